Context: an optimization exercise on an open-source flow, tuned for small area, a short achievable clock period and few clock cycles per item. The choices shown serve that exercise and are no tape-out recipe.
At most, simulation tests tie the RTL to the original design; equivalence was not proved.
Runs are listed by start time; runs that overlapped did not see each other's results, and the first one shown may already differ from the original design.
The series may have gaps, and a smaller design here may also do less where the tests do not look.
For runs 3 to 5, 10, 20, 21, 25 and 26, only the layout was checked, not whether the RTL still works.
Power figures rest on the tool's default switching activity, not on a simulated workload.

`flow/constraint.sdc`:
```
create_clock -name core_clock -period 5.0 [get_ports {i_clk}]
set_input_delay 1.0000 -clock core_clock [delete_from_list [all_inputs] [get_ports {i_clk}]]
set_output_delay 1.0000 -clock core_clock [all_outputs]
set_load 0.01 [all_outputs]
```
`flow/run.sh`:
```
#!/bin/bash
# synth_recipe.tcl (not shown) runs the flow's synth.tcl, then flattens the netlist and writes it again
# the make line also repeats each setting of config.mk as NAME=value (left out here)
make -C /OpenROAD-flow-scripts/flow DESIGN_CONFIG=/design/flow/config.mk WORK_HOME=/design/flow/orfs CLKGATE_MAP_FILE= SYNTH_SCRIPT=/design/flow/synth_recipe.tcl finish
```
`flow/design.v`:
```
package ostb_pkg;
    localparam int TIMER_COUNT_DEF = 16;
    localparam int PERIOD_BITS_DEF = 16;
    localparam int CMD_BITS    = 3;
    localparam int INDEX_BITS  = 4;
    localparam int PERIOD_W    = 16;
    localparam int MASK_BITS   = 16;
    localparam int PRESC_BITS  = 8;
    localparam logic [PRESC_BITS-1:0] PRESCALE_RESET = 8'd100;
    typedef enum logic [CMD_BITS-1:0] {
        CMD_TICK       = 3'd0,
        CMD_CONFIGURE  = 3'd1,
        CMD_START      = 3'd2,
        CMD_STOP       = 3'd3,
        CMD_DEINIT     = 3'd4,
        CMD_CLEAR_FLAG = 3'd5,
        CMD_QUERY      = 3'd6,
        CMD_DEINIT_ALL = 3'd7
    } t_cmd;
    typedef enum logic [2:0] {
        S_IDLE,
        S_EXEC,
        S_START_WR,
        S_PASS,
        S_FINISH
    } t_state;
    typedef struct packed {
        logic active;    
        logic expired;   
    } t_step;
endpackage
module ostb_ram #(
    parameter int WIDTH = 16,
    parameter int DEPTH = 16,
    localparam int AW   = (DEPTH > 1) ? $clog2(DEPTH) : 1
) (
    input  logic             i_clk,
    input  logic             i_we,
    input  logic [AW-1:0]    i_waddr,
    input  logic [WIDTH-1:0] i_wdata,
    input  logic [AW-1:0]    i_raddr,
    output logic [WIDTH-1:0] o_rdata
);
    logic [WIDTH-1:0] r_mem [DEPTH];
    logic [WIDTH-1:0] r_rdata;
    always_ff @(posedge i_clk) begin
        if (i_we) begin
            r_mem[i_waddr] <= i_wdata;
        end
        r_rdata <= r_mem[i_raddr];
    end
    assign o_rdata = r_rdata;
endmodule
module ostb_step #(
    parameter int PERIOD_BITS = 16
) (
    input  logic [PERIOD_BITS-1:0] i_period,
    input  logic [PERIOD_BITS-1:0] i_remaining,
    output logic [PERIOD_BITS-1:0] o_remaining,
    output ostb_pkg::t_step        o_res
);
    always_comb begin
        o_res.active  = (i_period != '0) && (i_remaining != '0);
        o_remaining   = i_remaining - PERIOD_BITS'(1);
        o_res.expired = o_res.active && (o_remaining == '0);
    end
endmodule
module one_shot_timer_bank #(
    parameter int TIMER_COUNT = ostb_pkg::TIMER_COUNT_DEF,
    parameter int PERIOD_BITS = ostb_pkg::PERIOD_BITS_DEF
) (
    input  logic                            i_clk,
    input  logic                            i_rst_n,
    input  logic                            i_cfg_we,
    input  logic [ostb_pkg::PRESC_BITS-1:0] i_cfg_wdata,
    input  logic                            i_cmd_valid,
    output logic                            o_cmd_ready,
    input  logic [ostb_pkg::CMD_BITS-1:0]   i_cmd,
    input  logic [ostb_pkg::INDEX_BITS-1:0] i_cmd_index,
    input  logic [ostb_pkg::PERIOD_W-1:0]   i_cmd_period,
    input  logic                            i_cmd_cben,
    output logic                            o_res_valid,
    input  logic                            i_res_ready,
    output logic                            o_res_pass_done,
    output logic [ostb_pkg::MASK_BITS-1:0]  o_res_expired_mask,
    output logic [ostb_pkg::MASK_BITS-1:0]  o_res_fire_mask,
    output logic                            o_res_elapsed
);
    localparam int CMD_BITS   = ostb_pkg::CMD_BITS;
    localparam int INDEX_BITS = ostb_pkg::INDEX_BITS;
    localparam int MASK_BITS  = ostb_pkg::MASK_BITS;
    localparam int PRESC_BITS = ostb_pkg::PRESC_BITS;
    localparam logic [PRESC_BITS-1:0] PRESCALE_RESET = ostb_pkg::PRESCALE_RESET;
    localparam logic [2:0] S_IDLE     = 3'd0;
    localparam logic [2:0] S_EXEC     = 3'd1;
    localparam logic [2:0] S_START_WR = 3'd2;
    localparam logic [2:0] S_PASS     = 3'd3;
    localparam logic [2:0] S_FINISH   = 3'd4;
    localparam logic [CMD_BITS-1:0] CMD_TICK       = 3'd0;
    localparam logic [CMD_BITS-1:0] CMD_CONFIGURE  = 3'd1;
    localparam logic [CMD_BITS-1:0] CMD_START      = 3'd2;
    localparam logic [CMD_BITS-1:0] CMD_STOP       = 3'd3;
    localparam logic [CMD_BITS-1:0] CMD_DEINIT     = 3'd4;
    localparam logic [CMD_BITS-1:0] CMD_CLEAR_FLAG = 3'd5;
    localparam logic [CMD_BITS-1:0] CMD_QUERY      = 3'd6;
    localparam logic [CMD_BITS-1:0] CMD_DEINIT_ALL = 3'd7;
    localparam int IW = (TIMER_COUNT > 1) ? $clog2(TIMER_COUNT) : 1;
    localparam int CW = $clog2(TIMER_COUNT + 1);
    localparam int PB = PERIOD_BITS;
    logic [2:0]            r_state, n_state;
    logic [CMD_BITS-1:0]   r_cmd;
    logic [INDEX_BITS-1:0] r_idx;
    logic [PB-1:0]         r_period;
    logic                  r_cben_in;
    logic [PRESC_BITS-1:0] r_limit;
    logic [PRESC_BITS-1:0] r_presc, n_presc;
    logic [TIMER_COUNT-1:0] r_pvld, n_pvld;
    logic [TIMER_COUNT-1:0] r_rvld, n_rvld;
    logic [TIMER_COUNT-1:0] r_flag, n_flag;
    logic [TIMER_COUNT-1:0] r_cben, n_cben;
    logic [CW-1:0] r_cnt, n_cnt;
    logic [IW-1:0] r_proc;
    logic                 r_pass, n_pass;
    logic [MASK_BITS-1:0] r_exp, n_exp;
    logic [MASK_BITS-1:0] r_fire, n_fire;
    logic                 r_out_valid, n_out_valid;
    logic                 r_out_pass;
    logic [MASK_BITS-1:0] r_out_exp;
    logic [MASK_BITS-1:0] r_out_fire;
    logic                 r_out_elapsed;
    logic                 load_out;
    logic [IW-1:0] raddr;
    logic          p_we, rm_we;
    logic [IW-1:0] p_waddr, rm_waddr;
    logic [PB-1:0] p_wdata, rm_wdata;
    logic [PB-1:0] p_rdata, rm_rdata;
    logic          r_pv_q, r_rv_q;
    logic [PB-1:0] per_q, rem_q;
    logic [PB-1:0] step_rem;
    ostb_pkg::t_step step_res;
    logic          in_range;
    logic [IW-1:0] ia;
    logic [PRESC_BITS-1:0] presc_inc;
    assign ia       = IW'(r_idx);
    assign in_range = (32'(r_idx) < TIMER_COUNT);
    assign per_q    = r_pv_q ? p_rdata : '0;
    assign rem_q    = r_rv_q ? rm_rdata : '0;
    assign presc_inc = r_presc + PRESC_BITS'(1);
    ostb_ram #(.WIDTH(PB), .DEPTH(TIMER_COUNT)) u_period_ram (
        .i_clk   (i_clk),
        .i_we    (p_we),
        .i_waddr (p_waddr),
        .i_wdata (p_wdata),
        .i_raddr (raddr),
        .o_rdata (p_rdata)
    );
    ostb_ram #(.WIDTH(PB), .DEPTH(TIMER_COUNT)) u_remain_ram (
        .i_clk   (i_clk),
        .i_we    (rm_we),
        .i_waddr (rm_waddr),
        .i_wdata (rm_wdata),
        .i_raddr (raddr),
        .o_rdata (rm_rdata)
    );
    ostb_step #(.PERIOD_BITS(PB)) u_step (
        .i_period    (per_q),
        .i_remaining (rem_q),
        .o_remaining (step_rem),
        .o_res       (step_res)
    );
    assign o_cmd_ready = (r_state == S_IDLE);
    assign o_res_valid        = r_out_valid;
    assign o_res_pass_done    = r_out_pass;
    assign o_res_expired_mask = r_out_exp;
    assign o_res_fire_mask    = r_out_fire;
    assign o_res_elapsed      = r_out_elapsed;
    assign load_out = (r_state == S_FINISH) && (!r_out_valid || i_res_ready);
    always_comb begin
        n_state  = r_state;
        n_presc  = r_presc;
        n_pvld   = r_pvld;
        n_rvld   = r_rvld;
        n_flag   = r_flag;
        n_cben   = r_cben;
        n_cnt    = r_cnt;
        n_pass   = r_pass;
        n_exp    = r_exp;
        n_fire   = r_fire;
        raddr    = IW'(r_cnt);
        p_we     = 1'b0;
        p_waddr  = ia;
        p_wdata  = r_period;
        rm_we    = 1'b0;
        rm_waddr = ia;
        rm_wdata = per_q;
        n_out_valid = r_out_valid;
        if (i_res_ready) begin
            n_out_valid = 1'b0;
        end
        if (load_out) begin
            n_out_valid = 1'b1;
        end
        case (r_state)
            S_IDLE: begin
                if (i_cmd_valid) begin
                    n_state = S_EXEC;
                end
            end
            S_EXEC: begin
                n_pass  = 1'b0;
                n_exp   = '0;
                n_fire  = '0;
                n_state = S_FINISH;
                case (r_cmd)
                    CMD_TICK: begin
                        if (presc_inc >= r_limit) begin
                            n_presc = '0;
                            n_pass  = 1'b1;
                            n_cnt   = '0;
                            n_state = S_PASS;
                        end else begin
                            n_presc = presc_inc;
                        end
                    end
                    CMD_CONFIGURE: begin
                        if (in_range) begin
                            p_we       = 1'b1;
                            n_pvld[ia] = 1'b1;
                            n_flag[ia] = 1'b0;
                            n_cben[ia] = r_cben_in;
                        end
                    end
                    CMD_START: begin
                        raddr   = ia;
                        n_state = S_START_WR;
                    end
                    CMD_STOP: begin
                        if (in_range) begin
                            n_rvld[ia] = 1'b0;
                        end
                    end
                    CMD_DEINIT: begin
                        if (in_range) begin
                            n_pvld[ia] = 1'b0;
                            n_rvld[ia] = 1'b0;
                            n_flag[ia] = 1'b0;
                            n_cben[ia] = 1'b0;
                        end
                    end
                    CMD_CLEAR_FLAG: begin
                        if (in_range) begin
                            n_flag[ia] = 1'b0;
                        end
                    end
                    CMD_QUERY: begin
                    end
                    CMD_DEINIT_ALL: begin
                        n_pvld = '0;
                        n_rvld = '0;
                        n_flag = '0;
                        n_cben = '0;
                    end
                    default: begin
                    end
                endcase
            end
            S_START_WR: begin
                if (in_range) begin
                    rm_we      = 1'b1;
                    rm_wdata   = per_q;
                    n_rvld[ia] = 1'b1;
                end
                n_state = S_FINISH;
            end
            S_PASS: begin
                if (r_cnt != '0) begin
                    rm_waddr = r_proc;
                    rm_wdata = step_rem;
                    rm_we    = step_res.active;
                    if (step_res.expired) begin
                        n_flag[r_proc] = 1'b1;
                        if (32'(r_proc) < MASK_BITS) begin
                            n_exp = r_exp | (MASK_BITS'(1) << r_proc);
                            if (r_cben[r_proc]) begin
                                n_fire = r_fire | (MASK_BITS'(1) << r_proc);
                            end
                        end
                    end
                end
                if (r_cnt == CW'(TIMER_COUNT)) begin
                    n_state = S_FINISH;
                end else begin
                    n_cnt = r_cnt + CW'(1);
                end
            end
            S_FINISH: begin
                if (load_out) begin
                    n_state = S_IDLE;
                end
            end
            default: begin
                n_state = S_IDLE;
            end
        endcase
    end
    always_ff @(posedge i_clk) begin
        if (!i_rst_n) begin
            r_state     <= S_IDLE;
            r_limit     <= PRESCALE_RESET;
            r_presc     <= '0;
            r_pvld      <= '0;
            r_rvld      <= '0;
            r_flag      <= '0;
            r_cben      <= '0;
            r_cnt       <= '0;
            r_out_valid <= 1'b0;
        end else begin
            r_state     <= n_state;
            r_presc     <= n_presc;
            r_pvld      <= n_pvld;
            r_rvld      <= n_rvld;
            r_flag      <= n_flag;
            r_cben      <= n_cben;
            r_cnt       <= n_cnt;
            r_out_valid <= n_out_valid;
            if (i_cfg_we) begin
                r_limit <= i_cfg_wdata;
            end
        end
    end
    always_ff @(posedge i_clk) begin
        if (i_cmd_valid && o_cmd_ready) begin
            r_cmd     <= i_cmd;
            r_idx     <= i_cmd_index;
            r_period  <= PB'(i_cmd_period);
            r_cben_in <= i_cmd_cben;
        end
        r_pass <= n_pass;
        r_exp  <= n_exp;
        r_fire <= n_fire;
        r_proc <= raddr;
        r_pv_q <= r_pvld[raddr];
        r_rv_q <= r_rvld[raddr];
        if (load_out) begin
            r_out_pass    <= r_pass;
            r_out_exp     <= r_exp;
            r_out_fire    <= r_fire;
            r_out_elapsed <= in_range && r_flag[ia];
        end
    end
endmodule
```
`flow/config.mk`:
```
export PLATFORM = sky130hd
export DESIGN_NAME = one_shot_timer_bank
export DESIGN_NICKNAME = one_shot_timer_bank
export VERILOG_FILES = /design/flow/design.v
export SDC_FILE = /design/flow/constraint.sdc
export NUM_CORES = 4
export LEC_CHECK = 0
export CAP_MARGIN = 20
export CORE_MARGIN = 2
export CORE_UTILIZATION = 40
export PLACE_DENSITY = 0.6
export SLEW_MARGIN = 20
```
==> results_dict.tcl, run 1 <==
set metrics [dict create \
    setup_violators_final 0 \
    synth_async_sr_flop_share_pct 0 \
    detail_route.wirelength_um 83500 \
    synthCells 2256 \
    final_core_utilization_pct 46.1 \
    fmaxAchievable_mhz 266 \
    drt.antenna.violating_nets 0 \
    final_hold_viol_count 0 \
    arrival_ns 4.29 \
    synth_seq_cells 730 \
    gr-usage-all-layers_pct 20.5 \
    ys.flop_type "edfxtp_1" \
    finish.net_count 2381 \
    detail_route.drc_violations 0 \
    worst_slew_pin_slew_ns 1.10 \
    synth_top_cell_by_area "edfxtp_1" \
    postCtsSetupRepairBufs 0 \
    crit_fanout 37 \
    routabilityCongestion 0.878 \
    worst_setup_path_start_kind "register" \
    synthesized_cell_area_um2 31700 \
    synth_edf_count 603 \
    start_util_pct 40.2 \
    worst_hold_path_type "reg2reg" \
    placed_cells 3290 \
    netlist_top_cells_area "edfxtp_1 57%, mux4_2 9.8%, dfxtp_1 8.0%" \
    vertical_extent_of_the_die_um 285 \
    peakVddDrop_uv 233 \
    synth_sequential_area_ratio_pct 65.2 \
    timing.clock.skew_ns 0.0217 \
    die_area_um2 81500 \
    outcome "timing/DRC/antenna clean" \
    cts_inserted_buffers 76 \
    port_buffers 72 \
    mux_contribution_to_synthesized_area_pct 11.4 \
    fill_cells 6776 \
    final_layout_size_suffix_gt1_share_pct 15.3 \
    post-route-min-period_ns 3.76 \
    stdcell_area_um2 36300 \
    compound_gate_portion_of_the_synthesized_area_pct 9.55 \
    detail_route.vias_per_cell 5.88 \
    unrepaired_setup_endpoints_after_global_routing "false" \
    synthesis_to_layout_area_growth_pct 14.5 \
    pwr_density_cell_nw_per_um2 358 \
    yosysWarnings 3 \
    power.static_leakage_nw 11.5 \
    worstSetupEndpointType "register" \
    largest_family_of_logic_cells_by_synthesized_area "multiplexers" \
    grt_pass1_wl_um 127000 \
    routed-via-count 20200 \
    cts_hold_buf 0 \
    slew_headroom_pct 26.4 \
    synth_simple_gate_area_share_pct 9.79 \
    h-tree-depth 3 \
    grt_antenna_before_repair 1 \
    io_pins 73 \
    detail_route.iter0.violations 2248 \
    core_area_um2 78700 \
    cts_repair_resize_count 0 \
    grt_pass1_vias 20500 \
    cts_tree "built" \
    dp_hpwl_um 50000 \
    yosys.cell_types.count 84 \
    clock_tree.root_cell "clkbuf_16" \
    globalRouteOverflowTotal 0 \
    max-clock-path-buffers 3 \
    rows 103 \
    synth_top_area_share_pct 57.1 \
    post_dp_cell_area_um2 33700 \
    clock-sinks 730 \
    clk_slew_on_worst_s_h_paths_ns 0.06 \
    finalCritPeriodShare_pct 75.3 \
    layout.cells.non_filler 3431 \
    critical_path_required_ns 5.53 \
    total_power_mw 13.0 \
    clk-insertion-delay-late_ns 0.63 \
    synth.net_count 2319 \
    max_cap_viol_count 0 \
    synth_fa_ha_area_share_pct 1.05 \
    initial_drt_pass_iterations 5 \
    antennaDiodeCount 0 \
    grt_max_degree 89 \
    reg.largest.list "u_period_ram.r_mem x256, u_remain_ram.r_mem x256" \
    xor_xnor_share_of_the_synthesized_area_pct 0.498 \
    worstSetupPathType "reg2reg" \
    syn_avg_cell_area_um2 14.0 \
    die_w_um 285 \
    setup_tns_ns 0 \
    final_report_max_slew_violation_count 0 \
    routedWlPerCell_um 24.3 \
]
where the power goes:
part / leakage, nW / switching, mW / internal [mW]
logic: 4.00 / 0.288 / 0.167
registers: 6.24 / 0.0739 / 6.60
clock network: 1.26 / 2.40 / 3.45
total: 11.5 / 2.76 / 10.2
placed cells by master, fill, tap and decap left out, types with 33 or more instances in the layout:
master / n
dfxtp_1: 124
clkbuf_16: 77
mux4_2: 138
clkdlybuf4s50_1: 71
nor2_1: 114
edfxtp_1: 603
a211o_1: 37
o221ai_1: 33
mux2i_1: 48
nand2_1: 249
a21boi_0: 51
buf_4: 67
and3_1: 40
o211ai_1: 48
a21oi_1: 65
o21ai_0: 105
nand3_1: 136
o22ai_1: 38
final cells by class:
| class | instances | area [µm²] | area share, % |
|---|---|---|---|
| clock buffers | 98 | 2050 | 5.64 |
| clock inverters | 43 | 543 | 1.50 |
| inverters | 31 | 116 | 0.321 |
| repair buffers | 141 | 1260 | 3.47 |
| well taps | 1050 | 1310 | 3.62 |
| flip-flops and latches | 730 | 20700 | 57.0 |
| multi-input cells | 1338 | 10300 | 28.5 |
Yosys cell counts, types with 4 or more instances:
library cell and number:
a21oi_1 68, and3_1 40, mux4_2 138, nor3b_1 4, nand2b_1 11, a211o_1 37
a211oi_1 5, buf_6 4, xor2_1 8, a31oi_1 14, mux2i_1 49, inv_1 26
o211ai_1 48, dfxtp_1 127, nand2_1 249, a22oi_1 4, edfxtp_1 603, clkbuf_1 90
nand3_1 136, o31ai_1 4, o221ai_1 33, and2_1 9, nand4_1 6, nor2_1 114
nor4_1 11, ha_1 25, nor2b_1 20, a21boi_0 51, nand3b_1 4, o21ai_0 106
o21a_1 4, buf_2 28, xnor2_1 10, buf_1 27, nor3_1 20, o22ai_1 38
a21o_1 5
worst max-delay path, stage by stage (launching register included):
cell	delay [ns]
edfxtp_1	0.54
or3b_1	0.52
o21ai_1	0.20
and2_1	0.15
buf_4	0.50
inv_1	0.60
buf_4	0.42
a211o_1	0.29
o2111a_1	0.14
a211o_1	0.26
stage by stage:
step                hold WS [ns]  worst slack, ns
global placement           0.440             1.41
global route               0.468             1.03
floorplan                  0.400             1.41
CTS                        0.453             1.31
finish                     0.451             1.24
detailed placement         0.439             1.36
worst paths after layout:
| check | start | end | slack, ns | cells past startpoint |
|---|---|---|---|---|
| setup reg to reg | r_cmd[1]$_DFFE_PP_ | r_pv_q$_DFF_P_ | 1.24 | 9 |
| setup / recovery | r_cmd[1]$_DFFE_PP_ | r_pv_q$_DFF_P_ | 1.24 | 9 |
| hold / removal | r_fire[0]$_SDFFCE_PN0P_ | r_out_fire[0]$_DFFE_PP_ | 0.45 | 0 |
| hold reg to reg | r_fire[0]$_SDFFCE_PN0P_ | r_out_fire[0]$_DFFE_PP_ | 0.45 | 0 |
routing by layer:
metal / share of wire [%] / up-vias / GRT usage (%)
li1: - / 8917 / -
met1: 42 / 10300 / 28.2
met2: 48 / 833 / 33.4
met3: 7.1 / 148 / 3.30
met4: 2.7 / 0 / 6.37
met5: 0 / - / 0
kinds of logic after synthesis:
group / after synthesis
xor gates and xnor gates: 18
muxes: 187
and+or+nand+nor: 658
AOI/OAI and AO/OA: 449
adders and majority gates: 26
DFF: 730
buffers and inverters: 188
Testbench counts, summed over its fixed seeds: cycles 31,037, items 4,800.
==> inputs of run 2 (changes only) <==
==> flow/design.v (replaced) <==
package ostb_pkg;
    localparam int TIMER_COUNT_DEF = 16;
    localparam int PERIOD_BITS_DEF = 16;
    localparam int CMD_BITS    = 3;
    localparam int INDEX_BITS  = 4;
    localparam int PERIOD_W    = 16;
    localparam int MASK_BITS   = 16;
    localparam int PRESC_BITS  = 8;
    localparam logic [PRESC_BITS-1:0] PRESCALE_RESET = 8'd100;
    typedef enum logic [CMD_BITS-1:0] {
        CMD_TICK       = 3'd0,
        CMD_CONFIGURE  = 3'd1,
        CMD_START      = 3'd2,
        CMD_STOP       = 3'd3,
        CMD_DEINIT     = 3'd4,
        CMD_CLEAR_FLAG = 3'd5,
        CMD_QUERY      = 3'd6,
        CMD_DEINIT_ALL = 3'd7
    } t_cmd;
    typedef enum logic [2:0] {
        S_IDLE,
        S_EXEC,
        S_START_WR,
        S_PASS,
        S_FINISH
    } t_state;
    typedef struct packed {
        logic active;    
        logic expired;   
    } t_step;
endpackage
module ostb_ram #(
    parameter int WIDTH = 16,
    parameter int DEPTH = 16,
    localparam int AW   = (DEPTH > 1) ? $clog2(DEPTH) : 1
) (
    input  logic             i_clk,
    input  logic             i_we,
    input  logic [AW-1:0]    i_waddr,
    input  logic [WIDTH-1:0] i_wdata,
    input  logic [AW-1:0]    i_raddr,
    output logic [WIDTH-1:0] o_rdata
);
    logic [WIDTH-1:0] r_mem [DEPTH];
    logic [WIDTH-1:0] r_rdata;
    always_ff @(posedge i_clk) begin
        if (i_we) begin
            r_mem[i_waddr] <= i_wdata;
        end
        r_rdata <= r_mem[i_raddr];
    end
    assign o_rdata = r_rdata;
endmodule
module ostb_step #(
    parameter int PERIOD_BITS = 16
) (
    input  logic [PERIOD_BITS-1:0] i_period,
    input  logic [PERIOD_BITS-1:0] i_remaining,
    output logic [PERIOD_BITS-1:0] o_remaining,
    output ostb_pkg::t_step        o_res
);
    always_comb begin
        o_res.active  = (i_period != '0) && (i_remaining != '0);
        o_remaining   = i_remaining - PERIOD_BITS'(1);
        o_res.expired = o_res.active && (o_remaining == '0);
    end
endmodule
module one_shot_timer_bank #(
    parameter int TIMER_COUNT = ostb_pkg::TIMER_COUNT_DEF,
    parameter int PERIOD_BITS = ostb_pkg::PERIOD_BITS_DEF
) (
    input  logic                            i_clk,
    input  logic                            i_rst_n,
    input  logic                            i_cfg_we,
    input  logic [ostb_pkg::PRESC_BITS-1:0] i_cfg_wdata,
    input  logic                            i_cmd_valid,
    output logic                            o_cmd_ready,
    input  logic [ostb_pkg::CMD_BITS-1:0]   i_cmd,
    input  logic [ostb_pkg::INDEX_BITS-1:0] i_cmd_index,
    input  logic [ostb_pkg::PERIOD_W-1:0]   i_cmd_period,
    input  logic                            i_cmd_cben,
    output logic                            o_res_valid,
    input  logic                            i_res_ready,
    output logic                            o_res_pass_done,
    output logic [ostb_pkg::MASK_BITS-1:0]  o_res_expired_mask,
    output logic [ostb_pkg::MASK_BITS-1:0]  o_res_fire_mask,
    output logic                            o_res_elapsed
);
    localparam int NT = 16;
    localparam int PB = 16;
    localparam logic [2:0] CMD_TICK       = 3'd0;
    localparam logic [2:0] CMD_CONFIGURE  = 3'd1;
    localparam logic [2:0] CMD_START      = 3'd2;
    localparam logic [2:0] CMD_STOP       = 3'd3;
    localparam logic [2:0] CMD_DEINIT     = 3'd4;
    localparam logic [2:0] CMD_CLEAR_FLAG = 3'd5;
    localparam logic [2:0] CMD_QUERY      = 3'd6;
    localparam logic [2:0] CMD_DEINIT_ALL = 3'd7;
    logic          r_rdy;       
    logic          r_qv;        
    logic          r_space;     
    logic [2:0]    r_cmd;
    logic [3:0]    r_idx;
    logic [PB-1:0] r_per;
    logic          r_pnz;       
    logic          r_cb;
    logic x_tick, x_cfg, x_start, x_stop, x_deinit, x_clr, x_dall;
    logic [7:0] r_limit;
    logic [7:0] r_presc;
    logic       r_pn;           
    logic [PB-1:0] r_p [NT];
    logic [PB-1:0] r_r [NT];
    logic [NT-1:0] r_pnz_t;     
    logic [NT-1:0] r_rnz_t;     
    logic [NT-1:0] r_flag;
    logic [NT-1:0] r_cben;
    logic          r_ov, r_sv;
    logic [33:0]   r_o, r_s;
    logic          go, pass;
    logic [NT-1:0] sel, active, ones, expd;
    logic [NT-1:0] n_flag, n_pnz, n_rnz;
    logic [33:0]   res;
    logic          out_free;
    assign go   = r_qv & r_space;
    assign pass = x_tick & r_pn;
    always_comb begin
        x_tick   = go && (r_cmd == CMD_TICK);
        x_cfg    = go && (r_cmd == CMD_CONFIGURE);
        x_start  = go && (r_cmd == CMD_START);
        x_stop   = go && (r_cmd == CMD_STOP);
        x_deinit = go && (r_cmd == CMD_DEINIT);
        x_clr    = go && (r_cmd == CMD_CLEAR_FLAG);
        x_dall   = go && (r_cmd == CMD_DEINIT_ALL);
    end
    always_comb begin
        for (int t = 0; t < NT; t++) begin
            sel[t]    = (r_idx == 4'(t));
            active[t] = r_pnz_t[t] & r_rnz_t[t];
            ones[t]   = (r_r[t] == PB'(1));
            expd[t]   = pass & active[t] & ones[t];
            n_flag[t] = r_flag[t];
            n_pnz[t]  = r_pnz_t[t];
            n_rnz[t]  = r_rnz_t[t];
            if (expd[t]) begin
                n_flag[t] = 1'b1;
                n_rnz[t]  = 1'b0;
            end
            if (sel[t] & x_cfg) begin
                n_pnz[t]  = r_pnz;
                n_flag[t] = 1'b0;
            end
            if (sel[t] & x_start) n_rnz[t] = r_pnz_t[t];
            if (sel[t] & x_stop)  n_rnz[t] = 1'b0;
            if ((sel[t] & x_deinit) | x_dall) begin
                n_pnz[t]  = 1'b0;
                n_rnz[t]  = 1'b0;
                n_flag[t] = 1'b0;
            end
            if (sel[t] & x_clr) n_flag[t] = 1'b0;
        end
    end
    assign res = {pass, expd, expd & r_cben, n_flag[r_idx]};
    always_ff @(posedge i_clk) begin
        for (int t = 0; t < NT; t++) begin
            if (sel[t] & x_cfg) begin
                r_p[t]    <= r_per;
                r_cben[t] <= r_cb;
            end
            if (sel[t] & x_start) begin
                r_r[t] <= r_p[t];
            end else if (pass & active[t]) begin
                r_r[t] <= r_r[t] - PB'(1);
            end
        end
    end
    assign out_free = !r_ov | i_res_ready;
    logic n_ov, n_sv, n_qv;
    always_comb begin
        n_ov = r_ov;
        n_sv = r_sv;
        if (out_free) begin
            n_ov = r_sv | go;
            n_sv = r_sv & go;
        end else if (go) begin
            n_sv = 1'b1;
        end
        n_qv = r_rdy ? i_cmd_valid : (r_qv & !go);
    end
    always_ff @(posedge i_clk) begin
        if (out_free) begin
            r_o <= r_sv ? r_s : res;
        end
        if (go & (r_sv | !out_free)) begin
            r_s <= res;
        end
    end
    always_ff @(posedge i_clk) begin
        if (r_rdy) begin
            r_cmd <= i_cmd;
            r_idx <= i_cmd_index;
            r_per <= i_cmd_period;
            r_pnz <= (i_cmd_period != '0);
            r_cb  <= i_cmd_cben;
        end
    end
    always_ff @(posedge i_clk) begin
        if (!i_rst_n) begin
            r_rdy   <= 1'b1;
            r_qv    <= 1'b0;
            r_space <= 1'b1;
            r_ov    <= 1'b0;
            r_sv    <= 1'b0;
            r_limit <= 8'd100;
            r_presc <= '0;
            r_pn    <= 1'b0;
            r_pnz_t <= '0;
            r_rnz_t <= '0;
            r_flag  <= '0;
        end else begin
            r_qv    <= n_qv;
            r_ov    <= n_ov;
            r_sv    <= n_sv;
            r_space <= !(n_ov & n_sv);
            r_rdy   <= !n_qv | !(n_ov & n_sv);
            r_pnz_t <= n_pnz;
            r_rnz_t <= n_rnz;
            r_flag  <= n_flag;
            if (i_cfg_we) begin
                r_limit <= i_cfg_wdata;
            end
            if (x_tick) begin
                if (r_pn) begin
                    r_presc <= '0;
                    r_pn    <= (9'd1 >= {1'b0, r_limit});
                end else begin
                    r_presc <= r_presc + 8'd1;
                    r_pn    <= ({1'b0, r_presc} + 9'd2 >= {1'b0, r_limit});
                end
            end else begin
                r_pn <= ({1'b0, r_presc} + 9'd1 >= {1'b0, r_limit});
            end
        end
    end
    assign o_cmd_ready        = r_rdy;
    assign o_res_valid        = r_ov;
    assign o_res_pass_done    = r_o[33];
    assign o_res_expired_mask = r_o[32:17];
    assign o_res_fire_mask    = r_o[16:1];
    assign o_res_elapsed      = r_o[0];
endmodule
==> results_dict.tcl, run 2 <==
set metrics [dict create \
    grt_max_degree 49 \
    synthesized_cell_area_um2 30200 \
    setup_tns_ns 0 \
    synth.net_count 2545 \
    critical_path_buf_inv_count 2 \
    fmaxAchievable_mhz 304 \
    final_report_max_slew_violation_count 0 \
    postCtsSetupRepairBufs 0 \
    antennaDiodeCount 0 \
    finalCritPeriodShare_pct 65.9 \
    cts_tree "built" \
    grt_antenna_before_repair 6 \
    internal_power_summed_over_all_cells_mw 9.32 \
    fill_cells 6665 \
    post-route-min-period_ns 3.29 \
    synth_top_area_share_pct 61.7 \
    whs_ns 0.468 \
    grt.met2_usage_pct 29.8 \
    max-clock-path-buffers 3 \
    cts_repair_resize_count 0 \
    crit_fanout 31 \
    routed-via-count 19700 \
    switching_power_mw 2.41 \
    grt_pass1_vias 19000 \
    synth_edf_count 621 \
    most_used_routing_layer_in_global_routing "met2" \
    synthesis_to_layout_area_growth_pct 14.8 \
    synth_top_cell_by_area "edfxtp_1" \
    outcome "timing/DRC/antenna clean" \
    dp_hpwl_um 47500 \
    sw_frac_of_total_pct 20.5 \
    critical-path-slowest-cell "or3_1" \
    max_cap_viol_count 0 \
    worst_hold_path_type "reg2reg" \
    placed_cells 3492 \
    gr-usage-all-layers_pct 18.7 \
    drt.antenna.violating_nets 0 \
    synth_sequential_area_ratio_pct 66.3 \
    final_hold_viol_count 0 \
    synth_most_common_cell "edfxtp_1" \
    comb_power_share_pct 2.2 \
    cts_inserted_buffers 74 \
    synth.top_cells.by_count "621 x edfxtp_1, 340 x nand2_1, 258 x o21ai_0, 211 x nor2_1, 146 x xnor2_1" \
    arrival_ns 3.51 \
    cp_slowest_stage_delay_ns 0.71 \
    initial_drt_pass_iterations 5 \
    synthCells 2458 \
    clock_tree.root_cell "clkbuf_16" \
    globalRouteOverflowTotal 0 \
    pwr_density_cell_nw_per_um2 338 \
    routedWlPerCell_um 20.2 \
    die_area_um2 77800 \
    setup_violators_final 0 \
    ys.flop_type "edfxtp_1" \
    syn_avg_cell_area_um2 12.3 \
    grt_util_met1_pct 26.5 \
    netlist_top_cells_area "edfxtp_1 62%, dfxtp_1 4.6%, o21ai_0 4.3%" \
    h-tree-depth 3 \
    vertical_extent_of_the_die_um 279 \
    layout.cells.non_filler 3621 \
    routabilityCongestion 0.865 \
    detail_route.wirelength_um 73200 \
    worst_slew_pin_slew_ns 1.10 \
    grt_pass1_wl_um 112000 \
    clock_power_share_pct 43.7 \
    timing.clock.skew_ns 0.0303 \
    peakVddDrop_uv 207 \
    start_util_pct 40.5 \
    detail_route.vias_per_cell 5.43 \
    cpLargestDelayFamily "simple AND/OR/NAND/NOR gates" \
    cts_hold_buf 0 \
    die_w_um 279 \
    synth_async_sr_flop_share_pct 0 \
    clk-insertion-delay-late_ns 0.62 \
    worstSetupEndpointType "register" \
    io_pins 73 \
    detail_route.drc_violations 0 \
    met3_usage_pct 3.29 \
    slew_headroom_pct 27.0 \
    yosysWarnings 3 \
    clock-sinks 691 \
    yosys.cell_types.count 61 \
    layout.cells.most_common_list "621 x edfxtp_1, 340 x nand2_1, 251 x o21ai_0" \
    finish.net_count 2688 \
    critical_path.cell_chain "nand3b_1 -> or3_1 -> buf_4 -> nor2_1 -> buf_4 -> a21o_1" \
    clk_slew_on_worst_s_h_paths_ns 0.06 \
    synth_seq_cells 691 \
    reg.largest.list "r_p x256, r_r x256" \
    unrepaired_setup_endpoints_after_global_routing "false" \
    final_layout_size_suffix_gt1_share_pct 8.45 \
    critPathMostFrequentCell "buf_4" \
    port_buffers 72 \
    rows 100 \
    power.static_leakage_nw 10.9 \
    core_area_um2 74600 \
    seqPwrFrac_pct 54.0 \
    worstSetupPathType "reg2reg" \
    final_core_utilization_pct 46.6 \
    detail_route.iter0.violations 2052 \
    worst_setup_path_start_kind "register" \
    final_common_cell "edfxtp_1" \
    critical_path_required_ns 5.22 \
]
## run 2: changes by cell type in the layout (fill, tap and decap cells not counted), moves of 60 or more
cell,previous run,this run
o21ai_0,105,251
mux4_2,138,0
xnor2_1,10,146
nand3_1,136,31
nor2_1,114,208
nand2_1,249,340
nor3_1,19,79
## run 2: final timing paths
kind | start | to | slack, ns | cells past startpoint
min | r_per[13]$_DFFE_PP_ | r_p[11][13]$_DFFE_PP_ | 0.47 | 0
max reg2reg | r_cmd[2]$_DFFE_PP_ | r_r[12][11]$_DFFE_PP_ | 1.71 | 6
min reg2reg | r_per[13]$_DFFE_PP_ | r_p[11][13]$_DFFE_PP_ | 0.47 | 0
max | r_cmd[2]$_DFFE_PP_ | r_r[12][11]$_DFFE_PP_ | 1.71 | 6
## run 2: logic make-up after synthesis
group,share of synthesized area [%]
and+or+nand+nor,14.2
xor gates and xnor gates,6.05
muxes,1.50
buffers and inverters,1.69
DFF,66.3
adders and majority gates,2.07
AOI/OAI and AO/OA,8.17
## run 2: per-layer routing
metal	wire, µm	vias to the layer above
li1	-	9320
met1	33400	9632
met4	1530	0
met3	4790	116
met5	0	-
met2	33500	599
## run 2: per-stage QoR
step,worst slack (ns),instance area (µm²),power (mW)
after floorplan,1.82,30200,6.53
after global placement,1.66,32400,6.71
after detailed placement,1.68,32400,6.72
after CTS,1.73,34700,11.8
after global routing,1.49,34700,12.1
final,1.71,34700,11.7
## run 2: power groups by stage
stage	combinational [mW]	sequential (mW)	clock (mW)
6_report	0.260	6.34	5.13
5_1_grt	0.276	6.34	5.46
4_1_cts	0.258	6.34	5.24
3_5_place_dp	0.257	6.46	0
3_3_place_gp	0.251	6.46	0
2_1_floorplan	0.0863	6.44	0
## run 2: cell type report
cell class              count  area [µm²]  share of cell area [%]
multi-input cells        1634        9690                    27.9
clock buffers             102        2040                    5.87
clock inverters            25         190                   0.548
well taps                 969        1210                    3.49
flip-flops and latches    691       20100                    57.8
inverters                  51         191                   0.551
repair buffers            149        1350                    3.88
Testbench counts for the RTL of run 2, summed over its fixed seeds: cycles 4,816, items 4,800.
==> inputs of run 3 (changes only) <==
--- a/flow/design.v
+++ b/flow/design.v
@@ -99,5 +99,4 @@
     logic          r_rdy;       
     logic          r_qv;        
-    logic          r_space;     
     logic [2:0]    r_cmd;
     logic [3:0]    r_idx;
@@ -106,4 +105,7 @@
     logic          r_cb;
     logic x_tick, x_cfg, x_start, x_stop, x_deinit, x_clr, x_dall;
+    logic [2:0] n_cmd;
+    logic n_space, n_go;
+    logic x_pass, n_pn;
     logic [7:0] r_limit;
     logic [7:0] r_presc;
@@ -122,15 +124,7 @@
     logic [33:0]   res;
     logic          out_free;
-    assign go   = r_qv & r_space;
-    assign pass = x_tick & r_pn;
-    always_comb begin
-        x_tick   = go && (r_cmd == CMD_TICK);
-        x_cfg    = go && (r_cmd == CMD_CONFIGURE);
-        x_start  = go && (r_cmd == CMD_START);
-        x_stop   = go && (r_cmd == CMD_STOP);
-        x_deinit = go && (r_cmd == CMD_DEINIT);
-        x_clr    = go && (r_cmd == CMD_CLEAR_FLAG);
-        x_dall   = go && (r_cmd == CMD_DEINIT_ALL);
-    end
+    logic r_go;
+    assign go   = r_go;
+    assign pass = x_pass;
     always_comb begin
         for (int t = 0; t < NT; t++) begin
@@ -185,5 +179,8 @@
             n_sv = 1'b1;
         end
-        n_qv = r_rdy ? i_cmd_valid : (r_qv & !go);
+        n_qv    = r_rdy ? i_cmd_valid : (r_qv & !go);
+        n_space = !(n_ov & n_sv);
+        n_go    = n_qv & n_space;
+        n_cmd   = r_rdy ? i_cmd : r_cmd;
     end
     always_ff @(posedge i_clk) begin
@@ -208,5 +205,12 @@
             r_rdy   <= 1'b1;
             r_qv    <= 1'b0;
-            r_space <= 1'b1;
+            r_go    <= 1'b0;
+            x_tick   <= 1'b0;
+            x_cfg    <= 1'b0;
+            x_start  <= 1'b0;
+            x_stop   <= 1'b0;
+            x_deinit <= 1'b0;
+            x_clr    <= 1'b0;
+            x_dall   <= 1'b0;
             r_ov    <= 1'b0;
             r_sv    <= 1'b0;
@@ -214,4 +218,5 @@
             r_presc <= '0;
             r_pn    <= 1'b0;
+            x_pass  <= 1'b0;
             r_pnz_t <= '0;
             r_rnz_t <= '0;
@@ -221,6 +226,13 @@
             r_ov    <= n_ov;
             r_sv    <= n_sv;
-            r_space <= !(n_ov & n_sv);
-            r_rdy   <= !n_qv | !(n_ov & n_sv);
+            r_rdy   <= !n_qv | n_space;
+            r_go    <= n_go;
+            x_tick   <= n_go && (n_cmd == CMD_TICK);
+            x_cfg    <= n_go && (n_cmd == CMD_CONFIGURE);
+            x_start  <= n_go && (n_cmd == CMD_START);
+            x_stop   <= n_go && (n_cmd == CMD_STOP);
+            x_deinit <= n_go && (n_cmd == CMD_DEINIT);
+            x_clr    <= n_go && (n_cmd == CMD_CLEAR_FLAG);
+            x_dall   <= n_go && (n_cmd == CMD_DEINIT_ALL);
             r_pnz_t <= n_pnz;
             r_rnz_t <= n_rnz;
@@ -230,14 +242,16 @@
             end
             if (x_tick) begin
-                if (r_pn) begin
-                    r_presc <= '0;
-                    r_pn    <= (9'd1 >= {1'b0, r_limit});
-                end else begin
-                    r_presc <= r_presc + 8'd1;
-                    r_pn    <= ({1'b0, r_presc} + 9'd2 >= {1'b0, r_limit});
-                end
-            end else begin
-                r_pn <= ({1'b0, r_presc} + 9'd1 >= {1'b0, r_limit});
-            end
+                r_presc <= pass ? 8'd0 : r_presc + 8'd1;
+            end
+            r_pn   <= n_pn;
+            x_pass <= n_go && (n_cmd == CMD_TICK) && n_pn;
+        end
+    end
+    always_comb begin
+        if (x_tick) begin
+            if (pass) n_pn = (9'd1 >= {1'b0, r_limit});
+            else      n_pn = ({1'b0, r_presc} + 9'd2 >= {1'b0, r_limit});
+        end else begin
+            n_pn = ({1'b0, r_presc} + 9'd1 >= {1'b0, r_limit});
         end
     end
--- a/flow/config.mk
+++ b/flow/config.mk
@@ -10,3 +10,4 @@
 export CORE_UTILIZATION = 40
 export PLACE_DENSITY = 0.6
+export SETUP_SLACK_MARGIN = 2.6
 export SLEW_MARGIN = 20
==> results_dict.tcl, run 3 <==
set metrics [dict create \
    outcome "timing/DRC/antenna clean" \
    synthesized_cell_area_um2 30400 \
    setup_tns_ns 0 \
    critical_path_required_ns 5.48 \
    synth_top_area_share_pct 61.0 \
    post-route-min-period_ns 2.55 \
    start_util_pct 40.2 \
    ys.flop_type "edfxtp_1" \
    worstSetupEndpointType "register" \
    netlist_top_cells_area "edfxtp_1 61%, dfxtp_1 5.3%, o21ai_0 3.9%" \
    unrepaired_setup_endpoints_after_global_routing "true" \
    routedWlPerCell_um 20.6 \
    synth.net_count 2557 \
    timing.clock.skew_ns 0.0312 \
    synthCells 2470 \
    crit_fanout 4 \
    pwr_density_cell_nw_per_um2 341 \
    worst_setup_path_start_kind "register" \
    critical_path.cell_chain "or3_1 -> nor2_1 -> a41oi_1 -> mux4_2 -> a211oi_2 -> o221ai_2 -> a31oi_2" \
    final_layout_size_suffix_gt1_share_pct 12.3 \
    routabilityCongestion 0.864 \
    slew_headroom_pct 27.8 \
    routed-via-count 19800 \
    setup_violators_final 0 \
    vertical_extent_of_the_die_um 280 \
    final_hold_viol_count 0 \
    arrival_ns 3.03 \
    core_area_um2 75600 \
    power.static_leakage_nw 11.5 \
    internal_power_summed_over_all_cells_mw 9.54 \
    globalRouteOverflowTotal 0 \
    h-tree-depth 3 \
    synth_seq_cells 698 \
    clk_slew_on_worst_s_h_paths_ns 0.06 \
    synth_async_sr_flop_share_pct 0 \
    clock_power_share_pct 44.8 \
    worst_slew_pin_slew_ns 1.08 \
    worst_hold_path_type "reg2reg" \
    synth_sequential_area_ratio_pct 66.3 \
    finish.net_count 2687 \
    synth.top_cells.by_count "618 x edfxtp_1, 313 x nand2_1, 236 x o21ai_0, 219 x nor2_1, 120 x xnor2_1" \
    clock_tree.root_cell "clkbuf_16" \
    grt_pass1_wl_um 113000 \
    fill_cells 6724 \
    fmaxAchievable_mhz 392 \
    peakVddDrop_uv 214 \
    final_core_utilization_pct 46.7 \
    synthesis_to_layout_area_growth_pct 16.0 \
    clk-insertion-delay-late_ns 0.63 \
    finalCritPeriodShare_pct 51.0 \
    initial_drt_pass_iterations 6 \
    syn_avg_cell_area_um2 12.3 \
    max-clock-path-buffers 3 \
    die_w_um 280 \
    final_common_cell "edfxtp_1" \
    port_buffers 72 \
    comb_power_share_pct 2.2 \
    synth_top_cell_by_area "edfxtp_1" \
    reg.largest.list "r_p x256, r_r x256" \
    dp_hpwl_um 46300 \
    io_pins 73 \
    detail_route.drc_violations 0 \
    final_report_max_slew_violation_count 0 \
    seqPwrFrac_pct 53.0 \
    detail_route.vias_per_cell 5.43 \
    synth_edf_count 618 \
    layout.cells.most_common_list "618 x edfxtp_1, 306 x nand2_1, 232 x o21ai_0" \
    drt.antenna.violating_nets 0 \
    critical-path-slowest-cell "mux4_2" \
    clock-sinks 698 \
    max_cap_viol_count 0 \
    grt_antenna_before_repair 13 \
    cp_slowest_stage_delay_ns 0.53 \
    cts_inserted_buffers 76 \
    grt_pass1_vias 19300 \
    detail_route.wirelength_um 75000 \
    yosysWarnings 3 \
    rows 101 \
    gr-usage-all-layers_pct 18.9 \
    worstSetupPathType "reg2reg" \
    synth_most_common_cell "edfxtp_1" \
    die_area_um2 78200 \
    cts_hold_buf 0 \
    switching_power_mw 2.50 \
    cts_tree "built" \
    sw_frac_of_total_pct 20.7 \
    grt_max_degree 48 \
    yosys.cell_types.count 74 \
    detail_route.iter0.violations 1858 \
]
[run 3: cell count changes after synthesis, sizes merged, moves of 11 or more]
| cell | previous run | this run |
|---|---|---|
| nand2 | 340 | 313 |
| and3 | 6 | 18 |
| a22oi | 3 | 15 |
| or4 | 20 | 9 |
| inv | 50 | 61 |
| nand4b | 19 | 3 |
| xnor2 | 146 | 120 |
| o31a | 2 | 14 |
| a21oi | 61 | 73 |
| xor2 | 63 | 83 |
| o21ai | 258 | 236 |
| nor2 | 211 | 222 |
[run 3: critical path, delay by kind of cell, from the launching register on]
family	cells	cell delay, ns
AND/OR/NAND/NOR	2	0.70
flip-flops	1	0.43
multiplexers	1	0.53
AO/OA/AOI/OAI	4	0.75
[run 3: power groups by stage]
stage / Clock [mW] / Combinational [mW] / Sequential (mW)
finish: 5.39 / 0.265 / 6.38
global route: 5.72 / 0.280 / 6.38
CTS: 5.50 / 0.262 / 6.38
detailed placement: 0 / 0.255 / 6.50
global placement: 0 / 0.254 / 6.50
floorplan: 0 / 0.0804 / 6.49
[run 3: metrics by stage]
| stage | std cells | hold slack (ns) | instance area (µm²) | setup WS [ns] | total power, mW |
|---|---|---|---|---|---|
| 6_report | 3638 | 0.486 | 35300 | 2.45 | 12.0 |
| 5_1_grt | 3636 | 0.499 | 35300 | 2.36 | 12.4 |
| 4_1_cts | 3630 | 0.485 | 35000 | 2.43 | 12.1 |
| 3_5_place_dp | 3470 | 0.476 | 32300 | 1.64 | 6.76 |
| 3_3_place_gp | 3470 | 0.467 | 32300 | 1.76 | 6.76 |
| 2_1_floorplan | 2470 | 0.449 | 30400 | 2.62 | 6.57 |
[run 3: routing by layer]
layer | track usage [%] | wire length [µm] | vias up | part of all wire [%]
met5 | 0 | 0 | - | 0
met2 | 30.7 | 34900 | 619 | 46
met4 | 5.94 | 1700 | 0 | 2.3
met3 | 2.74 | 4640 | 103 | 6.2
met1 | 26.3 | 33800 | 9725 | 45
li1 | - | - | 9319 | -
[run 3: path summary, 6_finish.rpt]
check | startpoint | endpoint | slack, ns | depth (start not counted)
worst min-delay path | r_rnz_t[6]$_SDFFE_PP0P_ | r_rnz_t[6]$_SDFFE_PP0P_ | 0.49 | 2
worst max-delay path | r_r[7][7]$_DFFE_PP_ | r_o[0]$_DFFE_PN_ | 2.45 | 7
worst min register to register | r_rnz_t[6]$_SDFFE_PP0P_ | r_rnz_t[6]$_SDFFE_PP0P_ | 0.49 | 2
worst max register to register | r_r[7][7]$_DFFE_PP_ | r_o[0]$_DFFE_PN_ | 2.45 | 7
[run 3: cells by family after synthesis]
logic type,synth area share (%)
fa+ha+maj,2.09
mux,1.30
buf+inv,1.86
xor+xnor,5.85
simple gates,13.8
flops,66.3
compound gates,8.77
[run 3: area by class of cell]
| type | count | area, µm² | area share, % |
|---|---|---|---|
| sequential | 698 | 20200 | 57.2 |
| multi-input combinational | 1624 | 10100 | 28.6 |
| antenna | 2 | 5.00 | 0.0142 |
| timing repair inverter | 1 | 7.51 | 0.0213 |
| clock buffer | 96 | 2060 | 5.84 |
| timing repair buffer | 138 | 1190 | 3.38 |
| inverter | 61 | 233 | 0.660 |
| tap | 978 | 1220 | 3.47 |
| clock inverter | 40 | 307 | 0.869 |
[run 3: what timing repair did]
action | in CTS | in global routing
cloned | 3 | 2
pin swaps | 7 | 10
setup endpoints to repair | 562 | 349
gates resized for setup | 113 | 54
setup buffers | 21 | 4
hold endpoints to repair | 0 | 0
==> inputs of run 4 (changes only) <==
--- a/flow/config.mk
+++ b/flow/config.mk
@@ -8,6 +8,6 @@
 export CAP_MARGIN = 20
 export CORE_MARGIN = 2
-export CORE_UTILIZATION = 40
-export PLACE_DENSITY = 0.6
+export CORE_UTILIZATION = 60
+export PLACE_DENSITY = 0.7
 export SETUP_SLACK_MARGIN = 2.6
 export SLEW_MARGIN = 20
==> results_dict.tcl, run 4 <==
set metrics [dict create \
    outcome "timing/DRC/antenna clean" \
    cpLargestDelayFamily "simple AND/OR/NAND/NOR gates" \
    peakVddDrop_uv 311 \
    initial_drt_pass_iterations 5 \
    detail_route.iter0.violations 2095 \
    synth_sequential_area_ratio_pct 66.3 \
    netlist_top_cells_area "edfxtp_1 61%, dfxtp_1 5.3%, o21ai_0 3.9%" \
    grt_pass1_vias 19500 \
    synth_most_common_cell "edfxtp_1" \
    slew_headroom_pct 31.9 \
    port_buffers 72 \
    start_util_pct 60.7 \
    compound_gate_portion_of_the_synthesized_area_pct 8.77 \
    routedWlPerCell_um 22.0 \
    globalRouteOverflowTotal 0 \
    h-tree-depth 3 \
    vertical_extent_of_the_die_um 229 \
    power.static_leakage_nw 11.7 \
    synthesized_cell_area_um2 30400 \
    syn_avg_cell_area_um2 12.3 \
    grt_max_degree 48 \
    grt_antenna_before_repair 5 \
    worstSetupPathType "reg2reg" \
    max-clock-path-buffers 3 \
    xor_xnor_share_of_the_synthesized_area_pct 5.85 \
    ys.flop_type "edfxtp_1" \
    post-route-min-period_ns 2.62 \
    unrepaired_setup_endpoints_after_global_routing "true" \
    cp_slowest_stage_delay_ns 0.48 \
    setup_tns_ns 0 \
    routabilityCongestion 0.889 \
    final_hold_viol_count 0 \
    final_report_max_slew_violation_count 0 \
    critical_path_required_ns 5.45 \
    synth_top_area_share_pct 61.0 \
    clk-insertion-delay-late_ns 0.61 \
    cts_inserted_buffers 74 \
    detail_route.vias_per_cell 5.98 \
    grt_pass1_wl_um 112000 \
    largest_family_of_logic_cells_by_synthesized_area "simple AND/OR/NAND/NOR gates" \
    gr-usage-all-layers_pct 27.9 \
    synth.top_cells.by_count "618 x edfxtp_1, 313 x nand2_1, 236 x o21ai_0, 219 x nor2_1, 120 x xnor2_1" \
    cts_tree "built" \
    critical_path.cell_chain "inv_2 -> ha_4 -> or4b_4 -> nor3_4 -> a21oi_2 -> mux4_2 -> a211oi_2 -> o221ai_2 -> a31oi_2" \
    arrival_ns 3.07 \
    clock_tree.root_cell "clkbuf_16" \
    synth_seq_cells 698 \
    reg.largest.list "r_p x256, r_r x256" \
    die_w_um 229 \
    dp_hpwl_um 45300 \
    synth.net_count 2557 \
    clock-sinks 698 \
    synth_fa_ha_area_share_pct 2.09 \
    finish.net_count 2697 \
    rows 82 \
    worst_setup_path_start_kind "register" \
    final_common_cell "edfxtp_1" \
    synth_edf_count 618 \
    critical-path-slowest-cell "or4b_4" \
    routed-via-count 20000 \
    layout.cells.most_common_list "618 x edfxtp_1, 303 x nand2_1, 233 x o21ai_0" \
    synthCells 2470 \
    worst_slew_pin_slew_ns 1.02 \
    mux_contribution_to_synthesized_area_pct 1.30 \
    worst_hold_path_type "reg2reg" \
    fill_cells 3558 \
    timing.clock.skew_ns 0.0177 \
    detail_route.wirelength_um 73400 \
    synth_async_sr_flop_share_pct 0 \
    cts_hold_buf 0 \
    total_power_mw 12.1 \
    yosysWarnings 3 \
    detail_route.drc_violations 0 \
    antennaDiodeCount 0 \
    yosys.cell_types.count 74 \
    worstSetupEndpointType "register" \
    crit_fanout 3 \
    critical_path_buf_inv_count 1 \
    drt.antenna.violating_nets 0 \
    fmaxAchievable_mhz 381 \
    setup_violators_final 0 \
    pwr_density_cell_nw_per_um2 345 \
    synth_top_cell_by_area "edfxtp_1" \
    finalCritPeriodShare_pct 52.4 \
    die_area_um2 52500 \
    core_area_um2 50100 \
    synthesis_to_layout_area_growth_pct 15.7 \
    final_layout_size_suffix_gt1_share_pct 12.7 \
    clk_slew_on_worst_s_h_paths_ns 0.06 \
    synth_simple_gate_area_share_pct 13.8 \
    max_cap_viol_count 0 \
    io_pins 73 \
]
run 4: cell counts after synthesis:
Identical to the previous run, type by type.
run 4: power breakdown:
group	internal, mW	leakage [nW]	switching (mW)
Combinational	0.0823	4.14	0.171
Clock	3.28	1.17	2.22
Sequential	6.33	6.37	0.0512
run 4: worst register-to-register path, stage by stage (launching register included):
cell and delay (ns):
edfxtp_1 0.41, inv_2 0.10, ha_4 0.11, or4b_4 0.48
nor3_4 0.22, a21oi_2 0.10, mux4_2 0.48, a211oi_2 0.23
o221ai_2 0.14, a31oi_2 0.19
run 4: kinds of logic (layout without fill, tap and decap cells):
| family | count (synthesis) | in the layout |
|---|---|---|
| AO/OA/AOI/OAI | 452 | 452 |
| adder cells (fa/ha/maj) | 51 | 51 |
| multiplexers | 35 | 35 |
| AND/OR/NAND/NOR | 881 | 883 |
| XOR/XNOR | 203 | 203 |
| flip-flops | 698 | 698 |
| buffers and inverters | 150 | 347 |
run 4: cell type report:
cell class | instances | area (µm²) | area share (%)
Sequential cell | 698 | 20200 | 57.3
Clock buffer | 105 | 2090 | 5.95
Timing Repair inverter | 1 | 7.51 | 0.0213
Inverter | 61 | 233 | 0.661
Timing Repair Buffer | 150 | 1380 | 3.93
Tap cell | 672 | 841 | 2.39
Clock inverter | 30 | 322 | 0.914
Multi-Input combinational cell | 1624 | 10100 | 28.8
run 4: final timing paths:
check                               start                      end  slack (ns)  depth (start not counted)
hold reg to reg   r_rnz_t[6]$_SDFFE_PP0P_  r_rnz_t[6]$_SDFFE_PP0P_        0.49                          2
hold / removal    r_rnz_t[6]$_SDFFE_PP0P_  r_rnz_t[6]$_SDFFE_PP0P_        0.49                          2
setup / recovery      r_r[6][1]$_DFFE_PP_         r_o[0]$_DFFE_PN_        2.38                          9
setup reg to reg      r_r[6][1]$_DFFE_PP_         r_o[0]$_DFFE_PN_        2.38                          9
run 4: metrics by stage:
step / util (%) / cells / instance area [µm²] / worst slack [ns] / hold WS (ns)
3_3_place_gp: 63.8 / 3161 / 31900 / 1.87 / 0.464
2_1_floorplan: - / 2470 / 30400 / 2.62 / 0.449
4_1_cts: 69.4 / 3317 / 34700 / 2.41 / 0.485
3_5_place_dp: 63.8 / 3162 / 32000 / 1.77 / 0.476
5_1_grt: 70.3 / 3341 / 35200 / 2.30 / 0.518
6_report: 70.3 / 3341 / 35200 / 2.38 / 0.485
run 4: repair_timing:
| item | in CTS | in global routing |
|---|---|---|
| endpoints found under the setup margin | 538 | 429 |
| resized for setup | 103 | 66 |
| cloned | 2 | 2 |
| pin swaps | 9 | 14 |
| setup buffers | 18 | 22 |
run 4: metal layers:
layer | track usage, % | up-vias | routed length [µm]
li1 | - | 9324 | -
met3 | 5.24 | 143 | 5730
met2 | 43.9 | 778 | 34000
met4 | 9.52 | 2 | 2090
met5 | 0 | - | 8
met1 | 39.4 | 9722 | 31500
==> inputs of run 5 (changes only) <==
--- a/flow/design.v
+++ b/flow/design.v
@@ -100,5 +100,5 @@
     logic          r_qv;        
     logic [2:0]    r_cmd;
-    logic [3:0]    r_idx;
+    logic [NT-1:0] r_sel;       
     logic [PB-1:0] r_per;
     logic          r_pnz;       
@@ -129,5 +129,4 @@
     always_comb begin
         for (int t = 0; t < NT; t++) begin
-            sel[t]    = (r_idx == 4'(t));
             active[t] = r_pnz_t[t] & r_rnz_t[t];
             ones[t]   = (r_r[t] == PB'(1));
@@ -154,5 +153,6 @@
         end
     end
-    assign res = {pass, expd, expd & r_cben, n_flag[r_idx]};
+    assign sel = r_sel;
+    assign res = {pass, expd, expd & r_cben, |(n_flag & r_sel)};
     always_ff @(posedge i_clk) begin
         for (int t = 0; t < NT; t++) begin
@@ -161,9 +161,6 @@
                 r_cben[t] <= r_cb;
             end
-            if (sel[t] & x_start) begin
-                r_r[t] <= r_p[t];
-            end else if (pass & active[t]) begin
-                r_r[t] <= r_r[t] - PB'(1);
-            end
+            r_r[t] <= (sel[t] & x_start) ? r_p[t]
+                                         : r_r[t] - PB'(pass & active[t]);
         end
     end
@@ -195,5 +192,5 @@
         if (r_rdy) begin
             r_cmd <= i_cmd;
-            r_idx <= i_cmd_index;
+            r_sel <= NT'(1) << i_cmd_index;
             r_per <= i_cmd_period;
             r_pnz <= (i_cmd_period != '0);
--- a/flow/config.mk
+++ b/flow/config.mk
@@ -6,8 +6,9 @@
 export NUM_CORES = 4
 export LEC_CHECK = 0
+export ABC_AREA = 1
 export CAP_MARGIN = 20
 export CORE_MARGIN = 2
-export CORE_UTILIZATION = 60
-export PLACE_DENSITY = 0.7
+export CORE_UTILIZATION = 40
+export PLACE_DENSITY = 0.6
 export SETUP_SLACK_MARGIN = 2.6
 export SLEW_MARGIN = 20
==> results_dict.tcl, run 5 <==
set metrics [dict create \
    gr-usage-all-layers_pct 19.3 \
    routed-via-count 21100 \
    worst_slew_pin_slew_ns 1.05 \
    post_dp_cell_area_um2 31300 \
    routedWlPerCell_um 17.2 \
    port_buffers 72 \
    die_w_um 276 \
    routabilityCongestion 0.845 \
    setup.worst_path.end "r_r[3][14]$_DFF_P_" \
    grt_max_degree 45 \
    final_hold_viol_count 0 \
    grt_pass1_wl_um 112000 \
    clock-sinks 710 \
    final_layout_size_suffix_gt1_share_pct 10.3 \
    netlist_top_cells_area "edfxtp_1 38%, dfxtp_1 23%, nand2_1 9.6%" \
    io_pins 73 \
    dp_hpwl_um 47000 \
    reg2reg_depth 14 \
    stdcell_area_um2 34300 \
    core_area_um2 73000 \
    clk-insertion-delay-late_ns 0.62 \
    peakVddDrop_uv 230 \
    detail_route.iter0.violations 1610 \
    max_cap_viol_count 0 \
    ys.flop_type "edfxtp_1" \
    timing.critical_path.from "x_pass$_SDFF_PN0_" \
    r2r_start "x_pass$_SDFF_PN0_" \
    globalRouteOverflowTotal 0 \
    clock_tree.root_cell "clkbuf_16" \
    cts_hold_buf 0 \
    xor_xnor_share_of_the_synthesized_area_pct 3.98 \
    drt.antenna.violating_nets 0 \
    synth_most_common_cell "nand2_1" \
    timing.clock.skew_ns 0.0238 \
    crit_fanout 7 \
    cts_tree "built" \
    synth_seq_cells 710 \
    largest_family_of_logic_cells_by_synthesized_area "simple AND/OR/NAND/NOR gates" \
    fill_cells 6864 \
    critical_path_required_ns 5.50 \
    r2r_slack_ns 2.63 \
    synthesis_to_layout_area_growth_pct 16.2 \
    worst_setup_path_start_kind "register" \
    layout.cells.most_common_list "744 x nand2_1, 435 x nor2_1, 374 x edfxtp_1" \
    detail_route.wirelength_um 73000 \
    mux_contribution_to_synthesized_area_pct 0.0339 \
    initial_drt_pass_iterations 5 \
    finish.net_count 3315 \
    synth.top_cells.by_count "753 x nand2_1, 455 x nor2_1, 374 x edfxtp_1, 336 x dfxtp_1, 232 x inv_1" \
    detail_route.drc_violations 0 \
    synth_simple_gate_area_share_pct 21.9 \
    synth_top_area_share_pct 38.1 \
    grt_pass1_vias 19800 \
    unrepaired_setup_endpoints_after_global_routing "true" \
    final_core_utilization_pct 47.0 \
    synth_sequential_area_ratio_pct 60.9 \
    start_util_pct 40.4 \
    pwr_density_cell_nw_per_um2 374 \
    h-tree-depth 3 \
    synth_async_sr_flop_share_pct 0 \
    synth_top_cell_by_area "edfxtp_1" \
    power.static_leakage_nw 14.0 \
    post-route-min-period_ns 2.37 \
    max-clock-path-buffers 3 \
    setup_violators_final 0 \
    synthCells 3111 \
    vertical_extent_of_the_die_um 276 \
    fmaxAchievable_mhz 422 \
    arrival_ns 2.87 \
    worstSetupEndpointType "register" \
    die_area_um2 75900 \
    cts_inserted_buffers 75 \
    rows 99 \
    rr_endpoint "r_r[3][14]$_DFF_P_" \
    final_report_max_slew_violation_count 0 \
    synth_fa_ha_area_share_pct 2.12 \
    compound_gate_portion_of_the_synthesized_area_pct 6.60 \
    worst_hold_path_type "reg2reg" \
    detail_route.vias_per_cell 4.97 \
    yosys.cell_types.count 50 \
    grt_antenna_before_repair 12 \
    outcome "timing/DRC/antenna clean" \
    setup_tns_ns 0 \
    synth_edf_count 374 \
    finalCritPeriodShare_pct 47.4 \
    syn_avg_cell_area_um2 9.48 \
    final_common_cell "nand2_1" \
    slew_headroom_pct 29.6 \
    synthesized_cell_area_um2 29500 \
    synth.net_count 3198 \
    yosysWarnings 3 \
    reg.largest.list "r_p x256, r_r x256" \
    clk_slew_on_worst_s_h_paths_ns 0.07 \
    whs_ns 0.420 \
    worstSetupPathType "reg2reg" \
]
run 5: layout make-up:
type	count	area (µm²)	area share (%)
diodes	2	5.00	0.0146
clock buffers	103	2080	6.08
clock inverters	36	398	1.16
inverters	275	1100	3.20
multi-input cells	2057	10500	30.8
flip-flops and latches	710	18000	52.4
well taps	959	1200	3.50
repair buffers	109	975	2.84
run 5: what timing repair did:
action | in CTS | in global routing
gates cloned | 1 | 0
pin swaps | 3 | 15
setup buffers | 4 | 11
setup endpoints to repair | 274 | 55
gates resized for setup | 99 | 80
run 5: how the worst min path moves through the flow:
stage	start	endpoint	slack, ns	cells after the start
floorplan	r_p[0][3]$_DFFE_PP_	r_r[0][3]$_DFF_P_	0.42	2
global placement	r_p[3][15]$_DFFE_PP_	r_r[3][15]$_DFF_P_	0.42	2
detailed placement	r_p[3][13]$_DFFE_PP_	r_r[3][13]$_DFF_P_	0.42	2
CTS	r_p[14][14]$_DFFE_PP_	r_r[14][14]$_DFF_P_	0.42	2
global route	r_p[14][14]$_DFFE_PP_	r_r[14][14]$_DFF_P_	0.43	2
finish	r_p[14][14]$_DFFE_PP_	r_r[14][14]$_DFF_P_	0.42	2
run 5: logic make-up after synthesis:
family,count (synthesis)
fa+ha+maj,50
mux,1
compound gates,345
xor+xnor,134
flops,710
simple gates,1526
buf+inv,345
run 5: where the power goes:
part	total (mW)	internal, mW	switching, mW
sequential	6.53	6.32	0.210
clock	5.63	3.30	2.32
combinational	0.674	0.251	0.423
total	12.8	9.87	2.96
run 5: worst max-delay path: stages (launching register included):
cell and delay, ns:
dfxtp_4 0.40, buf_8 0.15, inv_6 0.08, nor2_4 0.13, ha_1 0.18, ha_1 0.16, nand2_1 0.08, nor2_2 0.12
nand2_2 0.09, or3_4 0.36, nor2_4 0.13, nand2_1 0.10, xnor2_2 0.15, nand2_1 0.06, nand2_1 0.06
run 5: stage by stage:
stage / worst slack, ns / cells / total power [mW]
finish: 2.63 / 4251 / 12.8
global route: 2.48 / 4249 / 13.3
CTS: 2.55 / 4238 / 12.9
detailed placement: 1.54 / 4094 / 7.31
global placement: 1.54 / 4094 / 7.30
floorplan: 2.56 / 3111 / 7.02
run 5: layer usage:
layer  wire, µm  GRT usage, %  share of wire (%)  vias to the layer above
li1           -             -                  -                    10600
met1      34700          27.4                 48                     9935
met2      32000          29.9                 44                      481
met3       3940          3.06                5.4                      123
met4       2270          6.69                3.1                        4
met5         20             0              0.027                        -
==> inputs of run 6 (changes only) <==
==> flow/design.v (replaced) <==
package ostb_pkg;
    localparam int TIMER_COUNT_DEF = 16;
    localparam int PERIOD_BITS_DEF = 16;
    localparam int CMD_BITS    = 3;
    localparam int INDEX_BITS  = 4;
    localparam int PERIOD_W    = 16;
    localparam int MASK_BITS   = 16;
    localparam int PRESC_BITS  = 8;
    localparam logic [PRESC_BITS-1:0] PRESCALE_RESET = 8'd100;
    typedef enum logic [CMD_BITS-1:0] {
        CMD_TICK       = 3'd0,
        CMD_CONFIGURE  = 3'd1,
        CMD_START      = 3'd2,
        CMD_STOP       = 3'd3,
        CMD_DEINIT     = 3'd4,
        CMD_CLEAR_FLAG = 3'd5,
        CMD_QUERY      = 3'd6,
        CMD_DEINIT_ALL = 3'd7
    } t_cmd;
    typedef enum logic [2:0] {
        S_IDLE,
        S_EXEC,
        S_START_WR,
        S_PASS,
        S_FINISH
    } t_state;
    typedef struct packed {
        logic active;    
        logic expired;   
    } t_step;
endpackage
module ostb_ram #(
    parameter int WIDTH = 16,
    parameter int DEPTH = 16,
    localparam int AW   = (DEPTH > 1) ? $clog2(DEPTH) : 1
) (
    input  logic             i_clk,
    input  logic             i_we,
    input  logic [AW-1:0]    i_waddr,
    input  logic [WIDTH-1:0] i_wdata,
    input  logic [AW-1:0]    i_raddr,
    output logic [WIDTH-1:0] o_rdata
);
    logic [WIDTH-1:0] r_mem [DEPTH];
    logic [WIDTH-1:0] r_rdata;
    always_ff @(posedge i_clk) begin
        if (i_we) begin
            r_mem[i_waddr] <= i_wdata;
        end
        r_rdata <= r_mem[i_raddr];
    end
    assign o_rdata = r_rdata;
endmodule
module ostb_step #(
    parameter int PERIOD_BITS = 16
) (
    input  logic [PERIOD_BITS-1:0] i_period,
    input  logic [PERIOD_BITS-1:0] i_remaining,
    output logic [PERIOD_BITS-1:0] o_remaining,
    output ostb_pkg::t_step        o_res
);
    always_comb begin
        o_res.active  = (i_period != '0) && (i_remaining != '0);
        o_remaining   = i_remaining - PERIOD_BITS'(1);
        o_res.expired = o_res.active && (o_remaining == '0);
    end
endmodule
module one_shot_timer_bank #(
    parameter int TIMER_COUNT = ostb_pkg::TIMER_COUNT_DEF,
    parameter int PERIOD_BITS = ostb_pkg::PERIOD_BITS_DEF
) (
    input  logic                            i_clk,
    input  logic                            i_rst_n,
    input  logic                            i_cfg_we,
    input  logic [ostb_pkg::PRESC_BITS-1:0] i_cfg_wdata,
    input  logic                            i_cmd_valid,
    output logic                            o_cmd_ready,
    input  logic [ostb_pkg::CMD_BITS-1:0]   i_cmd,
    input  logic [ostb_pkg::INDEX_BITS-1:0] i_cmd_index,
    input  logic [ostb_pkg::PERIOD_W-1:0]   i_cmd_period,
    input  logic                            i_cmd_cben,
    output logic                            o_res_valid,
    input  logic                            i_res_ready,
    output logic                            o_res_pass_done,
    output logic [ostb_pkg::MASK_BITS-1:0]  o_res_expired_mask,
    output logic [ostb_pkg::MASK_BITS-1:0]  o_res_fire_mask,
    output logic                            o_res_elapsed
);
    localparam int NT = 16;
    localparam int PB = 16;
    localparam logic [2:0] CMD_TICK       = 3'd0;
    localparam logic [2:0] CMD_CONFIGURE  = 3'd1;
    localparam logic [2:0] CMD_START      = 3'd2;
    localparam logic [2:0] CMD_STOP       = 3'd3;
    localparam logic [2:0] CMD_DEINIT     = 3'd4;
    localparam logic [2:0] CMD_CLEAR_FLAG = 3'd5;
    localparam logic [2:0] CMD_QUERY      = 3'd6;
    localparam logic [2:0] CMD_DEINIT_ALL = 3'd7;
    logic          r_rdy;
    logic [7:0]    r_limit;
    logic [7:0]    r_presc;
    logic          r_pn;        
    logic          n_pn;
    logic [PB-1:0] r_p [NT];
    logic [PB-1:0] r_r [NT];
    logic [NT-1:0] r_pnz;       
    logic [NT-1:0] r_rnz;       
    logic [NT-1:0] r_flag;
    logic [NT-1:0] r_cben;
    logic          r_ov, r_sv;
    logic          r_o_pass, r_o_el;
    logic [NT-1:0] r_o_exp, r_o_fire;
    logic          r_s_pass, r_s_el;
    logic [NT-1:0] r_s_exp;
    logic          acc;
    logic          c_tick, c_cfg, c_start, c_stop, c_deinit, c_clr, c_dall, c_keep;
    logic          pass;
    logic [NT-1:0] sel;
    logic [NT-1:0] active, last, expd, dec;
    logic [PB-1:0] zlo [NT];
    logic [NT-1:0] n_flag, n_pnz, n_rnz;
    logic          elapsed;
    logic          out_free, n_ov, n_sv;
    function automatic logic [PB-1:0] zeros_below(input logic [PB-1:0] v);
        logic [PB-1:0] z;
        z[0] = 1'b1;
        for (int k = 1; k < PB; k++) z[k] = z[k-1] & !v[k-1];
        zeros_below = z;
    endfunction
    assign acc = i_cmd_valid & r_rdy;
    always_comb begin
        c_tick   = acc && (i_cmd == CMD_TICK);
        c_cfg    = acc && (i_cmd == CMD_CONFIGURE);
        c_start  = acc && (i_cmd == CMD_START);
        c_stop   = acc && (i_cmd == CMD_STOP);
        c_deinit = acc && (i_cmd == CMD_DEINIT);
        c_clr    = acc && (i_cmd == CMD_CLEAR_FLAG);
        c_dall   = acc && (i_cmd == CMD_DEINIT_ALL);
        c_keep   = (i_cmd == CMD_TICK) || (i_cmd == CMD_START) ||
                   (i_cmd == CMD_STOP) || (i_cmd == CMD_QUERY);
        pass     = c_tick & r_pn;
        sel      = NT'(1) << i_cmd_index;
    end
    always_comb begin
        for (int t = 0; t < NT; t++) begin
            active[t] = r_pnz[t] & r_rnz[t];
            last[t]   = active[t] & (r_r[t] == PB'(1));
            expd[t]   = pass & last[t];
            zlo[t]    = zeros_below(r_r[t]);
            dec[t]    = pass & active[t];
            n_flag[t] = r_flag[t] | expd[t];
            n_pnz[t]  = r_pnz[t];
            n_rnz[t]  = r_rnz[t] & !expd[t];
            if (sel[t] & c_cfg) begin
                n_pnz[t]  = (i_cmd_period != '0);
                n_flag[t] = 1'b0;
            end
            if (sel[t] & c_start) n_rnz[t] = r_pnz[t];
            if (sel[t] & c_stop)  n_rnz[t] = 1'b0;
            if ((sel[t] & c_deinit) | c_dall) begin
                n_pnz[t]  = 1'b0;
                n_rnz[t]  = 1'b0;
                n_flag[t] = 1'b0;
            end
            if (sel[t] & c_clr) n_flag[t] = 1'b0;
        end
        elapsed = c_keep & (r_flag[i_cmd_index] | (pass & last[i_cmd_index]));
    end
    always_ff @(posedge i_clk) begin
        for (int t = 0; t < NT; t++) begin
            if (sel[t] & c_cfg) begin
                r_p[t]    <= i_cmd_period;
                r_cben[t] <= i_cmd_cben;
            end
            r_r[t] <= (sel[t] & c_start) ? r_p[t] : r_r[t] ^ ({PB{dec[t]}} & zlo[t]);
        end
    end
    always_comb begin
        out_free = !r_ov | i_res_ready;
        n_ov = r_ov;
        n_sv = r_sv;
        if (out_free) begin
            n_ov = r_sv | acc;
            n_sv = r_sv & acc;
        end else if (acc) begin
            n_sv = 1'b1;
        end
    end
    always_ff @(posedge i_clk) begin
        if (out_free) begin
            if (r_sv) begin
                r_o_pass <= r_s_pass;
                r_o_exp  <= r_s_exp;
                r_o_fire <= r_s_exp & r_cben;
                r_o_el   <= r_s_el;
            end else begin
                r_o_pass <= pass;
                r_o_exp  <= expd;
                r_o_fire <= expd & r_cben;
                r_o_el   <= elapsed;
            end
        end
        if (acc & !out_free) begin
            r_s_pass <= pass;
            r_s_exp  <= expd;
            r_s_el   <= elapsed;
        end
    end
    always_comb begin
        if (i_cfg_we)    n_pn = ({1'b0, r_presc} + 9'd1 >= {1'b0, i_cfg_wdata});
        else if (pass)   n_pn = (8'd1 >= r_limit);
        else if (c_tick) n_pn = ({1'b0, r_presc} + 9'd2 >= {1'b0, r_limit});
        else             n_pn = r_pn;
    end
    always_ff @(posedge i_clk) begin
        if (!i_rst_n) begin
            r_rdy   <= 1'b1;
            r_ov    <= 1'b0;
            r_sv    <= 1'b0;
            r_limit <= 8'd100;
            r_presc <= '0;
            r_pn    <= 1'b0;
            r_pnz   <= '0;
            r_rnz   <= '0;
            r_flag  <= '0;
        end else begin
            r_ov    <= n_ov;
            r_sv    <= n_sv;
            r_rdy   <= !(n_ov & n_sv);
            r_pnz   <= n_pnz;
            r_rnz   <= n_rnz;
            r_flag  <= n_flag;
            r_pn    <= n_pn;
            if (i_cfg_we) begin
                r_limit <= i_cfg_wdata;
            end
            if (c_tick) begin
                r_presc <= pass ? 8'd0 : r_presc + 8'd1;
            end
        end
    end
    assign o_cmd_ready        = r_rdy;
    assign o_res_valid        = r_ov;
    assign o_res_pass_done    = r_o_pass;
    assign o_res_expired_mask = r_o_exp;
    assign o_res_fire_mask    = r_o_fire;
    assign o_res_elapsed      = r_o_el;
endmodule
--- a/flow/config.mk
+++ b/flow/config.mk
@@ -11,4 +11,4 @@
 export CORE_UTILIZATION = 40
 export PLACE_DENSITY = 0.6
-export SETUP_SLACK_MARGIN = 2.6
+export SETUP_SLACK_MARGIN = 3.0
 export SLEW_MARGIN = 20
==> results_dict.tcl, run 6 <==
set metrics [dict create \
    detail_route.vias_per_cell 5.27 \
    die_w_um 263 \
    finalCritPeriodShare_pct 44.5 \
    pwr_density_cell_nw_per_um2 350 \
    dp_hpwl_um 43900 \
    vertical_extent_of_the_die_um 263 \
    comb_power_share_pct 10.4 \
    routedWlPerCell_um 18.6 \
    routabilityCongestion 0.834 \
    worst_setup_path_start_kind "register" \
    r2r_slack_ns 2.91 \
    grt_max_degree 35 \
    slew_headroom_pct 37.1 \
    critical_path_buf_inv_count 1 \
    port_buffers 72 \
    critical_path.cell_chain "buf_2" \
    synthesized_cell_area_um2 26800 \
    internal_power_summed_over_all_cells_mw 9.18 \
    highest-signal-layer "met5" \
    synth_top_area_share_pct 36.3 \
    start_util_pct 40.6 \
    routed-via-count 21700 \
    drt.antenna.violating_nets 0 \
    timing.hold.worst_endpoint "r_r[10][15]$_DFF_P_" \
    crit_fanout 1 \
    cts_tree "built" \
    clock_tree.root_cell "clkbuf_16" \
    grt_pass1_vias 20900 \
    sw_frac_of_total_pct 25.5 \
    synth.top_cells.by_count "508 x nand2_1, 481 x nor2_1, 324 x dfxtp_1, 324 x edfxtp_1, 286 x inv_1" \
    critical_path_required_ns 4.00 \
    final_report_max_slew_violation_count 0 \
    setup_tns_ns 0 \
    clk-insertion-delay-late_ns 0.62 \
    synth_top_cell_by_area "edfxtp_1" \
    reg2reg_depth 15 \
    worst_slew_pin_slew_ns 0.940 \
    min_delay_path_depth 2 \
    synth_async_sr_flop_share_pct 0 \
    arrival_ns 1.23 \
    wl_met3_um 4360 \
    syn_avg_cell_area_um2 9.35 \
    synth_most_common_cell "nand2_1" \
    rr_endpoint "r_r[0][14]$_DFF_P_" \
    clock_power_share_pct 40.1 \
    reg.largest.list "r_p x256, r_r x256" \
    critical-path-slowest-cell "edfxtp_1" \
    max-clock-path-buffers 3 \
    die_area_um2 69100 \
    layout.cells.most_common_list "422 x nand2_1, 391 x nor2_1, 324 x edfxtp_1" \
    r2r_start "r_rdy$_SDFF_PN1_" \
    grt_antenna_before_repair 6 \
    synth.net_count 2941 \
    post-route-min-period_ns 2.23 \
    seqPwrFrac_pct 49.5 \
    synth_seq_cells 648 \
    outcome "timing/DRC/antenna clean" \
    rows 94 \
    wl_met1_um 33400 \
    grt_pass1_wl_um 116000 \
    worstSetupPathType "reg2out" \
    final_hold_viol_count 0 \
    met2RoutedLength_um 37000 \
    unrepaired_setup_endpoints_after_global_routing "true" \
    setup_violators_final 0 \
    cts_hold_buf 0 \
    clk_slew_on_worst_s_h_paths_ns 0.06 \
    cp_slowest_stage_delay_ns 0.44 \
    worstSetupEndpointType "output port" \
    core_area_um2 66100 \
    finish.net_count 3273 \
    netlist_top_cells_area "edfxtp_1 36%, dfxtp_1 24%, nand2_1 7.1%" \
    power.static_leakage_nw 13.6 \
    io_pins 73 \
    fmaxAchievable_mhz 449 \
    final_common_cell "nand2_1" \
    yosysWarnings 4 \
    timing.clock.skew_ns 0.0241 \
    gr-usage-all-layers_pct 21.5 \
    yosys.cell_types.count 51 \
    initial_drt_pass_iterations 6 \
    switching_power_mw 3.14 \
    peakVddDrop_uv 228 \
    max_cap_viol_count 0 \
    worst_hold_path_type "reg2reg" \
    detail_route.drc_violations 0 \
    cts_inserted_buffers 69 \
    globalRouteOverflowTotal 0 \
    final_layout_size_suffix_gt1_share_pct 25.3 \
    synth_edf_count 324 \
    detail_route.iter0.violations 1790 \
    detail_route.wirelength_um 76900 \
    clock-sinks 648 \
    worstSetupPathDepth 1 \
    synthCells 2870 \
    min-delay-start "r_p[10][15]$_DFFE_PP_" \
    cpLargestDelayFamily "flip-flops" \
    ys.flop_type "edfxtp_1" \
    h-tree-depth 3 \
    final_core_utilization_pct 53.2 \
    synthesis_to_layout_area_growth_pct 31.1 \
    synth_sequential_area_ratio_pct 60.5 \
]
## run 6: power by group through the flow
| stage | Clock [mW] | Sequential, mW | Combinational (mW) |
|---|---|---|---|
| 2_1_floorplan | 0 | 6.14 | 0.765 |
| 3_3_place_gp | 0 | 6.16 | 1.08 |
| 3_5_place_dp | 0 | 6.17 | 1.11 |
| 4_1_cts | 5.03 | 6.08 | 1.18 |
| 5_1_grt | 5.22 | 6.14 | 1.41 |
| 6_report | 4.94 | 6.10 | 1.27 |
## run 6: logic make-up after synthesis
| family | Yosys count | synth area share, % |
|---|---|---|
| and+or+nand+nor | 1340 | 21.8 |
| adders and majority gates | 34 | 1.59 |
| xor gates and xnor gates | 35 | 1.14 |
| AOI/OAI and AO/OA | 443 | 9.65 |
| DFF | 648 | 60.5 |
| buffers and inverters | 370 | 5.32 |
## run 6: repair_timing
action,in CTS,in global routing
resized for setup,385,293
setup buffers,153,64
endpoints found under the setup margin,693,486
pin swaps,120,174
gates cloned,6,4
## run 6: worst max path at each step
stage	start	end
3_3_place_gp	i_cmd[0]	r_r[11][7]$_DFF_P_
3_5_place_dp	i_cmd[0]	r_r[13][14]$_DFF_P_
2_1_floorplan	i_cmd_valid	r_r[2][15]$_DFF_P_
4_1_cts	r_o_fire[15]$_DFFE_PN_	o_res_fire_mask[15]
5_1_grt	i_cmd[1]	r_r[0][13]$_DFF_P_
6_report	r_o_fire[15]$_DFFE_PN_	o_res_fire_mask[15]
## run 6: layout make-up
| type | instances | area (µm²) |
|---|---|---|
| fill | 5725 | 30900 |
| tap | 864 | 1080 |
| inverter | 306 | 1290 |
| clock buffer | 111 | 2040 |
| sequential | 648 | 16200 |
| antenna | 6 | 15.0 |
| clock inverter | 16 | 121 |
| timing repair buffer | 319 | 3170 |
| timing repair inverter | 2 | 15.0 |
| multi-input combinational | 1856 | 11200 |
## run 6: metrics by stage
step           instance area (µm²)  hold WS, ns  power (mW)  cells  worst slack [ns]
6_report                     35200        0.445        12.3   4128              2.77
3_3_place_gp                 29200        0.428        7.24   3768              1.34
4_1_cts                      33500        0.441        12.3   4054              2.74
3_5_place_dp                 29200        0.432        7.28   3768              1.26
2_1_floorplan                27900        0.419        6.90   2870              2.51
5_1_grt                      35200        0.478        12.8   4126              2.72
## run 6: per-layer routing
layer,vias up,GRT usage [%]
met4,2,7.88
met5,-,0
met3,140,4.07
met2,613,35.6
met1,10500,28.0
li1,10500,-
Testbench counts for the RTL of run 6, summed over its fixed seeds: cycles 4,808, items 4,800.
==> inputs of run 7 (changes only) <==
--- a/flow/config.mk
+++ b/flow/config.mk
@@ -10,5 +10,6 @@
 export CORE_MARGIN = 2
 export CORE_UTILIZATION = 40
+export CTS_BUF_LIST = sky130_fd_sc_hd__clkbuf_4 sky130_fd_sc_hd__clkbuf_8
 export PLACE_DENSITY = 0.6
-export SETUP_SLACK_MARGIN = 3.0
+export SETUP_SLACK_MARGIN = 2.6
 export SLEW_MARGIN = 20
==> results_dict.tcl, run 7 <==
set metrics [dict create \
    gr-usage-all-layers_pct 20.6 \
    yosysWarnings 4 \
    yosys.cell_types.count 51 \
    internal_power_summed_over_all_cells_mw 9.22 \
    core_area_um2 66100 \
    drt.antenna.violating_nets 0 \
    clock-sinks 648 \
    synth.top_cells.by_count "508 x nand2_1, 481 x nor2_1, 324 x dfxtp_1, 324 x edfxtp_1, 286 x inv_1" \
    max-clock-path-buffers 3 \
    synthesized_cell_area_um2 26800 \
    detail_route.drc_violations 0 \
    start_util_pct 40.6 \
    critical_path_buf_inv_count 2 \
    cts_hold_buf 0 \
    die_area_um2 69100 \
    worstSetupPathType "in2reg" \
    arrival_ns 2.78 \
    grt_pass1_wl_um 111000 \
    switching_power_mw 3.02 \
    critical_path.cell_chain "clkdlybuf4s15_1 -> nand2_2 -> nor3_4 -> buf_4 -> a21oi_1 -> nand3_1 -> nand2_1 -> nand3_1 -> nand2_1" \
    detail_route.wirelength_um 71600 \
    outcome "timing/DRC/antenna clean" \
    seqPwrFrac_pct 49.6 \
    final_common_cell "nand2_1" \
    largest_family_of_logic_cells_by_synthesized_area "simple AND/OR/NAND/NOR gates" \
    synth.net_count 2941 \
    power.static_leakage_nw 12.6 \
    detail_route.iter0.violations 1948 \
    worst_slew_pin_slew_ns 0.682 \
    synth_fa_ha_area_share_pct 1.59 \
    cts_inserted_buffers 108 \
    compound_gate_portion_of_the_synthesized_area_pct 9.65 \
    grt_antenna_before_repair 11 \
    syn_avg_cell_area_um2 9.35 \
    slew_headroom_pct 54.2 \
    synth_async_sr_flop_share_pct 0 \
    synth_most_common_cell "nand2_1" \
    final_layout_size_suffix_gt1_share_pct 14.3 \
    routedWlPerCell_um 17.8 \
    ys.flop_type "edfxtp_1" \
    cpLargestDelayFamily "simple AND/OR/NAND/NOR gates" \
    h-tree-depth 3 \
    clock_tree.root_cell "clkbuf_8" \
    timing.clock.skew_ns 0.0351 \
    synth_top_area_share_pct 36.3 \
    final_report_max_slew_violation_count 0 \
    synthesis_to_layout_area_growth_pct 19.7 \
    synth_sequential_area_ratio_pct 60.5 \
    max_cap_viol_count 0 \
    worstSetupEndpointType "register" \
    globalRouteOverflowTotal 0 \
    peakVddDrop_uv 225 \
    routabilityCongestion 0.864 \
    comb_power_share_pct 8.9 \
    routed-via-count 20900 \
    initial_drt_pass_iterations 6 \
    vertical_extent_of_the_die_um 263 \
    netlist_top_cells_area "edfxtp_1 36%, dfxtp_1 24%, nand2_1 7.1%" \
    clk-insertion-delay-late_ns 0.71 \
    detail_route.vias_per_cell 5.19 \
    final_hold_viol_count 0 \
    port_buffers 72 \
    sw_frac_of_total_pct 24.7 \
    rows 94 \
    synthCells 2870 \
    worst_hold_path_type "reg2reg" \
    layout.cells.most_common_list "496 x nand2_1, 449 x nor2_1, 324 x edfxtp_1" \
    synth_simple_gate_area_share_pct 21.8 \
    clock_power_share_pct 41.4 \
    pwr_density_cell_nw_per_um2 381 \
    post-route-min-period_ns 2.36 \
    setup_tns_ns 0 \
    unrepaired_setup_endpoints_after_global_routing "false" \
    io_pins 73 \
    dp_hpwl_um 43500 \
    worst_setup_path_start_kind "input port" \
    grt_pass1_vias 20300 \
    xor_xnor_share_of_the_synthesized_area_pct 1.14 \
    crit_fanout 9 \
    finalCritPeriodShare_pct 47.3 \
    grt_max_degree 35 \
    setup_violators_final 0 \
    mux_contribution_to_synthesized_area_pct 0 \
    critical-path-slowest-cell "clkdlybuf4s15_1" \
    clk_slew_on_worst_s_h_paths_ns 0.07 \
    cp_slowest_stage_delay_ns 0.41 \
    die_w_um 263 \
    reg.largest.list "r_p x256, r_r x256" \
    synth_top_cell_by_area "edfxtp_1" \
    critical_path_required_ns 5.41 \
    cts_tree "built" \
    synth_edf_count 324 \
    fmaxAchievable_mhz 423 \
    finish.net_count 3140 \
    final_core_utilization_pct 48.6 \
    synth_seq_cells 648 \
]
-- run 7: per-stage QoR --
stage          power [mW]  worst slack, ns  area (µm²)  instances  hold slack (ns)
6_report             12.2             2.64       32100       4032            0.421
5_1_grt              12.8             2.60       32100       4029            0.469
4_1_cts              12.3             2.43       31900       4019            0.429
3_5_place_dp         7.25            0.939       28800       3773            0.427
3_3_place_gp         7.21            0.964       28800       3773            0.425
2_1_floorplan        6.86             2.47       27100       2870            0.419
-- run 7: power groups by stage --
stage | sequential (mW) | combinational (mW) | clock, mW
2_1_floorplan | 6.14 | 0.724 | 0
3_3_place_gp | 6.16 | 1.04 | 0
3_5_place_dp | 6.17 | 1.07 | 0
4_1_cts | 6.07 | 1.08 | 5.20
5_1_grt | 6.11 | 1.24 | 5.44
6_report | 6.08 | 1.09 | 5.07
-- run 7: logic make-up after synthesis --
| group | Yosys count |
|---|---|
| adders and majority gates | 34 |
| AOI/OAI and AO/OA | 443 |
| xor gates and xnor gates | 35 |
| DFF | 648 |
| buffers and inverters | 370 |
| and+or+nand+nor | 1340 |
-- run 7: layout make-up --
type                       instances  area, µm²
antenna                            5       12.5
clock buffer                     180       2210
clock inverter                    24        204
fill                            6141      34000
inverter                         306       1200
multi-input combinational       1855       9680
sequential                       648      16200
tap                              864       1080
timing repair buffer             150       1490
-- run 7: final timing paths --
path / start / endpoint / slack [ns] / cells past startpoint
max: i_cmd_index[1] / r_o_el$_DFFE_PN_ / 2.64 / 9
min: r_p[7][2]$_DFFE_PP_ / r_r[7][2]$_DFF_P_ / 0.42 / 2
max reg2reg: r_r[2][10]$_DFF_P_ / r_o_el$_DFFE_PN_ / 2.74 / 12
min reg2reg: r_p[7][2]$_DFFE_PP_ / r_r[7][2]$_DFF_P_ / 0.42 / 2
-- run 7: routing by layer --
metal	global-route usage (%)	up-vias	share of wire, %
li1	-	10200	-
met1	27.1	9935	44
met2	33.4	612	45
met3	4.43	163	7.1
met4	7.72	6	3.3
met5	0	-	0.063
-- run 7: repair_timing --
action	in CTS	in global routing
endpoints found under the hold margin	0	0
cloned	3	0
setup buffers	39	8
setup endpoints to repair	631	246
pin swaps	27	8
gates resized for setup	117	45
-- run 7: worst register-to-register path, cell delays in order (launching register included) --
cell	delay, ns
dfxtp_1	0.32
or2_2	0.31
nor3_1	0.27
nand3_1	0.27
nand2_1	0.13
inv_1	0.04
nor2_1	0.11
nand2_1	0.07
nand2_1	0.07
nand3_1	0.17
nand2_1	0.11
nand3_1	0.07
nand2_1	0.15
==> inputs of run 8 (changes only) <==
--- a/flow/config.mk
+++ b/flow/config.mk
@@ -10,6 +10,5 @@
 export CORE_MARGIN = 2
 export CORE_UTILIZATION = 40
-export CTS_BUF_LIST = sky130_fd_sc_hd__clkbuf_4 sky130_fd_sc_hd__clkbuf_8
 export PLACE_DENSITY = 0.6
-export SETUP_SLACK_MARGIN = 2.6
+export SETUP_SLACK_MARGIN = 2.3
 export SLEW_MARGIN = 20
==> results_dict.tcl, run 8 <==
set metrics [dict create \
    fmaxAchievable_mhz 387 \
    routabilityCongestion 0.883 \
    unrepaired_setup_endpoints_after_global_routing "false" \
    synthCells 2870 \
    min_delay_path_depth 2 \
    final_critical_path_setup_slack_ns 2.41 \
    power.static_leakage_nw 12.1 \
    worstSetupPathType "reg2out" \
    critical_path_required_ns 4.00 \
    yosys.cell_types.count 51 \
    xor_xnor_share_of_the_synthesized_area_pct 1.14 \
    critical_path_buf_inv_count 1 \
    port_buffers 72 \
    final_core_utilization_pct 47.5 \
    dpl_worst_slack_ns 1.01 \
    worst_hold_path_type "reg2reg" \
    yosysWarnings 4 \
    peakVddDrop_uv 298 \
    die_w_um 263 \
    synth_most_common_cell "nand2_1" \
    cpLargestDelayFamily "buffers and inverters" \
    final_report_max_slew_violation_count 0 \
    cts_tree "built" \
    synth_fa_ha_area_share_pct 1.59 \
    grt_pass1_wl_um 107000 \
    detail_route.iter0.violations 1589 \
    worst_setup_path_start_kind "register" \
    synth_seq_cells 648 \
    rows 94 \
    crit_fanout 2 \
    clk_slew_on_worst_s_h_paths_ns 0.06 \
    layout.cells.non_filler 3954 \
    outcome "timing/DRC/antenna clean" \
    synth_top_area_share_pct 36.3 \
    grt_max_degree 35 \
    worst_slew_pin_slew_ns 0.720 \
    rr_endpoint "r_r[15][12]$_DFF_P_" \
    timing.clock.skew_ns 0.0277 \
    clock-sinks 648 \
    highest-signal-layer "met5" \
    synth.top_cells.by_count "508 x nand2_1, 481 x nor2_1, 324 x dfxtp_1, 324 x edfxtp_1, 286 x inv_1" \
    worstSetupEndpointType "output port" \
    final_common_cell "nand2_1" \
    globalRouteOverflowTotal 0 \
    synth_simple_gate_area_share_pct 21.8 \
    vertical_extent_of_the_die_um 263 \
    drt.antenna.violating_nets 0 \
    min-delay-start "r_p[15][15]$_DFFE_PP_" \
    r2r_start "r_pn$_SDFFE_PN0P_" \
    syn_avg_cell_area_um2 9.35 \
    clock_tree.root_cell "clkbuf_16" \
    initial_drt_pass_iterations 5 \
    gr-usage-all-layers_pct 19.9 \
    h-tree-depth 3 \
    io_pins 73 \
    start_util_pct 40.6 \
    wl_met1_um 31600 \
    wl_met3_um 4270 \
    clk-insertion-delay-late_ns 0.62 \
    max_cap_viol_count 0 \
    r2r_slack_ns 2.66 \
    setup_tns_ns 0 \
    placed_cells 3794 \
    final_layout_size_suffix_gt1_share_pct 9.59 \
    max-clock-path-buffers 3 \
    dp_hpwl_um 43200 \
    core_area_um2 66100 \
    post-route-min-period_ns 2.59 \
    detail_route.vias_per_cell 5.15 \
    synth_top_cell_by_area "edfxtp_1" \
    finish.net_count 3097 \
    detail_route.drc_violations 0 \
    layout.cells.most_common_list "503 x nand2_1, 469 x nor2_1, 324 x edfxtp_1, 324 x dfxtp_1, 283 x inv_1" \
    cp_slowest_stage_delay_ns 0.58 \
    mux_contribution_to_synthesized_area_pct 0 \
    pwr_density_cell_nw_per_um2 387 \
    critical-path-slowest-cell "clkdlybuf4s50_1" \
    synthesized_cell_area_um2 26800 \
    cts_inserted_buffers 71 \
    netlist_top_cells_area "edfxtp_1 36%, dfxtp_1 24%, nand2_1 7.1%" \
    finalCritPeriodShare_pct 51.7 \
    synthesis_to_layout_area_growth_pct 17.0 \
    largest_family_of_logic_cells_by_synthesized_area "simple AND/OR/NAND/NOR gates" \
    grt_antenna_before_repair 3 \
    timing.hold.worst_endpoint "r_r[15][15]$_DFF_P_" \
    die_area_um2 69100 \
    setup_violators_final 0 \
    final_hold_viol_count 0 \
    slew_headroom_pct 51.9 \
    reg2reg_depth 12 \
    synth_sequential_area_ratio_pct 60.5 \
    routed-via-count 20400 \
    synth.net_count 2941 \
    critical_path.cell_chain "clkdlybuf4s50_1" \
    routedWlPerCell_um 17.6 \
    compound_gate_portion_of_the_synthesized_area_pct 9.65 \
    synth_async_sr_flop_share_pct 0 \
    ys.flop_type "edfxtp_1" \
    synth_edf_count 324 \
    detail_route.wirelength_um 69700 \
    whs_ns 0.443 \
    arrival_ns 1.59 \
    reg.largest.list "r_p x256, r_r x256" \
    met2RoutedLength_um 31900 \
    grt_pass1_vias 19300 \
]
## run 8: routing by layer
layer / vias up / track usage, %
li1: 10100 / -
met1: 9605 / 26.9
met2: 549 / 32.2
met3: 119 / 3.73
met4: 4 / 6.30
met5: - / 0
## run 8: kinds of logic after synthesis
kind of cell | after synthesis
xor gates and xnor gates | 35
AOI/OAI and AO/OA | 443
buffers and inverters | 370
and+or+nand+nor | 1340
DFF | 648
adders and majority gates | 34
## run 8: power by group
group	switching (mW)	leakage [nW]	internal, mW
combinational	0.673	5.39	0.397
clock	2.12	1.08	2.89
sequential	0.194	5.67	5.88
## run 8: repair_timing
action / 4_1_cts / 5_1_grt
setup endpoints to repair: 556 / 126
cloned: 3 / 0
hold buffers: 0 / 0
pin swaps: 10 / 5
setup buffers: 20 / 0
resized for setup: 32 / 13
## run 8: through the flow
stage / cell area, µm² / total power, mW
after floorplan: 26800 / 6.85
after global placement: 28800 / 7.19
after detailed placement: 28800 / 7.23
after CTS: 31300 / 12.3
after global routing: 31400 / 12.6
final: 31400 / 12.2
## run 8: layout make-up
cell class,instances,area [µm²]
Multi-Input combinational cell,1854,9320
Timing Repair Buffer,145,1340
Inverter,306,1170
Clock buffer,106,2030
Fill cell,6162,34700
Antenna cell,5,12.5
Clock inverter,26,215
Tap cell,864,1080
Sequential cell,648,16200
## run 8: worst max-delay path by stage
stage | startpoint | endpoint | cells after the start | slack (ns)
2_1_floorplan | i_cmd_valid | r_cben[13]$_DFFE_PP_ | 7 | 2.10
3_3_place_gp | i_cmd_index[3] | r_pnz[14]$_SDFFE_PP0P_ | 7 | 1.08
3_5_place_dp | i_cmd_index[3] | r_p[14][11]$_DFFE_PP_ | 5 | 1.01
4_1_cts | i_cmd[2] | r_p[7][14]$_DFFE_PP_ | 8 | 2.33
5_1_grt | i_cmd[1] | r_r[15][12]$_DFF_P_ | 15 | 2.31
6_report | r_rdy$_SDFF_PN1_ | o_cmd_ready | 1 | 2.41
## run 8: worst min-delay path: stages, from the launching register on
cell	delay, ns
edfxtp_1	0.32
nand2_1	0.05
nand2_1	0.05
==> inputs of run 9 (changes only) <==
--- a/flow/config.mk
+++ b/flow/config.mk
@@ -10,5 +10,7 @@
 export CORE_MARGIN = 2
 export CORE_UTILIZATION = 40
+export CTS_CLUSTER_DIAMETER = 100
+export CTS_CLUSTER_SIZE = 30
 export PLACE_DENSITY = 0.6
-export SETUP_SLACK_MARGIN = 2.3
+export SETUP_SLACK_MARGIN = 2.6
 export SLEW_MARGIN = 20
==> results_dict.tcl, run 9 <==
set metrics [dict create \
    grt_max_degree 35 \
    peakVddDrop_uv 320 \
    critical_path_required_ns 5.35 \
    synth_most_common_cell "nand2_1" \
    final_common_cell "nand2_1" \
    synth.top_cells.by_count "508 x nand2_1, 481 x nor2_1, 324 x dfxtp_1, 324 x edfxtp_1, 286 x inv_1" \
    worst_hold_path_type "reg2reg" \
    grt_pass1_wl_um 109000 \
    crit_fanout 7 \
    max_cap_viol_count 0 \
    unrepaired_setup_endpoints_after_global_routing "true" \
    max-clock-path-buffers 3 \
    critical_path_buf_inv_count 4 \
    synth.net_count 2941 \
    setup_tns_ns 0 \
    dp_hpwl_um 43500 \
    synth_top_area_share_pct 36.3 \
    synth_top_cell_by_area "edfxtp_1" \
    critical_path.cell_chain "clkdlybuf4s50_1 -> buf_12 -> buf_4 -> nor3_4 -> buf_4 -> a21oi_1 -> nand3_2 -> nand2_1 -> nand3_1 -> nand2_1" \
    post_dp_cell_area_um2 28800 \
    worstSetupPathType "in2reg" \
    cp_slowest_stage_delay_ns 0.45 \
    finish.net_count 3075 \
    synthesized_cell_area_um2 26800 \
    final_report_max_slew_violation_count 0 \
    critical-path-slowest-cell "clkdlybuf4s50_1" \
    start_util_pct 40.6 \
    area_used_by_sequential_logic_in_the_layout_um2 16200 \
    reg.largest.list "r_p x256, r_r x256" \
    slew_headroom_pct 55.0 \
    synth_sequential_area_ratio_pct 60.5 \
    cts_tree "built" \
    outcome "timing/DRC/antenna clean" \
    detail_route.wirelength_um 70400 \
    clk_slew_on_worst_s_h_paths_ns 0.12 \
    power.static_leakage_nw 11.8 \
    whs_ns 0.453 \
    detail_route.iter0.violations 1940 \
    drt.antenna.violating_nets 0 \
    final_layout_size_suffix_gt1_share_pct 10.3 \
    timing.clock.skew_ns 0.0332 \
    clock-sinks 648 \
    gr-usage-all-layers_pct 19.9 \
    post-route-min-period_ns 2.38 \
    detail_route.drc_violations 0 \
    synthCells 2870 \
    stdcell_area_um2 30800 \
    rows 94 \
    final_core_utilization_pct 46.5 \
    yosysWarnings 4 \
    final_hold_viol_count 0 \
    vertical_extent_of_the_die_um 263 \
    routabilityCongestion 0.864 \
    worstSetupEndpointType "register" \
    core_area_um2 66100 \
    synth_edf_count 324 \
    cts_inserted_buffers 26 \
    multiInputGateArea_um2 9790 \
    netlist_top_cells_area "edfxtp_1 36%, dfxtp_1 24%, nand2_1 7.1%" \
    yosys.cell_types.count 51 \
    routedWlPerCell_um 18.1 \
    port_buffers 72 \
    synthesis_to_layout_area_growth_pct 14.7 \
    setup_violators_final 0 \
    worst_setup_path_start_kind "input port" \
    routed-via-count 20400 \
    layout.cells.most_common_list "494 x nand2_1, 447 x nor2_1, 324 x edfxtp_1" \
    grt_antenna_before_repair 10 \
    h-tree-depth 1 \
    grt_pass1_vias 19500 \
    initial_drt_pass_iterations 6 \
    clk-insertion-delay-late_ns 0.63 \
    die_w_um 263 \
    ys.flop_type "edfxtp_1" \
    cpLargestDelayFamily "buffers and inverters" \
    globalRouteOverflowTotal 0 \
    finalCritPeriodShare_pct 47.6 \
    detail_route.vias_per_cell 5.25 \
    clock_tree.root_cell "clkbuf_16" \
    die_area_um2 69100 \
    synth_async_sr_flop_share_pct 0 \
    pwr_density_cell_nw_per_um2 320 \
    arrival_ns 2.73 \
    synth_seq_cells 648 \
    worst_slew_pin_slew_ns 0.675 \
    io_pins 73 \
    syn_avg_cell_area_um2 9.35 \
    fill_cells 6240 \
    fmaxAchievable_mhz 420 \
]
-- run 9: cell counts after synthesis --
Identical to the previous run, type by type.
-- run 9: layout make-up --
class	count	share of cell area, %
sequential	648	52.7
inverter	306	4.00
timing repair buffer	166	5.28
tap	864	3.52
clock inverter	6	0.228
clock buffer	41	2.30
multi-input combinational	1855	31.8
antenna	8	0.0651
timing repair inverter	1	0.0285
-- run 9: power by group --
| group | switching [mW] | internal [mW] | total, mW |
|---|---|---|---|
| clock network | 1.66 | 1.01 | 2.68 |
| registers | 0.198 | 5.87 | 6.06 |
| logic | 0.709 | 0.398 | 1.11 |
-- run 9: layer usage --
layer | track usage, % | up-vias | wire (µm)
met5 | 0 | - | 13
met4 | 5.39 | 2 | 1730
met3 | 2.50 | 98 | 4510
met2 | 33.1 | 559 | 32500
met1 | 27.4 | 9768 | 31600
li1 | - | 10000 | -
-- run 9: logic make-up after synthesis --
| family | after synthesis | synth area share (%) |
|---|---|---|
| AOI/OAI and AO/OA | 443 | 9.65 |
| adders and majority gates | 34 | 1.59 |
| DFF | 648 | 60.5 |
| buffers and inverters | 370 | 5.32 |
| and+or+nand+nor | 1340 | 21.8 |
| xor gates and xnor gates | 35 | 1.14 |
-- run 9: path summary, 6_finish.rpt --
| path | from | to | slack (ns) | cells past startpoint |
|---|---|---|---|---|
| worst min-delay path | r_p[0][15]$_DFFE_PP_ | r_r[0][15]$_DFF_P_ | 0.45 | 2 |
| worst max register to register | r_r[3][10]$_DFF_P_ | r_o_el$_DFFE_PN_ | 2.78 | 9 |
| worst min register to register | r_p[0][15]$_DFFE_PP_ | r_r[0][15]$_DFF_P_ | 0.45 | 2 |
| worst max-delay path | i_cmd_index[3] | r_o_el$_DFFE_PN_ | 2.62 | 10 |
-- run 9: through the flow --
step,setup slack (ns),power [mW],instances
6_report,2.62,9.85,3895
5_1_grt,2.57,10.3,3887
4_1_cts,2.57,9.90,3865
3_5_place_dp,0.939,7.25,3773
3_3_place_gp,0.964,7.21,3773
2_1_floorplan,2.47,6.86,2870
-- run 9: worst register-to-register path, stage by stage (launching register included) --
cell     delay, ns
dfxtp_1       0.34
nor2_1        0.15
inv_1         0.08
nor4_1        0.36
nand4_1       0.39
a21oi_1       0.27
nand3_2       0.15
nand2_1       0.09
nand3_1       0.07
nand2_1       0.16
-- run 9: repair_timing --
item	in CTS	in global routing
endpoints found under the hold margin	0	0
pin swaps	38	13
setup buffers	42	21
endpoints found under the setup margin	648	277
hold buffers	0	0
cloned	3	1
gates resized for setup	118	43
==> inputs of run 10 (changes only) <==
--- a/flow/design.v
+++ b/flow/design.v
@@ -97,5 +97,4 @@
     localparam logic [2:0] CMD_QUERY      = 3'd6;
     localparam logic [2:0] CMD_DEINIT_ALL = 3'd7;
-    logic          r_rdy;
     logic [7:0]    r_limit;
     logic [7:0]    r_presc;
@@ -108,9 +107,7 @@
     logic [NT-1:0] r_flag;
     logic [NT-1:0] r_cben;
-    logic          r_ov, r_sv;
+    logic          r_ov;
     logic          r_o_pass, r_o_el;
     logic [NT-1:0] r_o_exp, r_o_fire;
-    logic          r_s_pass, r_s_el;
-    logic [NT-1:0] r_s_exp;
     logic          acc;
     logic          c_tick, c_cfg, c_start, c_stop, c_deinit, c_clr, c_dall, c_keep;
@@ -121,5 +118,5 @@
     logic [NT-1:0] n_flag, n_pnz, n_rnz;
     logic          elapsed;
-    logic          out_free, n_ov, n_sv;
+    logic          out_free;
     function automatic logic [PB-1:0] zeros_below(input logic [PB-1:0] v);
         logic [PB-1:0] z;
@@ -128,5 +125,6 @@
         zeros_below = z;
     endfunction
-    assign acc = i_cmd_valid & r_rdy;
+    assign out_free = !r_ov | i_res_ready;
+    assign acc      = i_cmd_valid & out_free;
     always_comb begin
         c_tick   = acc && (i_cmd == CMD_TICK);
@@ -176,33 +174,10 @@
         end
     end
-    always_comb begin
-        out_free = !r_ov | i_res_ready;
-        n_ov = r_ov;
-        n_sv = r_sv;
+    always_ff @(posedge i_clk) begin
         if (out_free) begin
-            n_ov = r_sv | acc;
-            n_sv = r_sv & acc;
-        end else if (acc) begin
-            n_sv = 1'b1;
-        end
-    end
-    always_ff @(posedge i_clk) begin
-        if (out_free) begin
-            if (r_sv) begin
-                r_o_pass <= r_s_pass;
-                r_o_exp  <= r_s_exp;
-                r_o_fire <= r_s_exp & r_cben;
-                r_o_el   <= r_s_el;
-            end else begin
-                r_o_pass <= pass;
-                r_o_exp  <= expd;
-                r_o_fire <= expd & r_cben;
-                r_o_el   <= elapsed;
-            end
-        end
-        if (acc & !out_free) begin
-            r_s_pass <= pass;
-            r_s_exp  <= expd;
-            r_s_el   <= elapsed;
+            r_o_pass <= pass;
+            r_o_exp  <= expd;
+            r_o_fire <= expd & r_cben;
+            r_o_el   <= elapsed;
         end
     end
@@ -215,7 +190,5 @@
     always_ff @(posedge i_clk) begin
         if (!i_rst_n) begin
-            r_rdy   <= 1'b1;
             r_ov    <= 1'b0;
-            r_sv    <= 1'b0;
             r_limit <= 8'd100;
             r_presc <= '0;
@@ -225,7 +198,5 @@
             r_flag  <= '0;
         end else begin
-            r_ov    <= n_ov;
-            r_sv    <= n_sv;
-            r_rdy   <= !(n_ov & n_sv);
+            r_ov    <= acc | (r_ov & !i_res_ready);
             r_pnz   <= n_pnz;
             r_rnz   <= n_rnz;
@@ -240,5 +211,5 @@
         end
     end
-    assign o_cmd_ready        = r_rdy;
+    assign o_cmd_ready        = out_free;
     assign o_res_valid        = r_ov;
     assign o_res_pass_done    = r_o_pass;
--- a/flow/config.mk
+++ b/flow/config.mk
@@ -10,6 +10,4 @@
 export CORE_MARGIN = 2
 export CORE_UTILIZATION = 40
-export CTS_CLUSTER_DIAMETER = 100
-export CTS_CLUSTER_SIZE = 30
 export PLACE_DENSITY = 0.6
 export SETUP_SLACK_MARGIN = 2.6
==> results_dict.tcl, run 10 <==
set metrics [dict create \
    worst_hold_path_type "reg2reg" \
    grt_pass1_wl_um 107000 \
    routedWlPerCell_um 17.8 \
    synth_top_cell_by_area "edfxtp_1" \
    timing.clock.skew_ns 0.0256 \
    critical_path_required_ns 4.00 \
    dp_hpwl_um 42800 \
    peakVddDrop_uv 395 \
    cts_hold_buf 0 \
    setup_tns_ns 0 \
    core_area_um2 64500 \
    final_critical_path_setup_slack_ns 2.61 \
    routabilityCongestion 0.851 \
    synthesis_to_layout_area_growth_pct 23.2 \
    r2r_start "r_ov$_SDFF_PN0_" \
    synth_sequential_area_ratio_pct 60.0 \
    timing.critical_path.from "i_res_ready" \
    syn_avg_cell_area_um2 9.45 \
    clk_slew_on_worst_s_h_paths_ns 0.06 \
    gr-usage-all-layers_pct 20.5 \
    detail_route.wirelength_um 69100 \
    pwr_density_cell_nw_per_um2 376 \
    min_delay_path_depth 2 \
    arrival_ns 1.39 \
    drt.antenna.violating_nets 0 \
    fmaxAchievable_mhz 419 \
    worst_slew_pin_slew_ns 1.04 \
    yosysWarnings 4 \
    synth_top_area_share_pct 35.3 \
    reg2reg_depth 15 \
    io_pins 73 \
    final_common_cell "nand2_1" \
    detail_route.drc_violations 0 \
    layout.cells.non_filler 3883 \
    synth_seq_cells 628 \
    slew_headroom_pct 30.7 \
    detail_route.vias_per_cell 5.17 \
    cts_inserted_buffers 68 \
    rows 93 \
    total_power_mw 12.0 \
    detail_route.iter0.violations 1421 \
    whs_ns 0.442 \
    routed-via-count 20100 \
    placed_cells 3659 \
    die_area_um2 67200 \
    clock-sinks 628 \
    setup_violators_final 0 \
    synth_most_common_cell "nand2_1" \
    ys.flop_type "dfxtp_1" \
    grt_antenna_before_repair 7 \
    die_w_um 259 \
    layout.cells.most_common_list "463 x nand2_1, 404 x nor2_1, 318 x dfxtp_1" \
    unrepaired_setup_endpoints_after_global_routing "true" \
    post_dp_cell_area_um2 28300 \
    port_buffers 72 \
    synthCells 2757 \
    h-tree-depth 3 \
    reg.largest.list "r_p x256, r_r x256" \
    stdcell_area_um2 32100 \
    grt_pass1_vias 19100 \
    synth_async_sr_flop_share_pct 0 \
    crit_fanout 3 \
    worstSetupPathType "in2out" \
    synth.top_cells.by_count "472 x nand2_1, 435 x nor2_1, 322 x dfxtp_1, 306 x edfxtp_1, 255 x inv_1" \
    max_cap_viol_count 0 \
    final_hold_viol_count 0 \
    final_core_utilization_pct 49.8 \
    start_util_pct 40.4 \
    min-delay-start "r_p[2][0]$_DFFE_PP_" \
    vertical_extent_of_the_die_um 259 \
    outcome "timing/DRC/antenna clean" \
    yosys.cell_types.count 48 \
    synth.net_count 2828 \
    final_layout_size_suffix_gt1_share_pct 15.7 \
    post-route-min-period_ns 2.39 \
    worst_setup_path_start_kind "input port" \
    initial_drt_pass_iterations 5 \
    power.static_leakage_nw 12.5 \
    synth_edf_count 306 \
    final_report_max_slew_violation_count 0 \
    clock_tree.root_cell "clkbuf_16" \
    synthesized_cell_area_um2 26000 \
    finalCritPeriodShare_pct 47.8 \
    fill_cells 5862 \
    finish.net_count 3044 \
    clk-insertion-delay-late_ns 0.61 \
    cts_tree "built" \
    worstSetupEndpointType "output port" \
    netlist_top_cells_area "edfxtp_1 35%, dfxtp_1 25%, nand2_1 6.8%" \
    globalRouteOverflowTotal 0 \
    dpl_worst_slack_ns 0.977 \
    max-clock-path-buffers 3 \
    grt_max_degree 35 \
]
==> run 10: worst paths after layout <==
kind                         to  slack (ns)
min reg2reg   r_r[2][0]$_DFF_P_        0.44
max                 o_cmd_ready        2.61
min           r_r[2][0]$_DFF_P_        0.44
max reg2reg  r_r[14][8]$_DFF_P_        2.77
==> run 10: area by class of cell <==
type | count | area, µm² | area share, %
clock inverters | 25 | 285 | 0.889
inverters | 287 | 1170 | 3.65
multi-input cells | 1783 | 9760 | 30.4
repair inverters | 6 | 45.0 | 0.140
clock buffers | 99 | 2030 | 6.34
well taps | 855 | 1070 | 3.33
diodes | 1 | 2.50 | 0.00780
repair buffers | 199 | 2070 | 6.44
flip-flops and latches | 628 | 15600 | 48.8
==> run 10: timing repair <==
item                       CTS  global route
setup endpoints to repair  654           346
pin swaps                   31            19
resized for setup          130            69
setup buffers               65            23
gates cloned                11             0
==> run 10: logic make-up after synthesis <==
family | Yosys count | synth area share (%)
and+or+nand+nor | 1241 | 21.5
DFF | 628 | 60.0
AOI/OAI and AO/OA | 455 | 9.88
buffers and inverters | 348 | 5.21
xor gates and xnor gates | 49 | 1.65
adders and majority gates | 34 | 1.63
muxes | 2 | 0.0865
==> run 10: where the power goes <==
| group | switching (mW) | internal [mW] |
|---|---|---|
| Sequential | 0.191 | 5.67 |
| Combinational | 0.660 | 0.384 |
| Clock | 2.05 | 3.09 |
| Total | 2.90 | 9.14 |
==> run 10: critical path, stage by stage <==
cell            delay [ns]
buf_8                 0.11
inv_12                0.07
nand2_8               0.04
dlymetal6s2s_1        0.16
==> run 10: layer usage <==
| layer | part of all wire, % | up-vias | wire, µm | track usage [%] |
|---|---|---|---|---|
| met5 | 0.025 | - | 17 | 0 |
| met4 | 2.2 | 4 | 1540 | 5.95 |
| met3 | 6.2 | 94 | 4250 | 3.13 |
| met2 | 45 | 514 | 30900 | 32.8 |
| met1 | 47 | 9615 | 32400 | 28.9 |
| li1 | - | 9841 | - | - |
==> inputs of run 11 (changes only) <==
==> flow/design.v: back to that of run 6 <==
==> results_dict.tcl, run 11 <==
set metrics [dict create \
    dp_hpwl_um 43500 \
    synthesized_cell_area_um2 26800 \
    clock_power_share_pct 42.6 \
    max_cap_viol_count 0 \
    initial_drt_pass_iterations 7 \
    synth_edf_count 324 \
    synth_most_common_cell "nand2_1" \
    worst_slew_pin_slew_ns 0.686 \
    detail_route.iter0.violations 1833 \
    port_buffers 72 \
    final_layout_size_suffix_gt1_share_pct 12.0 \
    pwr_density_cell_nw_per_um2 388 \
    detail_route.vias_per_cell 5.24 \
    routabilityCongestion 0.864 \
    synth.net_count 2941 \
    mux_contribution_to_synthesized_area_pct 0 \
    switching_power_mw 3.06 \
    cts_tree "built" \
    netlist_top_cells_area "edfxtp_1 36%, dfxtp_1 24%, nand2_1 7.1%" \
    gr-usage-all-layers_pct 20.6 \
    die_w_um 263 \
    worst_hold_path_type "reg2reg" \
    core_area_um2 66100 \
    drt.antenna.violating_nets 0 \
    die_area_um2 69100 \
    final_common_cell "nand2_1" \
    largest_family_of_logic_cells_by_synthesized_area "simple AND/OR/NAND/NOR gates" \
    io_pins 73 \
    synthCells 2870 \
    synth_async_sr_flop_share_pct 0 \
    finish.net_count 3115 \
    globalRouteOverflowTotal 0 \
    fmaxAchievable_mhz 426 \
    synth_fa_ha_area_share_pct 1.59 \
    xor_xnor_share_of_the_synthesized_area_pct 1.14 \
    sw_frac_of_total_pct 24.5 \
    seqPwrFrac_pct 48.6 \
    setup_tns_ns 0 \
    fill_cells 6088 \
    crit_fanout 17 \
    grt_max_degree 35 \
    cts_hold_buf 0 \
    grt_antenna_before_repair 11 \
    final_hold_viol_count 0 \
    worstSetupEndpointType "register" \
    detail_route.wirelength_um 72000 \
    routed-via-count 20800 \
    h-tree-depth 3 \
    ys.flop_type "edfxtp_1" \
    clock_tree.root_cell "clkbuf_16" \
    synth_top_area_share_pct 36.3 \
    whs_ns 0.440 \
    final_report_max_slew_violation_count 0 \
    power.static_leakage_nw 12.6 \
    finalCritPeriodShare_pct 47.0 \
    internal_power_summed_over_all_cells_mw 9.44 \
    routedWlPerCell_um 18.1 \
    post-route-min-period_ns 2.35 \
    setup_violators_final 0 \
    placed_cells 3773 \
    start_util_pct 40.6 \
    layout.cells.non_filler 3969 \
    vertical_extent_of_the_die_um 263 \
    clk-insertion-delay-late_ns 0.62 \
    peakVddDrop_uv 272 \
    layout.cells.most_common_list "493 x nand2_1, 444 x nor2_1, 324 x edfxtp_1" \
    synthesis_to_layout_area_growth_pct 20.1 \
    yosys.cell_types.count 51 \
    slew_headroom_pct 54.3 \
    outcome "timing/DRC/antenna clean" \
    syn_avg_cell_area_um2 9.35 \
    compound_gate_portion_of_the_synthesized_area_pct 9.65 \
    worst_setup_path_start_kind "input port" \
    arrival_ns 2.67 \
    clock-sinks 648 \
    unrepaired_setup_endpoints_after_global_routing "true" \
    grt_pass1_vias 20100 \
    detail_route.drc_violations 0 \
    reg2reg_depth 9 \
    synth_simple_gate_area_share_pct 21.8 \
    yosysWarnings 4 \
    rows 94 \
    comb_power_share_pct 8.8 \
    timing.clock.skew_ns 0.0218 \
    synth_top_cell_by_area "edfxtp_1" \
    max-clock-path-buffers 3 \
    critical_path_required_ns 5.32 \
    synth_sequential_area_ratio_pct 60.5 \
    clk_slew_on_worst_s_h_paths_ns 0.06 \
    grt_pass1_wl_um 111000 \
    cts_inserted_buffers 71 \
    synth.top_cells.by_count "508 x nand2_1, 481 x nor2_1, 324 x dfxtp_1, 324 x edfxtp_1, 286 x inv_1" \
    worstSetupPathType "in2reg" \
    min_delay_path_depth 2 \
    reg.largest.list "r_p x256, r_r x256" \
    synth_seq_cells 648 \
]
## run 11: logic make-up after synthesis
kind of cell	count (synthesis)
adders and majority gates	34
and+or+nand+nor	1340
DFF	648
buffers and inverters	370
xor gates and xnor gates	35
AOI/OAI and AO/OA	443
## run 11: routing by layer
metal,vias to the layer above,track usage [%],share of wire [%]
met4,8,7.92,3.6
met3,166,4.34,7.4
met1,9808,27.1,44
met5,-,0,0.086
li1,10100,-,-
met2,682,33.4,45
## run 11: repair_timing
item	4_1_cts	5_1_grt
endpoints found under the setup margin	650	251
gates cloned	3	1
pin swaps	33	14
setup buffers	42	16
resized for setup	100	54
## run 11: power by group through the flow
stage | registers (mW) | clock network (mW) | logic, mW
floorplan | 6.14 | 0 | 0.724
CTS | 6.07 | 5.45 | 1.09
global placement | 6.16 | 0 | 1.04
global route | 6.11 | 5.66 | 1.25
finish | 6.07 | 5.32 | 1.10
detailed placement | 6.17 | 0 | 1.07
## run 11: final timing paths
path	from	endpoint	slack [ns]
max reg2reg	r_r[3][10]$_DFF_P_	r_o_el$_DFFE_PN_	2.73
min reg2reg	r_p[0][15]$_DFFE_PP_	r_r[0][15]$_DFF_P_	0.44
min	r_p[0][15]$_DFFE_PP_	r_r[0][15]$_DFF_P_	0.44
max	i_cmd_index[0]	r_p[1][14]$_DFFE_PP_	2.65
## run 11: layout make-up
cell class	instances	area, µm²	share of cell area (%)
Tap cell	864	1080	3.36
Multi-Input combinational cell	1855	9750	30.3
Clock buffer	101	1960	6.09
Antenna cell	2	5.00	0.0155
Clock inverter	31	405	1.26
Sequential cell	648	16200	50.3
Inverter	306	1210	3.77
Timing Repair Buffer	162	1580	4.92
## run 11: critical path, stage by stage
cell	delay, ns
dlygate4sd2_1	0.30
inv_1	0.12
nor2_4	0.14
inv_2	0.11
nor2_1	0.13
inv_1	0.09
nor2_2	0.31
inv_1	0.15
nor2_4	0.14
buf_12	0.17
## run 11: per-stage QoR
| step | setup slack, ns | total power, mW | utilization [%] | instance area, µm² |
|---|---|---|---|---|
| floorplan | 2.47 | 6.86 | - | 27100 |
| global placement | 0.964 | 7.21 | 43.6 | 28800 |
| detailed placement | 0.939 | 7.25 | 43.6 | 28800 |
| CTS | 2.60 | 12.6 | 48.3 | 31900 |
| global route | 2.56 | 13.0 | 48.7 | 32200 |
| finish | 2.65 | 12.5 | 48.7 | 32200 |
Testbench counts for the RTL of run 11, summed over its fixed seeds: cycles 4,808, items 4,800.
==> inputs of run 12 (changes only) <==
--- a/flow/config.mk
+++ b/flow/config.mk
@@ -10,4 +10,6 @@
 export CORE_MARGIN = 2
 export CORE_UTILIZATION = 40
+export CTS_CLUSTER_DIAMETER = 80
+export CTS_CLUSTER_SIZE = 24
 export PLACE_DENSITY = 0.6
 export SETUP_SLACK_MARGIN = 2.6
==> results_dict.tcl, run 12 <==
set metrics [dict create \
    grt_max_degree 35 \
    h-tree-depth 2 \
    timing.clock.skew_ns 0.0227 \
    yosysWarnings 4 \
    layout.cells.most_common_list "494 x nand2_1, 446 x nor2_1, 324 x edfxtp_1" \
    synth.top_cells.by_count "508 x nand2_1, 481 x nor2_1, 324 x dfxtp_1, 324 x edfxtp_1, 286 x inv_1" \
    synth_seq_cells 648 \
    final_common_cell "nand2_1" \
    detail_route.drc_violations 0 \
    synth_async_sr_flop_share_pct 0 \
    clk-insertion-delay-late_ns 0.59 \
    io_pins 73 \
    globalRouteOverflowTotal 0 \
    routabilityCongestion 0.864 \
    xor_xnor_share_of_the_synthesized_area_pct 1.14 \
    detail_route.wirelength_um 70600 \
    reg.largest.list "r_p x256, r_r x256" \
    gr-usage-all-layers_pct 20.3 \
    die_w_um 263 \
    worst_slew_pin_slew_ns 0.679 \
    compound_gate_portion_of_the_synthesized_area_pct 9.65 \
    detail_route.iter0.violations 1859 \
    final_report_max_slew_violation_count 0 \
    netlist_top_cells_area "edfxtp_1 36%, dfxtp_1 24%, nand2_1 7.1%" \
    synthCells 2870 \
    rows 94 \
    worstSetupEndpointType "register" \
    grt_antenna_before_repair 9 \
    clock_tree.root_cell "clkbuf_16" \
    synthesis_to_layout_area_growth_pct 15.6 \
    worstSetupPathType "in2reg" \
    ys.flop_type "edfxtp_1" \
    finalCritPeriodShare_pct 47.5 \
    outcome "timing/DRC/antenna clean" \
    finish.net_count 3082 \
    vertical_extent_of_the_die_um 263 \
    synth_top_area_share_pct 36.3 \
    port_buffers 72 \
    setup_violators_final 0 \
    sw_frac_of_total_pct 26.0 \
    routedWlPerCell_um 18.1 \
    synth_most_common_cell "nand2_1" \
    initial_drt_pass_iterations 6 \
    synth.net_count 2941 \
    critical_path_required_ns 5.45 \
    cts_tree "built" \
    whs_ns 0.445 \
    synth_top_cell_by_area "edfxtp_1" \
    fill_cells 6184 \
    clock-sinks 648 \
    max_cap_viol_count 0 \
    pwr_density_cell_nw_per_um2 336 \
    fmaxAchievable_mhz 421 \
    grt_pass1_wl_um 110000 \
    power.static_leakage_nw 12.0 \
    worst_setup_path_start_kind "input port" \
    core_area_um2 66100 \
    peakVddDrop_uv 250 \
    final_layout_size_suffix_gt1_share_pct 10.7 \
    routed-via-count 20500 \
    synth_fa_ha_area_share_pct 1.59 \
    setup_tns_ns 0 \
    die_area_um2 69100 \
    syn_avg_cell_area_um2 9.35 \
    synth_edf_count 324 \
    max-clock-path-buffers 3 \
    final_hold_viol_count 0 \
    cts_inserted_buffers 36 \
    synthesized_cell_area_um2 26800 \
    synth_sequential_area_ratio_pct 60.5 \
    synth_simple_gate_area_share_pct 21.8 \
    clock_power_share_pct 31.3 \
    switching_power_mw 2.72 \
    internal_power_summed_over_all_cells_mw 7.71 \
    slew_headroom_pct 54.7 \
    arrival_ns 2.83 \
    grt_pass1_vias 19600 \
    start_util_pct 40.6 \
    post-route-min-period_ns 2.37 \
    clk_slew_on_worst_s_h_paths_ns 0.10 \
    comb_power_share_pct 10.5 \
    yosys.cell_types.count 51 \
    detail_route.vias_per_cell 5.26 \
    seqPwrFrac_pct 58.1 \
    cts_hold_buf 0 \
    worst_hold_path_type "reg2reg" \
    mux_contribution_to_synthesized_area_pct 0 \
    drt.antenna.violating_nets 0 \
    unrepaired_setup_endpoints_after_global_routing "true" \
    dp_hpwl_um 43500 \
    largest_family_of_logic_cells_by_synthesized_area "simple AND/OR/NAND/NOR gates" \
    crit_fanout 29 \
]
==> run 12: cell families (layout without fill, tap and decap cells) <==
| family | count (synthesis) | after routing |
|---|---|---|
| XOR/XNOR | 35 | 35 |
| AND/OR/NAND/NOR | 1340 | 1343 |
| other | 0 | 4 |
| buffers and inverters | 370 | 536 |
| AO/OA/AOI/OAI | 443 | 443 |
| flip-flops | 648 | 648 |
| adder cells (fa/ha/maj) | 34 | 34 |
==> run 12: area by class of cell <==
| class | instances | area (µm²) | area share [%] |
|---|---|---|---|
| timing repair buffer | 164 | 1590 | 5.12 |
| antenna | 4 | 10.0 | 0.0323 |
| clock buffer | 53 | 996 | 3.21 |
| tap | 864 | 1080 | 3.49 |
| clock inverter | 13 | 133 | 0.428 |
| multi-input combinational | 1855 | 9760 | 31.5 |
| inverter | 306 | 1210 | 3.92 |
| sequential | 648 | 16200 | 52.3 |
==> run 12: layer usage <==
layer	share of wire [%]	global-route usage, %
met1	45	27.4
met2	46	33.3
met3	6.8	3.22
met4	2.9	6.76
met5	0.034	0
==> run 12: final timing paths <==
path         cells past startpoint                  from  slack [ns]                  end
max                              9        i_cmd_index[3]        2.63  r_rnz[3]$_SDFF_PP0_
min                              2  r_p[4][15]$_DFFE_PP_        0.44   r_r[4][15]$_DFF_P_
max reg2reg                      9     r_r[3][7]$_DFF_P_        2.78     r_o_el$_DFFE_PN_
min reg2reg                      2  r_p[4][15]$_DFFE_PP_        0.44   r_r[4][15]$_DFF_P_
==> run 12: worst max-delay path: stages <==
cell and delay (ns):
clkdlybuf4s50_1 0.45, buf_12 0.16, buf_4 0.16, nor3_4 0.22, inv_2 0.11, nor2_2 0.27, inv_4 0.18, o211ai_1 0.21
a21oi_1 0.05
==> run 12: metrics by stage <==
step	cells	util (%)	power (mW)	setup WS (ns)	area (µm²)
after floorplan	2870	-	6.86	2.47	27100
after global placement	3773	43.6	7.21	0.964	28800
after detailed placement	3773	43.6	7.25	0.939	28800
after CTS	3890	46.6	10.5	2.60	30800
after global routing	3903	46.9	10.9	2.53	31000
final	3907	46.9	10.4	2.63	31000
==> run 12: repair_timing <==
item | CTS | global route
pin swaps | 35 | 15
setup buffers | 48 | 13
setup endpoints to repair | 657 | 246
gates resized for setup | 115 | 38
gates cloned | 3 | 0
==> run 12: power groups by stage <==
| stage | combinational [mW] | clock (mW) | sequential [mW] |
|---|---|---|---|
| 2_1_floorplan | 0.724 | 0 | 6.14 |
| 3_3_place_gp | 1.04 | 0 | 6.16 |
| 3_5_place_dp | 1.07 | 0 | 6.17 |
| 4_1_cts | 1.09 | 3.36 | 6.06 |
| 5_1_grt | 1.25 | 3.55 | 6.10 |
| 6_report | 1.10 | 3.27 | 6.06 |
==> inputs of run 13 (changes only) <==
--- a/flow/config.mk
+++ b/flow/config.mk
@@ -13,4 +13,4 @@
 export CTS_CLUSTER_SIZE = 24
 export PLACE_DENSITY = 0.6
-export SETUP_SLACK_MARGIN = 2.6
+export SETUP_SLACK_MARGIN = 3.0
 export SLEW_MARGIN = 20
==> results_dict.tcl, run 13 <==
set metrics [dict create \
    synth.top_cells.by_count "508 x nand2_1, 481 x nor2_1, 324 x dfxtp_1, 324 x edfxtp_1, 286 x inv_1" \
    met2RoutedLength_um 37000 \
    grt_antenna_before_repair 5 \
    synth.net_count 2941 \
    power.static_leakage_nw 13.4 \
    worstSetupPathType "reg2out" \
    finish.net_count 3279 \
    rr_endpoint "r_r[0][8]$_DFF_P_" \
    final_layout_size_suffix_gt1_share_pct 26.4 \
    total_power_mw 10.6 \
    finalCritPeriodShare_pct 44.4 \
    synth_edf_count 324 \
    clock_tree.root_cell "clkbuf_16" \
    vertical_extent_of_the_die_um 263 \
    crit_fanout 1 \
    core_area_um2 66100 \
    yosysWarnings 4 \
    critical_path_required_ns 4.00 \
    min-delay-start "r_p[10][15]$_DFFE_PP_" \
    grt_max_degree 35 \
    setup_tns_ns 0 \
    reg.largest.list "r_p x256, r_r x256" \
    cp_slowest_stage_delay_ns 0.46 \
    synth_async_sr_flop_share_pct 0 \
    gr-usage-all-layers_pct 21.6 \
    clk-insertion-delay-late_ns 0.58 \
    fmaxAchievable_mhz 451 \
    port_buffers 72 \
    h-tree-depth 2 \
    setup_violators_final 0 \
    critical_path_buf_inv_count 1 \
    worst_hold_path_type "reg2reg" \
    timing.hold.worst_endpoint "r_r[10][15]$_DFF_P_" \
    multiInputGateArea_um2 11400 \
    cts_hold_buf 0 \
    worst_setup_path_start_kind "register" \
    r2r_slack_ns 2.90 \
    detail_route.wirelength_um 78700 \
    clk_slew_on_worst_s_h_paths_ns 0.10 \
    timing.clock.skew_ns 0.0196 \
    routed-via-count 21800 \
    reg2reg_depth 15 \
    rows 94 \
    slew_headroom_pct 40.7 \
    r2r_start "r_rdy$_SDFF_PN1_" \
    cts_tree "built" \
    fill_cells 5750 \
    grt_pass1_wl_um 116000 \
    final_common_cell "nand2_1" \
    worstSetupEndpointType "output port" \
    cpLargestDelayFamily "flip-flops" \
    critical-path-slowest-cell "edfxtp_1" \
    synthesis_to_layout_area_growth_pct 29.6 \
    max_cap_viol_count 0 \
    critical_path.cell_chain "buf_2" \
    cts_inserted_buffers 34 \
    start_util_pct 40.6 \
    detail_route.iter0.violations 1907 \
    unrepaired_setup_endpoints_after_global_routing "true" \
    final_report_max_slew_violation_count 0 \
    outcome "timing/DRC/antenna clean" \
    dp_hpwl_um 43900 \
    synth_seq_cells 648 \
    routabilityCongestion 0.834 \
    arrival_ns 1.22 \
    ys.flop_type "edfxtp_1" \
    pwr_density_cell_nw_per_um2 306 \
    synth_top_area_share_pct 36.3 \
    synth_most_common_cell "nand2_1" \
    netlist_top_cells_area "edfxtp_1 36%, dfxtp_1 24%, nand2_1 7.1%" \
    highest-signal-layer "met5" \
    wl_met3_um 5030 \
    clock-sinks 648 \
    final_hold_viol_count 0 \
    wl_met1_um 34200 \
    post-route-min-period_ns 2.22 \
    synth_sequential_area_ratio_pct 60.5 \
    layout.cells.most_common_list "415 x nand2_1, 382 x nor2_1, 324 x edfxtp_1" \
    yosys.cell_types.count 51 \
    synthCells 2870 \
    synthesized_cell_area_um2 26800 \
    globalRouteOverflowTotal 0 \
    grt_pass1_vias 20600 \
    peakVddDrop_uv 233 \
    whs_ns 0.452 \
    die_area_um2 69100 \
    drt.antenna.violating_nets 0 \
    min_delay_path_depth 2 \
    syn_avg_cell_area_um2 9.35 \
    final_core_utilization_pct 52.6 \
    detail_route.vias_per_cell 5.31 \
    max-clock-path-buffers 3 \
    initial_drt_pass_iterations 5 \
    die_w_um 263 \
    detail_route.drc_violations 0 \
    placed_cells 3768 \
    area_used_by_sequential_logic_in_the_layout_um2 16200 \
    io_pins 73 \
    routedWlPerCell_um 19.2 \
    layout.cells.non_filler 4097 \
    worst_slew_pin_slew_ns 0.888 \
    synth_top_cell_by_area "edfxtp_1" \
]
run 13: worst max-delay path by stage:
stage	from	endpoint	slack, ns	cells after the start
finish	r_o_fire[15]$_DFFE_PN_	o_res_fire_mask[15]	2.78	1
global route	i_cmd[0]	r_r[15][12]$_DFF_P_	2.66	15
CTS	r_o_fire[15]$_DFFE_PN_	o_res_fire_mask[15]	2.77	1
detailed placement	i_cmd[0]	r_r[13][14]$_DFF_P_	1.26	13
global placement	i_cmd[0]	r_r[11][7]$_DFF_P_	1.34	12
floorplan	i_cmd_valid	r_r[2][15]$_DFF_P_	2.51	14
run 13: cell type report:
cell class                 count  area share [%]
sequential                   648            46.7
multi-input combinational   1858            32.7
timing repair buffer         357            10.6
inverter                     306            3.72
tap                          864            3.11
clock buffer                  52            2.89
clock inverter                 8           0.176
timing repair inverter         3          0.0612
antenna                        1         0.00720
run 13: kinds of logic (layout without fill, tap and decap cells):
logic type / after synthesis / in the layout / share of synthesized area [%]
adders and majority gates: 34 / 34 / 1.59
and+or+nand+nor: 1340 / 1346 / 21.8
other: 0 / 1 / 0
DFF: 648 / 648 / 60.5
xor gates and xnor gates: 35 / 35 / 1.14
buffers and inverters: 370 / 726 / 5.32
AOI/OAI and AO/OA: 443 / 443 / 9.65
run 13: power by group:
part / switching, mW / leakage, nW / internal, mW
clock network: 1.76 / 0.513 / 1.42
logic: 0.848 / 7.20 / 0.498
registers: 0.238 / 5.67 / 5.87
total: 2.84 / 13.4 / 7.79
run 13: repair_timing:
item	in CTS	in global routing
setup buffers	158	95
endpoints found under the setup margin	693	592
cloned	7	8
pin swaps	136	181
endpoints found under the hold margin	0	0
resized for setup	474	323
run 13: through the flow:
step / setup slack, ns / instance area (µm²)
detailed placement: 1.26 / 29200
global route: 2.66 / 34800
CTS: 2.77 / 32700
finish: 2.78 / 34800
floorplan: 2.51 / 27900
global placement: 1.34 / 29200
run 13: layer usage:
layer  track usage (%)  up-vias
met5                 0        -
met4              7.40        2
met3              3.30      134
met2              35.5      633
met1              29.0    10600
li1                  -    10400
==> inputs of run 14 (changes only) <==
--- a/flow/config.mk
+++ b/flow/config.mk
@@ -9,8 +9,8 @@
 export CAP_MARGIN = 20
 export CORE_MARGIN = 2
-export CORE_UTILIZATION = 40
+export CORE_UTILIZATION = 55
 export CTS_CLUSTER_DIAMETER = 80
 export CTS_CLUSTER_SIZE = 24
-export PLACE_DENSITY = 0.6
-export SETUP_SLACK_MARGIN = 3.0
+export PLACE_DENSITY = 0.75
+export SETUP_SLACK_MARGIN = 2.8
 export SLEW_MARGIN = 20
==> results_dict.tcl, run 14 <==
set metrics [dict create \
    slew_headroom_pct 57.2 \
    synth_async_sr_flop_share_pct 0 \
    yosys.cell_types.count 51 \
    sw_frac_of_total_pct 25.9 \
    io_pins 73 \
    start_util_pct 55.9 \
    whs_ns 0.450 \
    synth_simple_gate_area_share_pct 21.8 \
    cts_inserted_buffers 34 \
    globalRouteOverflowTotal 0 \
    clock-sinks 648 \
    final_layout_size_suffix_gt1_share_pct 15.3 \
    routed-via-count 21000 \
    cts_hold_buf 0 \
    antennaDiodeCount 0 \
    worst_slew_pin_slew_ns 0.642 \
    post_dp_cell_area_um2 28800 \
    core_area_um2 47900 \
    detail_route.wirelength_um 69300 \
    final_common_cell "nand2_1" \
    finalCritPeriodShare_pct 46.0 \
    syn_avg_cell_area_um2 9.35 \
    detail_route.iter0.violations 1964 \
    worstSetupPathType "in2reg" \
    yosysWarnings 4 \
    total_power_mw 10.3 \
    fmaxAchievable_mhz 435 \
    stdcell_area_um2 31300 \
    final_report_max_slew_violation_count 0 \
    synth.top_cells.by_count "508 x nand2_1, 481 x nor2_1, 324 x dfxtp_1, 324 x edfxtp_1, 286 x inv_1" \
    finish.net_count 3116 \
    synth.net_count 2941 \
    die_w_um 225 \
    initial_drt_pass_iterations 6 \
    largest_family_of_logic_cells_by_synthesized_area "simple AND/OR/NAND/NOR gates" \
    comb_power_share_pct 11.2 \
    crit_fanout 4 \
    worst_hold_path_type "reg2reg" \
    detail_route.vias_per_cell 5.69 \
    routabilityCongestion 0.883 \
    worst_setup_path_start_kind "input port" \
    pwr_density_cell_nw_per_um2 329 \
    arrival_ns 2.79 \
    setup_tns_ns 0 \
    rows 80 \
    routedWlPerCell_um 18.8 \
    unrepaired_setup_endpoints_after_global_routing "true" \
    final_core_utilization_pct 65.2 \
    netlist_top_cells_area "edfxtp_1 36%, dfxtp_1 24%, nand2_1 7.1%" \
    cts_tree "built" \
    placed_cells 3520 \
    timing.clock.skew_ns 0.0271 \
    layout.cells.most_common_list "474 x nand2_1, 428 x nor2_1, 324 x edfxtp_1" \
    setup_violators_final 0 \
    switching_power_mw 2.67 \
    synth_top_area_share_pct 36.3 \
    gr-usage-all-layers_pct 26.9 \
    synth_seq_cells 648 \
    power.static_leakage_nw 12.2 \
    clk_slew_on_worst_s_h_paths_ns 0.09 \
    h-tree-depth 2 \
    grt_pass1_wl_um 104000 \
    ys.flop_type "edfxtp_1" \
    clk-insertion-delay-late_ns 0.58 \
    clock_power_share_pct 29.7 \
    synth_edf_count 324 \
    clock_tree.root_cell "clkbuf_16" \
    vertical_extent_of_the_die_um 225 \
    port_buffers 72 \
    synthCells 2870 \
    synthesis_to_layout_area_growth_pct 16.6 \
    drt.antenna.violating_nets 0 \
    grt_pass1_vias 19600 \
    max_cap_viol_count 0 \
    synth_top_cell_by_area "edfxtp_1" \
    final_critical_path_setup_slack_ns 2.70 \
    worstSetupEndpointType "register" \
    mux_contribution_to_synthesized_area_pct 0 \
    fill_cells 3704 \
    synth_most_common_cell "nand2_1" \
    post-route-min-period_ns 2.30 \
    outcome "timing/DRC/antenna clean" \
    peakVddDrop_uv 328 \
    final_hold_viol_count 0 \
    max-clock-path-buffers 3 \
    synth_sequential_area_ratio_pct 60.5 \
    dpl_worst_slack_ns 1.24 \
    reg.largest.list "r_p x256, r_r x256" \
    compound_gate_portion_of_the_synthesized_area_pct 9.65 \
    synthesized_cell_area_um2 26800 \
    synth_fa_ha_area_share_pct 1.59 \
    critical_path_required_ns 5.49 \
    xor_xnor_share_of_the_synthesized_area_pct 1.14 \
    die_area_um2 50600 \
    grt_antenna_before_repair 6 \
    layout.cells.non_filler 3685 \
    internal_power_summed_over_all_cells_mw 7.61 \
    detail_route.drc_violations 0 \
    grt_max_degree 35 \
    dp_hpwl_um 42600 \
    seqPwrFrac_pct 59.1 \
]
[run 14: cell counts after synthesis]
No cell type changed its count.
[run 14: logic make-up (layout without fill, tap and decap cells)]
group,after synthesis,after routing
simple gates,1340,1343
flops,648,648
compound gates,443,443
buf+inv,370,567
xor+xnor,35,35
fa+ha+maj,34,34
[run 14: area by class of cell]
cell class,instances,area (µm²),area share (%)
Clock inverter,7,66.3,0.212
Tap cell,615,769,2.46
Timing Repair Buffer,200,1860,5.94
Clock buffer,54,947,3.03
Multi-Input combinational cell,1855,10200,32.5
Inverter,306,1240,3.96
Sequential cell,648,16200,51.9
[run 14: timing repair]
action                     4_1_cts  5_1_grt
gates resized for setup        202      127
setup endpoints to repair      684      269
gates cloned                     3        0
setup buffers                   49       52
pin swaps                       40       62
[run 14: final timing paths]
kind / slack [ns] / end / cells past startpoint / start
setup / recovery: 2.70 / r_r[2][15]$_DFF_P_ / 14 / i_cmd[1]
hold reg to reg: 0.45 / r_r[3][15]$_DFF_P_ / 2 / r_p[3][15]$_DFFE_PP_
hold / removal: 0.45 / r_r[3][15]$_DFF_P_ / 2 / r_p[3][15]$_DFFE_PP_
setup reg to reg: 2.78 / r_r[2][15]$_DFF_P_ / 12 / r_pn$_SDFFE_PN0P_
[run 14: power by group through the flow]
stage          clock, mW  sequential [mW]  combinational, mW
2_1_floorplan          0             6.14              0.754
3_3_place_gp           0             6.16               1.05
3_5_place_dp           0             6.17               1.10
4_1_cts             3.10             6.06               1.11
5_1_grt             3.28             6.11               1.28
6_report            3.05             6.08               1.15
[run 14: critical path, stage by stage]
cell and delay, ns:
buf_8 0.10, nor2_4 0.13, nand3_4 0.17, nor2_8 0.21, buf_12 0.16, nand2_8 0.06
clkinv_4 0.06, nand2_2 0.05, or2_4 0.27, nor2_4 0.09, nand4_2 0.10, or2_0 0.25
nand3_1 0.07, nand2_1 0.05
[run 14: per-layer routing]
layer	share of wire [%]	routed length [µm]	vias to the layer above	GRT usage, %
met2	46	32200	768	43.5
met3	7.4	5120	185	4.09
met1	41	28300	9930	35.4
li1	-	-	10100	-
met5	0.019	13	-	0
met4	5.4	3750	2	13.9
==> inputs of run 15 (changes only) <==
--- a/flow/config.mk
+++ b/flow/config.mk
@@ -9,8 +9,8 @@
 export CAP_MARGIN = 20
 export CORE_MARGIN = 2
-export CORE_UTILIZATION = 55
-export CTS_CLUSTER_DIAMETER = 80
-export CTS_CLUSTER_SIZE = 24
-export PLACE_DENSITY = 0.75
+export CORE_UTILIZATION = 40
+export CTS_CLUSTER_DIAMETER = 100
+export CTS_CLUSTER_SIZE = 30
+export PLACE_DENSITY = 0.6
 export SETUP_SLACK_MARGIN = 2.8
 export SLEW_MARGIN = 20
==> results_dict.tcl, run 15 <==
set metrics [dict create \
    unrepaired_setup_endpoints_after_global_routing "true" \
    synth.net_count 2941 \
    cts_hold_buf 0 \
    clk_slew_on_worst_s_h_paths_ns 0.11 \
    routed-via-count 20500 \
    layout.cells.most_common_list "488 x nand2_1, 432 x nor2_1, 324 x edfxtp_1" \
    dp_hpwl_um 43800 \
    globalRouteOverflowTotal 0 \
    sw_frac_of_total_pct 26.3 \
    synth_simple_gate_area_share_pct 21.8 \
    pwr_density_cell_nw_per_um2 319 \
    clock_tree.root_cell "clkbuf_16" \
    rr_endpoint "r_r[2][15]$_DFF_P_" \
    crit_fanout 5 \
    mux_contribution_to_synthesized_area_pct 0 \
    compound_gate_portion_of_the_synthesized_area_pct 9.65 \
    post-route-min-period_ns 2.22 \
    start_util_pct 40.6 \
    switching_power_mw 2.65 \
    final_core_utilization_pct 47.6 \
    cp_slowest_stage_delay_ns 0.27 \
    comb_power_share_pct 11.6 \
    die_area_um2 69100 \
    clock-sinks 648 \
    detail_route.drc_violations 0 \
    arrival_ns 2.75 \
    vertical_extent_of_the_die_um 263 \
    max_cap_viol_count 0 \
    h-tree-depth 1 \
    worst_slew_pin_slew_ns 0.902 \
    synthesized_cell_area_um2 26800 \
    critical_path_required_ns 5.53 \
    finish.net_count 3113 \
    core_area_um2 66100 \
    xor_xnor_share_of_the_synthesized_area_pct 1.14 \
    fill_cells 6145 \
    worst_hold_path_type "reg2reg" \
    min-delay-start "r_p[0][15]$_DFFE_PP_" \
    routabilityCongestion 0.888 \
    worst_setup_path_start_kind "input port" \
    gr-usage-all-layers_pct 19.9 \
    multiInputGateArea_um2 10100 \
    min_delay_path_depth 2 \
    timing.clock.skew_ns 0.0240 \
    synth_seq_cells 648 \
    peakVddDrop_uv 270 \
    synth_sequential_area_ratio_pct 60.5 \
    synth_top_area_share_pct 36.3 \
    yosys.cell_types.count 51 \
    setup_violators_final 0 \
    setup_tns_ns 0 \
    synthesis_to_layout_area_growth_pct 17.4 \
    final_common_cell "nand2_1" \
    routedWlPerCell_um 18.0 \
    synth_edf_count 324 \
    final_report_max_slew_violation_count 0 \
    critical-path-slowest-cell "or2_4" \
    io_pins 73 \
    outcome "timing/DRC/antenna clean" \
    port_buffers 72 \
    detail_route.vias_per_cell 5.22 \
    yosysWarnings 4 \
    detail_route.wirelength_um 70600 \
    syn_avg_cell_area_um2 9.35 \
    internal_power_summed_over_all_cells_mw 7.41 \
    r2r_start "r_rdy$_SDFF_PN1_" \
    synth_most_common_cell "nand2_1" \
    drt.antenna.violating_nets 0 \
    detail_route.iter0.violations 1717 \
    rows 94 \
    synth_async_sr_flop_share_pct 0 \
    clk-insertion-delay-late_ns 0.62 \
    reg2reg_depth 15 \
    critical_path.cell_chain "buf_12 -> nor2_4 -> nand3_4 -> nor2_8 -> buf_12 -> nand2_8 -> inv_8 -> nand2_4 -> or2_4 -> nor2_4 -> nand4_4 -> or2_1 -> nand3_2 -> nand2_1" \
    grt_antenna_before_repair 5 \
    synthCells 2870 \
    r2r_slack_ns 2.83 \
    finalCritPeriodShare_pct 44.4 \
    initial_drt_pass_iterations 5 \
    area_used_by_sequential_logic_in_the_layout_um2 16200 \
    synth_fa_ha_area_share_pct 1.59 \
    ys.flop_type "edfxtp_1" \
    worstSetupEndpointType "register" \
    worstSetupPathType "in2reg" \
    netlist_top_cells_area "edfxtp_1 36%, dfxtp_1 24%, nand2_1 7.1%" \
    fmaxAchievable_mhz 451 \
    synth.top_cells.by_count "508 x nand2_1, 481 x nor2_1, 324 x dfxtp_1, 324 x edfxtp_1, 286 x inv_1" \
    slew_headroom_pct 39.2 \
    grt_pass1_vias 19400 \
    final_layout_size_suffix_gt1_share_pct 14.6 \
    grt_pass1_wl_um 109000 \
    clock_power_share_pct 28.1 \
    die_w_um 263 \
    final_hold_viol_count 0 \
    timing.hold.worst_endpoint "r_r[0][15]$_DFF_P_" \
    cts_inserted_buffers 27 \
    cts_tree "built" \
    largest_family_of_logic_cells_by_synthesized_area "simple AND/OR/NAND/NOR gates" \
    power.static_leakage_nw 12.1 \
    max-clock-path-buffers 3 \
    seqPwrFrac_pct 60.3 \
    synth_top_cell_by_area "edfxtp_1" \
    grt_max_degree 35 \
    reg.largest.list "r_p x256, r_r x256" \
]
[run 15: logic make-up after synthesis]
kind of cell               Yosys count
xor gates and xnor gates            35
buffers and inverters              370
adders and majority gates           34
DFF                                648
AOI/OAI and AO/OA                  443
and+or+nand+nor                   1340
[run 15: what timing repair did]
item | in CTS | in global routing
endpoints found under the setup margin | 662 | 132
endpoints found under the hold margin | 0 | 0
pin swaps | 40 | 43
resized for setup | 225 | 112
cloned | 3 | 1
setup buffers | 53 | 50
[run 15: power groups by stage]
| stage | Clock [mW] | Sequential, mW | Combinational (mW) |
|---|---|---|---|
| final | 2.82 | 6.07 | 1.17 |
| after global routing | 3.07 | 6.11 | 1.31 |
| after CTS | 2.90 | 6.06 | 1.11 |
| after detailed placement | 0 | 6.17 | 1.10 |
| after global placement | 0 | 6.16 | 1.06 |
| after floorplan | 0 | 6.14 | 0.754 |
[run 15: final cells by class]
class | count | share of cell area [%]
Sequential cell | 648 | 51.5
Multi-Input combinational cell | 1855 | 32.2
Timing Repair Buffer | 204 | 6.11
Inverter | 306 | 3.98
Tap cell | 864 | 3.43
Clock buffer | 40 | 2.33
Clock inverter | 10 | 0.382
Antenna cell | 5 | 0.0398
[run 15: worst max path at each step]
stage	startpoint	endpoint	slack, ns	depth (start not counted)
2_1_floorplan	i_cmd_valid	r_r[2][15]$_DFF_P_	2.51	14
3_3_place_gp	i_cmd_index[0]	r_rnz[9]$_SDFF_PP0_	1.26	10
3_5_place_dp	i_cmd_index[0]	r_rnz[9]$_SDFF_PP0_	1.19	10
4_1_cts	r_o_exp[15]$_DFFE_PN_	o_res_expired_mask[15]	2.75	1
5_1_grt	r_rdy$_SDFF_PN1_	r_r[2][15]$_DFF_P_	2.72	15
6_report	i_cmd[0]	r_r[2][15]$_DFF_P_	2.78	14
[run 15: worst max-delay path: cells and delay by family]
family,cells,cell delay (ns)
buf+inv,3,0.32
simple gates,11,1.42
[run 15: routing by layer]
metal,vias to the layer above,GRT usage (%),part of all wire [%]
met5,-,0,0.038
met4,4,6.02,2.9
met3,115,2.72,6.1
met2,561,32.2,46
met1,9766,27.8,45
li1,10100,-,-
[run 15: metrics by stage]
stage | hold slack, ns | instance area [µm²] | setup slack [ns] | power (mW) | cells
2_1_floorplan | 0.419 | 27500 | 2.51 | 6.89 | 2870
3_3_place_gp | 0.423 | 29100 | 1.26 | 7.23 | 3770
3_5_place_dp | 0.426 | 29100 | 1.19 | 7.27 | 3770
4_1_cts | 0.454 | 30600 | 2.75 | 10.1 | 3876
5_1_grt | 0.481 | 31500 | 2.72 | 10.5 | 3928
6_report | 0.452 | 31500 | 2.78 | 10.1 | 3932
==> inputs of run 16 (changes only) <==
--- a/flow/config.mk
+++ b/flow/config.mk
@@ -10,6 +10,6 @@
 export CORE_MARGIN = 2
 export CORE_UTILIZATION = 40
-export CTS_CLUSTER_DIAMETER = 100
-export CTS_CLUSTER_SIZE = 30
+export CTS_CLUSTER_DIAMETER = 80
+export CTS_CLUSTER_SIZE = 24
 export PLACE_DENSITY = 0.6
 export SETUP_SLACK_MARGIN = 2.8
==> results_dict.tcl, run 16 <==
set metrics [dict create \
    detail_route.vias_per_cell 5.26 \
    synth_seq_cells 648 \
    initial_drt_pass_iterations 6 \
    synthesized_cell_area_um2 26800 \
    cts_tree "built" \
    yosys.cell_types.count 51 \
    netlist_top_cells_area "edfxtp_1 36%, dfxtp_1 24%, nand2_1 7.1%" \
    start_util_pct 40.6 \
    final_layout_size_suffix_gt1_share_pct 16.2 \
    setup_violators_final 0 \
    synth_top_area_share_pct 36.3 \
    clock-sinks 648 \
    synthesis_to_layout_area_growth_pct 19.8 \
    detail_route.iter0.violations 1736 \
    grt_antenna_before_repair 2 \
    layout.cells.most_common_list "482 x nand2_1, 432 x nor2_1, 324 x edfxtp_1" \
    slew_headroom_pct 39.0 \
    routed-via-count 20900 \
    clk_slew_on_worst_s_h_paths_ns 0.10 \
    synth.net_count 2941 \
    port_buffers 72 \
    sw_frac_of_total_pct 25.8 \
    clk-insertion-delay-late_ns 0.58 \
    detail_route.drc_violations 0 \
    vertical_extent_of_the_die_um 263 \
    dp_hpwl_um 43800 \
    worstSetupEndpointType "register" \
    comb_power_share_pct 11.1 \
    globalRouteOverflowTotal 0 \
    total_power_mw 10.5 \
    switching_power_mw 2.72 \
    ys.flop_type "edfxtp_1" \
    die_area_um2 69100 \
    dpl_worst_slack_ns 1.19 \
    arrival_ns 2.70 \
    finalCritPeriodShare_pct 44.8 \
    peakVddDrop_uv 221 \
    synth_async_sr_flop_share_pct 0 \
    seqPwrFrac_pct 57.7 \
    rows 94 \
    pwr_density_cell_nw_per_um2 327 \
    routabilityCongestion 0.888 \
    syn_avg_cell_area_um2 9.35 \
    internal_power_summed_over_all_cells_mw 7.80 \
    cts_hold_buf 0 \
    synth_most_common_cell "nand2_1" \
    h-tree-depth 2 \
    core_area_um2 66100 \
    worst_setup_path_start_kind "input port" \
    drt.antenna.violating_nets 0 \
    cts_inserted_buffers 35 \
    max-clock-path-buffers 3 \
    clock_tree.root_cell "clkbuf_16" \
    power.static_leakage_nw 12.5 \
    final_hold_viol_count 0 \
    fill_cells 6075 \
    gr-usage-all-layers_pct 20.2 \
    synth.top_cells.by_count "508 x nand2_1, 481 x nor2_1, 324 x dfxtp_1, 324 x edfxtp_1, 286 x inv_1" \
    synth_top_cell_by_area "edfxtp_1" \
    die_w_um 263 \
    worst_slew_pin_slew_ns 0.905 \
    outcome "timing/DRC/antenna clean" \
    synthCells 2870 \
    max_cap_viol_count 0 \
    worst_hold_path_type "reg2reg" \
    setup_tns_ns 0 \
    synth_sequential_area_ratio_pct 60.5 \
    final_critical_path_setup_slack_ns 2.76 \
    grt_pass1_vias 19500 \
    timing.clock.skew_ns 0.0223 \
    detail_route.wirelength_um 71800 \
    critical_path_required_ns 5.46 \
    yosysWarnings 4 \
    worstSetupPathType "in2reg" \
    final_report_max_slew_violation_count 0 \
    final_common_cell "nand2_1" \
    whs_ns 0.448 \
    synth_edf_count 324 \
    crit_fanout 5 \
    grt_max_degree 35 \
    unrepaired_setup_endpoints_after_global_routing "true" \
    post-route-min-period_ns 2.24 \
    routedWlPerCell_um 18.0 \
    grt_pass1_wl_um 110000 \
    reg.largest.list "r_p x256, r_r x256" \
    finish.net_count 3161 \
    clock_power_share_pct 31.2 \
    io_pins 73 \
    fmaxAchievable_mhz 446 \
]
==> run 16: cell counts after synthesis <==
No cell type changed its count.
==> run 16: path summary, 6_finish.rpt <==
path	startpoint	end	slack (ns)	cells past startpoint
worst min-delay path	r_p[0][15]$_DFFE_PP_	r_r[0][15]$_DFF_P_	0.45	2
worst max register to register	r_pn$_SDFFE_PN0P_	r_r[2][15]$_DFF_P_	2.84	12
worst min register to register	r_p[0][15]$_DFFE_PP_	r_r[0][15]$_DFF_P_	0.45	2
worst max-delay path	i_cmd[1]	r_r[8][11]$_DFF_P_	2.76	13
==> run 16: worst max-delay path, cell delays in order <==
cell and delay (ns):
buf_12 0.11, nor2_4 0.12, nand3_4 0.16, inv_8 0.15, nand2_8 0.12, buf_12 0.20
nor2_4 0.14, nand3_4 0.11, nor2_4 0.15, inv_2 0.05, or2_1 0.22, nand2_1 0.06
a31oi_1 0.08
==> run 16: cell families after synthesis <==
kind of cell    share of synthesized area, %
simple gates                            21.8
xor+xnor                                1.14
flops                                   60.5
compound gates                          9.65
fa+ha+maj                               1.59
buf+inv                                 5.32
==> run 16: power by group through the flow <==
stage	clock network, mW	logic [mW]	registers (mW)
6_report	3.28	1.17	6.07
5_1_grt	3.56	1.31	6.11
4_1_cts	3.38	1.12	6.06
3_5_place_dp	0	1.10	6.17
3_3_place_gp	0	1.06	6.16
2_1_floorplan	0	0.754	6.14
==> run 16: cell type report <==
cell class / instances / area, µm² / share of cell area [%]
sequential: 648 / 16200 / 50.5
multi-input combinational: 1855 / 10100 / 31.6
timing repair buffer: 244 / 2320 / 7.21
inverter: 306 / 1240 / 3.87
tap: 864 / 1080 / 3.36
clock buffer: 55 / 1020 / 3.19
clock inverter: 8 / 100 / 0.312
antenna: 2 / 5.00 / 0.0156
==> run 16: per-stage QoR <==
stage	instance area [µm²]	instances	util, %
floorplan	27500	2870	-
global placement	29100	3770	44.0
detailed placement	29100	3770	44.1
CTS	31200	3908	47.2
global route	32100	3980	48.6
finish	32100	3982	48.6
==> run 16: what timing repair did <==
item,in CTS,in global routing
pin swaps,53,57
endpoints found under the setup margin,664,143
setup buffers,72,72
gates resized for setup,234,125
gates cloned,3,0
==> run 16: routing by layer <==
layer	GRT usage (%)	vias up	routed length, µm
met5	0	-	13
met4	6.47	2	1820
met3	3.03	111	4300
met2	32.8	566	33300
met1	27.9	10000	32400
li1	-	10200	-
==> inputs of run 17 (changes only) <==
--- a/flow/config.mk
+++ b/flow/config.mk
@@ -10,7 +10,8 @@
 export CORE_MARGIN = 2
 export CORE_UTILIZATION = 40
-export CTS_CLUSTER_DIAMETER = 80
-export CTS_CLUSTER_SIZE = 24
+export CTS_CLUSTER_DIAMETER = 100
+export CTS_CLUSTER_SIZE = 30
 export PLACE_DENSITY = 0.6
-export SETUP_SLACK_MARGIN = 2.8
+export SETUP_SLACK_MARGIN = 3.0
 export SLEW_MARGIN = 20
+export TNS_END_PERCENT = 20
==> results_dict.tcl, run 17 <==
set metrics [dict create \
    final_hold_viol_count 0 \
    r2r_slack_ns 2.90 \
    power.static_leakage_nw 12.5 \
    clock_power_share_pct 27.6 \
    clock-sinks 648 \
    area_used_by_sequential_logic_in_the_layout_um2 16200 \
    r2r_start "r_pn$_SDFFE_PN0P_" \
    detail_route.iter0.violations 1603 \
    die_w_um 263 \
    min-delay-start "r_p[10][1]$_DFFE_PP_" \
    routed-via-count 21100 \
    h-tree-depth 1 \
    synth_seq_cells 648 \
    drt.antenna.violating_nets 0 \
    multiInputGateArea_um2 10300 \
    arrival_ns 1.22 \
    gr-usage-all-layers_pct 20.3 \
    detail_route.wirelength_um 73800 \
    syn_avg_cell_area_um2 9.35 \
    synthCells 2870 \
    layout.cells.most_common_list "480 x nand2_1, 417 x nor2_1, 324 x edfxtp_1" \
    cts_hold_buf 0 \
    grt_antenna_before_repair 3 \
    post-route-min-period_ns 2.22 \
    final_core_utilization_pct 49.1 \
    setup_tns_ns 0 \
    timing.hold.worst_endpoint "r_r[10][1]$_DFF_P_" \
    pwr_density_cell_nw_per_um2 311 \
    rr_endpoint "r_o_fire[11]$_DFFE_PN_" \
    ys.flop_type "edfxtp_1" \
    clock_tree.root_cell "clkbuf_16" \
    worstSetupPathType "reg2out" \
    outcome "timing/DRC/antenna clean" \
    detail_route.drc_violations 0 \
    final_common_cell "nand2_1" \
    peakVddDrop_uv 244 \
    critical-path-slowest-cell "edfxtp_1" \
    unrepaired_setup_endpoints_after_global_routing "true" \
    synth_edf_count 324 \
    start_util_pct 40.6 \
    max_cap_viol_count 0 \
    max-clock-path-buffers 3 \
    dp_hpwl_um 43500 \
    routedWlPerCell_um 18.4 \
    rows 94 \
    worst_setup_path_start_kind "register" \
    sw_frac_of_total_pct 26.6 \
    detail_route.vias_per_cell 5.28 \
    finalCritPeriodShare_pct 44.3 \
    clk_slew_on_worst_s_h_paths_ns 0.12 \
    cts_inserted_buffers 27 \
    worst_hold_path_type "reg2reg" \
    cpLargestDelayFamily "flip-flops" \
    port_buffers 72 \
    seqPwrFrac_pct 60.2 \
    netlist_top_cells_area "edfxtp_1 36%, dfxtp_1 24%, nand2_1 7.1%" \
    synth_top_area_share_pct 36.3 \
    setup_violators_final 0 \
    critical_path_required_ns 4.00 \
    initial_drt_pass_iterations 5 \
    synth.top_cells.by_count "508 x nand2_1, 481 x nor2_1, 324 x dfxtp_1, 324 x edfxtp_1, 286 x inv_1" \
    clk-insertion-delay-late_ns 0.63 \
    internal_power_summed_over_all_cells_mw 7.41 \
    switching_power_mw 2.69 \
    timing.clock.skew_ns 0.0338 \
    globalRouteOverflowTotal 0 \
    vertical_extent_of_the_die_um 263 \
    critical_path_buf_inv_count 1 \
    yosys.cell_types.count 51 \
    routabilityCongestion 0.921 \
    die_area_um2 69100 \
    io_pins 73 \
    crit_fanout 1 \
    synth_most_common_cell "nand2_1" \
    synth.net_count 2941 \
    cp_slowest_stage_delay_ns 0.43 \
    critical_path.cell_chain "buf_2" \
    grt_max_degree 35 \
    worst_slew_pin_slew_ns 0.947 \
    grt_pass1_vias 20100 \
    synthesis_to_layout_area_growth_pct 21.0 \
    synth_top_cell_by_area "edfxtp_1" \
    fill_cells 6007 \
    slew_headroom_pct 36.8 \
    synthesized_cell_area_um2 26800 \
    grt_pass1_wl_um 111000 \
    worstSetupEndpointType "output port" \
    core_area_um2 66100 \
    yosysWarnings 4 \
    reg2reg_depth 7 \
    final_report_max_slew_violation_count 0 \
    final_layout_size_suffix_gt1_share_pct 18.3 \
    cts_tree "built" \
    finish.net_count 3182 \
    synth_sequential_area_ratio_pct 60.5 \
    reg.largest.list "r_p x256, r_r x256" \
    synth_async_sr_flop_share_pct 0 \
    comb_power_share_pct 12.2 \
    min_delay_path_depth 2 \
    fmaxAchievable_mhz 451 \
]
run 17: cell count changes in the layout (fill, tap and decap cells not counted), sizes merged:
cell / before / now
buf: 213 / 225
bufbuf: 0 / 1
bufinv: 1 / 0
clkbuf: 57 / 59
clkdlybuf4s15: 2 / 0
clkdlybuf4s50: 19 / 24
clkinv: 3 / 4
clkinvlp: 2 / 3
diode: 2 / 5
dlygate4sd2: 1 / 0
dlymetal6s2s: 7 / 4
inv: 308 / 310
nand2: 519 / 518
run 17: kinds of logic (layout without fill, tap and decap cells):
kind of cell    Yosys count  in the layout  share of synthesized area, %
buf+inv                 370            630                          5.32
flops                   648            648                          60.5
xor+xnor                 35             35                          1.14
compound gates          443            443                          9.65
fa+ha+maj                34             34                          1.59
other cells               0              5                             0
simple gates           1340           1342                          21.8
run 17: power groups by stage:
stage                     combinational (mW)  sequential [mW]  clock (mW)
after floorplan                        0.731             6.14           0
final                                   1.23             6.08        2.79
after global placement                  1.05             6.16           0
after global routing                    1.37             6.11        3.02
after detailed placement                1.08             6.17           0
after CTS                               1.13             6.06        2.86
run 17: cell type report:
| type | count | share of cell area, % |
|---|---|---|
| Antenna cell | 5 | 0.0385 |
| Clock buffer | 40 | 2.30 |
| Clock inverter | 10 | 0.281 |
| Inverter | 306 | 3.82 |
| Multi-Input combinational cell | 1854 | 31.7 |
| Sequential cell | 648 | 50.0 |
| Tap cell | 864 | 3.33 |
| Timing Repair Buffer | 273 | 8.48 |
| Timing Repair inverter | 1 | 0.0193 |
run 17: repair_timing:
item	in CTS	in global routing
endpoints found under the setup margin	693	567
pin swaps	85	47
resized for setup	308	196
cloned	4	5
setup buffers	113	49
run 17: worst max-delay path by stage:
stage | from | to | depth (start not counted)
global route | r_o_fire[15]$_DFFE_PN_ | o_res_fire_mask[15] | 1
global placement | i_cmd_valid | r_r[1][14]$_DFF_P_ | 14
finish | r_o_fire[15]$_DFFE_PN_ | o_res_fire_mask[15] | 1
floorplan | i_cmd_valid | r_r[2][15]$_DFF_P_ | 14
CTS | r_o_fire[15]$_DFFE_PN_ | o_res_fire_mask[15] | 1
detailed placement | i_cmd_valid | r_r[14][11]$_DFF_P_ | 13
run 17: worst reg2reg max path, delay by kind of cell (launching register included):
family | cells | cell delay [ns]
AOI/OAI and AO/OA | 1 | 0.44
buffers and inverters | 4 | 0.56
and+or+nand+nor | 2 | 0.25
DFF | 1 | 0.61
run 17: per-stage QoR:
stage | worst slack, ns | instances | instance area, µm² | hold WS (ns) | power (mW)
after detailed placement | 0.939 | 3775 | 28900 | 0.434 | 7.25
after global placement | 1.06 | 3775 | 28900 | 0.426 | 7.21
final | 2.78 | 4001 | 32500 | 0.454 | 10.1
after CTS | 2.73 | 3942 | 31400 | 0.454 | 10.1
after floorplan | 2.49 | 2870 | 27200 | 0.419 | 6.87
after global routing | 2.73 | 3996 | 32400 | 0.478 | 10.5
run 17: layer usage:
metal  wire length (µm)  share of wire [%]  global-route usage, %  vias to the layer above
met5                 13              0.018                      0                        -
met4               2100                2.8                   5.42                        2
met3               4520                6.1                   2.48                      118
met2              34100                 46                   33.6                      615
met1              33100                 45                   28.3                    10200
li1                   -                  -                      -                    10200
==> inputs of run 18 (changes only) <==
--- a/flow/config.mk
+++ b/flow/config.mk
@@ -13,5 +13,5 @@
 export CTS_CLUSTER_SIZE = 30
 export PLACE_DENSITY = 0.6
-export SETUP_SLACK_MARGIN = 3.0
+export SETUP_SLACK_MARGIN = 2.8
 export SLEW_MARGIN = 20
 export TNS_END_PERCENT = 20
==> results_dict.tcl, run 18 <==
set metrics [dict create \
    outcome "timing/DRC/antenna clean" \
    core_area_um2 66100 \
    post-route-min-period_ns 2.32 \
    final_layout_size_suffix_gt1_share_pct 12.9 \
    synthesized_cell_area_um2 26800 \
    detail_route.wirelength_um 70300 \
    critical_path_buf_inv_count 1 \
    reg.largest.list "r_p x256, r_r x256" \
    dp_hpwl_um 44500 \
    arrival_ns 1.32 \
    io_pins 73 \
    timing.clock.skew_ns 0.0321 \
    clk_slew_on_worst_s_h_paths_ns 0.11 \
    pwr_density_cell_nw_per_um2 323 \
    worst_hold_path_type "reg2reg" \
    critical-path-slowest-cell "edfxtp_1" \
    gr-usage-all-layers_pct 19.7 \
    critical_path.cell_chain "clkdlybuf4s15_2" \
    final_hold_viol_count 0 \
    dpl_worst_slack_ns 0.938 \
    synth_top_cell_by_area "edfxtp_1" \
    grt_antenna_before_repair 10 \
    worstSetupPathType "reg2out" \
    layout.cells.non_filler 3924 \
    netlist_top_cells_area "edfxtp_1 36%, dfxtp_1 24%, nand2_1 7.1%" \
    max-clock-path-buffers 3 \
    globalRouteOverflowTotal 0 \
    setup.worst_path.end "o_res_fire_mask[13]" \
    stdcell_area_um2 31300 \
    final_core_utilization_pct 47.4 \
    synth_sequential_area_ratio_pct 60.5 \
    final_critical_path_setup_slack_ns 2.68 \
    fmaxAchievable_mhz 431 \
    cpLargestDelayFamily "flip-flops" \
    die_area_um2 69100 \
    routed-via-count 20400 \
    crit_fanout 1 \
    cts_hold_buf 0 \
    final_report_max_slew_violation_count 0 \
    clock-sinks 648 \
    cts_tree "built" \
    finish.net_count 3108 \
    synthesis_to_layout_area_growth_pct 16.7 \
    r2r_start "r_rdy$_SDFF_PN1_" \
    h-tree-depth 1 \
    synth_top_area_share_pct 36.3 \
    setup_tns_ns 0 \
    synthCells 2870 \
    timing.critical_path.from "r_o_fire[13]$_DFFE_PN_" \
    grt_max_degree 35 \
    routedWlPerCell_um 17.9 \
    start_util_pct 40.6 \
    synth.top_cells.by_count "508 x nand2_1, 481 x nor2_1, 324 x dfxtp_1, 324 x edfxtp_1, 286 x inv_1" \
    clk-insertion-delay-late_ns 0.62 \
    power.static_leakage_nw 12.0 \
    die_w_um 263 \
    vertical_extent_of_the_die_um 263 \
    cts_inserted_buffers 28 \
    synth.net_count 2941 \
    worst_slew_pin_slew_ns 1.06 \
    placed_cells 3776 \
    grt_pass1_wl_um 107000 \
    routabilityCongestion 0.877 \
    post_dp_cell_area_um2 28900 \
    whs_ns 0.452 \
    yosysWarnings 4 \
    peakVddDrop_uv 251 \
    syn_avg_cell_area_um2 9.35 \
    setup_violators_final 0 \
    layout.cells.most_common_list "490 x nand2_1, 439 x nor2_1, 324 x edfxtp_1" \
    grt_pass1_vias 19200 \
    worstSetupEndpointType "output port" \
    total_power_mw 10.1 \
    clock_tree.root_cell "clkbuf_16" \
    detail_route.drc_violations 0 \
    yosys.cell_types.count 51 \
    final_common_cell "nand2_1" \
    detail_route.vias_per_cell 5.21 \
    slew_headroom_pct 29.2 \
    max_cap_viol_count 0 \
    rows 94 \
    synth_edf_count 324 \
    reg2reg_depth 16 \
    worstSetupPathDepth 1 \
    detail_route.iter0.violations 1705 \
    synth_most_common_cell "nand2_1" \
    critical_path_required_ns 4.00 \
    unrepaired_setup_endpoints_after_global_routing "true" \
    drt.antenna.violating_nets 0 \
    port_buffers 72 \
    finalCritPeriodShare_pct 46.4 \
    synth_async_sr_flop_share_pct 0 \
    rr_endpoint "r_r[2][15]$_DFF_P_" \
    worst_setup_path_start_kind "register" \
    ys.flop_type "edfxtp_1" \
    r2r_slack_ns 2.75 \
    initial_drt_pass_iterations 6 \
    cp_slowest_stage_delay_ns 0.46 \
    synth_seq_cells 648 \
]
-- run 18: changes by cell type in the layout (fill, tap and decap cells not counted), sizes merged --
cell           previous run  this run
diode                     5         1
dlygate4sd2               0        20
clkbuf                   59        48
buf                     225       134
clkdlybuf4s15             0        10
clkdlybuf4s50            24        25
clkinvlp                  3         4
clkinv                    4         6
inv                     310       307
dlymetal6s2s              4         2
-- run 18: routing by layer --
layer / routed length, µm / vias up / global-route usage, %
li1: - / 10100 / -
met1: 32900 / 9743 / 28.3
met2: 31200 / 551 / 31.2
met3: 4650 / 89 / 3.30
met4: 1550 / 6 / 4.45
met5: 30 / - / 0
-- run 18: cells by family (layout without fill, tap and decap cells) --
family,Yosys count,in the layout,share of synthesized area [%]
XOR/XNOR,35,35,1.14
AO/OA/AOI/OAI,443,443,9.65
AND/OR/NAND/NOR,1340,1342,21.8
other,0,1,0
buffers and inverters,370,557,5.32
flip-flops,648,648,60.5
adder cells (fa/ha/maj),34,34,1.59
-- run 18: what timing repair did --
item / 4_1_cts / 5_1_grt
endpoints found under the setup margin: 693 / 393
gates cloned: 3 / 0
setup buffers: 56 / 36
gates resized for setup: 140 / 116
pin swaps: 39 / 49
-- run 18: cell type report --
class                   instances  area [µm²]
clock buffers                  41         823
inverters                     306        1240
well taps                     864        1080
multi-input cells            1854        9910
repair buffers                199        1900
fillers                      6165       34800
clock inverters                11         118
flip-flops and latches        648       16200
diodes                          1        2.50
-- run 18: worst min-delay path by stage --
stage / endpoint / startpoint / slack (ns) / depth (start not counted)
5_1_grt: r_r[10][15]$_DFF_P_ / r_p[10][15]$_DFFE_PP_ / 0.47 / 2
6_report: r_r[13][15]$_DFF_P_ / r_p[13][15]$_DFFE_PP_ / 0.45 / 2
3_3_place_gp: r_r[15][15]$_DFF_P_ / r_p[15][15]$_DFFE_PP_ / 0.43 / 2
4_1_cts: r_r[13][15]$_DFF_P_ / r_p[13][15]$_DFFE_PP_ / 0.46 / 2
2_1_floorplan: r_r[7][2]$_DFF_P_ / r_p[7][2]$_DFFE_PP_ / 0.42 / 2
3_5_place_dp: r_r[13][15]$_DFF_P_ / r_p[13][15]$_DFFE_PP_ / 0.43 / 2
-- run 18: tightest hold or removal path, stage by stage, from the launching register on --
cell	delay (ns)
edfxtp_1	0.34
nand2_1	0.05
nand2_1	0.05
-- run 18: where the power goes --
group          internal, mW  leakage [nW]  total [mW]  switching [mW]
registers              5.87          5.67        6.07           0.202
clock network          1.20         0.449        2.92            1.72
logic                 0.406          5.92        1.13           0.726
total                  7.48          12.0        10.1            2.65
==> inputs of run 19 (changes only) <==
--- a/flow/config.mk
+++ b/flow/config.mk
@@ -12,6 +12,6 @@
 export CTS_CLUSTER_DIAMETER = 100
 export CTS_CLUSTER_SIZE = 30
+export GPL_ROUTABILITY_DRIVEN = 0
 export PLACE_DENSITY = 0.6
 export SETUP_SLACK_MARGIN = 2.8
 export SLEW_MARGIN = 20
-export TNS_END_PERCENT = 20
==> results_dict.tcl, run 19 <==
set metrics [dict create \
    outcome "timing/DRC/antenna clean" \
    synthCells 2870 \
    h-tree-depth 1 \
    dp_hpwl_um 43800 \
    worst_slew_pin_slew_ns 0.902 \
    synth_top_area_share_pct 36.3 \
    io_pins 73 \
    grt_max_degree 35 \
    ys.flop_type "edfxtp_1" \
    synthesis_to_layout_area_growth_pct 17.4 \
    final_hold_viol_count 0 \
    cts_inserted_buffers 27 \
    critical_path_required_ns 5.53 \
    globalRouteOverflowTotal 0 \
    clk_slew_on_worst_s_h_paths_ns 0.11 \
    clock_tree.root_cell "clkbuf_16" \
    start_util_pct 40.6 \
    routed-via-count 20500 \
    vertical_extent_of_the_die_um 263 \
    slew_headroom_pct 39.2 \
    synth.top_cells.by_count "508 x nand2_1, 481 x nor2_1, 324 x dfxtp_1, 324 x edfxtp_1, 286 x inv_1" \
    synth_most_common_cell "nand2_1" \
    setup_violators_final 0 \
    clk-insertion-delay-late_ns 0.62 \
    setup_tns_ns 0 \
    critical-path-slowest-cell "or2_4" \
    placed_cells 3770 \
    post_dp_cell_area_um2 29100 \
    routedWlPerCell_um 18.0 \
    final_core_utilization_pct 47.6 \
    cpLargestDelayFamily "simple AND/OR/NAND/NOR gates" \
    max-clock-path-buffers 3 \
    grt_pass1_vias 19400 \
    rows 94 \
    whs_ns 0.452 \
    syn_avg_cell_area_um2 9.35 \
    finish.net_count 3113 \
    clock-sinks 648 \
    detail_route.iter0.violations 1717 \
    detail_route.drc_violations 0 \
    pwr_density_cell_nw_per_um2 319 \
    gr-usage-all-layers_pct 19.9 \
    yosys.cell_types.count 51 \
    cp_slowest_stage_delay_ns 0.27 \
    detail_route.wirelength_um 70600 \
    final_common_cell "nand2_1" \
    die_area_um2 69100 \
    synthesized_cell_area_um2 26800 \
    final_report_max_slew_violation_count 0 \
    peakVddDrop_uv 270 \
    timing.clock.skew_ns 0.0240 \
    synth_top_cell_by_area "edfxtp_1" \
    cts_tree "built" \
    unrepaired_setup_endpoints_after_global_routing "true" \
    worst_hold_path_type "reg2reg" \
    power.static_leakage_nw 12.1 \
    grt_antenna_before_repair 5 \
    layout.cells.non_filler 3932 \
    initial_drt_pass_iterations 5 \
    final_layout_size_suffix_gt1_share_pct 14.6 \
    fmaxAchievable_mhz 451 \
    arrival_ns 2.75 \
    critical_path.cell_chain "buf_12 -> nor2_4 -> nand3_4 -> nor2_8 -> buf_12 -> nand2_8 -> inv_8 -> nand2_4 -> or2_4 -> nor2_4 -> nand4_4 -> or2_1 -> nand3_2 -> nand2_1" \
    reg.largest.list "r_p x256, r_r x256" \
    synth_async_sr_flop_share_pct 0 \
    worstSetupEndpointType "register" \
    layout.cells.most_common_list "488 x nand2_1, 432 x nor2_1, 324 x edfxtp_1" \
    max_cap_viol_count 0 \
    synth.net_count 2941 \
    synth_edf_count 324 \
    critical_path_buf_inv_count 3 \
    core_area_um2 66100 \
    final_critical_path_setup_slack_ns 2.78 \
    cts_hold_buf 0 \
    post-route-min-period_ns 2.22 \
    yosysWarnings 4 \
    worstSetupPathType "in2reg" \
    total_power_mw 10.1 \
    grt_pass1_wl_um 109000 \
    stdcell_area_um2 31500 \
    die_w_um 263 \
    port_buffers 72 \
    worst_setup_path_start_kind "input port" \
    synth_seq_cells 648 \
    crit_fanout 5 \
    drt.antenna.violating_nets 0 \
    dpl_worst_slack_ns 1.19 \
    synth_sequential_area_ratio_pct 60.5 \
    detail_route.vias_per_cell 5.22 \
    finalCritPeriodShare_pct 44.4 \
    fill_cells 6145 \
    netlist_top_cells_area "edfxtp_1 36%, dfxtp_1 24%, nand2_1 7.1%" \
]
run 19: changes by cell type in the layout (fill, tap and decap cells not counted), sizes merged, moves of 4 or more:
cell	change
diode	+4
buf	+40
dlygate4sd2	-19
clkbuf	-6
clkdlybuf4s50	-5
dlymetal6s2s	+4
clkdlybuf4s15	-9
run 19: timing repair:
action | in CTS | in global routing
setup buffers | 53 | 50
gates cloned | 3 | 1
pin swaps | 40 | 43
endpoints found under the setup margin | 662 | 132
resized for setup | 225 | 112
run 19: path summary, 6_finish.rpt:
kind	startpoint	endpoint	slack, ns	depth (start not counted)
max	i_cmd[0]	r_r[2][15]$_DFF_P_	2.78	14
min	r_p[0][15]$_DFFE_PP_	r_r[0][15]$_DFF_P_	0.45	2
max reg2reg	r_rdy$_SDFF_PN1_	r_r[2][15]$_DFF_P_	2.83	15
min reg2reg	r_p[0][15]$_DFFE_PP_	r_r[0][15]$_DFF_P_	0.45	2
run 19: worst min-delay path, stage by stage (launching register included):
cell,delay [ns]
edfxtp_1,0.33
nand2_1,0.05
nand2_1,0.05
run 19: layer usage:
metal  global-route usage, %  vias up  share of wire, %
li1                        -    10100                 -
met1                    27.8     9766                45
met2                    32.2      561                46
met3                    2.72      115               6.1
met4                    6.02        4               2.9
met5                       0        -             0.038
run 19: logic make-up after synthesis:
| kind of cell | Yosys count | synth area share (%) |
|---|---|---|
| AND/OR/NAND/NOR | 1340 | 21.8 |
| flip-flops | 648 | 60.5 |
| AO/OA/AOI/OAI | 443 | 9.65 |
| buffers and inverters | 370 | 5.32 |
| XOR/XNOR | 35 | 1.14 |
| adder cells (fa/ha/maj) | 34 | 1.59 |
run 19: power by group:
group	total [mW]	leakage (nW)	internal, mW	switching, mW
sequential	6.07	5.67	5.87	0.201
combinational	1.17	6.04	0.419	0.746
clock	2.82	0.413	1.12	1.70
total	10.1	12.1	7.41	2.65
run 19: layout make-up:
cell class | count | area [µm²] | share of cell area [%]
Clock buffer | 40 | 734 | 2.33
Sequential cell | 648 | 16200 | 51.5
Tap cell | 864 | 1080 | 3.43
Timing Repair Buffer | 204 | 1920 | 6.11
Inverter | 306 | 1250 | 3.98
Multi-Input combinational cell | 1855 | 10100 | 32.2
Antenna cell | 5 | 12.5 | 0.0398
Clock inverter | 10 | 120 | 0.382
==> inputs of run 20 (changes only) <==
--- a/flow/design.v
+++ b/flow/design.v
@@ -102,6 +102,6 @@
     logic          r_pn;        
     logic          n_pn;
-    logic [PB-1:0] r_p [NT];
-    logic [PB-1:0] r_r [NT];
+    logic [PB-1:0] r_p [NT];    
+    logic [PB-1:0] r_r [NT];    
     logic [NT-1:0] r_pnz;       
     logic [NT-1:0] r_rnz;       
@@ -145,7 +145,7 @@
         for (int t = 0; t < NT; t++) begin
             active[t] = r_pnz[t] & r_rnz[t];
-            last[t]   = active[t] & (r_r[t] == PB'(1));
+            zlo[t]    = zeros_below(r_r[t]);
+            last[t]   = active[t] & zlo[t][PB-1] & !r_r[t][PB-1];
             expd[t]   = pass & last[t];
-            zlo[t]    = zeros_below(r_r[t]);
             dec[t]    = pass & active[t];
             n_flag[t] = r_flag[t] | expd[t];
@@ -170,5 +170,5 @@
         for (int t = 0; t < NT; t++) begin
             if (sel[t] & c_cfg) begin
-                r_p[t]    <= i_cmd_period;
+                r_p[t]    <= i_cmd_period - PB'(1);
                 r_cben[t] <= i_cmd_cben;
             end
--- a/flow/config.mk
+++ b/flow/config.mk
@@ -12,5 +12,4 @@
 export CTS_CLUSTER_DIAMETER = 100
 export CTS_CLUSTER_SIZE = 30
-export GPL_ROUTABILITY_DRIVEN = 0
 export PLACE_DENSITY = 0.6
 export SETUP_SLACK_MARGIN = 2.8
==> results_dict.tcl, run 20 <==
set metrics [dict create \
    detail_route.wirelength_um 66900 \
    finish.net_count 3031 \
    synth_top_cell_by_area "edfxtp_1" \
    highest-signal-layer "met5" \
    min-delay-start "r_p[12][2]$_DFFE_PP_" \
    grt_max_degree 35 \
    whs_ns 0.449 \
    synth_async_sr_flop_share_pct 0 \
    critical_path_required_ns 5.51 \
    worstSetupPathType "in2reg" \
    post-route-min-period_ns 2.26 \
    routabilityCongestion 0.856 \
    area_used_by_sequential_logic_in_the_layout_um2 16200 \
    yosysWarnings 4 \
    grt_antenna_before_repair 7 \
    globalRouteOverflowTotal 0 \
    multiInputGateArea_um2 10400 \
    reg.largest.list "r_p x256, r_r x256" \
    internal_power_summed_over_all_cells_mw 7.35 \
    ys.flop_type "edfxtp_1" \
    synthesis_to_layout_area_growth_pct 20.6 \
    start_util_pct 40.2 \
    crit_fanout 5 \
    routedWlPerCell_um 17.4 \
    worst_hold_path_type "reg2reg" \
    h-tree-depth 1 \
    detail_route.vias_per_cell 5.16 \
    max-clock-path-buffers 3 \
    detail_route.iter0.violations 1484 \
    cts_tree "built" \
    critical_path.cell_chain "buf_2 -> clkinvlp_4 -> nand4_4 -> buf_12 -> buf_16 -> nor2_4 -> nand2_4 -> nor2_4 -> inv_2 -> nor2_4 -> nand2_4 -> nor2_4 -> nand3_2 -> nand2_2 -> a21oi_1" \
    clock_tree.root_cell "clkbuf_16" \
    power.static_leakage_nw 11.9 \
    comb_power_share_pct 10.7 \
    final_layout_size_suffix_gt1_share_pct 21.9 \
    dp_hpwl_um 41800 \
    cp_slowest_stage_delay_ns 0.21 \
    sw_frac_of_total_pct 25.4 \
    critical-path-slowest-cell "nand4_4" \
    cpLargestDelayFamily "simple AND/OR/NAND/NOR gates" \
    unrepaired_setup_endpoints_after_global_routing "true" \
    synth_most_common_cell "nor2_1" \
    synthCells 2757 \
    wl_met1_um 29700 \
    critical_path_buf_inv_count 5 \
    synth.top_cells.by_count "489 x nor2_1, 485 x nand2_1, 324 x dfxtp_1, 324 x edfxtp_1, 253 x inv_1" \
    final_report_max_slew_violation_count 0 \
    gr-usage-all-layers_pct 19.1 \
    peakVddDrop_uv 253 \
    io_pins 73 \
    switching_power_mw 2.50 \
    grt_pass1_vias 18400 \
    timing.critical_path.from "i_cmd[2]" \
    fill_cells 5914 \
    wl_met3_um 3420 \
    r2r_slack_ns 2.80 \
    r2r_start "r_rdy$_SDFF_PN1_" \
    layout.cells.most_common_list "449 x nand2_1, 391 x nor2_1, 324 x edfxtp_1" \
    rows 94 \
    worstSetupEndpointType "register" \
    core_area_um2 65500 \
    detail_route.drc_violations 0 \
    synth_top_area_share_pct 36.9 \
    netlist_top_cells_area "edfxtp_1 37%, dfxtp_1 25%, nor2_1 7.0%" \
    clk_slew_on_worst_s_h_paths_ns 0.12 \
    critPathMostFrequentCell "nor2_4" \
    slew_headroom_pct 30.0 \
    die_w_um 261 \
    antennaDiodeCount 0 \
    syn_avg_cell_area_um2 9.56 \
    fmaxAchievable_mhz 443 \
    setup_tns_ns 0 \
    seqPwrFrac_pct 61.7 \
    synthesized_cell_area_um2 26400 \
    port_buffers 72 \
    synth_seq_cells 648 \
    max_cap_viol_count 0 \
    synth.net_count 2829 \
    clock_power_share_pct 27.7 \
    die_area_um2 68000 \
    timing.clock.skew_ns 0.0301 \
    initial_drt_pass_iterations 5 \
    worst_setup_path_start_kind "input port" \
    drt.antenna.violating_nets 0 \
    worst_slew_pin_slew_ns 1.05 \
    routed-via-count 19800 \
    clock-sinks 648 \
    final_hold_viol_count 0 \
    grt_pass1_wl_um 101000 \
    cts_hold_buf 0 \
    vertical_extent_of_the_die_um 261 \
    final_common_cell "nand2_1" \
    met2RoutedLength_um 31800 \
    pwr_density_cell_nw_per_um2 309 \
    cts_inserted_buffers 26 \
    finalCritPeriodShare_pct 45.1 \
    clk-insertion-delay-late_ns 0.62 \
    setup_violators_final 0 \
    synth_edf_count 324 \
    synth_sequential_area_ratio_pct 61.5 \
    outcome "timing/DRC/antenna clean" \
    arrival_ns 2.77 \
    yosys.cell_types.count 53 \
]
-- run 20: cell type report --
class,instances,share of cell area [%]
Inverter,293,3.74
Multi-Input combinational cell,1772,32.8
Timing Repair Buffer,217,6.51
Clock inverter,4,0.138
Sequential cell,648,51.0
Tap cell,864,3.40
Clock buffer,44,2.42
Timing Repair inverter,1,0.0236
-- run 20: final timing paths --
kind | end | cells after the start
setup / recovery | r_r[9][14]$_DFF_P_ | 15
hold / removal | r_r[12][2]$_DFF_P_ | 2
setup reg to reg | r_r[9][14]$_DFF_P_ | 16
hold reg to reg | r_r[12][2]$_DFF_P_ | 2
-- run 20: cells by family (layout without fill, tap and decap cells) --
| family | count (synthesis) | in the layout | share of synthesized area, % |
|---|---|---|---|
| AOI/OAI and AO/OA | 454 | 454 | 10.0 |
| xor gates and xnor gates | 45 | 45 | 1.50 |
| adders and majority gates | 35 | 35 | 1.66 |
| buffers and inverters | 346 | 559 | 5.05 |
| DFF | 648 | 648 | 61.5 |
| muxes | 1 | 1 | 0.0380 |
| and+or+nand+nor | 1228 | 1237 | 20.3 |
-- run 20: tightest hold or removal path, delay by kind of cell (launching register included) --
| family | cells | cell delay, ns |
|---|---|---|
| DFF | 1 | 0.33 |
| and+or+nand+nor | 2 | 0.12 |
-- run 20: repair_timing --
item	in CTS	in global routing
pin swaps	65	85
setup endpoints to repair	915	341
gates cloned	13	0
setup buffers	70	54
gates resized for setup	317	143
-- run 20: power by group through the flow --
| stage | clock network (mW) | logic (mW) | registers, mW |
|---|---|---|---|
| 6_report | 2.72 | 1.05 | 6.07 |
| 5_1_grt | 2.97 | 1.17 | 6.11 |
| 4_1_cts | 2.81 | 1.01 | 6.06 |
| 3_5_place_dp | 0 | 0.974 | 6.18 |
| 3_3_place_gp | 0 | 0.948 | 6.16 |
| 2_1_floorplan | 0 | 0.649 | 6.14 |
-- run 20: routing by layer --
layer / GRT usage (%) / up-vias
li1: - / 9696
met1: 25.7 / 9553
met2: 32.0 / 475
met3: 2.60 / 100
met4: 5.43 / 4
met5: 0 / -
-- run 20: stage by stage --
step | total power [mW] | setup slack, ns | utilization, % | cell area, µm² | instances
after floorplan | 6.79 | 2.33 | - | 27400 | 2757
after global placement | 7.11 | 1.25 | 44.4 | 29100 | 3658
after detailed placement | 7.15 | 1.20 | 44.4 | 29100 | 3658
after CTS | 9.88 | 2.61 | 47.3 | 31000 | 3789
after global routing | 10.3 | 2.63 | 48.5 | 31800 | 3843
final | 9.84 | 2.74 | 48.5 | 31800 | 3843
==> inputs of run 21 (changes only) <==
--- a/flow/config.mk
+++ b/flow/config.mk
@@ -13,4 +13,4 @@
 export CTS_CLUSTER_SIZE = 30
 export PLACE_DENSITY = 0.6
-export SETUP_SLACK_MARGIN = 2.8
+export SETUP_SLACK_MARGIN = 2.9
 export SLEW_MARGIN = 20
==> results_dict.tcl, run 21 <==
set metrics [dict create \
    post-route-min-period_ns 2.25 \
    peakVddDrop_uv 349 \
    r2r_slack_ns 2.84 \
    stdcell_area_um2 33300 \
    worst_setup_path_start_kind "register" \
    worstSetupEndpointType "output port" \
    unrepaired_setup_endpoints_after_global_routing "true" \
    layout.cells.most_common_list "431 x nand2_1, 367 x nor2_1, 324 x edfxtp_1" \
    cts_tree "built" \
    detail_route.drc_violations 0 \
    cts_hold_buf 0 \
    setup_tns_ns 0 \
    timing.critical_path.from "r_o_el$_DFFE_PN_" \
    grt_antenna_before_repair 4 \
    final_layout_size_suffix_gt1_share_pct 26.9 \
    clock-sinks 648 \
    die_w_um 261 \
    clock_tree.root_cell "clkbuf_16" \
    min_delay_path_depth 2 \
    detail_route.wirelength_um 68900 \
    synth_async_sr_flop_share_pct 0 \
    gr-usage-all-layers_pct 19.7 \
    worst_slew_pin_slew_ns 0.990 \
    whs_ns 0.451 \
    synth_edf_count 324 \
    worstSetupPathDepth 1 \
    rows 94 \
    port_buffers 72 \
    synth.net_count 2829 \
    total_power_mw 10.0 \
    timing.clock.skew_ns 0.0257 \
    setup_violators_final 0 \
    routed-via-count 20200 \
    outcome "timing/DRC/antenna clean" \
    cp_slowest_stage_delay_ns 0.47 \
    final_common_cell "nand2_1" \
    grt_pass1_wl_um 105000 \
    final_core_utilization_pct 50.9 \
    r2r_start "r_r[0][5]$_DFF_P_" \
    grt_max_degree 35 \
    critical_path_required_ns 4.00 \
    synthesis_to_layout_area_growth_pct 26.4 \
    dpl_worst_slack_ns 0.970 \
    final_report_max_slew_violation_count 0 \
    cpLargestDelayFamily "flip-flops" \
    synth.top_cells.by_count "489 x nor2_1, 485 x nand2_1, 324 x dfxtp_1, 324 x edfxtp_1, 253 x inv_1" \
    final_hold_viol_count 0 \
    synth_most_common_cell "nor2_1" \
    synthCells 2757 \
    pwr_density_cell_nw_per_um2 301 \
    final_critical_path_setup_slack_ns 2.75 \
    clk-insertion-delay-late_ns 0.61 \
    detail_route.iter0.violations 1462 \
    reg.largest.list "r_p x256, r_r x256" \
    setup.worst_path.end "o_res_elapsed" \
    initial_drt_pass_iterations 5 \
    synth_seq_cells 648 \
    routabilityCongestion 0.872 \
    drt.antenna.violating_nets 0 \
    critical_path.cell_chain "buf_2" \
    yosys.cell_types.count 53 \
    routedWlPerCell_um 17.6 \
    crit_fanout 1 \
    layout.cells.non_filler 3915 \
    finalCritPeriodShare_pct 45.1 \
    ys.flop_type "edfxtp_1" \
    io_pins 73 \
    critical-path-slowest-cell "edfxtp_1" \
    post_dp_cell_area_um2 29300 \
    h-tree-depth 1 \
    finish.net_count 3102 \
    arrival_ns 1.25 \
    rr_endpoint "r_o_el$_DFFE_PN_" \
    yosysWarnings 4 \
    slew_headroom_pct 33.9 \
    max_cap_viol_count 0 \
    max-clock-path-buffers 3 \
    synth_top_area_share_pct 36.9 \
    netlist_top_cells_area "edfxtp_1 37%, dfxtp_1 25%, nor2_1 7.0%" \
    reg2reg_depth 11 \
    core_area_um2 65500 \
    start_util_pct 40.2 \
    syn_avg_cell_area_um2 9.56 \
    vertical_extent_of_the_die_um 261 \
    worst_hold_path_type "reg2reg" \
    dp_hpwl_um 42200 \
    synth_top_cell_by_area "edfxtp_1" \
    die_area_um2 68000 \
    synthesized_cell_area_um2 26400 \
    detail_route.vias_per_cell 5.15 \
    synth_sequential_area_ratio_pct 61.5 \
    globalRouteOverflowTotal 0 \
    worstSetupPathType "reg2out" \
    placed_cells 3654 \
    critical_path_buf_inv_count 1 \
    grt_pass1_vias 19200 \
    cts_inserted_buffers 27 \
    clk_slew_on_worst_s_h_paths_ns 0.12 \
    fmaxAchievable_mhz 444 \
    power.static_leakage_nw 12.5 \
]
## run 21: cell counts after synthesis
No cell type changed its count.
## run 21: power breakdown
| part | switching [mW] | total (mW) | leakage [nW] | internal, mW |
|---|---|---|---|---|
| logic | 0.712 | 1.13 | 6.39 | 0.423 |
| registers | 0.211 | 6.08 | 5.67 | 5.87 |
| clock network | 1.68 | 2.81 | 0.408 | 1.13 |
## run 21: cell type report
type	count	area, µm²
Tap cell	864	1080
Clock inverter	7	76.3
Multi-Input combinational cell	1775	11000
Timing Repair Buffer	283	2870
Sequential cell	648	16200
Timing Repair inverter	2	15.0
Antenna cell	1	2.50
Fill cell	5725	32200
Clock buffer	42	785
Inverter	293	1240
## run 21: how the worst min path moves through the flow
stage / startpoint / to / slack, ns
5_1_grt: r_p[2][2]$_DFFE_PP_ / r_r[2][2]$_DFF_P_ / 0.47
3_5_place_dp: r_p[14][2]$_DFFE_PP_ / r_r[14][2]$_DFF_P_ / 0.43
3_3_place_gp: r_p[8][2]$_DFFE_PP_ / r_r[8][2]$_DFF_P_ / 0.43
6_report: r_p[6][2]$_DFFE_PP_ / r_r[6][2]$_DFF_P_ / 0.45
2_1_floorplan: r_p[9][2]$_DFFE_PP_ / r_r[9][2]$_DFF_P_ / 0.42
4_1_cts: r_p[14][2]$_DFFE_PP_ / r_r[14][2]$_DFF_P_ / 0.45
## run 21: layer usage
layer	GRT usage (%)	wire length [µm]	vias up
met5	0	13	-
met4	4.29	1400	2
met3	2.21	3620	89
met2	32.6	32200	458
met1	27.7	31700	9771
li1	-	-	9841
## run 21: cells by family after synthesis
kind of cell	count (synthesis)	share of synthesized area [%]
and+or+nand+nor	1228	20.3
DFF	648	61.5
buffers and inverters	346	5.05
xor gates and xnor gates	45	1.50
muxes	1	0.0380
AOI/OAI and AO/OA	454	10.0
adders and majority gates	35	1.66
## run 21: timing repair
item / 4_1_cts / 5_1_grt
resized for setup: 393 / 196
endpoints found under the setup margin: 932 / 395
setup buffers: 142 / 51
pin swaps: 121 / 133
gates cloned: 17 / 1
==> inputs of run 22 (changes only) <==
--- a/flow/design.v
+++ b/flow/design.v
@@ -102,6 +102,6 @@
     logic          r_pn;        
     logic          n_pn;
-    logic [PB-1:0] r_p [NT];    
-    logic [PB-1:0] r_r [NT];    
+    logic [PB-1:0] r_p [NT];
+    logic [PB-1:0] r_r [NT];
     logic [NT-1:0] r_pnz;       
     logic [NT-1:0] r_rnz;       
@@ -145,7 +145,7 @@
         for (int t = 0; t < NT; t++) begin
             active[t] = r_pnz[t] & r_rnz[t];
+            last[t]   = active[t] & (r_r[t] == PB'(1));
+            expd[t]   = pass & last[t];
             zlo[t]    = zeros_below(r_r[t]);
-            last[t]   = active[t] & zlo[t][PB-1] & !r_r[t][PB-1];
-            expd[t]   = pass & last[t];
             dec[t]    = pass & active[t];
             n_flag[t] = r_flag[t] | expd[t];
@@ -170,5 +170,5 @@
         for (int t = 0; t < NT; t++) begin
             if (sel[t] & c_cfg) begin
-                r_p[t]    <= i_cmd_period - PB'(1);
+                r_p[t]    <= i_cmd_period;
                 r_cben[t] <= i_cmd_cben;
             end
--- a/flow/config.mk
+++ b/flow/config.mk
@@ -13,4 +13,4 @@
 export CTS_CLUSTER_SIZE = 30
 export PLACE_DENSITY = 0.6
-export SETUP_SLACK_MARGIN = 2.9
+export SETUP_SLACK_MARGIN = 2.7
 export SLEW_MARGIN = 20
==> results_dict.tcl, run 22 <==
set metrics [dict create \
    outcome "timing/DRC/antenna clean" \
    synth.net_count 2941 \
    globalRouteOverflowTotal 0 \
    pwr_density_cell_nw_per_um2 322 \
    rows 94 \
    critical_path_required_ns 4.00 \
    start_util_pct 40.6 \
    die_area_um2 69100 \
    layout.cells.non_filler 3908 \
    critical_path_buf_inv_count 1 \
    post_dp_cell_area_um2 29000 \
    finalCritPeriodShare_pct 45.9 \
    finish.net_count 3091 \
    max_cap_viol_count 0 \
    die_w_um 263 \
    final_report_max_slew_violation_count 0 \
    clk-insertion-delay-late_ns 0.62 \
    mux_contribution_to_synthesized_area_pct 0 \
    routed-via-count 20500 \
    ys.flop_type "edfxtp_1" \
    total_power_mw 10.0 \
    drt.antenna.violating_nets 0 \
    routedWlPerCell_um 18.2 \
    worst_slew_pin_slew_ns 1.09 \
    port_buffers 72 \
    worstSetupPathType "reg2out" \
    cts_tree "built" \
    final_layout_size_suffix_gt1_share_pct 12.0 \
    h-tree-depth 1 \
    clock-sinks 648 \
    grt_max_degree 35 \
    power.static_leakage_nw 11.9 \
    io_pins 73 \
    reg.largest.list "r_p x256, r_r x256" \
    synth_top_cell_by_area "edfxtp_1" \
    slew_headroom_pct 27.3 \
    critical_path.cell_chain "buf_2" \
    grt_pass1_vias 19400 \
    xor_xnor_share_of_the_synthesized_area_pct 1.14 \
    initial_drt_pass_iterations 7 \
    synth_edf_count 324 \
    synth_seq_cells 648 \
    cts_inserted_buffers 27 \
    worst_hold_path_type "reg2reg" \
    clk_slew_on_worst_s_h_paths_ns 0.12 \
    dp_hpwl_um 43600 \
    detail_route.iter0.violations 2052 \
    timing.clock.skew_ns 0.0240 \
    netlist_top_cells_area "edfxtp_1 36%, dfxtp_1 24%, nand2_1 7.1%" \
    final_common_cell "nand2_1" \
    synth_sequential_area_ratio_pct 60.5 \
    vertical_extent_of_the_die_um 263 \
    synth_fa_ha_area_share_pct 1.59 \
    layout.cells.most_common_list "491 x nand2_1, 443 x nor2_1, 324 x edfxtp_1" \
    compound_gate_portion_of_the_synthesized_area_pct 9.65 \
    synth_top_area_share_pct 36.3 \
    synthesized_cell_area_um2 26800 \
    worst_setup_path_start_kind "register" \
    yosysWarnings 4 \
    detail_route.vias_per_cell 5.25 \
    yosys.cell_types.count 51 \
    whs_ns 0.439 \
    detail_route.drc_violations 0 \
    routabilityCongestion 0.888 \
    synth_most_common_cell "nand2_1" \
    cp_slowest_stage_delay_ns 0.49 \
    cts_hold_buf 0 \
    synth_simple_gate_area_share_pct 21.8 \
    detail_route.wirelength_um 71000 \
    core_area_um2 66100 \
    synth_async_sr_flop_share_pct 0 \
    crit_fanout 1 \
    grt_pass1_wl_um 108000 \
    synthesis_to_layout_area_growth_pct 15.6 \
    peakVddDrop_uv 290 \
    critical-path-slowest-cell "edfxtp_1" \
    largest_family_of_logic_cells_by_synthesized_area "simple AND/OR/NAND/NOR gates" \
    gr-usage-all-layers_pct 19.9 \
    synthCells 2870 \
    final_hold_viol_count 0 \
    syn_avg_cell_area_um2 9.35 \
    max-clock-path-buffers 3 \
    fill_cells 6218 \
    post-route-min-period_ns 2.30 \
    clock_tree.root_cell "clkbuf_16" \
    stdcell_area_um2 31000 \
    arrival_ns 1.30 \
    placed_cells 3768 \
    setup_tns_ns 0 \
    fmaxAchievable_mhz 435 \
    setup_violators_final 0 \
    synth.top_cells.by_count "508 x nand2_1, 481 x nor2_1, 324 x dfxtp_1, 324 x edfxtp_1, 286 x inv_1" \
    grt_antenna_before_repair 6 \
    unrepaired_setup_endpoints_after_global_routing "true" \
    worstSetupEndpointType "output port" \
    cpLargestDelayFamily "flip-flops" \
]
-- run 22: final timing paths --
check,cells after the start,slack [ns],start,endpoint
max,1,2.70,r_o_fire[10]$_DFFE_PN_,o_res_fire_mask[10]
min,2,0.44,r_p[0][0]$_DFFE_PP_,r_r[0][0]$_DFF_P_
max reg2reg,15,2.84,r_rdy$_SDFF_PN1_,r_r[2][15]$_DFF_P_
min reg2reg,2,0.44,r_p[0][0]$_DFFE_PP_,r_r[0][0]$_DFF_P_
-- run 22: final cells by class --
type                            count  area [µm²]  area share (%)
Inverter                          306        1220            3.93
Tap cell                          864        1080            3.49
Clock inverter                     10         125           0.403
Timing Repair Buffer              182        1750            5.66
Timing Repair inverter              1        8.76          0.0282
Multi-Input combinational cell   1854        9870            31.8
Clock buffer                       40         724            2.34
Antenna cell                        3        7.51          0.0242
Sequential cell                   648       16200            52.3
-- run 22: repair_timing --
item,4_1_cts,5_1_grt
setup buffers,61,23
gates resized for setup,149,64
pin swaps,39,18
hold endpoints to repair,0,0
gates cloned,2,1
setup endpoints to repair,666,371
-- run 22: logic make-up after synthesis --
kind of cell / after synthesis
compound gates: 443
xor+xnor: 35
fa+ha+maj: 34
buf+inv: 370
flops: 648
simple gates: 1340
-- run 22: power breakdown --
part,internal (mW),leakage [nW],total (mW),switching [mW]
sequential,5.87,5.67,6.07,0.200
combinational,0.408,5.82,1.14,0.727
clock,1.11,0.406,2.80,1.69
total,7.38,11.9,10.0,2.62
-- run 22: through the flow --
step	util, %	worst slack, ns
after global placement	43.9	1.16
after floorplan	-	2.51
after global routing	46.9	2.63
after CTS	46.4	2.67
final	46.9	2.70
after detailed placement	43.9	1.11
-- run 22: routing by layer --
| layer | up-vias | track usage, % | wire [µm] |
|---|---|---|---|
| met5 | - | 0 | 14 |
| met1 | 9768 | 28.0 | 32500 |
| met3 | 112 | 2.78 | 4560 |
| met2 | 586 | 31.9 | 31900 |
| met4 | 2 | 6.08 | 1940 |
| li1 | 10000 | - | - |
Testbench counts for the RTL of run 22, summed over its fixed seeds: cycles 4,808, items 4,800.
==> inputs of run 23 (changes only) <==
--- a/flow/config.mk
+++ b/flow/config.mk
@@ -13,4 +13,4 @@
 export CTS_CLUSTER_SIZE = 30
 export PLACE_DENSITY = 0.6
-export SETUP_SLACK_MARGIN = 2.7
+export SETUP_SLACK_MARGIN = 2.9
 export SLEW_MARGIN = 20
==> results_dict.tcl, run 23 <==
set metrics [dict create \
    whs_ns 0.455 \
    synth.net_count 2941 \
    power.static_leakage_nw 12.3 \
    post-route-min-period_ns 2.20 \
    setup_violators_final 0 \
    netlist_top_cells_area "edfxtp_1 36%, dfxtp_1 24%, nand2_1 7.1%" \
    globalRouteOverflowTotal 0 \
    critical-path-slowest-cell "edfxtp_1" \
    setup_tns_ns 0 \
    die_w_um 263 \
    switching_power_mw 2.65 \
    yosys.cell_types.count 51 \
    dpl_worst_slack_ns 1.18 \
    core_area_um2 66100 \
    fmaxAchievable_mhz 454 \
    syn_avg_cell_area_um2 9.35 \
    comb_power_share_pct 12.1 \
    dp_hpwl_um 43300 \
    cts_hold_buf 0 \
    reg.largest.list "r_p x256, r_r x256" \
    sw_frac_of_total_pct 26.3 \
    finalCritPeriodShare_pct 44.0 \
    worst_slew_pin_slew_ns 1.02 \
    drt.antenna.violating_nets 0 \
    port_buffers 72 \
    finish.net_count 3146 \
    io_pins 73 \
    synth.top_cells.by_count "508 x nand2_1, 481 x nor2_1, 324 x dfxtp_1, 324 x edfxtp_1, 286 x inv_1" \
    gr-usage-all-layers_pct 20.1 \
    final_report_max_slew_violation_count 0 \
    peakVddDrop_uv 215 \
    synthesized_cell_area_um2 26800 \
    outcome "timing/DRC/antenna clean" \
    cp_slowest_stage_delay_ns 0.43 \
    synth_most_common_cell "nand2_1" \
    yosysWarnings 4 \
    max-clock-path-buffers 3 \
    grt_pass1_wl_um 109000 \
    slew_headroom_pct 32.1 \
    die_area_um2 69100 \
    detail_route.vias_per_cell 5.24 \
    grt_antenna_before_repair 3 \
    synthesis_to_layout_area_growth_pct 19.9 \
    initial_drt_pass_iterations 5 \
    detail_route.iter0.violations 1875 \
    clock-sinks 648 \
    area_used_by_sequential_logic_in_the_layout_um2 16200 \
    synth_edf_count 324 \
    final_hold_viol_count 0 \
    worst_setup_path_start_kind "register" \
    start_util_pct 40.6 \
    internal_power_summed_over_all_cells_mw 7.40 \
    cts_inserted_buffers 26 \
    clock_tree.root_cell "clkbuf_16" \
    critical_path_required_ns 4.00 \
    clk_slew_on_worst_s_h_paths_ns 0.12 \
    clock_power_share_pct 27.4 \
    clk-insertion-delay-late_ns 0.63 \
    worstSetupPathType "reg2out" \
    multiInputGateArea_um2 10500 \
    arrival_ns 1.20 \
    grt_pass1_vias 19600 \
    vertical_extent_of_the_die_um 263 \
    pwr_density_cell_nw_per_um2 313 \
    synth_async_sr_flop_share_pct 0 \
    cpLargestDelayFamily "flip-flops" \
    ys.flop_type "edfxtp_1" \
    critical_path.cell_chain "buf_2" \
    synth_sequential_area_ratio_pct 60.5 \
    layout.cells.most_common_list "468 x nand2_1, 412 x nor2_1, 324 x edfxtp_1" \
    synth_top_area_share_pct 36.3 \
    synth_seq_cells 648 \
    seqPwrFrac_pct 60.5 \
    crit_fanout 1 \
    critical_path_buf_inv_count 1 \
    max_cap_viol_count 0 \
    timing.clock.skew_ns 0.0268 \
    fill_cells 6073 \
    h-tree-depth 1 \
    rows 94 \
    final_critical_path_setup_slack_ns 2.80 \
    routed-via-count 20800 \
    unrepaired_setup_endpoints_after_global_routing "true" \
    grt_max_degree 35 \
    cts_tree "built" \
    synth_top_cell_by_area "edfxtp_1" \
    routabilityCongestion 0.881 \
    final_layout_size_suffix_gt1_share_pct 17.9 \
    worstSetupEndpointType "output port" \
    worst_hold_path_type "reg2reg" \
    routedWlPerCell_um 18.3 \
    detail_route.drc_violations 0 \
    synthCells 2870 \
    final_common_cell "nand2_1" \
    detail_route.wirelength_um 72300 \
]
## run 23: worst paths after layout
kind	startpoint	endpoint	slack, ns	cells after the start
worst min-delay path	r_p[10][15]$_DFFE_PP_	r_r[10][15]$_DFF_P_	0.46	2
worst min register to register	r_p[10][15]$_DFFE_PP_	r_r[10][15]$_DFF_P_	0.46	2
worst max-delay path	r_o_fire[13]$_DFFE_PN_	o_res_fire_mask[13]	2.80	1
worst max register to register	r_rdy$_SDFF_PN1_	r_r[2][15]$_DFF_P_	2.87	15
## run 23: layer usage
layer / part of all wire (%) / track usage, %
met2: 47 / 33.0
met4: 2.5 / 5.99
met3: 5.2 / 2.59
met1: 45 / 27.8
met5: 0.024 / 0
## run 23: worst min-delay path: stages (launching register included)
cell and delay [ns]:
edfxtp_1 0.34, nand2_1 0.05, nand2_1 0.05
## run 23: logic make-up (layout without fill, tap and decap cells)
family,after synthesis,count (layout),share of synthesized area (%)
compound gates,443,443,9.65
xor+xnor,35,35,1.14
fa+ha+maj,34,34,1.59
buf+inv,370,590,5.32
flops,648,648,60.5
other cells,0,4,0
simple gates,1340,1343,21.8
## run 23: through the flow
stage               total power [mW]  cells  instance area (µm²)  utilization, %
global placement                7.24   3768                29200            44.1
CTS                             10.0   3897                31000            46.9
detailed placement              7.28   3768                29200            44.1
global route                    10.5   3957                32100            48.6
floorplan                       6.90   2870                27700               -
finish                          10.1   3961                32200            48.7
## run 23: power by group through the flow
stage | combinational, mW | sequential [mW] | clock (mW)
after global placement | 1.07 | 6.16 | 0
after detailed placement | 1.10 | 6.17 | 0
after floorplan | 0.759 | 6.14 | 0
after CTS | 1.14 | 6.06 | 2.83
final | 1.22 | 6.08 | 2.75
after global routing | 1.36 | 6.12 | 2.98
## run 23: timing repair
item,CTS,global route
cloned,4,2
pin swaps,64,83
gates resized for setup,272,182
setup buffers,79,58
endpoints found under the setup margin,674,185
## run 23: cell type report
| cell class | count | share of cell area [%] |
|---|---|---|
| Sequential cell | 648 | 50.5 |
| Multi-Input combinational cell | 1855 | 32.5 |
| Timing Repair Buffer | 238 | 7.15 |
| Inverter | 306 | 3.92 |
| Tap cell | 864 | 3.36 |
| Clock buffer | 41 | 2.39 |
| Clock inverter | 5 | 0.144 |
| Antenna cell | 4 | 0.0311 |
==> inputs of run 24 (changes only) <==
--- a/flow/config.mk
+++ b/flow/config.mk
@@ -12,5 +12,5 @@
 export CTS_CLUSTER_DIAMETER = 100
 export CTS_CLUSTER_SIZE = 30
-export PLACE_DENSITY = 0.6
+export PLACE_DENSITY = 0.7
 export SETUP_SLACK_MARGIN = 2.9
 export SLEW_MARGIN = 20
==> results_dict.tcl, run 24 <==
set metrics [dict create \
    die_area_um2 69100 \
    worstSetupPathType "reg2out" \
    post_dp_cell_area_um2 29200 \
    detail_route.vias_per_cell 5.26 \
    drt.antenna.violating_nets 0 \
    h-tree-depth 1 \
    detail_route.wirelength_um 68600 \
    total_power_mw 9.97 \
    synth_top_area_share_pct 36.3 \
    layout.cells.non_filler 3940 \
    initial_drt_pass_iterations 5 \
    synth.top_cells.by_count "508 x nand2_1, 481 x nor2_1, 324 x dfxtp_1, 324 x edfxtp_1, 286 x inv_1" \
    critical_path.cell_chain "buf_2" \
    setup_violators_final 0 \
    io_pins 73 \
    clock-sinks 648 \
    final_common_cell "nand2_1" \
    synthCells 2870 \
    power.static_leakage_nw 12.2 \
    dpl_worst_slack_ns 1.19 \
    worst_slew_pin_slew_ns 0.741 \
    synth_sequential_area_ratio_pct 60.5 \
    critical_path_buf_inv_count 1 \
    cp_slowest_stage_delay_ns 0.45 \
    post-route-min-period_ns 2.24 \
    stdcell_area_um2 31900 \
    rows 94 \
    layout.cells.most_common_list "473 x nand2_1, 415 x nor2_1, 324 x edfxtp_1" \
    cts_tree "built" \
    synth_seq_cells 648 \
    synth_most_common_cell "nand2_1" \
    core_area_um2 66100 \
    outcome "timing/DRC/antenna clean" \
    synthesized_cell_area_um2 26800 \
    die_w_um 263 \
    grt_pass1_vias 19000 \
    pwr_density_cell_nw_per_um2 313 \
    worstSetupEndpointType "output port" \
    area_used_by_sequential_logic_in_the_layout_um2 16200 \
    synthesis_to_layout_area_growth_pct 18.8 \
    cts_hold_buf 0 \
    final_hold_viol_count 0 \
    routabilityCongestion 0.873 \
    worst_hold_path_type "reg2reg" \
    synth_edf_count 324 \
    whs_ns 0.456 \
    peakVddDrop_uv 248 \
    netlist_top_cells_area "edfxtp_1 36%, dfxtp_1 24%, nand2_1 7.1%" \
    yosys.cell_types.count 51 \
    unrepaired_setup_endpoints_after_global_routing "true" \
    worst_setup_path_start_kind "register" \
    reg.largest.list "r_p x256, r_r x256" \
    detail_route.iter0.violations 1927 \
    clock_tree.root_cell "clkbuf_16" \
    routedWlPerCell_um 17.4 \
    detail_route.drc_violations 0 \
    crit_fanout 1 \
    synth_top_cell_by_area "edfxtp_1" \
    grt_max_degree 35 \
    placed_cells 3767 \
    cpLargestDelayFamily "flip-flops" \
    slew_headroom_pct 50.1 \
    cts_inserted_buffers 26 \
    arrival_ns 1.24 \
    max-clock-path-buffers 3 \
    fmaxAchievable_mhz 447 \
    synth.net_count 2941 \
    syn_avg_cell_area_um2 9.35 \
    critical-path-slowest-cell "edfxtp_1" \
    grt_pass1_wl_um 105000 \
    vertical_extent_of_the_die_um 263 \
    multiInputGateArea_um2 10400 \
    timing.clock.skew_ns 0.0457 \
    final_report_max_slew_violation_count 0 \
    grt_antenna_before_repair 4 \
    globalRouteOverflowTotal 0 \
    ys.flop_type "edfxtp_1" \
    yosysWarnings 4 \
    clk_slew_on_worst_s_h_paths_ns 0.12 \
    critical_path_required_ns 4.00 \
    final_layout_size_suffix_gt1_share_pct 16.8 \
    port_buffers 72 \
    fill_cells 6084 \
    finalCritPeriodShare_pct 44.8 \
    routed-via-count 20700 \
    gr-usage-all-layers_pct 19.2 \
    setup_tns_ns 0 \
    finish.net_count 3129 \
    max_cap_viol_count 0 \
    start_util_pct 40.6 \
    synth_async_sr_flop_share_pct 0 \
    final_critical_path_setup_slack_ns 2.76 \
    clk-insertion-delay-late_ns 0.65 \
    dp_hpwl_um 40900 \
    final_core_utilization_pct 48.2 \
]
[run 24: cell types whose count changed in the layout (fill, tap and decap cells not counted), moves of 6 or more]
| cell | before | now |
|---|---|---|
| buf_12 | 33 | 24 |
| dlymetal6s2s_1 | 7 | 1 |
| clkdlybuf4s50_1 | 19 | 25 |
| buf_6 | 12 | 20 |
| buf_4 | 122 | 107 |
| nand2_2 | 31 | 21 |
| nand3_2 | 10 | 17 |
| inv_1 | 251 | 257 |
[run 24: layer usage]
metal | wire (µm) | vias up | global-route usage, %
li1 | - | 10100 | -
met1 | 31300 | 9828 | 27.6
met2 | 30700 | 651 | 30.5
met3 | 4640 | 115 | 2.65
met4 | 1840 | 6 | 5.03
met5 | 42 | - | 0
[run 24: cell type report]
class | instances | share of cell area (%)
clock buffers | 41 | 2.29
repair buffers | 221 | 6.50
inverters | 306 | 3.91
diodes | 1 | 0.00786
well taps | 864 | 3.39
flip-flops and latches | 648 | 50.9
multi-input cells | 1855 | 32.7
clock inverters | 4 | 0.244
[run 24: worst paths after layout]
kind | startpoint | end | slack (ns) | depth (start not counted)
min | r_p[7][2]$_DFFE_PP_ | r_r[7][2]$_DFF_P_ | 0.46 | 2
max reg2reg | r_rdy$_SDFF_PN1_ | r_r[2][15]$_DFF_P_ | 2.81 | 15
max | r_o_exp[7]$_DFFE_PN_ | o_res_expired_mask[7] | 2.76 | 1
min reg2reg | r_p[7][2]$_DFFE_PP_ | r_r[7][2]$_DFF_P_ | 0.46 | 2
[run 24: timing repair]
| item | CTS | global route |
|---|---|---|
| gates resized for setup | 237 | 156 |
| pin swaps | 50 | 45 |
| setup endpoints to repair | 693 | 192 |
| hold endpoints to repair | 0 | 0 |
| cloned | 4 | 0 |
| setup buffers | 73 | 50 |
[run 24: cell families (layout without fill, tap and decap cells)]
group | Yosys count | count (layout) | synth area share (%)
AOI/OAI and AO/OA | 443 | 443 | 9.65
xor gates and xnor gates | 35 | 35 | 1.14
other | 0 | 1 | 0
DFF | 648 | 648 | 60.5
adders and majority gates | 34 | 34 | 1.59
and+or+nand+nor | 1340 | 1343 | 21.8
buffers and inverters | 370 | 572 | 5.32
[run 24: power by group]
group | internal (mW) | switching [mW] | leakage [nW]
clock | 1.04 | 1.65 | 0.380
combinational | 0.437 | 0.760 | 6.18
sequential | 5.87 | 0.211 | 5.67
==> inputs of run 25 (changes only) <==
--- a/flow/design.v
+++ b/flow/design.v
@@ -102,6 +102,6 @@
     logic          r_pn;        
     logic          n_pn;
-    logic [PB-1:0] r_p [NT];
-    logic [PB-1:0] r_r [NT];
+    logic [PB-1:0] r_p [NT];    
+    logic [PB-1:0] r_r [NT];    
     logic [NT-1:0] r_pnz;       
     logic [NT-1:0] r_rnz;       
@@ -145,7 +145,7 @@
         for (int t = 0; t < NT; t++) begin
             active[t] = r_pnz[t] & r_rnz[t];
-            last[t]   = active[t] & (r_r[t] == PB'(1));
+            zlo[t]    = zeros_below(r_r[t]);
+            last[t]   = active[t] & zlo[t][PB-1] & !r_r[t][PB-1];
             expd[t]   = pass & last[t];
-            zlo[t]    = zeros_below(r_r[t]);
             dec[t]    = pass & active[t];
             n_flag[t] = r_flag[t] | expd[t];
@@ -170,5 +170,5 @@
         for (int t = 0; t < NT; t++) begin
             if (sel[t] & c_cfg) begin
-                r_p[t]    <= i_cmd_period;
+                r_p[t]    <= i_cmd_period - PB'(1);
                 r_cben[t] <= i_cmd_cben;
             end
--- a/flow/config.mk
+++ b/flow/config.mk
@@ -12,5 +12,5 @@
 export CTS_CLUSTER_DIAMETER = 100
 export CTS_CLUSTER_SIZE = 30
-export PLACE_DENSITY = 0.7
-export SETUP_SLACK_MARGIN = 2.9
+export PLACE_DENSITY = 0.6
+export SETUP_SLACK_MARGIN = 2.7
 export SLEW_MARGIN = 20
==> results_dict.tcl, run 25 <==
set metrics [dict create \
    io_pins 73 \
    routed-via-count 19600 \
    unrepaired_setup_endpoints_after_global_routing "true" \
    synth.top_cells.by_count "489 x nor2_1, 485 x nand2_1, 324 x dfxtp_1, 324 x edfxtp_1, 253 x inv_1" \
    final_critical_path_setup_slack_ns 2.71 \
    final_report_max_slew_violation_count 0 \
    netlist_top_cells_area "edfxtp_1 37%, dfxtp_1 25%, nor2_1 7.0%" \
    synthesis_to_layout_area_growth_pct 19.8 \
    syn_avg_cell_area_um2 9.56 \
    gr-usage-all-layers_pct 19.4 \
    routabilityCongestion 0.893 \
    worst_setup_path_start_kind "input port" \
    worstSetupPathType "in2reg" \
    synth_most_common_cell "nor2_1" \
    h-tree-depth 1 \
    fill_cells 5892 \
    synth_edf_count 324 \
    synthCells 2757 \
    max_cap_viol_count 0 \
    post-route-min-period_ns 2.29 \
    critical_path_required_ns 5.52 \
    reg.largest.list "r_p x256, r_r x256" \
    start_util_pct 40.2 \
    pwr_density_cell_nw_per_um2 310 \
    clock_tree.root_cell "clkbuf_16" \
    detail_route.vias_per_cell 5.12 \
    yosys.cell_types.count 53 \
    routedWlPerCell_um 17.7 \
    clock-sinks 648 \
    crit_fanout 8 \
    die_area_um2 68000 \
    max-clock-path-buffers 3 \
    final_common_cell "nand2_1" \
    finish.net_count 3020 \
    dp_hpwl_um 42100 \
    grt_antenna_before_repair 2 \
    fmaxAchievable_mhz 436 \
    grt_max_degree 35 \
    initial_drt_pass_iterations 6 \
    synth_top_area_share_pct 36.9 \
    slew_headroom_pct 31.0 \
    final_hold_viol_count 0 \
    timing.clock.skew_ns 0.0392 \
    die_w_um 261 \
    layout.cells.most_common_list "460 x nand2_1, 405 x nor2_1, 324 x edfxtp_1" \
    clk_slew_on_worst_s_h_paths_ns 0.12 \
    cts_hold_buf 0 \
    synth_seq_cells 648 \
    worst_hold_path_type "reg2reg" \
    globalRouteOverflowTotal 0 \
    synth_async_sr_flop_share_pct 0 \
    r2r_slack_ns 2.87 \
    antennaDiodeCount 0 \
    final_layout_size_suffix_gt1_share_pct 18.3 \
    synth.net_count 2829 \
    peakVddDrop_uv 254 \
    worst_slew_pin_slew_ns 1.03 \
    grt_pass1_wl_um 103000 \
    synth_top_cell_by_area "edfxtp_1" \
    port_buffers 72 \
    cts_tree "built" \
    rows 94 \
    final_core_utilization_pct 48.2 \
    stdcell_area_um2 31600 \
    finalCritPeriodShare_pct 45.8 \
    timing.hold.worst_endpoint "r_r[6][2]$_DFF_P_" \
    setup_tns_ns 0 \
    synthesized_cell_area_um2 26400 \
    power.static_leakage_nw 11.8 \
    detail_route.drc_violations 0 \
    ys.flop_type "edfxtp_1" \
    core_area_um2 65500 \
    rr_endpoint "r_o_el$_DFFE_PN_" \
    post_dp_cell_area_um2 28900 \
    clk-insertion-delay-late_ns 0.63 \
    r2r_start "r_r[5][9]$_DFF_P_" \
    grt_pass1_vias 18600 \
    detail_route.wirelength_um 67700 \
    yosysWarnings 4 \
    reg2reg_depth 13 \
    cts_inserted_buffers 26 \
    arrival_ns 2.81 \
    outcome "timing/DRC/antenna clean" \
    total_power_mw 9.78 \
    worstSetupEndpointType "register" \
    detail_route.iter0.violations 1566 \
    synth_sequential_area_ratio_pct 61.5 \
    min-delay-start "r_p[6][2]$_DFFE_PP_" \
    drt.antenna.violating_nets 0 \
    setup_violators_final 0 \
    vertical_extent_of_the_die_um 261 \
    dpl_worst_slack_ns 1.04 \
    min_delay_path_depth 2 \
]
## run 25: cell types whose count changed in the layout (fill, tap and decap cells not counted), moves of 27 or more
cell / previous run / this run
buf_2: 35 / 4
o21ai_0: 68 / 110
nand4_1: 44 / 9
nor2_4: 76 / 110
nand3_1: 107 / 80
inv_1: 257 / 210
nor3_1: 35 / 8
## run 25: cell families (layout without fill, tap and decap cells)
kind of cell	after synthesis	in the layout	share of synthesized area, %
AOI/OAI and AO/OA	454	454	10.0
xor gates and xnor gates	45	45	1.50
adders and majority gates	35	35	1.66
buffers and inverters	346	547	5.05
DFF	648	648	61.5
muxes	1	1	0.0380
and+or+nand+nor	1228	1238	20.3
## run 25: cell type report
type / count / area [µm²] / share of cell area [%]
sequential: 648 / 16200 / 51.4
multi-input combinational: 1773 / 10200 / 32.2
timing repair buffer: 205 / 2110 / 6.67
inverter: 293 / 1210 / 3.83
tap: 864 / 1080 / 3.42
clock buffer: 41 / 707 / 2.24
clock inverter: 7 / 68.8 / 0.218
timing repair inverter: 1 / 7.51 / 0.0238
## run 25: power by group
| group | leakage [nW] | internal [mW] | switching [mW] |
|---|---|---|---|
| registers | 5.67 | 5.87 | 0.193 |
| clock network | 0.373 | 1.02 | 1.67 |
| logic | 5.74 | 0.382 | 0.646 |
## run 25: routing by layer
| metal | wire [µm] | up-vias | track usage (%) |
|---|---|---|---|
| li1 | - | 9671 | - |
| met1 | 30400 | 9399 | 26.3 |
| met2 | 32100 | 443 | 32.5 |
| met3 | 3120 | 94 | 2.26 |
| met4 | 2090 | 2 | 6.02 |
| met5 | 10 | - | 0 |
## run 25: worst max-delay path by stage
stage | start | to | slack, ns | cells past startpoint
final | i_cmd_period[0] | r_pnz[1]$_SDFFE_PP0P_ | 2.71 | 17
after global routing | r_r[5][9]$_DFF_P_ | r_o_el$_DFFE_PN_ | 2.65 | 13
after global placement | i_cmd_period[0] | r_p[5][10]$_DFFE_PP_ | 1.08 | 11
after detailed placement | i_cmd_period[3] | r_p[5][10]$_DFFE_PP_ | 1.04 | 10
after floorplan | i_cmd_period[0] | r_pnz[7]$_SDFFE_PP0P_ | 2.33 | 14
after CTS | i_cmd_period[0] | r_pnz[1]$_SDFFE_PP0P_ | 2.65 | 17
## run 25: stage by stage
step / instances / hold WS, ns
after floorplan: 2757 / 0.419
after global placement: 3657 / 0.425
after detailed placement: 3657 / 0.426
after CTS: 3807 / 0.453
after global routing: 3832 / 0.474
final: 3832 / 0.447
## run 25: worst max-delay path, stage by stage
cell,delay [ns]
buf_6,0.11
clkinvlp_4,0.08
ha_4,0.14
nand2_4,0.05
nor2_4,0.10
inv_2,0.05
nor2_2,0.13
inv_2,0.07
nor2_4,0.12
inv_2,0.06
nor4_4,0.15
buf_4,0.17
nand3_4,0.09
nor2_4,0.15
buf_6,0.12
buf_12,0.13
a21oi_1,0.07
## run 25: timing repair
action / 4_1_cts / 5_1_grt
setup endpoints to repair: 881 / 411
gates resized for setup: 237 / 97
pin swaps: 60 / 36
setup buffers: 88 / 23
cloned: 14 / 2
==> inputs of run 26 (changes only) <==
==> flow/design.v: back to that of run 10 <==
--- a/flow/config.mk
+++ b/flow/config.mk
@@ -13,4 +13,4 @@
 export CTS_CLUSTER_SIZE = 30
 export PLACE_DENSITY = 0.6
-export SETUP_SLACK_MARGIN = 2.7
+export SETUP_SLACK_MARGIN = 2.9
 export SLEW_MARGIN = 20
==> results_dict.tcl, run 26 <==
set metrics [dict create \
    outcome "timing/DRC/antenna clean" \
    synth_most_common_cell "nand2_1" \
    post_dp_cell_area_um2 28800 \
    clock_power_share_pct 27.7 \
    met2RoutedLength_um 35200 \
    dpl_worst_slack_ns 1.06 \
    post-route-min-period_ns 2.35 \
    initial_drt_pass_iterations 7 \
    pwr_density_cell_nw_per_um2 293 \
    routed-via-count 20600 \
    seqPwrFrac_pct 60.0 \
    netlist_top_cells_area "edfxtp_1 35%, dfxtp_1 25%, nand2_1 6.8%" \
    port_buffers 72 \
    synth_edf_count 306 \
    critical-path-slowest-cell "buf_6" \
    wl_met1_um 32500 \
    cts_inserted_buffers 26 \
    worstSetupPathType "in2out" \
    layout.cells.most_common_list "400 x nand2_1, 370 x nor2_1, 315 x dfxtp_1" \
    clk_slew_on_worst_s_h_paths_ns 0.11 \
    setup_tns_ns 0 \
    synthesis_to_layout_area_growth_pct 28.2 \
    worst_hold_path_type "reg2reg" \
    max_cap_viol_count 0 \
    finish.net_count 3138 \
    internal_power_summed_over_all_cells_mw 7.18 \
    grt_pass1_vias 19400 \
    synth_top_area_share_pct 35.3 \
    wl_met3_um 3940 \
    worst_slew_pin_slew_ns 0.672 \
    comb_power_share_pct 12.2 \
    synth_sequential_area_ratio_pct 60.0 \
    final_layout_size_suffix_gt1_share_pct 25.9 \
    slew_headroom_pct 55.2 \
    io_pins 73 \
    rr_endpoint "r_r[8][11]$_DFF_P_" \
    critical_path_required_ns 4.00 \
    finalCritPeriodShare_pct 47.0 \
    routabilityCongestion 0.884 \
    reg2reg_depth 14 \
    synth_seq_cells 628 \
    critical_path.cell_chain "buf_8 -> inv_12 -> nand2_8 -> buf_6" \
    fill_cells 5669 \
    die_w_um 259 \
    grt_pass1_wl_um 109000 \
    power.static_leakage_nw 12.9 \
    synthesized_cell_area_um2 26000 \
    reg.largest.list "r_p x256, r_r x256" \
    final_common_cell "nand2_1" \
    gr-usage-all-layers_pct 20.8 \
    synth.top_cells.by_count "472 x nand2_1, 435 x nor2_1, 322 x dfxtp_1, 306 x edfxtp_1, 255 x inv_1" \
    detail_route.drc_violations 0 \
    setup_violators_final 0 \
    layout.cells.non_filler 3942 \
    start_util_pct 40.4 \
    detail_route.iter0.violations 1677 \
    unrepaired_setup_endpoints_after_global_routing "true" \
    final_report_max_slew_violation_count 0 \
    ys.flop_type "dfxtp_1" \
    highest-signal-layer "met5" \
    final_critical_path_setup_slack_ns 2.65 \
    vertical_extent_of_the_die_um 259 \
    min_delay_path_depth 2 \
    switching_power_mw 2.60 \
    synthCells 2757 \
    syn_avg_cell_area_um2 9.45 \
    clock_tree.root_cell "clkbuf_16" \
    crit_fanout 2 \
    yosysWarnings 4 \
    timing.clock.skew_ns 0.0314 \
    timing.hold.worst_endpoint "r_r[15][12]$_DFF_P_" \
    yosys.cell_types.count 48 \
    routedWlPerCell_um 18.6 \
    final_hold_viol_count 0 \
    core_area_um2 64500 \
    worstSetupEndpointType "output port" \
    worst_setup_path_start_kind "input port" \
    timing.critical_path.from "i_res_ready" \
    detail_route.wirelength_um 73200 \
    clock-sinks 628 \
    cp_slowest_stage_delay_ns 0.13 \
    globalRouteOverflowTotal 0 \
    cts_tree "built" \
    detail_route.vias_per_cell 5.22 \
    min-delay-start "r_p[15][12]$_DFFE_PP_" \
    r2r_start "r_ov$_SDFF_PN0_" \
    cpLargestDelayFamily "buffers and inverters" \
    h-tree-depth 1 \
    grt_antenna_before_repair 4 \
    whs_ns 0.448 \
    r2r_slack_ns 2.80 \
    rows 93 \
    stdcell_area_um2 33400 \
    arrival_ns 1.35 \
    synth.net_count 2828 \
    fmaxAchievable_mhz 426 \
    drt.antenna.violating_nets 0 \
    synth_top_cell_by_area "edfxtp_1" \
    synth_async_sr_flop_share_pct 0 \
    grt_max_degree 36 \
    critical_path_buf_inv_count 3 \
    max-clock-path-buffers 3 \
    clk-insertion-delay-late_ns 0.61 \
    die_area_um2 67200 \
    dp_hpwl_um 43800 \
    sw_frac_of_total_pct 26.6 \
    peakVddDrop_uv 224 \
    placed_cells 3663 \
]
## run 26: cell count changes after synthesis, sizes merged, moves of 13 or more
cell    previous run  this run
nor2             543       490
nand4             10        39
a31oi            206       182
a21oi             98       121
nand2            499       479
edfxtp           324       306
nor3              23        39
nand3b             1        16
o211ai             2        17
xor2              14        27
## run 26: what timing repair did
item,CTS,global route
setup buffers,141,73
gates resized for setup,387,262
hold endpoints to repair,0,0
pin swaps,105,157
hold buffers,0,0
endpoints found under the setup margin,655,484
cloned,11,6
## run 26: power groups by stage
stage / clock [mW] / combinational [mW] / sequential, mW
finish: 2.71 / 1.20 / 5.87
global route: 2.95 / 1.33 / 5.90
CTS: 2.78 / 1.10 / 5.85
detailed placement: 0 / 1.05 / 5.96
global placement: 0 / 1.02 / 5.95
floorplan: 0 / 0.719 / 5.92
## run 26: logic make-up after synthesis
family                   after synthesis  synth area share (%)
buffers and inverters                348                  5.21
adder cells (fa/ha/maj)               34                  1.63
flip-flops                           628                  60.0
multiplexers                           2                0.0865
AO/OA/AOI/OAI                        455                  9.88
AND/OR/NAND/NOR                     1241                  21.5
XOR/XNOR                              49                  1.65
## run 26: layer usage
layer,vias up,track usage (%)
li1,9968,-
met1,10000,28.5
met2,512,35.1
met3,94,2.73
met4,2,4.96
met5,-,0
## run 26: how the worst max path moves through the flow
stage / to / depth (start not counted)
5_1_grt: r_r[8][11]$_DFF_P_ / 15
2_1_floorplan: r_cben[1]$_DFFE_PP_ / 6
4_1_cts: o_cmd_ready / 4
3_5_place_dp: r_rnz[5]$_SDFF_PP0_ / 9
6_report: o_cmd_ready / 4
3_3_place_gp: r_rnz[15]$_SDFF_PP0_ / 9
## run 26: area by class of cell
type                       instances  area [µm²]  area share (%)
multi-input combinational       1781       11100            33.3
antenna                            1        2.50         0.00749
tap                              855        1070            3.20
timing repair inverter             9        67.6           0.202
inverter                         287        1200            3.60
clock buffer                      42         763            2.29
sequential                       628       15700            46.9
timing repair buffer             334        3440            10.3
clock inverter                     5        77.6           0.232
## run 26: metrics by stage
step	utilization, %	power (mW)
finish	51.8	9.78
global route	51.8	10.2
CTS	49.1	9.73
detailed placement	44.7	7.01
global placement	44.7	6.97
floorplan	-	6.64
## run 26: tightest hold or removal path, delay by kind of cell (launching register included)
family | cells | cell delay, ns
AND/OR/NAND/NOR | 2 | 0.10
flip-flops | 1 | 0.34

## afterwards: timing with drivers on the ports
No port has a modelled driver above. Below, the same layouts with a new extraction and two added sets of constraints. Step 1: set_driving_cell puts a clkbuf_16 on i_clk and a buf_2 on each other input, an assumption about the parent block. Step 2 times the ports against the registers' clock, not the clock port: input delays grow and output delays shrink by t, the midpoint of the rising clock arrivals with the driver on. Three values: ideal, step 1, step 2; two values: the first two.
run | shift t [ns] | slack for setup (ns) | hold WS [ns] | cell pins on the clock port's net
run 1 | 0.689 | 1.237 / 1.237 / 1.237 | 0.451 / 0.451 / 0.451 | 1
run 2 | 0.665 | 1.706 / 1.706 / 1.706 | 0.468 / 0.468 / 0.468 | 1
run 3 | 0.675 | 2.450 / 2.450 / 2.051 | 0.486 / 0.486 / 0.486 | 1
run 4 | 0.655 | 2.378 / 2.378 / 2.047 | 0.485 / 0.485 / 0.485 | 1
run 5 | 0.667 | 2.631 / 2.575 / 1.999 | 0.420 / 0.420 / 0.420 | 1
run 6 | 0.663 | 2.774 / 2.712 / 2.145 | 0.445 / 0.445 / 0.445 | 1
run 7 | 0.750 | 2.636 / 2.617 / 1.922 | 0.421 / 0.421 / 0.421 | 1
run 8 | 0.663 | 2.414 / 2.354 / 1.782 | 0.443 / 0.443 / 0.443 | 1
run 9 | 0.674 | 2.619 / 2.578 / 1.983 | 0.453 / 0.453 / 0.453 | 1
run 10 | 0.660 | 2.612 / 2.563 / 1.913 | 0.442 / 0.442 / 0.442 | 1
run 11 | 0.675 | 2.650 / 2.595 / 1.957 | 0.440 / 0.440 / 0.440 | 1
run 12 | 0.647 | 2.626 / 2.602 / 2.011 | 0.445 / 0.445 / 0.445 | 1
run 13 | 0.639 | 2.781 / 2.719 / 2.157 | 0.452 / 0.452 / 0.452 | 1
run 14 | 0.623 | 2.699 / 2.679 / 2.056 | 0.450 / 0.450 / 0.450 | 1
run 15 | 0.672 | 2.782 / 2.730 / 2.120 | 0.452 / 0.452 / 0.452 | 1
run 16 | 0.634 | 2.759 / 2.765 / 2.134 | 0.448 / 0.448 / 0.448 | 1
run 17 | 0.671 | 2.785 / 2.727 / 2.163 | 0.454 / 0.454 / 0.454 | 1
run 18 | 0.666 | 2.679 / 2.621 / 2.009 | 0.452 / 0.452 / 0.452 | 1
run 19 | 0.672 | 2.782 / 2.730 / 2.120 | 0.452 / 0.452 / 0.452 | 1
run 20 | 0.664 | 2.745 / 2.768 / 2.104 | 0.449 / 0.449 / 0.449 | 1
run 21 | 0.651 | 2.746 / 2.689 / 2.122 | 0.451 / 0.451 / 0.451 | 1
run 22 | 0.673 | 2.703 / 2.643 / 2.068 | 0.439 / 0.439 / 0.439 | 1
run 23 | 0.681 | 2.800 / 2.733 / 2.181 | 0.455 / 0.455 / 0.455 | 1
run 24 | 0.690 | 2.761 / 2.694 / 2.105 | 0.456 / 0.456 / 0.456 | 1
run 25 | 0.673 | 2.708 / 2.676 / 2.061 | 0.447 / 0.447 / 0.447 | 1
run 26 | 0.665 | 2.650 / 2.610 / 2.034 | 0.448 / 0.448 / 0.448 | 1
After both steps setup and hold are still met in every run listed. For run 7, which loses most, drivers alone change the setup slack by -0.019 ns; drivers and shift together by -0.714 ns.
